Source: an optimization exercise on an open RTL-to-GDS flow (aim: small area, a short achievable clock period and few clock cycles). Production flows keep margins and buffers that such runs may drop. At most, simulation tests tie the RTL to the original design; equivalence was not proved. The runs stand in the order in which they began. Some may have run side by side, so a run need not build on the results above it, and the first need not be the original design. Not every run is shown, and edits may drop behaviour that the tests do not exercise. For runs 2 to 9 and 19 to 24, only the layout was checked, not whether the RTL still works. In runs 19 and 21 to 23 the design's own scripts or RTL, not TritonCTS, make the clock network. The clock port is modelled as an ideal driver, which makes a skipped or thinned clock tree look cheaper than it is; a real chip needs a root buffer or a tree.

==> flow/design.v <==
package echoPortalPkg;
  typedef struct packed {
    logic [7:0]  wordCount;   
    logic [7:0]  method;
    logic [15:0] portal;
  } portalHeaderT;
  typedef struct packed {
    logic [7:0]                                 method;
    logic [2:0]                                 wordCount;   
    logic [4-1:0][32-1:0] words;
  } requestMsgT;
  typedef struct packed {
    logic [7:0]                                 method;
    logic [2:0]                                 wordCount;   
    logic [5-1:0][32-1:0] words;
  } indicationMsgT;
endpackage
`timescale 1ns/10ps
module requestDecode (
  input  logic                      CLK,
  input  logic                      RST_N,
  input  logic                      sinkBeat,
  input  logic [32-1:0]     sinkData,
  input  logic                      sinkLast,
  output logic                      sinkReady,
  input  logic                      reqFull,
  output logic                      reqPush,
  output echoPortalPkg::requestMsgT reqData,
  output logic                      badPortal
);
  echoPortalPkg::portalHeaderT hdrIn;
  logic         beatTaken;
  logic         keepWord;
  logic         expectHeader;   
  logic         msgDone;        
  logic         portalOk;
  logic [7:0]   method;
  logic [2:0]   wordCount;
  logic [4-1:0][32-1:0] words;
  assign hdrIn     = sinkData;
  assign sinkReady = !msgDone;   
  assign beatTaken = sinkBeat && sinkReady;
  assign keepWord  = beatTaken && !expectHeader && (wordCount < 4);
  assign reqPush   = msgDone && portalOk && !reqFull;
  assign badPortal = msgDone && !portalOk;
  assign reqData.method    = method;
  assign reqData.wordCount = wordCount;
  assign reqData.words     = words;
  always_ff @(posedge CLK) begin
    if (!RST_N) begin
      expectHeader <= 1'b1;
      msgDone      <= 1'b0;
      portalOk     <= 1'b0;
      method       <= '0;
      wordCount    <= '0;
    end else begin
      if (reqPush || badPortal)
        msgDone <= 1'b0;
      if (beatTaken) begin
        expectHeader <= sinkLast;
        if (sinkLast)
          msgDone <= 1'b1;
        if (expectHeader) begin
          portalOk  <= (hdrIn.portal == 16'h0005);
          method    <= hdrIn.method;
          wordCount <= '0;
        end else if (keepWord) begin
          wordCount <= wordCount + 3'd1;
        end
      end
    end
  end
  always_ff @(posedge CLK) begin
    if (keepWord)
      words[wordCount[1:0]] <= sinkData;
  end
endmodule
`timescale 1ns/10ps
module msgQueue #(
  parameter int WIDTH = 32
) (
  input  logic    CLK,
  input  logic    RST_N,
  input  logic    push,
  input  logic [WIDTH-1:0] pushData,
  output logic    full,
  input  logic    pop,
  output logic [WIDTH-1:0] head,
  output logic    empty
);
  logic [WIDTH-1:0] mem [2];
  logic       wrPtr;
  logic       rdPtr;
  logic [1:0] count;   
  assign full  = (count == 2'd2);
  assign empty = (count == 2'd0);
  assign head  = mem[rdPtr];
  always_ff @(posedge CLK) begin
    if (push)
      mem[wrPtr] <= pushData;
  end
  always_ff @(posedge CLK) begin
    if (!RST_N) begin
      wrPtr <= 1'b0;
      rdPtr <= 1'b0;
      count <= 2'd0;
    end else begin
      if (push)
        wrPtr <= !wrPtr;
      if (pop)
        rdPtr <= !rdPtr;
      case ({push, pop})
        2'b10:   count <= count + 2'd1;
        2'b01:   count <= count - 2'd1;
        default: count <= count;   
      endcase
    end
  end
endmodule
`timescale 1ns/10ps
module echoExecute (
  input  logic                         reqEmpty,
  input  echoPortalPkg::requestMsgT    reqHead,
  output logic                         reqPop,
  input  logic                         indFull,
  output logic                         indPush,
  output echoPortalPkg::indicationMsgT indData
);
  localparam int HALF = 32 / 2;
  logic [32-1:0] sum;
  assign reqPop  = !reqEmpty && !indFull;
  assign indPush = reqPop;
  always_comb begin
    sum = '0;
    for (int i = 0; i < 4; i++) begin
      if (i < reqHead.wordCount)
        sum = sum + reqHead.words[i];
    end
  end
  always_comb begin
    indData           = '0;
    indData.method    = reqHead.method;
    indData.wordCount = reqHead.wordCount;
    for (int i = 0; i < 4; i++) begin
      indData.words[i] = reqHead.words[i];
    end
    case (reqHead.method)
      8'h00: begin
      end
      8'h01: begin
        for (int i = 0; i < 4; i++) begin
          indData.words[i] = {reqHead.words[i][HALF-1:0],
                              reqHead.words[i][32-1:HALF]};
        end
      end
      8'h02: begin
        indData.words[reqHead.wordCount] = sum;
        indData.wordCount                = reqHead.wordCount + 3'd1;
      end
      default: begin
        indData.method    = 8'hFF;
        indData.wordCount = '0;   
      end
    endcase
  end
endmodule
`timescale 1ns/10ps
module indicationSerializer (
  input  logic                         CLK,
  input  logic                         RST_N,
  input  logic                         indEmpty,
  input  echoPortalPkg::indicationMsgT indHead,
  output logic                         indPop,
  output logic                         sourceValid,
  output logic [32-1:0]        sourceData,
  output logic                         sourceLast,
  input  logic                         sourceBeat
);
  echoPortalPkg::portalHeaderT hdrOut;
  logic         beatDone;
  logic [2:0]   beatsLeft;   
  logic [5:0][32-1:0] beatBuf;   
  assign indPop     = !sourceValid && !indEmpty;
  assign beatDone   = sourceBeat && sourceValid;
  assign sourceData = beatBuf[0];
  assign sourceLast = (beatsLeft == 3'd1);
  always_comb begin
    hdrOut.wordCount = 8'(indHead.wordCount);
    hdrOut.method    = indHead.method;
    hdrOut.portal    = 16'h0006;
  end
  always_ff @(posedge CLK) begin
    if (!RST_N) begin
      sourceValid <= 1'b0;
      beatsLeft   <= '0;
    end else if (indPop) begin
      sourceValid <= 1'b1;
      beatsLeft   <= indHead.wordCount + 3'd1;
    end else if (beatDone) begin
      beatsLeft <= beatsLeft - 3'd1;
      if (sourceLast)
        sourceValid <= 1'b0;   
    end
  end
  always_ff @(posedge CLK) begin
    if (indPop)
      beatBuf <= {indHead.words, hdrOut};
    else if (beatDone)
      beatBuf <= beatBuf >> 32;
  end
endmodule
`timescale 1ns/10ps
module echoPortalTop (
  input  logic                  CLK,
  input  logic                  RST_N,
  input  logic                  sinkBeat,
  input  logic [32-1:0] sinkData,
  input  logic                  sinkLast,
  output logic                  sinkReady,
  input  logic                  sourceBeat,
  output logic                  sourceValid,
  output logic [32-1:0] sourceData,
  output logic                  sourceLast,
  output logic                  badPortal
);
  logic          reqPush, reqFull, reqPop, reqEmpty;
  logic          indPush, indFull, indPop, indEmpty;
  echoPortalPkg::requestMsgT    reqData, reqHead;
  echoPortalPkg::indicationMsgT indData, indHead;
  requestDecode requestDecode_i (
    .CLK(CLK), .RST_N(RST_N),
    .sinkBeat(sinkBeat), .sinkData(sinkData), .sinkLast(sinkLast), .sinkReady(sinkReady),
    .reqFull(reqFull), .reqPush(reqPush), .reqData(reqData), .badPortal(badPortal)
  );
  msgQueue #(.WIDTH(8 + 3 + 4 * 32)) reqQueue_i (
    .CLK(CLK), .RST_N(RST_N),
    .push(reqPush), .pushData(reqData), .full(reqFull),
    .pop(reqPop), .head(reqHead), .empty(reqEmpty)
  );
  echoExecute echoExecute_i (
    .reqEmpty(reqEmpty), .reqHead(reqHead), .reqPop(reqPop),
    .indFull(indFull), .indPush(indPush), .indData(indData)
  );
  msgQueue #(.WIDTH(8 + 3 + 5 * 32)) indQueue_i (
    .CLK(CLK), .RST_N(RST_N),
    .push(indPush), .pushData(indData), .full(indFull),
    .pop(indPop), .head(indHead), .empty(indEmpty)
  );
  indicationSerializer indicationSerializer_i (
    .CLK(CLK), .RST_N(RST_N),
    .indEmpty(indEmpty), .indHead(indHead), .indPop(indPop),
    .sourceValid(sourceValid), .sourceData(sourceData), .sourceLast(sourceLast),
    .sourceBeat(sourceBeat)
  );
endmodule
==> flow/run.sh <==
#!/bin/bash
# synth_recipe.tcl (not shown) runs the flow's synth.tcl, then flattens the netlist and writes it again
# the make line also repeats each setting of config.mk as NAME=value (left out here)
make -C /OpenROAD-flow-scripts/flow DESIGN_CONFIG=/design/flow/config.mk WORK_HOME=/design/flow/orfs CLKGATE_MAP_FILE= SYNTH_SCRIPT=/design/flow/synth_recipe.tcl finish
==> flow/config.mk <==
export PLATFORM = sky130hd
export DESIGN_NAME = echoPortalTop
export DESIGN_NICKNAME = echoPortalTop
export VERILOG_FILES = /design/flow/design.v
export SDC_FILE = /design/flow/constraint.sdc
export NUM_CORES = 4
export LEC_CHECK = 0
export CAP_MARGIN = 20
export CORE_MARGIN = 2
export CORE_UTILIZATION = 40
export SLEW_MARGIN = 20
==> flow/constraint.sdc <==
create_clock -name core_clock -period 8.5 [get_ports {CLK}]
set_input_delay 1.7000 -clock core_clock [delete_from_list [all_inputs] [get_ports {CLK}]]
set_output_delay 1.7000 -clock core_clock [all_outputs]
set_load 0.01 [all_outputs]
==> results.txt, run 1 <==
Status -> finished clean
GRT overflow -> 0
Hold Path End -> indicationSerializer_i.beatBuf[28]$_SDFFE_PP0P_
DRC -> 0
Cell variety after synth -> 82
WL/cell -> 24.5 um
Most frequent cells in the layout -> 919 x edfxtp_1, 442 x o21ai_0, 427 x nand2_1
Post-synthesis sequential element count -> 968
Final Hold Viols -> 0
Post-synth EDFFs -> 919
Commonest non-fill, non-tap cell in the layout -> edfxtp_1
Clk slew on worst S/H paths -> 60 ps
Largest family of logic cells by synthesized area -> compound AO/OA/AOI/OAI gates
Prevailing post-synth register cell -> edfxtp_1
Fraction of synthesized area in multiplexers -> 0.0753
Global-route total usage across every layer -> 0.221
Clk latency of the worst-skew pair -> 700 ps
Total wire length -> 129 mm
Die X -> 339 um
Vias in the first global route -> 27.5k
Total CTS buffers -> 98
Synthesized area -> 0.0448 sq mm
Post-synthesis xor/xnor area fraction -> 0.0156
Hold path cells -> 2
Post-synthesis cell count -> 3,598
Post-synthesis compound-gate area fraction -> 0.123
Number of antenna violations at the first check in global routing -> 6
Async set or reset register ratio after synthesis -> 0
Max_cap viols -> 0
Die ar. -> 0.115 sq mm
Post-synthesis area per instance -> 12.4 sq um
Setup Buffers After CTS -> 0
Rel. slew slack -> 0.249
Critical path launch point type -> flip-flop
Max Fclk -> 124 MHz
Worst flop-to-flop path endpoint -> indQueue_i.mem[0][127]$_DFFE_PP_
Setup Skew -> 38.6 ps
Simple-gate share of the synthesized area -> 0.0783
Register area share after synthesis -> 0.638
Post-synthesis adder-cell area fraction -> 0.0315
Number of diodes -> 0
Initial core utilization -> 0.404
Endpoints failing setup -> 0
Chip Height -> 339 um
CP max FO -> 44
CTS Root Cell -> clkbuf_16
Critical Path AT -> 8450 ps
Filler cell count -> 10.1k
Gp weighted congestion -> 0.974
Via count -> 29.4k
PostCTS Resize Cnt -> 0
Max H-tree Level -> 3
RSZ-0062 raised after global routing -> no
Min Tclk post-route -> 8070 ps
Layout area overhead -> 13.8%
Slowest library cell on the worst path -> fa_1
R2r worst-path depth -> 34
CP Data Required Time -> 8890 ps
Period utilisation layout -> 0.949
Setup CP Type -> reg2reg
CTS sink cnt -> 968
Core ar. -> 0.111 sq mm
TNS Setup -> 0 ps
Worst reg-to-reg setup slack -> 430 ps
Io pins -> 73
ANT nets after route -> 0
Hold path start -> indicationSerializer_i.beatBuf[60]$_DFFE_PP_
Hold Crit Class -> reg2reg
Share of cells above drive strength 1 -> 0.121
Crit-path max cell delay -> 470 ps
Detailed Route Iter0 Violations -> 3,399
Clk buf depth -> 3
DRT Pass-1 Iters -> 8
Total Nets Final -> 3,862
Syn Nets -> 3,746
IO buf count -> 72
Worst slew pin tran -> 1130 ps
Crit. End Element -> flip-flop
Cell Rows -> 122
Largest net degree at the start of global routing -> 178
Warning count from the yosys run -> 5
Detail Placement HPWL -> 89.6 mm
Hold_buf cts -> 0
CTS tree -> done
Vias/cell -> 5.57
Final Slew Violations -> 0
First-pass GRT wire length -> 187 mm
## synthesized netlist by cell type (all sizes together) (9+ instances only)
cell	count	share of area
o21a	15	0.0025
xor2	26	0.0051
xnor2	54	0.011
nor2b	10	0.0014
a211oi	23	0.0042
o211ai	15	0.0027
o31ai	26	0.0044
nand2	430	0.036
nor2	175	0.015
o22ai	40	0.0056
nand2b	13	0.0018
clkbuf	142	0.012
nor3	38	0.0045
and2	34	0.0048
inv	188	0.016
a31oi	11	0.0019
edfxtp	919	0.62
nand4	9	0.0013
o221ai	14	0.0027
o21ai	456	0.051
buf	74	0.0098
mux2	100	0.025
mux2i	224	0.050
a22oi	75	0.013
dfxtp	49	0.022
nand3	35	0.0039
a21boi	17	0.0029
and3	14	0.0020
a21o	44	0.0074
or3	22	0.0031
ha	108	0.030
a21oi	98	0.011
## worst max-delay path, delay by kind of cell, from the launching register on
family                   cells  cell delay, ps
AND/OR/NAND/NOR              6             730
XOR/XNOR                     2             360
multiplexers                 2             640
flip-flops                   1             410
adder cells (fa/ha/maj)      4            1310
buffers and inverters        4             690
AO/OA/AOI/OAI               16            3550
## per-layer routing
metal  vias up  routed length (um)  GRT usage
met1     14647               59200      0.324
met2      1012               57800      0.335
li1      13558                   -          -
met3       168                8710     0.0363
met4         2                3530     0.0668
met5         -                  13          0
## worst max-delay path by stage
stage / endpoint / cells past startpoint / startpoint / slack (ps)
4_1_cts: indQueue_i.mem[1][127]$_DFFE_PP_ / 38 / flip-flop / 230
3_3_place_gp: indQueue_i.mem[0][127]$_DFFE_PP_ / 37 / flip-flop / 260
2_1_floorplan: indQueue_i.mem[0][0]$_DFFE_PP_ / 2 / reqQueue_i.count[0]$_SDFFE_PN0P_ / 100
5_1_grt: indQueue_i.mem[1][127]$_DFFE_PP_ / 34 / flip-flop / 4
3_5_place_dp: indQueue_i.mem[0][127]$_DFFE_PP_ / 38 / flip-flop / 250
6_report: indQueue_i.mem[0][127]$_DFFE_PP_ / 34 / flip-flop / 430
## sequential cells by signal (all words and copies together), names as in the netlist, 2 cells and up, named ones only
name and flops:
indQueue_i.count 2, reqQueue_i.mem 278, reqQueue_i.count 2, requestDecode_i.wordCount 3, requestDecode_i.method 8, indicationSerializer_i.beatsLeft 3, indQueue_i.mem 342, indicationSerializer_i.beatBuf 192
requestDecode_i.words 128
## area by class of cell
class                      count  area, sq um  share of cell area
clock inverter                57          494             0.00970
multi-input combinational   2226        14700               0.288
sequential                   968        28600               0.561
clock buffer                 120         2560              0.0502
inverter                     188          706              0.0139
tap                         1488         1860              0.0365
timing repair buffer         232         2050              0.0402
## kinds of logic after synthesis
family	count (synthesis)
mux	324
flops	968
buf+inv	404
compound gates	902
fa+ha+maj	111
simple gates	809
xor+xnor	80
## metrics by stage
stage	setup slack, ps	utilization	instances	hold WS, ps	area, sq um
5_1_grt	4.38	0.460	5279	472	50900
4_1_cts	232	0.459	5279	446	50900
6_report	433	0.460	5279	446	50900
2_1_floorplan	96.0	-	3598	418	44800
3_3_place_gp	259	0.432	5102	426	47900
3_5_place_dp	251	0.432	5102	429	47900
Testbench counts, summed over its fixed seeds: cycles 8,929.
Power of run 1 is not shown: the default activity estimate is doubtful for this run.
==> inputs of run 2 (changes only) <==
==> flow/design.v (replaced) <==
package echoPortalPkg;
  typedef struct packed {
    logic [7:0]  wordCount;   
    logic [7:0]  method;
    logic [15:0] portal;
  } portalHeaderT;
  typedef struct packed {
    logic [7:0]                                 method;
    logic [2:0]                                 wordCount;   
    logic [4-1:0][32-1:0] words;
  } requestMsgT;
  typedef struct packed {
    logic [7:0]                                 method;
    logic [2:0]                                 wordCount;   
    logic [5-1:0][32-1:0] words;
  } indicationMsgT;
endpackage
`timescale 1ns/10ps
module echoPortalTop (
  input  logic                  CLK,
  input  logic                  RST_N,
  input  logic                  sinkBeat,
  input  logic [32-1:0] sinkData,
  input  logic                  sinkLast,
  output logic                  sinkReady,
  input  logic                  sourceBeat,
  output logic                  sourceValid,
  output logic [32-1:0] sourceData,
  output logic                  sourceLast,
  output logic                  badPortal
);
  localparam int D  = 4;    
  localparam int DW = $clog2(D);
  localparam int M  = 3;    
  localparam int MW = $clog2(M);
  localparam logic [1:0] C_ECHO = 2'd0, C_SWAP = 2'd1, C_SUM = 2'd2, C_ERR = 2'd3;
  logic          inHdr;      
  logic          pend;       
  logic [2:0]    cnt;        
  logic          curBad;     
  logic [1:0]    curCls;     
  logic [1:0]    hdrCls;
  logic          taken, keepSt, commit, endEv, push;
  logic [2:0]    pushK;
  logic [32-1:0] mem [D];
  logic [D-1:0]  wrSel;      
  logic [DW-1:0] wrPtr, rdPtr;
  logic [DW:0]   occ;
  logic          pop;
  logic [1:0]    mCls [M];
  logic [2:0]    mK   [M];
  logic [MW-1:0] mWr, mRd;
  logic [MW:0]   mOcc;
  logic          mPop, qPush;
  always_comb begin
    case (sinkData[23:16])
      8'h00: hdrCls = C_ECHO;
      8'h01: hdrCls = C_SWAP;
      8'h02:  hdrCls = C_SUM;
      default:      hdrCls = C_ERR;
    endcase
  end
  assign taken  = sinkBeat && sinkReady;
  assign keepSt = !inHdr && (cnt < 3'd4) && !curBad && (curCls != C_ERR);
  assign commit = taken && keepSt;
  assign endEv  = pend || (taken && sinkLast && !inHdr);
  assign push   = endEv && !curBad;
  assign pushK  = (inHdr || curCls == C_ERR) ? 3'd0 : ((cnt < 3'd4) ? cnt + 3'd1 : cnt);
  always_ff @(posedge CLK) begin
    if (!RST_N) begin
      inHdr     <= 1'b1;
      pend      <= 1'b0;
      cnt       <= '0;
      curBad    <= 1'b0;
      curCls    <= C_ECHO;
      badPortal <= 1'b0;
    end else begin
      badPortal <= endEv && curBad;
      pend      <= taken && sinkLast && inHdr;
      if (taken) begin
        inHdr <= sinkLast;
        if (inHdr) begin
          curBad <= (sinkData[15:0] != 16'h0005);
          curCls <= hdrCls;
          cnt    <= '0;
        end else if (cnt < 3'd4) begin
          cnt <= cnt + 3'd1;
        end
      end
    end
  end
  always_ff @(posedge CLK) begin
    for (int i = 0; i < D; i++)
      if (wrSel[i]) mem[i] <= sinkData;
  end
  always_ff @(posedge CLK) begin
    if (qPush) begin
      mCls[mWr] <= curCls;
      mK[mWr]   <= pushK;
    end
  end
  logic [DW:0]   occNext;
  logic [DW-1:0] wrPtrNext;
  logic [MW:0]   mOccNext;
  logic          nextKeep;
  always_comb begin
    occNext   = occ + {{DW{1'b0}}, commit} - {{DW{1'b0}}, pop};
    wrPtrNext = commit ? ((wrPtr == DW'(D-1)) ? '0 : wrPtr + DW'(1)) : wrPtr;
    mOccNext  = mOcc + {{MW{1'b0}}, qPush} - {{MW{1'b0}}, mPop};
    nextKeep  = taken ? (!sinkLast && (inHdr || (keepSt && cnt < 3'd3))) : keepSt;
  end
  always_ff @(posedge CLK) begin
    if (!RST_N) begin
      occ       <= '0;
      wrPtr     <= '0;
      rdPtr     <= '0;
      wrSel     <= D'(1);
      mOcc      <= '0;
      mWr       <= '0;
      mRd       <= '0;
      sinkReady <= 1'b1;
    end else begin
      occ   <= occNext;
      wrPtr <= wrPtrNext;
      if (pop) rdPtr <= (rdPtr == DW'(D-1)) ? '0 : rdPtr + DW'(1);
      for (int i = 0; i < D; i++)
        wrSel[i] <= (wrPtrNext == DW'(i)) && (occNext != (DW+1)'(D));
      mOcc <= mOccNext;
      if (qPush) mWr <= (mWr == MW'(M-1)) ? '0 : mWr + MW'(1);
      if (mPop)  mRd <= (mRd == MW'(M-1)) ? '0 : mRd + MW'(1);
      sinkReady <= ({1'b0, mOccNext} + {{MW{1'b0}}, taken && sinkLast && inHdr} < (MW+2)'(M)) &&
                   !(occNext == (DW+1)'(D) && nextKeep);
    end
  end
  logic [2:0]            oRem;      
  logic                  oSwap, oSumPend;
  logic                  sdWord;    
  logic [32-1:0] acc;       
  logic [32-1:0] sumV;
  logic                  adv, idleOut, load;
  logic [32-1:0] head;
  logic [1:0]            hCls;
  logic [2:0]            hK;
  assign adv     = !sourceValid || sourceBeat;
  assign idleOut = (oRem == 3'd0) && !oSumPend;
  assign head    = mem[rdPtr];
  assign hCls    = (mOcc == '0) ? curCls : mCls[mRd];
  assign hK      = (mOcc == '0) ? pushK : mK[mRd];
  assign load    = (mOcc != '0) || push;
  assign pop     = adv && (oRem != 3'd0);
  assign mPop    = adv && idleOut && (mOcc != '0);
  assign qPush   = push && !(adv && idleOut && (mOcc == '0));
  assign sumV    = acc + (sdWord ? sourceData : '0);
  always_ff @(posedge CLK) begin
    if (!RST_N) begin
      sourceValid <= 1'b0;
      oRem        <= '0;
      oSumPend    <= 1'b0;
    end else if (adv) begin
      if (oRem != 3'd0) begin
        sourceValid <= 1'b1;
        oRem        <= oRem - 3'd1;
      end else if (oSumPend) begin
        sourceValid <= 1'b1;
        oSumPend    <= 1'b0;
      end else begin
        sourceValid <= load;
        oRem        <= load ? hK : 3'd0;
        oSumPend    <= load && (hCls == C_SUM);
      end
    end
  end
  always_ff @(posedge CLK) begin
    if (adv) begin
      if (oRem != 3'd0) begin
        sourceData <= oSwap ? {head[15:0], head[31:16]} : head;
        sourceLast <= (oRem == 3'd1) && !oSumPend;
        sdWord     <= 1'b1;
        acc        <= sumV;
      end else if (oSumPend) begin
        sourceData <= sumV;
        sourceLast <= 1'b1;
        sdWord     <= 1'b0;
      end else begin
        sourceData <= {5'd0, hK + {2'd0, hCls == C_SUM},
                       (hCls == C_ERR) ? 8'hFF : {6'd0, hCls},
                       16'h0006};
        sourceLast <= (hK == 3'd0) && (hCls != C_SUM);
        sdWord     <= 1'b0;
        oSwap      <= (hCls == C_SWAP);
        acc        <= '0;
      end
    end
  end
endmodule
==> run 2 against run 1 <==
- fmax grew 78%
- cell area shrank 73%
- die area shrank 73%
- largest cell class unchanged
==> results.txt, run 2 <==
Status -> finished clean (unchanged)
Synth top area cells -> edfxtp_1 54%, dfxtp_1 6.0%, ha_1 5.1% (was edfxtp_1 62%, o21ai_0 5.0%, mux2i_1 5.0%)
Hold path start -> pend$_SDFF_PN0_ (was indicationSerializer_i.beatBuf[60]$_DFFE_PP_)
Die X -> 175 um (was 339 um)
Number of antenna violations at the first check in global routing -> 1 (was 6)
Final Slew Violations -> 0 (unchanged)
Max H-tree Level -> 1 (was 3)
Rel. slew slack -> 0.325 (was 0.249)
Total Nets Final -> 1,146 (was 3,862)
Register with the most flip-flops -> mem (was indQueue_i.mem)
CTS sink cnt -> 245 (was 968)
Final Hold Viols -> 0 (unchanged)
CTS tree -> done (unchanged)
TNS Setup -> 0 ps (unchanged)
Vias/cell -> 5.50 (was 5.57)
CTS Root Cell -> clkbuf_16 (unchanged)
Max Fclk -> 221 MHz (was 124 MHz)
Largest net degree at the start of global routing -> 55 (was 178)
Hold Crit Class -> reg2reg (unchanged)
Seq. cell area -> 0.00701 sq mm (was 0.0286 sq mm)
Setup Skew -> 14.8 ps (was 38.6 ps)
Clk latency of the worst-skew pair -> 550 ps (was 700 ps)
Clk buf depth -> 3 (unchanged)
Synthesized area -> 0.0117 sq mm (was 0.0448 sq mm)
Core ar. -> 0.0288 sq mm (was 0.111 sq mm)
Prevailing post-synth register cell -> edfxtp_1 (unchanged)
Post-synthesis area per instance -> 11.8 sq um (was 12.4 sq um)
CP delay by family, top -> adder cells (was compound AO/OA/AOI/OAI gates)
Share of cells above drive strength 1 -> 0.0706 (was 0.121)
Async set or reset register ratio after synthesis -> 0 (unchanged)
IO buf count -> 72 (unchanged)
Max_cap viols -> 0 (unchanged)
Post-synth top area share -> 0.537 (was 0.616)
Total CTS buffers -> 27 (was 98)
Register area share after synthesis -> 0.596 (was 0.638)
Post-synth EDFFs -> 210 (was 919)
Layout area overhead -> 17.2% (was 13.8%)
CP Data Required Time -> 8920 ps (was 8890 ps)
Global-route total usage across every layer -> 0.185 (was 0.221)
Period utilisation layout -> 0.533 (was 0.949)
Cell Rows -> 62 (was 122)
Worst slew pin tran -> 1010 ps (was 1130 ps)
CP Cell Sequence -> clkdlybuf4s50_1 -> nor2b_1 -> inv_1 -> buf_4 -> nand3_1 -> o21ai_1 -> ha_1 -> inv_1 -> ha_1 -> inv_1 -> fa_1 -> inv_1 -> ha_1 -> o21ai_0 -> mux2i_1 -> nand3_1 -> nand2_1
RSZ-0062 raised after global routing -> no (unchanged)
Min Tclk post-route -> 4530 ps (was 8070 ps)
Total wire length -> 28.3 mm (was 129 mm)
ANT nets after route -> 0 (unchanged)
CP most frequent cell -> inv_1
Detail Placement HPWL -> 19.1 mm (was 89.6 mm)
Post-synthesis sequential element count -> 245 (was 968)
Number of diodes -> 0 (unchanged)
Top post-synthesis cells by count -> 210 x edfxtp_1, 110 x nor2_1, 85 x a21oi_1, 81 x nand2_1, 48 x ha_1 (was 919 x edfxtp_1, 449 x o21ai_0, 429 x nand2_1, 224 x mux2i_1, 187 x inv_1)
Crit. End Element -> flip-flop (unchanged)
First-pass GRT wire length -> 44.9 mm (was 187 mm)
CP max FO -> 38 (was 44)
Initial core utilization -> 0.408 (was 0.404)
Hold_buf cts -> 0 (unchanged)
WP buf/inv -> 6 (was 4)
Cell variety after synth -> 56 (was 82)
Syn Nets -> 1,086 (was 3,746)
Gp weighted congestion -> 0.866 (was 0.974)
Clk slew on worst S/H paths -> 60 ps (about the same)
Multi-input combinational cell area -> 0.00441 sq mm (was 0.0147 sq mm)
Slowest library cell on the worst path -> fa_1 (unchanged)
Commonest non-fill, non-tap cell in the layout -> edfxtp_1 (unchanged)
Endpoints failing setup -> 0 (unchanged)
PostCTS Resize Cnt -> 0 (unchanged)
Filler cell count -> 2,616 (was 10.1k)
Top flop regs -> mem x128, acc x32, sourceData x32 (was indQueue_i.mem x342, reqQueue_i.mem x278, indicationSerializer_i.beatBuf x192)
Count leader, synth -> edfxtp_1 (unchanged)
Crit-path max cell delay -> 530 ps (was 470 ps)
Setup Buffers After CTS -> 0 (unchanged)
Post-synthesis cell count -> 998 (was 3,598)
Warning count from the yosys run -> 2 (was 5)
DRC -> 0 (unchanged)
Critical path launch point type -> input port (was flip-flop)
Most frequent cells in the layout -> 210 x edfxtp_1, 109 x nor2_1, 85 x a21oi_1 (was 919 x edfxtp_1, 442 x o21ai_0, 427 x nand2_1)
Worst Setup SP -> sourceBeat
Via count -> 8,029 (was 29.4k)
FF-to-FF Start -> sdWord$_DFFE_PN_
Largest area contributor in the netlist -> edfxtp_1 (unchanged)
Vias in the first global route -> 7,825 (was 27.5k)
WL/cell -> 19.3 um (was 24.5 um)
Chip Height -> 175 um (was 339 um)
Detailed Route Iter0 Violations -> 890 (was 3,399)
Io pins -> 73 (unchanged)
Die ar. -> 0.0308 sq mm (was 0.115 sq mm)
GRT overflow -> 0 (unchanged)
DRT Pass-1 Iters -> 5 (was 8)
Setup CP Type -> in2reg (was reg2reg)
Critical Path AT -> 4960 ps (was 8450 ps)
Number of flip-flops in the largest register -> 128 (was 342)
==> run 2: cell type report <==
cell class | count | share of cell area
Multi-Input combinational cell | 666 | 0.320
Inverter | 33 | 0.00900
Sequential cell | 245 | 0.509
Timing Repair Buffer | 85 | 0.0594
Tap cell | 384 | 0.0349
Clock buffer | 30 | 0.0499
Clock inverter | 18 | 0.0174
==> run 2: cell families after synthesis <==
logic type,synth area share
and+or+nand+nor,0.122
muxes,0.0383
buffers and inverters,0.0291
adders and majority gates,0.0562
xor gates and xnor gates,0.0261
AOI/OAI and AO/OA,0.132
DFF,0.596
==> run 2: final timing paths <==
path                               to  slack [ps]  cells past startpoint
min              badPortal$_SDFF_PN0_         500                      2
min reg2reg      badPortal$_SDFF_PN0_         500                      2
max reg2reg  sourceData[30]$_DFFE_PN_        4710                     11
max              sinkReady$_SDFF_PN1_        3970                     17
==> run 2: metrics by stage <==
| step | instances | area (sq um) | util | setup WS (ps) | hold slack [ps] |
|---|---|---|---|---|---|
| 5_1_grt | 1461 | 13800 | 0.478 | 3710 | 520 |
| 6_report | 1461 | 13800 | 0.478 | 3970 | 501 |
| 4_1_cts | 1461 | 13800 | 0.478 | 3970 | 501 |
| 3_3_place_gp | 1413 | 12800 | 0.446 | 3460 | 498 |
| 3_5_place_dp | 1413 | 12800 | 0.446 | 3380 | 487 |
| 2_1_floorplan | 998 | 11700 | - | 3830 | 443 |
==> run 2: metal layers <==
| layer | track usage | routed length, um | vias to the layer above |
|---|---|---|---|
| met3 | 0.0255 | 1320 | 37 |
| met5 | 0 | 0 | - |
| met1 | 0.270 | 13500 | 3919 |
| li1 | - | - | 3848 |
| met4 | 0.0431 | 616 | 0 |
| met2 | 0.293 | 12800 | 225 |
==> run 2: worst min-delay path, cell delays in order (launching register included) <==
cell and delay, ps:
dfxtp_1 310, a31oi_1 60, nor2_1 90
Power of run 2 is not shown: the default activity estimate is doubtful for this run.
==> inputs of run 3 (changes only) <==
--- a/flow/config.mk
+++ b/flow/config.mk
@@ -8,4 +8,5 @@
 export CAP_MARGIN = 20
 export CORE_MARGIN = 2
 export CORE_UTILIZATION = 40
+export SETUP_SLACK_MARGIN = 5
 export SLEW_MARGIN = 20
==> run 3 against run 2 <==
- first-iteration DRC count did not move
- core utilization rose by 0.89 points
- non-clock buffer count rose by 13
- global-route usage rose by 0.076 points
- cell count rose by 1.2%
- still clean
- register-to-register slack improved by 420 ps
- synthesized area did not move
- setup slack improved by 990 ps
==> results.txt, run 3 <==
Largest net degree at the start of global routing -> 55 (unchanged)
Clk buf depth -> 3 (unchanged)
CTS tree -> done (unchanged)
CTS sink cnt -> 245 (unchanged)
Non-filler cells in the finished layout -> 1,478 (was 1,461)
Total Nets Final -> 1,161 (was 1,146)
Largest area contributor in the netlist -> edfxtp_1 (unchanged)
Setup CP Type -> in2reg (unchanged)
Cell Rows -> 62 (unchanged)
Post-synthesis cell count -> 998 (unchanged)
WL/cell -> 19.5 um (was 19.3 um)
GRT overflow -> 0 (unchanged)
Async set or reset register ratio after synthesis -> 0 (unchanged)
Gp weighted congestion -> 0.872 (was 0.866)
Number of diodes -> 0 (unchanged)
Total wire length -> 28.8 mm (was 28.3 mm)
Post-synthesis area per instance -> 11.8 sq um (unchanged)
Total CTS buffers -> 27 (unchanged)
RSZ-0062 raised after global routing -> yes (was no)
Io pins -> 73 (unchanged)
Hold_buf cts -> 0 (unchanged)
Share of cells above drive strength 1 -> 0.112 (was 0.0706)
Placed cell areas -> 0.0128 sq mm (about the same)
DRT Pass-1 Iters -> 6 (was 5)
Die ar. -> 0.0308 sq mm (unchanged)
Most frequent cells in the layout -> 210 x edfxtp_1, 106 x nor2_1, 85 x a21oi_1 (was 210 x edfxtp_1, 109 x nor2_1, 85 x a21oi_1)
Number of antenna violations at the first check in global routing -> 0 (was 1)
Number of flip-flops in the largest register -> 128 (unchanged)
Worst slew pin tran -> 973 ps (was 1010 ps)
Global-route total usage across every layer -> 0.186 (was 0.185)
Placed insts -> 1,411 (was 1,413)
Endpoints failing setup -> 0 (unchanged)
Rel. slew slack -> 0.348 (was 0.325)
Hold Crit Class -> reg2reg (unchanged)
DRC -> 0 (unchanged)
CP max FO -> 3 (was 38)
Max Fclk -> 282 MHz (was 221 MHz)
Vias in the first global route -> 7,839 (was 7,825)
CTS Root Cell -> clkbuf_16 (unchanged)
Detail Placement HPWL -> 19.1 mm (about the same)
Warning count from the yosys run -> 2 (unchanged)
Cell variety after synth -> 56 (unchanged)
Count leader, synth -> edfxtp_1 (unchanged)
First-pass GRT wire length -> 44.6 mm (was 44.9 mm)
Post-synth EDFFs -> 210 (unchanged)
Detailed Route Iter0 Violations -> 890 (unchanged)
Max H-tree Level -> 1 (unchanged)
Final Cell Area -> 0.0140 sq mm (was 0.0138 sq mm)
Final Slew Violations -> 0 (unchanged)
Syn Nets -> 1,086 (unchanged)
Status -> finished clean (unchanged)
Critical Path AT -> 3970 ps (was 4960 ps)
Vias/cell -> 5.46 (was 5.50)
TNS Setup -> 0 ps (unchanged)
CP Data Required Time -> 8920 ps (about the same)
Post-synthesis sequential element count -> 245 (unchanged)
Critical path launch point type -> input port (unchanged)
Layout area overhead -> 19.4% (was 17.2%)
Final Hold Viols -> 0 (unchanged)
Setup Skew -> 20.3 ps (was 14.8 ps)
Max Used Layer -> met4 (unchanged)
Top post-synthesis cells by count -> 210 x edfxtp_1, 110 x nor2_1, 85 x a21oi_1, 81 x nand2_1, 48 x ha_1 (unchanged)
Routed met3 length -> 1.70 mm (was 1.32 mm)
Synthesized area -> 0.0117 sq mm (unchanged)
Register area share after synthesis -> 0.596 (unchanged)
Met2 routed WL -> 13.2 mm (was 12.8 mm)
Filler cell count -> 2,569 (was 2,616)
Crit. End Element -> flip-flop (unchanged)
Commonest non-fill, non-tap cell in the layout -> edfxtp_1 (unchanged)
Chip Height -> 175 um (unchanged)
Post-synth top area share -> 0.537 (unchanged)
Clk slew on worst S/H paths -> 60 ps (about the same)
Prevailing post-synth register cell -> edfxtp_1 (unchanged)
Clk latency of the worst-skew pair -> 550 ps (about the same)
Synth top area cells -> edfxtp_1 54%, dfxtp_1 6.0%, ha_1 5.1% (unchanged)
Final Util -> 0.487 (was 0.478)
Period utilisation layout -> 0.417 (was 0.533)
Top flop regs -> mem x128, acc x32, sourceData x32 (unchanged)
M1 WL -> 13.3 mm (was 13.5 mm)
Die X -> 175 um (unchanged)
Initial core utilization -> 0.408 (unchanged)
Core ar. -> 0.0288 sq mm (unchanged)
Via count -> 8,068 (was 8,029)
ANT nets after route -> 0 (unchanged)
Min Tclk post-route -> 3540 ps (was 4530 ps)
Max_cap viols -> 0 (unchanged)
Register with the most flip-flops -> mem (unchanged)
IO buf count -> 72 (unchanged)
run 3: changes by cell type in the layout (fill, tap and decap cells not counted), sizes merged:
cell	previous run	this run
buf	13	27
bufinv	5	2
clkbuf	30	36
clkdlybuf4s50	72	69
clkinv	7	9
dlygate4sd2	0	2
inv	34	33
run 3: cell type report:
| cell class | count | area [sq um] | share of cell area |
|---|---|---|---|
| Timing Repair Buffer | 98 | 916 | 0.0653 |
| Multi-Input combinational cell | 666 | 4550 | 0.325 |
| Sequential cell | 245 | 7010 | 0.500 |
| Timing Repair inverter | 2 | 10.0 | 0.000714 |
| Tap cell | 384 | 480 | 0.0343 |
| Inverter | 33 | 134 | 0.00955 |
| Clock inverter | 14 | 141 | 0.0101 |
| Clock buffer | 36 | 783 | 0.0559 |
run 3: timing repair:
item                                    in CTS  in global routing
gates resized for setup                     19                 19
gates cloned                                 1                  1
endpoints found under the setup margin      39                 10
setup buffers                               14                  1
hold endpoints to repair                     0                  0
pin swaps                                    9                  8
run 3: kinds of logic after synthesis:
logic type | share of synthesized area
AOI/OAI and AO/OA | 0.132
xor gates and xnor gates | 0.0261
adders and majority gates | 0.0562
buffers and inverters | 0.0291
DFF | 0.596
muxes | 0.0383
and+or+nand+nor | 0.122
run 3: metal layers:
metal,up-vias,global-route usage
li1,3889,-
met1,3910,0.267
met2,230,0.300
met3,39,0.0247
met4,0,0.0427
met5,-,0
run 3: final timing paths:
kind	from	to	slack, ps	cells after the start
max	sinkBeat	sinkReady$_SDFF_PN1_	4960	16
min	oRem[1]$_SDFFE_PN0P_	oRem[1]$_SDFFE_PN0P_	520	2
max reg2reg	sdWord$_DFFE_PN_	sourceData[28]$_DFFE_PN_	5130	11
min reg2reg	oRem[1]$_SDFFE_PN0P_	oRem[1]$_SDFFE_PN0P_	520	2
run 3: worst max-delay path, cell delays in order:
cell           delay, ps
dlygate4sd2_1        240
and2_4               150
a31oi_4              200
nor2_2                70
o21ai_2               90
ha_4                 230
inv_2                 40
ha_2                 150
inv_1                 50
fa_2                 540
inv_1                 50
ha_2                 180
o21ai_1               80
mux2i_1               90
nand3_1               80
nand2_1               50
run 3: metrics by stage:
step / hold WS (ps) / setup slack (ps)
after floorplan: 443 / 4140
after global placement: 500 / 3180
after detailed placement: 506 / 3110
after CTS: 522 / 4900
after global routing: 557 / 4830
final: 522 / 4960
Power of run 3 is not shown: the default activity estimate is doubtful for this run.
==> inputs of run 4 (changes only) <==
--- a/flow/design.v
+++ b/flow/design.v
@@ -29,11 +29,30 @@
   output logic                  sourceLast,
   output logic                  badPortal
 );
-  localparam int D  = 4;    
-  localparam int DW = $clog2(D);
-  localparam int M  = 3;    
-  localparam int MW = $clog2(M);
+  localparam int D = 4;    
+  localparam int M = 3;    
   localparam logic [1:0] C_ECHO = 2'd0, C_SWAP = 2'd1, C_SUM = 2'd2, C_ERR = 2'd3;
+  function automatic logic [32-1:0] add32(input logic [32-1:0] a,
+                                                  input logic [32-1:0] b);
+    logic [32-1:0] g, p, gg, pp, ng, np;
+    g  = a & b;
+    p  = a ^ b;
+    gg = g;
+    pp = p;
+    for (int s = 1; s < 32; s = s * 2) begin
+      ng = gg;
+      np = pp;
+      for (int i = 0; i < 32; i++) begin
+        if ((i / s) % 2 == 1) begin
+          ng[i] = gg[i] | (pp[i] & gg[(i / s) * s - 1]);
+          np[i] = pp[i] & pp[(i / s) * s - 1];
+        end
+      end
+      gg = ng;
+      pp = np;
+    end
+    add32 = p ^ {gg[32-2:0], 1'b0};
+  endfunction
   logic          inHdr;      
   logic          pend;       
   logic [2:0]    cnt;        
@@ -43,14 +62,15 @@
   logic          taken, keepSt, commit, endEv, push;
   logic [2:0]    pushK;
   logic [32-1:0] mem [D];
+  logic [D-1:0]  wrOH;       
   logic [D-1:0]  wrSel;      
-  logic [DW-1:0] wrPtr, rdPtr;
-  logic [DW:0]   occ;
+  logic [D-1:0]  rdOH;       
+  logic [D-1:0]  occT;       
   logic          pop;
   logic [1:0]    mCls [M];
   logic [2:0]    mK   [M];
-  logic [MW-1:0] mWr, mRd;
-  logic [MW:0]   mOcc;
+  logic [M-1:0]  mWrOH, mRdOH;
+  logic [M-1:0]  mOccT;      
   logic          mPop, qPush;
   always_comb begin
     case (sinkData[23:16])
@@ -61,11 +81,11 @@
     endcase
   end
   assign taken  = sinkBeat && sinkReady;
-  assign keepSt = !inHdr && (cnt < 3'd4) && !curBad && (curCls != C_ERR);
+  assign keepSt = !inHdr && !cnt[2] && !curBad && (curCls != C_ERR);
   assign commit = taken && keepSt;
   assign endEv  = pend || (taken && sinkLast && !inHdr);
   assign push   = endEv && !curBad;
-  assign pushK  = (inHdr || curCls == C_ERR) ? 3'd0 : ((cnt < 3'd4) ? cnt + 3'd1 : cnt);
+  assign pushK  = (inHdr || curCls == C_ERR) ? 3'd0 : (cnt[2] ? 3'd4 : cnt + 3'd1);
   always_ff @(posedge CLK) begin
     if (!RST_N) begin
       inHdr     <= 1'b1;
@@ -83,7 +103,7 @@
           curBad <= (sinkData[15:0] != 16'h0005);
           curCls <= hdrCls;
           cnt    <= '0;
-        end else if (cnt < 3'd4) begin
+        end else if (!cnt[2]) begin
           cnt <= cnt + 3'd1;
         end
       end
@@ -94,42 +114,50 @@
       if (wrSel[i]) mem[i] <= sinkData;
   end
   always_ff @(posedge CLK) begin
-    if (qPush) begin
-      mCls[mWr] <= curCls;
-      mK[mWr]   <= pushK;
-    end
-  end
-  logic [DW:0]   occNext;
-  logic [DW-1:0] wrPtrNext;
-  logic [MW:0]   mOccNext;
-  logic          nextKeep;
+    for (int i = 0; i < M; i++)
+      if (qPush && mWrOH[i]) begin
+        mCls[i] <= curCls;
+        mK[i]   <= pushK;
+      end
+  end
+  logic [D-1:0] occTNext, wrOHNext;
+  logic         fullNext, nextKeep, mRoom0, mRoom1, pendGood;
   always_comb begin
-    occNext   = occ + {{DW{1'b0}}, commit} - {{DW{1'b0}}, pop};
-    wrPtrNext = commit ? ((wrPtr == DW'(D-1)) ? '0 : wrPtr + DW'(1)) : wrPtr;
-    mOccNext  = mOcc + {{MW{1'b0}}, qPush} - {{MW{1'b0}}, mPop};
-    nextKeep  = taken ? (!sinkLast && (inHdr || (keepSt && cnt < 3'd3))) : keepSt;
+    case ({commit, pop})
+      2'b10:   occTNext = {occT[D-2:0], 1'b1};
+      2'b01:   occTNext = {1'b0, occT[D-1:1]};
+      default: occTNext = occT;
+    endcase
+    wrOHNext = commit ? {wrOH[D-2:0], wrOH[D-1]} : wrOH;
+    fullNext = !pop && (occT[D-1] || (occT[D-2] && commit));
+    nextKeep = taken ? (!sinkLast && (inHdr || (keepSt && cnt < 3'd3))) : keepSt;
+    pendGood = pend && !curBad;
+    mRoom0   = pendGood ? !mOccT[M-2] : !mOccT[M-1];
+    mRoom1   = pendGood ? !mOccT[M-3] : !mOccT[M-2];
   end
   always_ff @(posedge CLK) begin
     if (!RST_N) begin
-      occ       <= '0;
-      wrPtr     <= '0;
-      rdPtr     <= '0;
+      occT      <= '0;
+      wrOH      <= D'(1);
       wrSel     <= D'(1);
-      mOcc      <= '0;
-      mWr       <= '0;
-      mRd       <= '0;
+      rdOH      <= D'(1);
+      mOccT     <= '0;
+      mWrOH     <= M'(1);
+      mRdOH     <= M'(1);
       sinkReady <= 1'b1;
     end else begin
-      occ   <= occNext;
-      wrPtr <= wrPtrNext;
-      if (pop) rdPtr <= (rdPtr == DW'(D-1)) ? '0 : rdPtr + DW'(1);
-      for (int i = 0; i < D; i++)
-        wrSel[i] <= (wrPtrNext == DW'(i)) && (occNext != (DW+1)'(D));
-      mOcc <= mOccNext;
-      if (qPush) mWr <= (mWr == MW'(M-1)) ? '0 : mWr + MW'(1);
-      if (mPop)  mRd <= (mRd == MW'(M-1)) ? '0 : mRd + MW'(1);
-      sinkReady <= ({1'b0, mOccNext} + {{MW{1'b0}}, taken && sinkLast && inHdr} < (MW+2)'(M)) &&
-                   !(occNext == (DW+1)'(D) && nextKeep);
+      occT  <= occTNext;
+      wrOH  <= wrOHNext;
+      wrSel <= fullNext ? '0 : wrOHNext;
+      if (pop)   rdOH  <= {rdOH[D-2:0], rdOH[D-1]};
+      if (qPush) mWrOH <= {mWrOH[M-2:0], mWrOH[M-1]};
+      if (mPop)  mRdOH <= {mRdOH[M-2:0], mRdOH[M-1]};
+      case ({qPush, mPop})
+        2'b10:   mOccT <= {mOccT[M-2:0], 1'b1};
+        2'b01:   mOccT <= {1'b0, mOccT[M-1:1]};
+        default: mOccT <= mOccT;
+      endcase
+      sinkReady <= ((taken && sinkLast) ? mRoom1 : mRoom0) && !(fullNext && nextKeep);
     end
   end
   logic [2:0]            oRem;      
@@ -139,18 +167,28 @@
   logic [32-1:0] sumV;
   logic                  adv, idleOut, load;
   logic [32-1:0] head;
-  logic [1:0]            hCls;
-  logic [2:0]            hK;
+  logic [1:0]            qCls, hCls;
+  logic [2:0]            qK, hK;
+  always_comb begin
+    head = '0;
+    for (int i = 0; i < D; i++)
+      head = head | (mem[i] & {32{rdOH[i]}});
+    qCls = '0;
+    qK   = '0;
+    for (int i = 0; i < M; i++) begin
+      qCls = qCls | (mCls[i] & {2{mRdOH[i]}});
+      qK   = qK   | (mK[i]   & {3{mRdOH[i]}});
+    end
+  end
   assign adv     = !sourceValid || sourceBeat;
   assign idleOut = (oRem == 3'd0) && !oSumPend;
-  assign head    = mem[rdPtr];
-  assign hCls    = (mOcc == '0) ? curCls : mCls[mRd];
-  assign hK      = (mOcc == '0) ? pushK : mK[mRd];
-  assign load    = (mOcc != '0) || push;
+  assign hCls    = mOccT[0] ? qCls : curCls;
+  assign hK      = mOccT[0] ? qK : pushK;
+  assign load    = mOccT[0] || push;
   assign pop     = adv && (oRem != 3'd0);
-  assign mPop    = adv && idleOut && (mOcc != '0);
-  assign qPush   = push && !(adv && idleOut && (mOcc == '0));
-  assign sumV    = acc + (sdWord ? sourceData : '0);
+  assign mPop    = adv && idleOut && mOccT[0];
+  assign qPush   = push && !(adv && idleOut && !mOccT[0]);
+  assign sumV    = add32(acc, sdWord ? sourceData : '0);
   always_ff @(posedge CLK) begin
     if (!RST_N) begin
       sourceValid <= 1'b0;
==> run 4 against run 3 <==
- cell area is 5.4% lower
- largest cell class unchanged
- register-to-register slack hardly changed
- highest routed layer unchanged
- still clean
- setup slack better by 170 ps
- critical path type is now reg2reg
==> results.txt, run 4 <==
Max Used Layer -> met4 (unchanged)
WL/cell -> 18.8 um (was 19.5 um)
Crit-path max cell delay -> 410 ps (was 540 ps)
CP delay by family, top -> compound AO/OA/AOI/OAI gates (was adder cells)
Commonest non-fill, non-tap cell in the layout -> edfxtp_1 (unchanged)
Final Cell Area -> 0.0133 sq mm (was 0.0140 sq mm)
Total CTS buffers -> 26 (was 27)
Clk buf depth -> 3 (unchanged)
Number of diodes -> 0 (unchanged)
Post-synthesis sequential element count -> 250 (was 245)
Critical path launch point type -> flip-flop (was input port)
Final Hold Viols -> 0 (unchanged)
Cell Rows -> 61 (was 62)
Top flop regs -> mem x128, acc x32, sourceData x32 (unchanged)
Detail Placement HPWL -> 16.8 mm (was 19.1 mm)
Post-synth top area share -> 0.566 (was 0.537)
CP Data Required Time -> 8750 ps (was 8920 ps)
Share of cells above drive strength 1 -> 0.0811 (was 0.112)
Register area share after synthesis -> 0.637 (was 0.596)
Layout area overhead -> 19.0% (was 19.4%)
Post-synth EDFFs -> 210 (unchanged)
Vias in the first global route -> 7,094 (was 7,839)
Crit. End Element -> flip-flop (unchanged)
Placed cell areas -> 0.0123 sq mm (was 0.0128 sq mm)
Post-synthesis cell count -> 910 (was 998)
Total Nets Final -> 1,059 (was 1,161)
Number of flip-flops in the largest register -> 128 (unchanged)
M1 WL -> 12.1 mm (was 13.3 mm)
Largest area contributor in the netlist -> edfxtp_1 (unchanged)
R2r worst-path depth -> 13 (was 11)
GRT overflow -> 0 (unchanged)
CP Cell Sequence -> buf_12 -> and2_1 -> ha_1 -> fa_2 -> a211oi_2 -> nor3_2 -> o2111ai_2 -> a21oi_2 -> o211ai_2 -> a211o_1 -> a211oi_2 -> nor3_2 -> o32ai_2 (was dlygate4sd2_1 -> and2_4 -> a31oi_4 -> nor2_2 -> o21ai_2 -> ha_4 -> inv_2 -> ha_2 -> inv_1 -> fa_2 -> inv_1 -> ha_2 -> o21ai_1 -> mux2i_1 -> nand3_1 -> nand2_1)
Most frequent cells in the layout -> 210 x edfxtp_1, 75 x nor2_1, 74 x a21oi_1 (was 210 x edfxtp_1, 106 x nor2_1, 85 x a21oi_1)
Top post-synthesis cells by count -> 210 x edfxtp_1, 76 x a21oi_1, 75 x nor2_1, 53 x nand2_1, 45 x clkbuf_1 (was 210 x edfxtp_1, 110 x nor2_1, 85 x a21oi_1, 81 x nand2_1, 48 x ha_1)
Async set or reset register ratio after synthesis -> 0 (unchanged)
Largest net degree at the start of global routing -> 62 (was 55)
Period utilisation layout -> 0.397 (was 0.417)
Global-route total usage across every layer -> 0.178 (was 0.186)
First-pass GRT wire length -> 39.9 mm (was 44.6 mm)
Register with the most flip-flops -> mem (unchanged)
ANT nets after route -> 0 (unchanged)
Post-synthesis area per instance -> 12.3 sq um (was 11.8 sq um)
Clk latency of the worst-skew pair -> 530 ps (was 550 ps)
Synthesized area -> 0.0111 sq mm (was 0.0117 sq mm)
Worst slew pin tran -> 1030 ps (was 973 ps)
Setup WS pre-CTS -> 4460 ps (was 3110 ps)
Rel. slew slack -> 0.306 (was 0.348)
RSZ-0062 raised after global routing -> yes (unchanged)
Max Fclk -> 297 MHz (was 282 MHz)
Synth top area cells -> edfxtp_1 57%, dfxtp_1 7.2%, ha_1 4.3% (was edfxtp_1 54%, dfxtp_1 6.0%, ha_1 5.1%)
Total wire length -> 25.9 mm (was 28.8 mm)
CTS sink cnt -> 250 (was 245)
Max H-tree Level -> 1 (unchanged)
Final Slew Violations -> 0 (unchanged)
Met2 routed WL -> 12.3 mm (was 13.2 mm)
IO buf count -> 72 (unchanged)
Status -> finished clean (unchanged)
Slowest library cell on the worst path -> edfxtp_1 (was fa_2)
DRT Pass-1 Iters -> 5 (was 6)
Cell variety after synth -> 56 (unchanged)
FF-to-FF Start -> sdWord$_DFFE_PN_ (unchanged)
Warning count from the yosys run -> 4 (was 2)
Via count -> 7,346 (was 8,068)
Clk slew on worst S/H paths -> 60 ps (about the same)
CP max FO -> 32 (was 3)
Worst flop-to-flop path endpoint -> sourceData[31]$_DFFE_PN_ (was sourceData[28]$_DFFE_PN_)
Initial core utilization -> 0.404 (was 0.408)
Detailed Route Iter0 Violations -> 527 (was 890)
WP buf/inv -> 1 (was 4)
CTS Root Cell -> clkbuf_16 (unchanged)
DRC -> 0 (unchanged)
TNS Setup -> 0 ps (unchanged)
Syn Nets -> 990 (was 1,086)
Setup CP Type -> reg2reg (was in2reg)
Vias/cell -> 5.33 (was 5.46)
Min Tclk post-route -> 3370 ps (was 3540 ps)
Routed met3 length -> 977 um (was 1.70 mm)
Gp weighted congestion -> 0.834 (was 0.872)
Critical Path AT -> 3620 ps (was 3970 ps)
Io pins -> 73 (unchanged)
Hold path cells -> 1 (was 2)
Chip Height -> 171 um (was 175 um)
Endpoints failing setup -> 0 (unchanged)
Die X -> 171 um (was 175 um)
Max_cap viols -> 0 (unchanged)
Number of antenna violations at the first check in global routing -> 0 (unchanged)
Hold Crit Class -> reg2reg (unchanged)
Final setup margin -> 5130 ps (was 4960 ps)
CTS tree -> done (unchanged)
Worst reg-to-reg setup slack -> 5130 ps (about the same)
Hold Path End -> mWrOH[0]$_SDFFE_PN1P_ (was oRem[1]$_SDFFE_PN0P_)
Hold path start -> mWrOH[0]$_SDFFE_PN1P_ (was oRem[1]$_SDFFE_PN0P_)
Count leader, synth -> edfxtp_1 (unchanged)
Core ar. -> 0.0276 sq mm (was 0.0288 sq mm)
Die ar. -> 0.0292 sq mm (was 0.0308 sq mm)
Prevailing post-synth register cell -> edfxtp_1 (unchanged)
Setup Skew -> 12.1 ps (was 20.3 ps)
==> run 4: cell types whose count changed after synthesis, moves of 11 or more <==
cell | before | now
a221oi_1 | 1 | 12
a222oi_1 | 25 | 5
a22oi_1 | 8 | 44
buf_2 | 11 | 0
nand2_1 | 81 | 53
nor2_1 | 110 | 75
xnor2_1 | 24 | 11
==> run 4: how the worst max path moves through the flow <==
stage	depth (start not counted)	from	to	slack (ps)
2_1_floorplan	4	sourceBeat	oRem[1]$_SDFFE_PN0P_	5180
3_3_place_gp	8	sourceBeat	mOccT[0]$_SDFFE_PN0P_	4560
3_5_place_dp	8	sourceBeat	mOccT[0]$_SDFFE_PN0P_	4460
4_1_cts	13	sdWord$_DFFE_PN_	sourceData[31]$_DFFE_PN_	5000
5_1_grt	10	sinkBeat	mOccT[2]$_SDFFE_PN0P_	4950
6_report	13	sdWord$_DFFE_PN_	sourceData[31]$_DFFE_PN_	5130
==> run 4: kinds of logic (layout without fill, tap and decap cells) <==
| kind of cell | Yosys count | after routing | share of synthesized area |
|---|---|---|---|
| and+or+nand+nor | 254 | 254 | 0.112 |
| DFF | 250 | 250 | 0.637 |
| AOI/OAI and AO/OA | 249 | 249 | 0.144 |
| buffers and inverters | 81 | 170 | 0.0273 |
| adders and majority gates | 43 | 43 | 0.0516 |
| xor gates and xnor gates | 19 | 19 | 0.0149 |
| muxes | 14 | 14 | 0.0127 |
==> run 4: final cells by class <==
class / instances / area (sq um)
Sequential cell: 250 / 7110
Clock buffer: 30 / 687
Clock inverter: 18 / 144
Timing Repair Buffer: 90 / 868
Inverter: 32 / 120
Tap cell: 378 / 473
Fill cell: 2512 / 14400
Multi-Input combinational cell: 579 / 3870
==> run 4: repair_timing <==
item / CTS / global route
hold buffers: 0 / 0
resized for setup: 5 / 17
setup endpoints to repair: 25 / 29
pin swaps: 2 / 9
setup buffers: 0 / 2
==> run 4: layer usage <==
metal | global-route usage | vias to the layer above
li1 | - | 3582
met4 | 0.0402 | 0
met1 | 0.247 | 3599
met5 | 0 | -
met2 | 0.299 | 134
met3 | 0.0236 | 31
==> run 4: worst reg2reg max path: cells and delay by family, from the launching register on <==
family | cells | cell delay, ps
AOI/OAI and AO/OA | 7 | 1460
adders and majority gates | 2 | 550
and+or+nand+nor | 3 | 520
DFF | 1 | 410
buffers and inverters | 1 | 180
==> run 4: per-stage QoR <==
stage | instances | hold WS [ps] | util
4_1_cts | 1375 | 468 | 0.476
5_1_grt | 1377 | 480 | 0.480
3_3_place_gp | 1327 | 443 | 0.445
6_report | 1377 | 471 | 0.480
2_1_floorplan | 910 | 427 | -
3_5_place_dp | 1327 | 451 | 0.445
Power of run 4 is not shown: the default activity estimate is doubtful for this run.
==> inputs of run 5 (changes only) <==
==> flow/flow/run.sh (new file) <==
#!/bin/bash
# Standard layout, with faster port buffers and a tighter setup target for repair.
set -o pipefail
bash standard.sh SETUP_SLACK_MARGIN=5.6 "BUFFER_PORTS_ARGS=-buffer_cell sky130_fd_sc_hd__buf_2" finish > standard.log 2>&1
==> flow/standard.sh (new file) <==
#!/bin/bash
# synth_recipe.tcl (not shown) runs the flow's synth.tcl, then flattens the netlist and writes it again
# the make line also repeats each setting of config.mk as NAME=value (left out here)
make -C /OpenROAD-flow-scripts/flow DESIGN_CONFIG=/design/flow/config.mk WORK_HOME=/design/flow/orfs CLKGATE_MAP_FILE= SYNTH_SCRIPT=/design/flow/synth_recipe.tcl "${@:-finish}"
removed: flow/run.sh
==> run 5 against run 4 <==
- clock-buffer cell count grew 7
- global-route usage grew 0.43 points
- cell count rose by 2.3%
- non-clock buffer count up 26
- first-iteration DRC count is 26% lower
- worst hold slack got worse by 19 ps
- sequential share of layout area fell by 1.5 points
- sequential cell count stayed put
- die area is the same
- synthesized area unchanged
- setup slack better by 89 ps
- critical endpoint unchanged
- fmax grew 2.7%
==> results.txt, run 5 <==
Status -> finished clean (unchanged)
Max Fclk -> 305 MHz (was 297 MHz)
Placed cell areas -> 0.0120 sq mm (was 0.0123 sq mm)
Share of cells above drive strength 1 -> 0.234 (was 0.0811)
Critical Path AT -> 3630 ps (was 3620 ps)
Final Util -> 0.495 (was 0.480)
Routed met3 length -> 1.40 mm (was 977 um)
Number of antenna violations at the first check in global routing -> 2 (was 0)
Final Hold Viols -> 0 (unchanged)
Warning count from the yosys run -> 4 (unchanged)
Total Nets Final -> 1,088 (was 1,059)
Commonest non-fill, non-tap cell in the layout -> edfxtp_1 (unchanged)
CTS sink cnt -> 250 (unchanged)
Async set or reset register ratio after synthesis -> 0 (unchanged)
Filler cell count -> 2,447 (was 2,512)
TNS Setup -> 0 ps (unchanged)
ANT nets after route -> 0 (unchanged)
Rel. slew slack -> 0.321 (was 0.306)
Vias/cell -> 5.38 (was 5.33)
Period utilisation layout -> 0.386 (was 0.397)
Endpoints failing setup -> 0 (unchanged)
Global-route total usage across every layer -> 0.182 (was 0.178)
Register with the most flip-flops -> mem (unchanged)
Largest area contributor in the netlist -> edfxtp_1 (unchanged)
Setup CP Type -> reg2reg (unchanged)
Gp weighted congestion -> 0.744 (was 0.834)
Io pins -> 73 (unchanged)
Chip Height -> 171 um (unchanged)
Initial core utilization -> 0.404 (unchanged)
Layout area overhead -> 22.6% (was 19.0%)
DRT Pass-1 Iters -> 5 (unchanged)
Total wire length -> 27.2 mm (was 25.9 mm)
CTS Root Cell -> clkbuf_16 (unchanged)
Core ar. -> 0.0276 sq mm (unchanged)
Min Tclk post-route -> 3280 ps (was 3370 ps)
M1 WL -> 12.2 mm (was 12.1 mm)
CP Data Required Time -> 8850 ps (was 8750 ps)
WL/cell -> 19.3 um (was 18.8 um)
Hold Crit Class -> reg2reg (unchanged)
Die ar. -> 0.0292 sq mm (unchanged)
Slowest library cell on the worst path -> edfxtp_1 (unchanged)
Max Used Layer -> met5 (was met4)
CTS tree -> done (unchanged)
Post-synth EDFFs -> 210 (unchanged)
Most frequent cells in the layout -> 210 x edfxtp_1, 71 x nor2_1, 70 x buf_2 (was 210 x edfxtp_1, 75 x nor2_1, 74 x a21oi_1)
Register area share after synthesis -> 0.637 (unchanged)
Total CTS buffers -> 28 (was 26)
Syn Nets -> 990 (unchanged)
Largest net degree at the start of global routing -> 62 (unchanged)
Count leader, synth -> edfxtp_1 (unchanged)
Top post-synthesis cells by count -> 210 x edfxtp_1, 76 x a21oi_1, 75 x nor2_1, 53 x nand2_1, 45 x clkbuf_1 (unchanged)
Critical path launch point type -> flip-flop (unchanged)
Met2 routed WL -> 12.9 mm (was 12.3 mm)
Top flop regs -> mem x128, acc x32, sourceData x32 (unchanged)
RSZ-0062 raised after global routing -> yes (unchanged)
IO buf count -> 72 (unchanged)
Final Slew Violations -> 0 (unchanged)
Clk slew on worst S/H paths -> 60 ps (about the same)
Synth top area cells -> edfxtp_1 57%, dfxtp_1 7.2%, ha_1 4.3% (unchanged)
Synthesized area -> 0.0111 sq mm (unchanged)
Post-synthesis area per instance -> 12.3 sq um (unchanged)
Post-synthesis sequential element count -> 250 (unchanged)
Die X -> 171 um (unchanged)
CP delay by family, top -> compound AO/OA/AOI/OAI gates (unchanged)
Vias in the first global route -> 7,189 (was 7,094)
Number of flip-flops in the largest register -> 128 (unchanged)
Prevailing post-synth register cell -> edfxtp_1 (unchanged)
Post-synthesis cell count -> 910 (unchanged)
Crit-path max cell delay -> 380 ps (was 410 ps)
Cell Rows -> 61 (unchanged)
Max_cap viols -> 0 (unchanged)
DRC -> 0 (unchanged)
Number of diodes -> 0 (unchanged)
Max H-tree Level -> 1 (unchanged)
Detail Placement HPWL -> 17.2 mm (was 16.8 mm)
First-pass GRT wire length -> 40.5 mm (was 39.9 mm)
CP max FO -> 5 (was 32)
Setup Skew -> 15.4 ps (was 12.1 ps)
Post-synth top area share -> 0.566 (unchanged)
Via count -> 7,574 (was 7,346)
Detailed Route Iter0 Violations -> 390 (was 527)
CP Cell Sequence -> buf_6 -> buf_12 -> and2_4 -> ha_4 -> fa_2 -> a211oi_2 -> nor3_2 -> o2111ai_2 -> a21oi_2 -> o211ai_2 -> a211o_1 -> a211oi_2 -> o21a_1 -> o32ai_1 (was buf_12 -> and2_1 -> ha_1 -> fa_2 -> a211oi_2 -> nor3_2 -> o2111ai_2 -> a21oi_2 -> o211ai_2 -> a211o_1 -> a211oi_2 -> nor3_2 -> o32ai_2)
Worst slew pin tran -> 1020 ps (was 1030 ps)
Hold_buf cts -> 0 (unchanged)
Final Cell Area -> 0.0137 sq mm (was 0.0133 sq mm)
CP most frequent cell -> a211oi_2
Hold Slack -> 452 ps (was 471 ps)
GRT overflow -> 0 (unchanged)
WP buf/inv -> 2 (was 1)
Clk latency of the worst-skew pair -> 540 ps (was 530 ps)
Cell variety after synth -> 56 (unchanged)
Crit. End Element -> flip-flop (unchanged)
Clk buf depth -> 3 (unchanged)
## run 5: cell counts after synthesis
Identical to the previous run, type by type.
## run 5: logic make-up after synthesis
| logic type | count (synthesis) | synth area share |
|---|---|---|
| muxes | 14 | 0.0127 |
| and+or+nand+nor | 254 | 0.112 |
| buffers and inverters | 81 | 0.0273 |
| DFF | 250 | 0.637 |
| AOI/OAI and AO/OA | 249 | 0.144 |
| adders and majority gates | 43 | 0.0516 |
| xor gates and xnor gates | 19 | 0.0149 |
## run 5: stage by stage
stage | setup slack [ps] | instances
2_1_floorplan | 5490 | 910
5_1_grt | 5080 | 1408
6_report | 5220 | 1408
3_5_place_dp | 4950 | 1325
4_1_cts | 5220 | 1394
3_3_place_gp | 5070 | 1325
## run 5: worst register-to-register path, stage by stage (launching register included)
cell       delay [ps]
edfxtp_1          380
buf_6             160
buf_12            130
and2_4            140
ha_4              150
fa_2              350
a211oi_2          250
nor3_2             90
o2111ai_2         280
a21oi_2           110
o211ai_2          190
a211o_1           240
a211oi_2          110
o21a_1            210
o32ai_1           290
## run 5: timing repair
item,4_1_cts,5_1_grt
resized for setup,41,42
pin swaps,25,24
cloned,3,1
setup endpoints to repair,50,74
setup buffers,14,13
## run 5: per-layer routing
metal,track usage,vias to the layer above
met5,0,-
li1,-,3647
met3,0.0296,56
met4,0.0542,4
met1,0.248,3679
met2,0.301,188
## run 5: final cells by class
class | count | area (sq um) | area share
Multi-Input combinational cell | 579 | 4250 | 0.311
Tap cell | 378 | 473 | 0.0346
Timing Repair Buffer | 116 | 793 | 0.0580
Inverter | 32 | 124 | 0.00906
Clock buffer | 37 | 777 | 0.0569
Timing Repair inverter | 1 | 7.51 | 0.000549
Clock inverter | 15 | 133 | 0.00970
Sequential cell | 250 | 7110 | 0.520
## run 5: final timing paths
kind                              start                  endpoint  slack [ps]  depth (start not counted)
hold / removal    mWrOH[0]$_SDFFE_PN1P_     mWrOH[0]$_SDFFE_PN1P_         450                          1
hold reg to reg   mWrOH[0]$_SDFFE_PN1P_     mWrOH[0]$_SDFFE_PN1P_         450                          1
setup / recovery       sdWord$_DFFE_PN_  sourceData[31]$_DFFE_PN_        5220                         14
setup reg to reg       sdWord$_DFFE_PN_  sourceData[31]$_DFFE_PN_        5220                         14
Power of run 5 is not shown: the default activity estimate is doubtful for this run.
==> inputs of run 6 (changes only) <==
--- a/flow/design.v
+++ b/flow/design.v
@@ -32,17 +32,19 @@
   localparam int D = 4;    
   localparam int M = 3;    
   localparam logic [1:0] C_ECHO = 2'd0, C_SWAP = 2'd1, C_SUM = 2'd2, C_ERR = 2'd3;
-  function automatic logic [32-1:0] add32(input logic [32-1:0] a,
-                                                  input logic [32-1:0] b);
-    logic [32-1:0] g, p, gg, pp, ng, np;
-    g  = a & b;
-    p  = a ^ b;
+  localparam int HALF = 32 / 2;
+  function automatic logic [HALF:0] addh(input logic [HALF-1:0] a,
+                                         input logic [HALF-1:0] b,
+                                         input logic            ci);
+    logic [HALF:0] g, p, gg, pp, ng, np;
+    g  = {a & b, ci};
+    p  = {a ^ b, 1'b0};
     gg = g;
     pp = p;
-    for (int s = 1; s < 32; s = s * 2) begin
+    for (int s = 1; s <= HALF; s = s * 2) begin
       ng = gg;
       np = pp;
-      for (int i = 0; i < 32; i++) begin
+      for (int i = 0; i <= HALF; i++) begin
         if ((i / s) % 2 == 1) begin
           ng[i] = gg[i] | (pp[i] & gg[(i / s) * s - 1]);
           np[i] = pp[i] & pp[(i / s) * s - 1];
@@ -51,7 +53,7 @@
       gg = ng;
       pp = np;
     end
-    add32 = p ^ {gg[32-2:0], 1'b0};
+    addh = {gg[HALF], p[HALF:1] ^ gg[HALF-1:0]};
   endfunction
   logic          inHdr;      
   logic          pend;       
@@ -162,9 +164,9 @@
   end
   logic [2:0]            oRem;      
   logic                  oSwap, oSumPend;
-  logic                  sdWord;    
-  logic [32-1:0] acc;       
-  logic [32-1:0] sumV;
+  logic [HALF-1:0]       accLo, accHi;
+  logic                  accCy;     
+  logic [HALF:0]         sumLo, sumHi, incHi;
   logic                  adv, idleOut, load;
   logic [32-1:0] head;
   logic [1:0]            qCls, hCls;
@@ -188,7 +190,9 @@
   assign pop     = adv && (oRem != 3'd0);
   assign mPop    = adv && idleOut && mOccT[0];
   assign qPush   = push && !(adv && idleOut && !mOccT[0]);
-  assign sumV    = add32(acc, sdWord ? sourceData : '0);
+  assign sumLo   = addh(accLo, head[HALF-1:0], 1'b0);
+  assign sumHi   = addh(accHi, head[32-1:HALF], accCy);
+  assign incHi   = addh(accHi, '0, accCy);
   always_ff @(posedge CLK) begin
     if (!RST_N) begin
       sourceValid <= 1'b0;
@@ -213,20 +217,21 @@
       if (oRem != 3'd0) begin
         sourceData <= oSwap ? {head[15:0], head[31:16]} : head;
         sourceLast <= (oRem == 3'd1) && !oSumPend;
-        sdWord     <= 1'b1;
-        acc        <= sumV;
+        accLo      <= sumLo[HALF-1:0];
+        accCy      <= sumLo[HALF];
+        accHi      <= sumHi[HALF-1:0];
       end else if (oSumPend) begin
-        sourceData <= sumV;
+        sourceData <= {incHi[HALF-1:0], accLo};
         sourceLast <= 1'b1;
-        sdWord     <= 1'b0;
       end else begin
         sourceData <= {5'd0, hK + {2'd0, hCls == C_SUM},
                        (hCls == C_ERR) ? 8'hFF : {6'd0, hCls},
                        16'h0006};
         sourceLast <= (hK == 3'd0) && (hCls != C_SUM);
-        sdWord     <= 1'b0;
         oSwap      <= (hCls == C_SWAP);
-        acc        <= '0;
+        accLo      <= '0;
+        accHi      <= '0;
+        accCy      <= 1'b0;
       end
     end
   end
==> run 6 against run 5 <==
- setup slack improved by 120 ps
- routed wire length shrank 1.2%
- first-iteration DRC count grew 64%
- fmax is 3.7% higher
- worst hold slack better by 25 ps
- sequential cell count stayed put
- sequential share of layout area fell by 0.25 points
- via count about the same
- die area is 1.0% higher
- clock-buffer cell count shrank 5
- critical endpoint is now accLo[15]$_SDFFCE_PP0P_
- largest cell class unchanged
- highest routed layer is now met4
==> results.txt, run 6 <==
Status -> finished clean (unchanged)
Synthesized area -> 0.0113 sq mm (was 0.0111 sq mm)
Post-synthesis cell count -> 917 (was 910)
Min Tclk post-route -> 3170 ps (was 3280 ps)
Simple-gate share of the synthesized area -> 0.101 (was 0.112)
Clk latency of the worst-skew pair -> 540 ps (about the same)
Largest family of logic cells by synthesized area -> compound AO/OA/AOI/OAI gates (unchanged)
Global-route total usage across every layer -> 0.180 (was 0.182)
Critical path launch point type -> flip-flop (unchanged)
Vias/cell -> 5.36 (was 5.38)
Top flop regs -> mem x128, sourceData x32 (was mem x128, acc x32, sourceData x32)
WL/cell -> 19.0 um (was 19.3 um)
CTS sink cnt -> 250 (unchanged)
Fraction of synthesized area in multiplexers -> 0.0134 (was 0.0127)
Post-synth EDFFs -> 210 (unchanged)
Commonest non-fill, non-tap cell in the layout -> edfxtp_1 (unchanged)
Die X -> 172 um (was 171 um)
Post-synthesis compound-gate area fraction -> 0.147 (was 0.144)
Syn Nets -> 1,003 (was 990)
Detail Placement HPWL -> 17.0 mm (was 17.2 mm)
Worst slew pin tran -> 938 ps (was 1020 ps)
CTS tree -> done (unchanged)
CTS Root Cell -> clkbuf_16 (unchanged)
Number of antenna violations at the first check in global routing -> 0 (was 2)
Cell Rows -> 61 (unchanged)
Number of diodes -> 0 (unchanged)
Max Fclk -> 316 MHz (was 305 MHz)
Setup Skew -> 21.4 ps (was 15.4 ps)
Register with the most flip-flops -> mem (unchanged)
Total wire length -> 26.9 mm (was 27.2 mm)
Register area share after synthesis -> 0.631 (was 0.637)
RSZ-0062 raised after global routing -> yes (unchanged)
Detailed Route Iter0 Violations -> 639 (was 390)
Max_cap viols -> 0 (unchanged)
Vias in the first global route -> 7,060 (was 7,189)
Clk buf depth -> 3 (unchanged)
Initial core utilization -> 0.406 (was 0.404)
Synth top area cells -> edfxtp_1 56%, dfxtp_1 7.1%, ha_1 4.6% (was edfxtp_1 57%, dfxtp_1 7.2%, ha_1 4.3%)
CP max FO -> 8 (was 5)
Final setup margin -> 5330 ps (was 5220 ps)
First-pass GRT wire length -> 40.6 mm (was 40.5 mm)
Layout area overhead -> 22.0% (was 22.6%)
CP Data Required Time -> 8790 ps (was 8850 ps)
DRC -> 0 (unchanged)
Via count -> 7,579 (was 7,574)
Largest area contributor in the netlist -> edfxtp_1 (unchanged)
Hold Crit Class -> reg2reg (unchanged)
Setup CP Type -> reg2reg (unchanged)
Post-synthesis sequential element count -> 250 (unchanged)
Post-synthesis xor/xnor area fraction -> 0.0218 (was 0.0149)
Final Slew Violations -> 0 (unchanged)
Chip Height -> 172 um (was 171 um)
ANT nets after route -> 0 (unchanged)
DRT Pass-1 Iters -> 5 (unchanged)
Share of cells above drive strength 1 -> 0.244 (was 0.234)
Clk slew on worst S/H paths -> 60 ps (about the same)
GRT overflow -> 0 (unchanged)
Total CTS buffers -> 26 (was 28)
Post-synthesis area per instance -> 12.3 sq um (about the same)
Number of flip-flops in the largest register -> 128 (unchanged)
Prevailing post-synth register cell -> edfxtp_1 (unchanged)
Warning count from the yosys run -> 4 (unchanged)
Hold_buf cts -> 0 (unchanged)
Post-synthesis adder-cell area fraction -> 0.0597 (was 0.0516)
Count leader, synth -> edfxtp_1 (unchanged)
Total Nets Final -> 1,102 (was 1,088)
IO buf count -> 72 (unchanged)
Most frequent cells in the layout -> 210 x edfxtp_1, 74 x a21oi_1, 72 x buf_2 (was 210 x edfxtp_1, 71 x nor2_1, 70 x buf_2)
Placed cell areas -> 0.0121 sq mm (was 0.0120 sq mm)
Setup WS pre-CTS -> 4450 ps (was 4950 ps)
Top post-synthesis cells by count -> 210 x edfxtp_1, 82 x a21oi_1, 73 x nand2_1, 64 x nor2_1, 54 x a22oi_1 (was 210 x edfxtp_1, 76 x a21oi_1, 75 x nor2_1, 53 x nand2_1, 45 x clkbuf_1)
Io pins -> 73 (unchanged)
Endpoints failing setup -> 0 (unchanged)
Final Cell Area -> 0.0138 sq mm (was 0.0137 sq mm)
Core ar. -> 0.0278 sq mm (was 0.0276 sq mm)
Rel. slew slack -> 0.374 (was 0.321)
Max H-tree Level -> 1 (unchanged)
Final Hold Viols -> 0 (unchanged)
TNS Setup -> 0 ps (unchanged)
Cell variety after synth -> 60 (was 56)
Largest net degree at the start of global routing -> 77 (was 62)
Period utilisation layout -> 0.373 (was 0.386)
Async set or reset register ratio after synthesis -> 0 (unchanged)
Gp weighted congestion -> 0.842 (was 0.744)
Post-synth top area share -> 0.560 (was 0.566)
Crit. End Element -> flip-flop (unchanged)
Critical Path AT -> 3460 ps (was 3630 ps)
Die ar. -> 0.0295 sq mm (was 0.0292 sq mm)
## run 6: cell count changes after synthesis, moves of 11 or more
cell and delta:
nor2_1 -11, clkbuf_1 -16, nand3_1 +18, nand2_1 +20, o22ai_1 -11, and2_1 -29
## run 6: area by class of cell
| cell class | instances | area [sq um] |
|---|---|---|
| fill | 2448 | 14000 |
| sequential | 250 | 7120 |
| multi-input combinational | 593 | 4400 |
| timing repair buffer | 116 | 787 |
| clock buffer | 32 | 716 |
| tap | 378 | 473 |
| clock inverter | 16 | 146 |
| inverter | 28 | 109 |
| timing repair inverter | 1 | 7.51 |
## run 6: metrics by stage
stage,utilization,hold slack (ps),cells
after global routing,0.495,502,1414
after CTS,0.484,486,1405
after detailed placement,0.437,472,1333
after global placement,0.437,456,1333
final,0.495,477,1414
after floorplan,-,427,917
## run 6: timing repair
action                     4_1_cts  5_1_grt
setup endpoints to repair       42       33
resized for setup               58       40
pin swaps                       22       29
setup buffers                   22        9
cloned                           2        0
## run 6: kinds of logic after synthesis
logic type / after synthesis
compound gates: 258
flops: 250
simple gates: 243
buf+inv: 74
fa+ha+maj: 49
xor+xnor: 28
mux: 15
## run 6: worst paths after layout
path / from / slack, ps / cells after the start / end
setup / recovery: rdOH[0]$_SDFFE_PN1P_ / 5330 / 13 / accLo[15]$_SDFFCE_PP0P_
hold reg to reg: mWrOH[0]$_SDFFE_PN1P_ / 480 / 1 / mWrOH[0]$_SDFFE_PN1P_
setup reg to reg: rdOH[0]$_SDFFE_PN1P_ / 5330 / 13 / accLo[15]$_SDFFCE_PP0P_
hold / removal: mWrOH[0]$_SDFFE_PN1P_ / 480 / 1 / mWrOH[0]$_SDFFE_PN1P_
## run 6: worst max-delay path, cell delays in order, from the launching register on
cell,delay (ps)
dfxtp_4,350
buf_12,140
buf_12,140
buf_6,110
a22oi_2,230
nand2_2,90
ha_4,260
a21o_1,190
a21o_1,180
and2_1,160
a311o_1,350
a21o_1,190
fa_2,400
and2_4,140
## run 6: routing by layer
layer  global-route usage  wire (um)  vias to the layer above
li1                     -          -                     3682
met1                0.261      12700                     3686
met2                0.277      12200                      183
met3               0.0336       1510                       28
met4               0.0512        553                        0
met5                    0          0                        -
Power of run 6 is not shown: the default activity estimate is doubtful for this run.
==> inputs of run 7 (changes only) <==
==> flow/flow/run.sh (replaced) <==
#!/bin/bash
# Standard layout, with faster port buffers and a tighter setup target for repair.
set -o pipefail
bash standard.sh SETUP_SLACK_MARGIN=5.9 "BUFFER_PORTS_ARGS=-buffer_cell sky130_fd_sc_hd__buf_2" finish > standard.log 2>&1
==> run 7 against run 6 <==
- clock skew is 11 ps lower
- fmax decreased by 0.23%
- sequential share of layout area is 0.96 points lower
- synthesized area stayed put
- clock-buffer cell count fell by 2
- critical path type unchanged
- largest cell class unchanged
==> results.txt, run 7 <==
Number of antenna violations at the first check in global routing -> 1 (was 0)
Endpoints failing setup -> 0 (unchanged)
CTS tree -> done (unchanged)
Post-synthesis compound-gate area fraction -> 0.147 (unchanged)
Commonest non-fill, non-tap cell in the layout -> edfxtp_1 (unchanged)
Max H-tree Level -> 1 (unchanged)
Register area share after synthesis -> 0.631 (unchanged)
Io pins -> 73 (unchanged)
Hold Crit Class -> reg2reg (unchanged)
CP Data Required Time -> 8790 ps (about the same)
RSZ-0062 raised after global routing -> yes (unchanged)
Post-synthesis area per instance -> 12.3 sq um (unchanged)
Critical path launch point type -> flip-flop (unchanged)
Detail Placement HPWL -> 17.1 mm (was 17.0 mm)
Layout area overhead -> 24.4% (was 22.0%)
Via count -> 7,741 (was 7,579)
Initial core utilization -> 0.406 (unchanged)
CP max FO -> 13 (was 8)
Core ar. -> 0.0278 sq mm (unchanged)
Chip Height -> 172 um (unchanged)
Synthesized area -> 0.0113 sq mm (unchanged)
Largest net degree at the start of global routing -> 77 (unchanged)
Total CTS buffers -> 26 (unchanged)
TNS Setup -> 0 ps (unchanged)
Status -> finished clean (unchanged)
Largest family of logic cells by synthesized area -> compound AO/OA/AOI/OAI gates (unchanged)
Crit. End Element -> flip-flop (unchanged)
Gp weighted congestion -> 0.851 (was 0.842)
WP buf/inv -> 2 (was 3)
CTS sink cnt -> 250 (unchanged)
Min Tclk post-route -> 3180 ps (was 3170 ps)
Worst slew pin tran -> 1000 ps (was 938 ps)
Setup Skew -> 10.6 ps (was 21.4 ps)
Critical Path AT -> 3460 ps (about the same)
Synth top area cells -> edfxtp_1 56%, dfxtp_1 7.1%, ha_1 4.6% (unchanged)
Number of flip-flops in the largest register -> 128 (unchanged)
Clk slew on worst S/H paths -> 60 ps (about the same)
Final Util -> 0.505 (was 0.495)
Clk buf depth -> 3 (unchanged)
Clk latency of the worst-skew pair -> 540 ps (about the same)
Cell variety after synth -> 60 (unchanged)
WL/cell -> 19.1 um (was 19.0 um)
Total Nets Final -> 1,115 (was 1,102)
Post-synth top area share -> 0.560 (unchanged)
Vias in the first global route -> 7,183 (was 7,060)
Warning count from the yosys run -> 4 (unchanged)
DRT Pass-1 Iters -> 7 (was 5)
Top flop regs -> mem x128, sourceData x32 (unchanged)
Die X -> 172 um (unchanged)
Total wire length -> 27.3 mm (was 26.9 mm)
Count leader, synth -> edfxtp_1 (unchanged)
Cell Rows -> 61 (unchanged)
Post-synthesis cell count -> 917 (unchanged)
Most frequent cells in the layout -> 210 x edfxtp_1, 73 x a21oi_1, 70 x buf_2 (was 210 x edfxtp_1, 74 x a21oi_1, 72 x buf_2)
Setup WS pre-CTS -> 4440 ps (was 4450 ps)
CP Cell Sequence -> buf_12 -> buf_4 -> a22oi_1 -> nand2_1 -> ha_1 -> a21o_1 -> and2_1 -> a311o_1 -> a21o_1 -> fa_2 -> and2_1 (was buf_12 -> buf_12 -> buf_6 -> a22oi_2 -> nand2_2 -> ha_4 -> a21o_1 -> a21o_1 -> and2_1 -> a311o_1 -> a21o_1 -> fa_2 -> and2_4)
Period utilisation layout -> 0.374 (was 0.373)
Fraction of synthesized area in multiplexers -> 0.0134 (unchanged)
Final Hold Viols -> 0 (unchanged)
IO buf count -> 72 (unchanged)
Vias/cell -> 5.42 (was 5.36)
CP delay by family, top -> compound AO/OA/AOI/OAI gates (unchanged)
ANT nets after route -> 0 (unchanged)
Global-route total usage across every layer -> 0.180 (about the same)
Post-synthesis sequential element count -> 250 (unchanged)
GRT overflow -> 0 (unchanged)
Hold_buf cts -> 0 (unchanged)
Top post-synthesis cells by count -> 210 x edfxtp_1, 82 x a21oi_1, 73 x nand2_1, 64 x nor2_1, 54 x a22oi_1 (unchanged)
First-pass GRT wire length -> 40.7 mm (was 40.6 mm)
Rel. slew slack -> 0.330 (was 0.374)
Register with the most flip-flops -> mem (unchanged)
CTS Root Cell -> clkbuf_16 (unchanged)
Max_cap viols -> 0 (unchanged)
Final Slew Violations -> 0 (unchanged)
Prevailing post-synth register cell -> edfxtp_1 (unchanged)
Slowest library cell on the worst path -> fa_2 (unchanged)
Setup CP Type -> reg2reg (unchanged)
Post-synth EDFFs -> 210 (unchanged)
Syn Nets -> 1,003 (unchanged)
Max Fclk -> 315 MHz (was 316 MHz)
Final setup margin -> 5320 ps (was 5330 ps)
Largest area contributor in the netlist -> edfxtp_1 (unchanged)
Detailed Route Iter0 Violations -> 648 (was 639)
Simple-gate share of the synthesized area -> 0.101 (unchanged)
Post-synthesis xor/xnor area fraction -> 0.0218 (unchanged)
DRC -> 0 (unchanged)
Die ar. -> 0.0295 sq mm (unchanged)
Async set or reset register ratio after synthesis -> 0 (unchanged)
Filler cell count -> 2,424 (was 2,448)
Share of cells above drive strength 1 -> 0.277 (was 0.244)
Post-synthesis adder-cell area fraction -> 0.0597 (unchanged)
Crit-path max cell delay -> 420 ps (was 400 ps)
## run 7: cell counts after synthesis
Identical to the previous run, type by type.
## run 7: layout make-up
type | count | area, sq um | area share
Antenna cell | 1 | 2.50 | 0.000178
Timing Repair inverter | 1 | 7.51 | 0.000535
Sequential cell | 250 | 7120 | 0.508
Clock buffer | 30 | 687 | 0.0490
Timing Repair Buffer | 129 | 942 | 0.0672
Tap cell | 378 | 473 | 0.0337
Inverter | 28 | 109 | 0.00776
Clock inverter | 18 | 119 | 0.00848
Multi-Input combinational cell | 593 | 4560 | 0.325
## run 7: cells by family after synthesis
group,Yosys count
adder cells (fa/ha/maj),49
AO/OA/AOI/OAI,258
XOR/XNOR,28
buffers and inverters,74
AND/OR/NAND/NOR,243
flip-flops,250
multiplexers,15
## run 7: worst reg2reg max path: cells and delay by family (launching register included)
kind | cells | cell delay, ps
fa+ha+maj | 2 | 780
buf+inv | 2 | 310
compound gates | 4 | 1000
simple gates | 3 | 470
flops | 1 | 370
## run 7: timing repair
action | 4_1_cts | 5_1_grt
endpoints found under the setup margin | 130 | 84
pin swaps | 12 | 36
setup buffers | 22 | 21
gates resized for setup | 59 | 75
gates cloned | 3 | 0
## run 7: routing by layer
metal | part of all wire | wire length (um) | vias to the layer above | track usage
met5 | 0 | 0 | - | 0
met4 | 0.011 | 288 | 0 | 0.0424
met3 | 0.053 | 1460 | 21 | 0.0222
met2 | 0.46 | 12600 | 198 | 0.283
met1 | 0.47 | 12900 | 3811 | 0.267
li1 | - | - | 3711 | -
## run 7: metrics by stage
stage / hold WS, ps / instance area, sq um / std cells
after global placement: 455 / 12200 / 1333
after floorplan: 427 / 11500 / 917
final: 481 / 14000 / 1428
after detailed placement: 467 / 12200 / 1333
after global routing: 491 / 14000 / 1428
after CTS: 481 / 13500 / 1406
## run 7: final timing paths
check	start	to	slack [ps]	cells after the start
setup / recovery	rdOH[1]$_SDFFE_PN0P_	accLo[15]$_SDFFCE_PP0P_	5320	11
hold / removal	mWrOH[0]$_SDFFE_PN1P_	mWrOH[0]$_SDFFE_PN1P_	480	1
setup reg to reg	rdOH[1]$_SDFFE_PN0P_	accLo[15]$_SDFFCE_PP0P_	5320	11
hold reg to reg	mWrOH[0]$_SDFFE_PN1P_	mWrOH[0]$_SDFFE_PN1P_	480	1
Power of run 7 is not shown: the default activity estimate is doubtful for this run.
==> inputs of run 8 (changes only) <==
==> flow/flow/run.sh (replaced) <==
#!/bin/bash
# Standard layout, with faster port buffers and a tighter setup target for repair.
set -o pipefail
bash standard.sh SETUP_SLACK_MARGIN=5.6 "BUFFER_PORTS_ARGS=-buffer_cell sky130_fd_sc_hd__buf_2" finish > standard.log 2>&1
--- a/flow/config.mk
+++ b/flow/config.mk
@@ -7,6 +7,8 @@
 export LEC_CHECK = 0
 export CAP_MARGIN = 20
 export CORE_MARGIN = 2
-export CORE_UTILIZATION = 40
+export CORE_UTILIZATION = 60
+export CTS_BUF_LIST = sky130_fd_sc_hd__clkbuf_8
+export CTS_CLUSTER_SIZE = 20
 export SETUP_SLACK_MARGIN = 5
 export SLEW_MARGIN = 20
==> run 8 against run 7 <==
- clock skew grew 4.5 ps
- first-iteration DRC count grew 33%
- routed wire length grew 3.0%
- setup slack gained 4.4 ps
- core utilization grew 23 points
- global-route usage grew 9.3 points
- sequential share of layout area grew 1.6 points
- synthesized cell count is the same
- synthesized area is the same
- non-clock buffer count grew 6
==> results.txt, run 8 <==
Final Slew Violations -> 0 (unchanged)
Final Hold Viols -> 0 (unchanged)
Clk latency of the worst-skew pair -> 540 ps (about the same)
Prevailing post-synth register cell -> edfxtp_1 (unchanged)
Hold_buf cts -> 0 (unchanged)
CTS sink cnt -> 250 (unchanged)
CTS tree -> done (unchanged)
DRC -> 0 (unchanged)
Initial core utilization -> 0.607 (was 0.406)
Max Fclk -> 315 MHz (about the same)
RSZ-0062 raised after global routing -> yes (unchanged)
Multi-input combinational cell area -> 0.00434 sq mm (was 0.00456 sq mm)
Gp weighted congestion -> 0.863 (was 0.851)
Commonest non-fill, non-tap cell in the layout -> edfxtp_1 (unchanged)
Detail Placement HPWL -> 17.1 mm (about the same)
Period utilisation layout -> 0.373 (was 0.374)
Critical Path AT -> 3470 ps (was 3460 ps)
Crit. End Element -> flip-flop (unchanged)
Slowest library cell on the worst path -> fa_2 (unchanged)
Core ar. -> 0.0186 sq mm (was 0.0278 sq mm)
IO buf count -> 72 (unchanged)
Largest net degree at the start of global routing -> 77 (unchanged)
GRT overflow -> 0 (unchanged)
Die ar. -> 0.0199 sq mm (was 0.0295 sq mm)
CP most frequent cell -> a21o_1
CP max FO -> 14 (was 13)
Layout area overhead -> 20.5% (was 24.4%)
Post-synth EDFFs -> 210 (unchanged)
Post-synthesis area per instance -> 12.3 sq um (unchanged)
ANT nets after route -> 0 (unchanged)
Cell Rows -> 50 (was 61)
Clk buf depth -> 3 (unchanged)
Min Tclk post-route -> 3170 ps (was 3180 ps)
Register with the most flip-flops -> mem (unchanged)
Most frequent cells in the layout -> 210 x edfxtp_1, 77 x a21oi_1, 72 x buf_2 (was 210 x edfxtp_1, 73 x a21oi_1, 70 x buf_2)
CP Data Required Time -> 8800 ps (was 8790 ps)
Total CTS buffers -> 40 (was 26)
Critical path launch point type -> flip-flop (unchanged)
Global-route total usage across every layer -> 0.272 (was 0.180)
Vias in the first global route -> 7,601 (was 7,183)
Setup CP Type -> reg2reg (unchanged)
WL/cell -> 21.4 um (was 19.1 um)
Max H-tree Level -> 2 (was 1)
Detailed Route Iter0 Violations -> 864 (was 648)
Total wire length -> 28.1 mm (was 27.3 mm)
Cell variety after synth -> 60 (unchanged)
Rel. slew slack -> 0.260 (was 0.330)
Final Util -> 0.731 (was 0.505)
Seq. cell area -> 0.00712 sq mm (about the same)
TNS Setup -> 0 ps (unchanged)
Synthesized area -> 0.0113 sq mm (unchanged)
Synth top area cells -> edfxtp_1 56%, dfxtp_1 7.1%, ha_1 4.6% (unchanged)
Clk slew on worst S/H paths -> 60 ps (about the same)
Chip Height -> 141 um (was 172 um)
Vias/cell -> 6.26 (was 5.42)
Count leader, synth -> edfxtp_1 (unchanged)
Share of cells above drive strength 1 -> 0.253 (was 0.277)
Post-synthesis cell count -> 917 (unchanged)
Die X -> 141 um (was 172 um)
Number of antenna violations at the first check in global routing -> 0 (was 1)
Post-synth top area share -> 0.560 (unchanged)
CP Cell Sequence -> buf_12 -> a22o_1 -> a221oi_4 -> inv_2 -> ha_4 -> o21a_1 -> and2_4 -> a21o_1 -> a311o_1 -> a21o_1 -> fa_2 -> and2_1 (was buf_12 -> buf_4 -> a22oi_1 -> nand2_1 -> ha_1 -> a21o_1 -> and2_1 -> a311o_1 -> a21o_1 -> fa_2 -> and2_1)
Via count -> 8,235 (was 7,741)
Setup Skew -> 15.0 ps (was 10.6 ps)
Total Nets Final -> 1,135 (was 1,115)
Warning count from the yosys run -> 4 (unchanged)
Endpoints failing setup -> 0 (unchanged)
Io pins -> 73 (unchanged)
CTS Root Cell -> clkbuf_8 (was clkbuf_16)
Post-synthesis sequential element count -> 250 (unchanged)
Number of diodes -> 0 (was 1)
First-pass GRT wire length -> 41.7 mm (was 40.7 mm)
Top post-synthesis cells by count -> 210 x edfxtp_1, 82 x a21oi_1, 73 x nand2_1, 64 x nor2_1, 54 x a22oi_1 (unchanged)
Syn Nets -> 1,003 (unchanged)
Register area share after synthesis -> 0.631 (unchanged)
Max_cap viols -> 0 (unchanged)
Filler cell count -> 1,233 (was 2,424)
Largest area contributor in the netlist -> edfxtp_1 (unchanged)
Worst slew pin tran -> 1110 ps (was 1000 ps)
DRT Pass-1 Iters -> 6 (was 7)
Async set or reset register ratio after synthesis -> 0 (unchanged)
Status -> finished clean (unchanged)
Crit-path max cell delay -> 430 ps (was 420 ps)
Number of flip-flops in the largest register -> 128 (unchanged)
Hold Crit Class -> reg2reg (unchanged)
Top flop regs -> mem x128, sourceData x32 (unchanged)
run 8: worst paths after layout:
path | from | to | slack [ps] | depth (start not counted)
max reg2reg | rdOH[0]$_SDFFE_PN1P_ | accLo[15]$_SDFFCE_PP0P_ | 5330 | 12
min | mWrOH[0]$_SDFFE_PN1P_ | mWrOH[0]$_SDFFE_PN1P_ | 480 | 1
max | rdOH[0]$_SDFFE_PN1P_ | accLo[15]$_SDFFCE_PP0P_ | 5330 | 12
min reg2reg | mWrOH[0]$_SDFFE_PN1P_ | mWrOH[0]$_SDFFE_PN1P_ | 480 | 1
run 8: critical path, delay by kind of cell (launching register included):
kind / cells / cell delay (ps)
AOI/OAI and AO/OA: 6 / 1350
DFF: 1 / 350
adders and majority gates: 2 / 660
and+or+nand+nor: 2 / 320
buffers and inverters: 2 / 240
run 8: what timing repair did:
action                     4_1_cts  5_1_grt
resized for setup               45       44
cloned                           2        3
pin swaps                       11       19
setup buffers                   26       21
hold endpoints to repair         0        0
setup endpoints to repair       47       36
run 8: cell families (layout without fill, tap and decap cells):
logic type | count (synthesis) | count (layout) | synth area share
AOI/OAI and AO/OA | 258 | 258 | 0.147
DFF | 250 | 250 | 0.631
and+or+nand+nor | 243 | 243 | 0.101
buffers and inverters | 74 | 238 | 0.0258
adders and majority gates | 49 | 49 | 0.0597
xor gates and xnor gates | 28 | 28 | 0.0218
muxes | 15 | 15 | 0.0134
run 8: layout make-up:
type | instances | area share
tap | 234 | 0.0216
multi-input combinational | 593 | 0.319
inverter | 28 | 0.00801
sequential | 250 | 0.524
timing repair inverter | 1 | 0.000553
clock inverter | 30 | 0.00958
timing repair buffer | 135 | 0.0722
clock buffer | 44 | 0.0446
run 8: routing by layer:
layer	GRT usage	part of all wire
met5	0	0
met4	0.0742	0.020
met3	0.0506	0.087
met2	0.394	0.44
met1	0.427	0.45
run 8: through the flow:
step	hold WS (ps)	cell area (sq um)	std cells	worst slack, ps
floorplan	427	11500	917	5000
global placement	437	12000	1189	4560
detailed placement	453	12000	1189	4420
CTS	471	13100	1291	5270
global route	485	13600	1315	5260
finish	479	13600	1315	5330
Power of run 8 is not shown: the default activity estimate is doubtful for this run.
==> inputs of run 9 (changes only) <==
==> flow/config.mk (replaced) <==
export PLATFORM = sky130hd
export DESIGN_NAME = echoPortalTop
export DESIGN_NICKNAME = echoPortalTop
export VERILOG_FILES = /design/flow/design.v
export SDC_FILE = /design/flow/constraint.sdc
export NUM_CORES = 4
export LEC_CHECK = 0
export ABC_CLOCK_PERIOD_IN_PS = 3000
export CAP_MARGIN = 20
export CORE_MARGIN = 2
export CORE_UTILIZATION = 40
export SETUP_SLACK_MARGIN = 5
export SLEW_MARGIN = 20
==> run 9 against run 8 <==
- still clean on timing, DRC and antenna
- critical path type unchanged
- highest routed layer unchanged
- largest cell class unchanged
- synthesized cell count is the same
- via count decreased by 8.0%
- global-route usage shrank 9.3 points
==> results.txt, run 9 <==
WL/cell -> 19.0 um (was 21.4 um)
Largest area contributor in the netlist -> edfxtp_1 (unchanged)
Register with the most flip-flops -> mem (unchanged)
Syn Nets -> 1,003 (unchanged)
Prevailing post-synth register cell -> edfxtp_1 (unchanged)
Fraction of synthesized area in multiplexers -> 0.0134 (unchanged)
Largest net degree at the start of global routing -> 77 (unchanged)
Worst Setup SP -> rdOH[0]$_SDFFE_PN1P_ (unchanged)
Seq. cell area -> 0.00712 sq mm (about the same)
Gp weighted congestion -> 0.842 (was 0.863)
Worst flop-to-flop path endpoint -> accLo[15]$_SDFFCE_PP0P_ (unchanged)
Io pins -> 73 (unchanged)
Cell variety after synth -> 60 (unchanged)
DRT Pass-1 Iters -> 5 (was 6)
Global-route total usage across every layer -> 0.180 (was 0.272)
ANT nets after route -> 0 (unchanged)
Register area share after synthesis -> 0.631 (unchanged)
Post-synthesis area per instance -> 12.3 sq um (unchanged)
Period utilisation layout -> 0.373 (about the same)
Layout area overhead -> 22.0% (was 20.5%)
Hold Path End -> mWrOH[0]$_SDFFE_PN1P_ (unchanged)
Post-synthesis compound-gate area fraction -> 0.147 (unchanged)
Post-synthesis adder-cell area fraction -> 0.0597 (unchanged)
Min Tclk post-route -> 3170 ps (about the same)
Placed insts -> 1,333 (was 1,189)
Top post-synthesis cells by count -> 210 x edfxtp_1, 82 x a21oi_1, 73 x nand2_1, 64 x nor2_1, 54 x a22oi_1 (unchanged)
Hold path start -> mWrOH[0]$_SDFFE_PN1P_ (unchanged)
Synthesized area -> 0.0113 sq mm (unchanged)
Number of flip-flops in the largest register -> 128 (unchanged)
Max Fclk -> 316 MHz (was 315 MHz)
Detail Placement HPWL -> 17.0 mm (was 17.1 mm)
Max_cap viols -> 0 (unchanged)
Max H-tree Level -> 1 (was 2)
R2r worst-path depth -> 13 (was 12)
Crit. End Element -> flip-flop (unchanged)
Rel. slew slack -> 0.374 (was 0.260)
Final setup margin -> 5330 ps (about the same)
Hold path cells -> 1 (unchanged)
Clk slew on worst S/H paths -> 60 ps (about the same)
Vias in the first global route -> 7,060 (was 7,601)
Chip Height -> 172 um (was 141 um)
FF-to-FF Start -> rdOH[0]$_SDFFE_PN1P_ (unchanged)
Die X -> 172 um (was 141 um)
Share of cells above drive strength 1 -> 0.244 (was 0.253)
Total CTS buffers -> 26 (was 40)
Clk latency of the worst-skew pair -> 540 ps (about the same)
Core ar. -> 0.0278 sq mm (was 0.0186 sq mm)
Critical path launch point type -> flip-flop (unchanged)
Post-synthesis cell count -> 917 (unchanged)
Async set or reset register ratio after synthesis -> 0 (unchanged)
Setup Skew -> 21.4 ps (was 15.0 ps)
Vias/cell -> 5.36 (was 6.26)
Post-synth EDFFs -> 210 (unchanged)
TNS Setup -> 0 ps (unchanged)
Hold_buf cts -> 0 (unchanged)
GRT overflow -> 0 (unchanged)
Multi-input combinational cell area -> 0.00440 sq mm (was 0.00434 sq mm)
Total wire length -> 26.9 mm (was 28.1 mm)
Number of diodes -> 0 (unchanged)
Post-synth top area share -> 0.560 (unchanged)
CTS Root Cell -> clkbuf_16 (was clkbuf_8)
Detailed Route Iter0 Violations -> 639 (was 864)
Setup WS pre-CTS -> 4450 ps (was 4420 ps)
Via count -> 7,579 (was 8,235)
CTS sink cnt -> 250 (unchanged)
Number of antenna violations at the first check in global routing -> 0 (unchanged)
Worst slew pin tran -> 938 ps (was 1110 ps)
Commonest non-fill, non-tap cell in the layout -> edfxtp_1 (unchanged)
Warning count from the yosys run -> 4 (unchanged)
Cell Rows -> 61 (was 50)
Hold Slack -> 477 ps (was 479 ps)
Worst reg-to-reg setup slack -> 5330 ps (about the same)
CTS tree -> done (unchanged)
Post-synthesis xor/xnor area fraction -> 0.0218 (unchanged)
Simple-gate share of the synthesized area -> 0.101 (unchanged)
Clk buf depth -> 3 (unchanged)
Final Hold Viols -> 0 (unchanged)
Post-synthesis sequential element count -> 250 (unchanged)
Critical Path AT -> 3460 ps (was 3470 ps)
Top flop regs -> mem x128, sourceData x32 (unchanged)
Status -> finished clean (unchanged)
DRC -> 0 (unchanged)
Final Slew Violations -> 0 (unchanged)
RSZ-0062 raised after global routing -> yes (unchanged)
First-pass GRT wire length -> 40.6 mm (was 41.7 mm)
Initial core utilization -> 0.406 (was 0.607)
Die ar. -> 0.0295 sq mm (was 0.0199 sq mm)
Synth top area cells -> edfxtp_1 56%, dfxtp_1 7.1%, ha_1 4.6% (unchanged)
Endpoints failing setup -> 0 (unchanged)
Count leader, synth -> edfxtp_1 (unchanged)
CP Data Required Time -> 8790 ps (was 8800 ps)
Non-filler cells in the finished layout -> 1,414 (was 1,315)
IO buf count -> 72 (unchanged)
Largest family of logic cells by synthesized area -> compound AO/OA/AOI/OAI gates (unchanged)
Setup CP Type -> reg2reg (unchanged)
Hold Crit Class -> reg2reg (unchanged)
Total Nets Final -> 1,102 (was 1,135)
Filler cell count -> 2,448 (was 1,233)
CP max FO -> 8 (was 14)
Most frequent cells in the layout -> 210 x edfxtp_1, 74 x a21oi_1, 72 x buf_2 (was 210 x edfxtp_1, 77 x a21oi_1, 72 x buf_2)
[run 9: worst max-delay path by stage]
stage / to / slack [ps] / depth (start not counted)
floorplan: mOccT[0]$_SDFFE_PN0P_ / 5000 / 8
global placement: mOccT[1]$_SDFFE_PN0P_ / 4470 / 11
detailed placement: mOccT[2]$_SDFFE_PN0P_ / 4450 / 10
CTS: accLo[15]$_SDFFCE_PP0P_ / 5290 / 13
global route: accLo[15]$_SDFFCE_PP0P_ / 5270 / 13
finish: accLo[15]$_SDFFCE_PP0P_ / 5330 / 13
[run 9: layout make-up]
cell class | count | share of cell area
repair buffers | 116 | 0.0572
repair inverters | 1 | 0.000546
inverters | 28 | 0.00791
well taps | 378 | 0.0344
clock buffers | 32 | 0.0520
clock inverters | 16 | 0.0106
flip-flops and latches | 250 | 0.518
multi-input cells | 593 | 0.320
[run 9: cells by family (layout without fill, tap and decap cells)]
family,after synthesis,count (layout)
buf+inv,74,193
compound gates,258,258
fa+ha+maj,49,49
flops,250,250
xor+xnor,28,28
mux,15,15
simple gates,243,243
[run 9: layer usage]
layer / routed length, um / global-route usage
met5: 0 / 0
met4: 553 / 0.0512
met3: 1510 / 0.0336
met2: 12200 / 0.277
met1: 12700 / 0.261
[run 9: what timing repair did]
item                                    4_1_cts  5_1_grt
endpoints found under the setup margin       42       33
gates resized for setup                      58       40
pin swaps                                    22       29
cloned                                        2        0
setup buffers                                22        9
[run 9: worst max-delay path: stages, from the launching register on]
cell and delay [ps]:
dfxtp_4 350, buf_12 140, buf_12 140, buf_6 110
a22oi_2 230, nand2_2 90, ha_4 260, a21o_1 190
a21o_1 180, and2_1 160, a311o_1 350, a21o_1 190
fa_2 400, and2_4 140
[run 9: through the flow]
stage | util | instance area [sq um]
6_report | 0.495 | 13800
5_1_grt | 0.495 | 13800
4_1_cts | 0.484 | 13500
3_5_place_dp | 0.437 | 12100
3_3_place_gp | 0.437 | 12100
2_1_floorplan | - | 11500
Power of run 9 is not shown: the default activity estimate is doubtful for this run.
==> inputs of run 10 (changes only) <==
--- a/flow/design.v
+++ b/flow/design.v
@@ -32,29 +32,8 @@
   localparam int D = 4;    
   localparam int M = 3;    
   localparam logic [1:0] C_ECHO = 2'd0, C_SWAP = 2'd1, C_SUM = 2'd2, C_ERR = 2'd3;
-  localparam int HALF = 32 / 2;
-  function automatic logic [HALF:0] addh(input logic [HALF-1:0] a,
-                                         input logic [HALF-1:0] b,
-                                         input logic            ci);
-    logic [HALF:0] g, p, gg, pp, ng, np;
-    g  = {a & b, ci};
-    p  = {a ^ b, 1'b0};
-    gg = g;
-    pp = p;
-    for (int s = 1; s <= HALF; s = s * 2) begin
-      ng = gg;
-      np = pp;
-      for (int i = 0; i <= HALF; i++) begin
-        if ((i / s) % 2 == 1) begin
-          ng[i] = gg[i] | (pp[i] & gg[(i / s) * s - 1]);
-          np[i] = pp[i] & pp[(i / s) * s - 1];
-        end
-      end
-      gg = ng;
-      pp = np;
-    end
-    addh = {gg[HALF], p[HALF:1] ^ gg[HALF-1:0]};
-  endfunction
+  localparam int SEG = 8;                   
+  localparam int NS  = 32 / SEG;     
   logic          inHdr;      
   logic          pend;       
   logic [2:0]    cnt;        
@@ -164,13 +143,26 @@
   end
   logic [2:0]            oRem;      
   logic                  oSwap, oSumPend;
-  logic [HALF-1:0]       accLo, accHi;
-  logic                  accCy;     
-  logic [HALF:0]         sumLo, sumHi, incHi;
+  logic [32-1:0] acc;
+  logic [NS-1:0]         accCy;     
+  logic [32-1:0] accNext, cyVec, sumFold;
+  logic [NS-1:0]         accCyNext;
   logic                  adv, idleOut, load;
   logic [32-1:0] head;
   logic [1:0]            qCls, hCls;
   logic [2:0]            qK, hK;
+  always_comb begin
+    accCyNext = '0;
+    cyVec     = '0;
+    for (int j = 0; j < NS; j++) begin
+      logic [SEG:0] t;
+      t = {1'b0, acc[j*SEG +: SEG]} + {1'b0, head[j*SEG +: SEG]} + {{SEG{1'b0}}, (j > 0) && accCy[j]};
+      accNext[j*SEG +: SEG] = t[SEG-1:0];
+      if (j + 1 < NS) accCyNext[j+1] = t[SEG];
+      if (j > 0) cyVec[j*SEG] = accCy[j];
+    end
+    sumFold = acc + cyVec;
+  end
   always_comb begin
     head = '0;
     for (int i = 0; i < D; i++)
@@ -190,9 +182,6 @@
   assign pop     = adv && (oRem != 3'd0);
   assign mPop    = adv && idleOut && mOccT[0];
   assign qPush   = push && !(adv && idleOut && !mOccT[0]);
-  assign sumLo   = addh(accLo, head[HALF-1:0], 1'b0);
-  assign sumHi   = addh(accHi, head[32-1:HALF], accCy);
-  assign incHi   = addh(accHi, '0, accCy);
   always_ff @(posedge CLK) begin
     if (!RST_N) begin
       sourceValid <= 1'b0;
@@ -217,11 +206,10 @@
       if (oRem != 3'd0) begin
         sourceData <= oSwap ? {head[15:0], head[31:16]} : head;
         sourceLast <= (oRem == 3'd1) && !oSumPend;
-        accLo      <= sumLo[HALF-1:0];
-        accCy      <= sumLo[HALF];
-        accHi      <= sumHi[HALF-1:0];
+        acc        <= accNext;
+        accCy      <= accCyNext;
       end else if (oSumPend) begin
-        sourceData <= {incHi[HALF-1:0], accLo};
+        sourceData <= sumFold;
         sourceLast <= 1'b1;
       end else begin
         sourceData <= {5'd0, hK + {2'd0, hCls == C_SUM},
@@ -229,9 +217,8 @@
                        16'h0006};
         sourceLast <= (hK == 3'd0) && (hCls != C_SUM);
         oSwap      <= (hCls == C_SWAP);
-        accLo      <= '0;
-        accHi      <= '0;
-        accCy      <= 1'b0;
+        acc        <= '0;
+        accCy      <= '0;
       end
     end
   end
--- a/flow/config.mk
+++ b/flow/config.mk
@@ -5,7 +5,6 @@
 export SDC_FILE = /design/flow/constraint.sdc
 export NUM_CORES = 4
 export LEC_CHECK = 0
-export ABC_CLOCK_PERIOD_IN_PS = 3000
 export CAP_MARGIN = 20
 export CORE_MARGIN = 2
 export CORE_UTILIZATION = 40
==> run 10 against run 9 <==
- largest cell class unchanged
- non-clock buffer count is 22 lower
- synthesized area is 4.3% higher
- global-route usage is 0.56 points higher
- setup slack better by 380 ps
- register-to-register slack better by 400 ps
- cell area is 0.12% higher
- critical path type is now reg2out
- critical path depth is 12 lower
- sequential cell count is 2 higher
- first-iteration DRC count is 31% higher
- core utilization is 1.7 points lower
==> results.txt, run 10 <==
Status -> finished clean (unchanged)
CTS Root Cell -> clkbuf_16 (unchanged)
Seq. cell area -> 0.00717 sq mm (was 0.00712 sq mm)
WP buf/inv -> 1 (was 3)
Post-synthesis sequential element count -> 252 (was 250)
ANT nets after route -> 0 (unchanged)
Synth top area cells -> edfxtp_1 54%, dfxtp_1 6.8%, ha_1 4.3% (was edfxtp_1 56%, dfxtp_1 7.1%, ha_1 4.6%)
Via count -> 8,138 (was 7,579)
Period utilisation layout -> 0.328 (was 0.373)
Total CTS buffers -> 28 (was 26)
Largest net degree at the start of global routing -> 64 (was 77)
RSZ-0062 raised after global routing -> yes (unchanged)
Detail Placement HPWL -> 18.6 mm (was 17.0 mm)
Clk buf depth -> 3 (unchanged)
CP Cell Sequence -> buf_2 (was buf_12 -> buf_12 -> buf_6 -> a22oi_2 -> nand2_2 -> ha_4 -> a21o_1 -> a21o_1 -> and2_1 -> a311o_1 -> a21o_1 -> fa_2 -> and2_4)
Worst reg-to-reg setup slack -> 5730 ps (was 5330 ps)
Number of flip-flops in the largest register -> 128 (unchanged)
Async set or reset register ratio after synthesis -> 0 (unchanged)
Gp weighted congestion -> 0.798 (was 0.842)
Number of diodes -> 0 (unchanged)
Global-route total usage across every layer -> 0.185 (was 0.180)
Crit. End Element -> output pin (was flip-flop)
Setup CP Type -> reg2out (was reg2reg)
Warning count from the yosys run -> 4 (unchanged)
Hold path cells -> 1 (unchanged)
Hold path start -> mWrOH[0]$_SDFFE_PN1P_ (unchanged)
Post-synthesis cell count -> 981 (was 917)
Most frequent cells in the layout -> 212 x edfxtp_1, 76 x nor2_1, 72 x buf_2 (was 210 x edfxtp_1, 74 x a21oi_1, 72 x buf_2)
Final Hold Viols -> 0 (unchanged)
Detailed Route Iter0 Violations -> 837 (was 639)
Clk slew on worst S/H paths -> 60 ps (about the same)
WL/cell -> 19.8 um (was 19.0 um)
Slowest library cell on the worst path -> dfxtp_4 (was fa_2)
Critical Path AT -> 1080 ps (was 3460 ps)
Max_cap viols -> 0 (unchanged)
Synthesized area -> 0.0117 sq mm (was 0.0113 sq mm)
Vias/cell -> 5.57 (was 5.36)
Cell Rows -> 62 (was 61)
R2r worst-path depth -> 12 (was 13)
Register area share after synthesis -> 0.610 (was 0.631)
Max Fclk -> 359 MHz (was 316 MHz)
Io pins -> 73 (unchanged)
Setup Skew -> 28.1 ps (was 21.4 ps)
Number of antenna violations at the first check in global routing -> 1 (was 0)
Min Tclk post-route -> 2780 ps (was 3170 ps)
Vias in the first global route -> 7,626 (was 7,060)
FF-to-FF Start -> rdOH[0]$_SDFFE_PN1P_ (unchanged)
CTS tree -> done (unchanged)
Hold Crit Class -> reg2reg (unchanged)
Largest area contributor in the netlist -> edfxtp_1 (unchanged)
Die ar. -> 0.0308 sq mm (was 0.0295 sq mm)
Filler cell count -> 2,557 (was 2,448)
DRC -> 0 (unchanged)
Hold_buf cts -> 0 (unchanged)
Core ar. -> 0.0288 sq mm (was 0.0278 sq mm)
Max H-tree Level -> 1 (unchanged)
Rel. slew slack -> 0.327 (was 0.374)
DRT Pass-1 Iters -> 5 (unchanged)
Register with the most flip-flops -> mem (unchanged)
Post-synthesis area per instance -> 12.0 sq um (was 12.3 sq um)
Top flop regs -> mem x128, acc x32, sourceData x32 (was mem x128, sourceData x32)
Total Nets Final -> 1,140 (was 1,102)
IO buf count -> 72 (unchanged)
Share of cells above drive strength 1 -> 0.167 (was 0.244)
Final Slew Violations -> 0 (unchanged)
Worst flop-to-flop path endpoint -> acc[30]$_SDFFCE_PP0P_ (was accLo[15]$_SDFFCE_PP0P_)
Clk latency of the worst-skew pair -> 550 ps (was 540 ps)
Post-synth EDFFs -> 212 (was 210)
Prevailing post-synth register cell -> edfxtp_1 (unchanged)
Chip Height -> 175 um (was 172 um)
Initial core utilization -> 0.408 (was 0.406)
Layout area overhead -> 17.2% (was 22.0%)
GRT overflow -> 0 (unchanged)
First-pass GRT wire length -> 44.4 mm (was 40.6 mm)
Total wire length -> 28.9 mm (was 26.9 mm)
Top post-synthesis cells by count -> 212 x edfxtp_1, 77 x nor2_1, 68 x nand2_1, 60 x a22oi_1, 55 x o21ai_0 (was 210 x edfxtp_1, 82 x a21oi_1, 73 x nand2_1, 64 x nor2_1, 54 x a22oi_1)
CP delay by family, top -> flip-flops (was compound AO/OA/AOI/OAI gates)
Commonest non-fill, non-tap cell in the layout -> edfxtp_1 (unchanged)
Die X -> 175 um (was 172 um)
Endpoints failing setup -> 0 (unchanged)
Syn Nets -> 1,065 (was 1,003)
CP Data Required Time -> 6800 ps (was 8790 ps)
Count leader, synth -> edfxtp_1 (unchanged)
Worst slew pin tran -> 1010 ps (was 938 ps)
Crit-path max cell delay -> 400 ps (about the same)
Worst Setup SP -> sinkReady$_SDFF_PN1_ (was rdOH[0]$_SDFFE_PN1P_)
CTS sink cnt -> 252 (was 250)
Cell variety after synth -> 69 (was 60)
Post-synth top area share -> 0.542 (was 0.560)
TNS Setup -> 0 ps (unchanged)
Multi-input combinational cell area -> 0.00443 sq mm (was 0.00440 sq mm)
Critical path launch point type -> flip-flop (unchanged)
CP max FO -> 11 (was 8)
Hold Path End -> mWrOH[0]$_SDFFE_PN1P_ (unchanged)
==> run 10: cell types whose count changed after synthesis, moves of 7 or more <==
cell and change:
a21oi_1 -29, nor2_1 +13, o21ai_0 +12, nand2b_1 +9, nand3_1 +8, inv_1 +7
o21a_1 +7
==> run 10: area by class of cell <==
type | instances | area share
timing repair buffer | 94 | 0.0452
clock inverter | 19 | 0.0142
clock buffer | 33 | 0.0522
sequential | 252 | 0.521
inverter | 35 | 0.0102
tap | 384 | 0.0349
multi-input combinational | 644 | 0.322
timing repair inverter | 1 | 0.000545
==> run 10: through the flow <==
| stage | instances | util | hold slack, ps | area, sq um | setup slack (ps) |
|---|---|---|---|---|---|
| after floorplan | 981 | - | 450 | 11800 | 4930 |
| after global placement | 1400 | 0.437 | 456 | 12600 | 4510 |
| after detailed placement | 1400 | 0.437 | 468 | 12600 | 4440 |
| after CTS | 1454 | 0.472 | 484 | 13600 | 5580 |
| after global routing | 1462 | 0.478 | 501 | 13800 | 5580 |
| final | 1462 | 0.478 | 479 | 13800 | 5720 |
==> run 10: worst max-delay path by stage <==
stage                               end  slack (ps)  depth (start not counted)
5_1_grt           acc[30]$_SDFFCE_PP0P_        5580                         12
4_1_cts        sourceData[27]$_DFFE_PP_        5580                          3
3_3_place_gp       occT[2]$_SDFFE_PN0P_        4510                         10
2_1_floorplan      occT[0]$_SDFFE_PN0P_        4930                          8
6_report                      sinkReady        5720                          1
3_5_place_dp       occT[0]$_SDFFE_PN0P_        4440                          8
==> run 10: cell families (layout without fill, tap and decap cells) <==
family | count (synthesis) | after routing | share of synthesized area
and+or+nand+nor | 292 | 292 | 0.122
AOI/OAI and AO/OA | 264 | 264 | 0.151
DFF | 252 | 252 | 0.610
buffers and inverters | 85 | 182 | 0.0292
adders and majority gates | 47 | 47 | 0.0545
xor gates and xnor gates | 22 | 22 | 0.0164
muxes | 19 | 19 | 0.0165
==> run 10: repair_timing <==
action | in CTS | in global routing
pin swaps | 0 | 4
setup buffers | 1 | 6
gates cloned | 1 | 2
resized for setup | 16 | 28
endpoints found under the setup margin | 29 | 35
==> run 10: routing by layer <==
metal | vias up | routed length (um) | global-route usage | share of wire
met4 | 0 | 742 | 0.0472 | 0.026
li1 | 3907 | - | - | -
met3 | 46 | 1710 | 0.0227 | 0.059
met5 | - | 0 | 0 | 0
met1 | 3928 | 14200 | 0.291 | 0.49
met2 | 257 | 12300 | 0.270 | 0.42
Testbench counts for the RTL of run 10, summed over its fixed seeds: cycles 7,470.
Power of run 10 is not shown: the default activity estimate is doubtful for this run.
==> inputs of run 11 (changes only) <==
--- a/flow/config.mk
+++ b/flow/config.mk
@@ -8,5 +8,8 @@
 export CAP_MARGIN = 20
 export CORE_MARGIN = 2
 export CORE_UTILIZATION = 40
+export CTS_BUF_LIST = sky130_fd_sc_hd__clkbuf_4
+export CTS_CLUSTER_DIAMETER = 50
+export CTS_CLUSTER_SIZE = 10
 export SETUP_SLACK_MARGIN = 5
 export SLEW_MARGIN = 20
==> run 11 against run 10 <==
- die area unchanged
- register-to-register slack worse by 50 ps
- via count down 0.41%
- largest cell class unchanged
==> results.txt, run 11 <==
Prevailing post-synth register cell -> edfxtp_1 (unchanged)
Hold path cells -> 2 (was 1)
Clk slew on worst S/H paths -> 100 ps (was 60 ps)
Filler cell count -> 2,612 (was 2,557)
Setup Skew -> 31.3 ps (was 28.1 ps)
Detailed Route Iter0 Violations -> 858 (was 837)
Endpoints failing setup -> 0 (unchanged)
Met1 Resource Use GR -> 0.291 (about the same)
Crit-path max cell delay -> 390 ps (was 400 ps)
Clk buf depth -> 3 (unchanged)
CTS Root Cell -> clkbuf_4 (was clkbuf_16)
Post-synth top area share -> 0.542 (unchanged)
Share of cells above drive strength 1 -> 0.177 (was 0.167)
Final Hold Viols -> 0 (unchanged)
DRC -> 0 (unchanged)
Detail Placement HPWL -> 18.6 mm (unchanged)
Rel. slew slack -> 0.318 (was 0.327)
ANT nets after route -> 0 (unchanged)
Top flop regs -> mem x128, acc x32, sourceData x32 (unchanged)
First-pass GRT wire length -> 44.4 mm (about the same)
Syn Nets -> 1,065 (unchanged)
TNS Setup -> 0 ps (unchanged)
Top post-synthesis cells by count -> 212 x edfxtp_1, 77 x nor2_1, 68 x nand2_1, 60 x a22oi_1, 55 x o21ai_0 (unchanged)
Warning count from the yosys run -> 4 (unchanged)
Critical path launch point type -> flip-flop (unchanged)
CP delay by family, top -> flip-flops (unchanged)
Hold_buf cts -> 0 (unchanged)
Via count -> 8,105 (was 8,138)
RSZ-0062 raised after global routing -> yes (unchanged)
Max Fclk -> 347 MHz (was 359 MHz)
CTS tree -> done (unchanged)
CTS sink cnt -> 252 (unchanged)
CP Cell Sequence -> buf_2 (unchanged)
Most Crowded Layer GR -> met1 (unchanged)
Total wire length -> 29.2 mm (was 28.9 mm)
Post-synthesis sequential element count -> 252 (unchanged)
CP Data Required Time -> 6800 ps (about the same)
Final Slew Violations -> 0 (unchanged)
Total Nets Final -> 1,145 (was 1,140)
Setup CP Type -> reg2out (unchanged)
Critical Path AT -> 1180 ps (was 1080 ps)
Async set or reset register ratio after synthesis -> 0 (unchanged)
Status -> finished clean (unchanged)
Clk latency of the worst-skew pair -> 630 ps (was 550 ps)
Die X -> 175 um (unchanged)
Cell Rows -> 62 (unchanged)
Register area share after synthesis -> 0.610 (unchanged)
Io pins -> 73 (unchanged)
Core ar. -> 0.0288 sq mm (unchanged)
Period utilisation layout -> 0.339 (was 0.328)
Post-synth EDFFs -> 212 (unchanged)
Total CTS buffers -> 34 (was 28)
Most frequent cells in the layout -> 212 x edfxtp_1, 76 x nor2_1, 71 x buf_2 (was 212 x edfxtp_1, 76 x nor2_1, 72 x buf_2)
Largest area contributor in the netlist -> edfxtp_1 (unchanged)
Number of flip-flops in the largest register -> 128 (unchanged)
Synthesized area -> 0.0117 sq mm (unchanged)
Vias in the first global route -> 7,665 (was 7,626)
Commonest non-fill, non-tap cell in the layout -> edfxtp_1 (unchanged)
Hold Crit Class -> reg2reg (unchanged)
GR Util met2 -> 0.273 (was 0.270)
Gp weighted congestion -> 0.798 (unchanged)
Post-synthesis cell count -> 981 (unchanged)
Max_cap viols -> 0 (unchanged)
Synth top area cells -> edfxtp_1 54%, dfxtp_1 6.8%, ha_1 4.3% (unchanged)
Crit. End Element -> output pin (unchanged)
Chip Height -> 175 um (unchanged)
Global-route total usage across every layer -> 0.186 (was 0.185)
Initial core utilization -> 0.408 (unchanged)
Post-synthesis area per instance -> 12.0 sq um (unchanged)
Max H-tree Level -> 2 (was 1)
Layout area overhead -> 13.4% (was 17.2%)
DRT Pass-1 Iters -> 6 (was 5)
Slowest library cell on the worst path -> edfxtp_1 (was dfxtp_4)
Count leader, synth -> edfxtp_1 (unchanged)
Min Tclk post-route -> 2880 ps (was 2780 ps)
Cell variety after synth -> 69 (unchanged)
Number of antenna violations at the first check in global routing -> 2 (was 1)
Worst slew pin tran -> 1020 ps (was 1010 ps)
Register with the most flip-flops -> mem (unchanged)
CP max FO -> 1 (was 11)
R2r worst-path depth -> 12 (unchanged)
Largest net degree at the start of global routing -> 64 (unchanged)
IO buf count -> 72 (unchanged)
Vias/cell -> 5.54 (was 5.57)
WP buf/inv -> 1 (unchanged)
WL/cell -> 19.9 um (was 19.8 um)
WP depth -> 1 (unchanged)
Routing usage on met3 -> 0.0260 (was 0.0227)
GRT overflow -> 0 (unchanged)
Die ar. -> 0.0308 sq mm (unchanged)
## run 11: cells by family (layout without fill, tap and decap cells)
group           count (synthesis)  count (layout)  share of synthesized area
xor+xnor                       22              22                     0.0164
fa+ha+maj                      47              47                     0.0545
simple gates                  292             292                      0.122
flops                         252             252                      0.610
other cells                     0               1                          0
mux                            19              19                     0.0165
buf+inv                        85             183                     0.0292
compound gates                264             264                      0.151
## run 11: final timing paths
path                                  from  slack, ps                    end
hold reg to reg        curBad$_SDFFE_PN0P_        490   badPortal$_SDFF_PN0_
hold / removal         curBad$_SDFFE_PN0P_        490   badPortal$_SDFF_PN0_
setup reg to reg      rdOH[0]$_SDFFE_PN1P_       5680  acc[30]$_SDFFCE_PP0P_
setup / recovery  sourceData[16]$_DFFE_PP_       5620         sourceData[16]
## run 11: what timing repair did
action                                  in CTS  in global routing
hold endpoints to repair                     0                  0
gates resized for setup                     11                 36
endpoints found under the setup margin      42                 48
cloned                                       1                  3
setup buffers                                2                  3
pin swaps                                    0                  4
## run 11: layout make-up
class | count | area [sq um] | area share
Timing Repair Buffer | 93 | 626 | 0.0470
Multi-Input combinational cell | 644 | 4430 | 0.332
Sequential cell | 252 | 7180 | 0.539
Antenna cell | 1 | 2.50 | 0.000188
Clock inverter | 12 | 140 | 0.0105
Tap cell | 384 | 480 | 0.0361
Clock buffer | 42 | 315 | 0.0237
Inverter | 35 | 140 | 0.0105
Timing Repair inverter | 1 | 5.00 | 0.000376
## run 11: metrics by stage
step	setup WS (ps)	cells	area, sq um	utilization	hold slack, ps
floorplan	4930	981	11800	-	450
global placement	4510	1400	12600	0.437	456
detailed placement	4440	1400	12600	0.437	468
CTS	5490	1457	13100	0.455	492
global route	5530	1464	13300	0.463	510
finish	5620	1464	13300	0.463	487
## run 11: worst min-delay path: cells and delay by family (launching register included)
kind / cells / cell delay (ps)
and+or+nand+nor: 1 / 70
AOI/OAI and AO/OA: 1 / 40
DFF: 1 / 360
## run 11: layer usage
layer	share of wire	up-vias	routed length [um]
li1	-	3914	-
met1	0.50	3921	14500
met2	0.44	236	12800
met3	0.048	34	1410
met4	0.016	0	467
met5	0	-	0
Power of run 11 is not shown: the default activity estimate is doubtful for this run.
==> inputs of run 12 (changes only) <==
--- a/flow/design.v
+++ b/flow/design.v
@@ -44,7 +44,6 @@
   logic [2:0]    pushK;
   logic [32-1:0] mem [D];
   logic [D-1:0]  wrOH;       
-  logic [D-1:0]  wrSel;      
   logic [D-1:0]  rdOH;       
   logic [D-1:0]  occT;       
   logic          pop;
@@ -92,7 +91,7 @@
   end
   always_ff @(posedge CLK) begin
     for (int i = 0; i < D; i++)
-      if (wrSel[i]) mem[i] <= sinkData;
+      if (wrOH[i] && !occT[D-1]) mem[i] <= sinkData;
   end
   always_ff @(posedge CLK) begin
     for (int i = 0; i < M; i++)
@@ -103,6 +102,7 @@
   end
   logic [D-1:0] occTNext, wrOHNext;
   logic         fullNext, nextKeep, mRoom0, mRoom1, pendGood;
+  logic [M-1:0] mOccA;
   always_comb begin
     case ({commit, pop})
       2'b10:   occTNext = {occT[D-2:0], 1'b1};
@@ -113,14 +113,14 @@
     fullNext = !pop && (occT[D-1] || (occT[D-2] && commit));
     nextKeep = taken ? (!sinkLast && (inHdr || (keepSt && cnt < 3'd3))) : keepSt;
     pendGood = pend && !curBad;
-    mRoom0   = pendGood ? !mOccT[M-2] : !mOccT[M-1];
-    mRoom1   = pendGood ? !mOccT[M-3] : !mOccT[M-2];
+    mOccA    = mPop ? {1'b0, mOccT[M-1:1]} : mOccT;
+    mRoom0   = pendGood ? !mOccA[M-2] : !mOccA[M-1];
+    mRoom1   = pendGood ? !mOccA[M-3] : !mOccA[M-2];
   end
   always_ff @(posedge CLK) begin
     if (!RST_N) begin
       occT      <= '0;
       wrOH      <= D'(1);
-      wrSel     <= D'(1);
       rdOH      <= D'(1);
       mOccT     <= '0;
       mWrOH     <= M'(1);
@@ -129,7 +129,6 @@
     end else begin
       occT  <= occTNext;
       wrOH  <= wrOHNext;
-      wrSel <= fullNext ? '0 : wrOHNext;
       if (pop)   rdOH  <= {rdOH[D-2:0], rdOH[D-1]};
       if (qPush) mWrOH <= {mWrOH[M-2:0], mWrOH[M-1]};
       if (mPop)  mRdOH <= {mRdOH[M-2:0], mRdOH[M-1]};
==> flow/flow/run.sh (replaced) <==
#!/bin/bash
# Standard layout, with faster port buffers, a smaller clock tree and a
# tighter setup target for repair.
set -o pipefail
bash standard.sh SETUP_SLACK_MARGIN=5.6 \
  "BUFFER_PORTS_ARGS=-buffer_cell sky130_fd_sc_hd__buf_2" \
  "CTS_ARGS=-sink_clustering_enable -repair_clock_nets -buf_list sky130_fd_sc_hd__clkbuf_16 -sink_clustering_size 25 -sink_clustering_max_diameter 120" \
  finish > standard.log 2>&1
--- a/flow/config.mk
+++ b/flow/config.mk
@@ -8,8 +8,5 @@
 export CAP_MARGIN = 20
 export CORE_MARGIN = 2
 export CORE_UTILIZATION = 40
-export CTS_BUF_LIST = sky130_fd_sc_hd__clkbuf_4
-export CTS_CLUSTER_DIAMETER = 50
-export CTS_CLUSTER_SIZE = 10
 export SETUP_SLACK_MARGIN = 5
 export SLEW_MARGIN = 20
==> run 12 against run 11 <==
- via count fell by 3.4%
- cell area fell by 2.6%
- cell count fell by 3.1%
- non-clock buffer count fell by 9
- fmax rose by 2.3%
- core utilization fell by 0.96 points
- worst hold slack improved by 0.60 ps
- routed wire length fell by 5.6%
- clock skew fell by 11 ps
- synthesized cell count fell by 0.41%
- synthesized area fell by 1.1%
- critical endpoint is now acc[14]$_SDFFCE_PN0P_
- highest routed layer is now met5
==> results.txt, run 12 <==
CP Data Required Time -> 8820 ps (was 6800 ps)
Final Slew Violations -> 0 (unchanged)
Total Nets Final -> 1,115 (was 1,145)
Prevailing post-synth register cell -> edfxtp_1 (unchanged)
Max Fclk -> 356 MHz (was 347 MHz)
Endpoints failing setup -> 0 (unchanged)
Number of antenna violations at the first check in global routing -> 1 (was 2)
Max_cap viols -> 0 (unchanged)
Most Crowded Layer GR -> met1 (unchanged)
Top post-synthesis cells by count -> 212 x edfxtp_1, 77 x nand2_1, 75 x nor2_1, 72 x a21oi_1, 56 x a22oi_1 (was 212 x edfxtp_1, 77 x nor2_1, 68 x nand2_1, 60 x a22oi_1, 55 x o21ai_0)
GR Util met2 -> 0.263 (was 0.273)
Layout area overhead -> 11.7% (was 13.4%)
Worst slew pin tran -> 1080 ps (was 1020 ps)
Syn Nets -> 1,061 (was 1,065)
Largest net degree at the start of global routing -> 64 (unchanged)
Most frequent cells in the layout -> 212 x edfxtp_1, 75 x nand2_1, 75 x nor2_1 (was 212 x edfxtp_1, 76 x nor2_1, 71 x buf_2)
Filler cell count -> 2,556 (was 2,612)
RSZ-0062 raised after global routing -> yes (unchanged)
Routing usage on met3 -> 0.0227 (was 0.0260)
Detailed Route Iter0 Violations -> 723 (was 858)
Hold Crit Class -> reg2reg (unchanged)
R2r worst-path depth -> 10 (was 12)
Cell variety after synth -> 66 (was 69)
DRT Pass-1 Iters -> 5 (was 6)
Register area share after synthesis -> 0.610 (about the same)
Clk buf depth -> 3 (unchanged)
CTS tree -> done (unchanged)
Number of diodes -> 0 (was 1)
Commonest non-fill, non-tap cell in the layout -> edfxtp_1 (unchanged)
TNS Setup -> 0 ps (unchanged)
Number of flip-flops in the largest register -> 128 (unchanged)
Max H-tree Level -> 1 (was 2)
Final Hold Viols -> 0 (unchanged)
Clk latency of the worst-skew pair -> 480 ps (was 630 ps)
WL/cell -> 19.4 um (was 19.9 um)
Crit-path max cell delay -> 430 ps (was 390 ps)
CTS Root Cell -> clkbuf_16 (was clkbuf_4)
Share of cells above drive strength 1 -> 0.132 (was 0.177)
Warning count from the yosys run -> 4 (unchanged)
Crit. End Element -> flip-flop (was output pin)
Initial core utilization -> 0.406 (was 0.408)
Min Tclk post-route -> 2810 ps (was 2880 ps)
Top flop regs -> mem x128, acc x32, sourceData x32 (unchanged)
Cell Rows -> 62 (unchanged)
CTS sink cnt -> 248 (was 252)
Setup CP Type -> reg2reg (was reg2out)
Period utilisation layout -> 0.331 (was 0.339)
GRT overflow -> 0 (unchanged)
Io pins -> 73 (unchanged)
Count leader, synth -> edfxtp_1 (unchanged)
Die ar. -> 0.0304 sq mm (was 0.0308 sq mm)
Async set or reset register ratio after synthesis -> 0 (unchanged)
Total wire length -> 27.5 mm (was 29.2 mm)
CP Cell Sequence -> clkbuf_8 -> a22o_1 -> a221oi_4 -> fa_1 -> fa_1 -> nor2b_1 -> o21ai_0 -> a21boi_1 -> o21ai_0 -> a211oi_1 (was buf_2)
Met1 Resource Use GR -> 0.278 (was 0.291)
Synthesized area -> 0.0116 sq mm (was 0.0117 sq mm)
FF-to-FF Start -> rdOH[0]$_SDFFE_PN1P_ (unchanged)
Vias in the first global route -> 7,225 (was 7,665)
Hold_buf cts -> 0 (unchanged)
Worst flop-to-flop path endpoint -> acc[14]$_SDFFCE_PN0P_ (was acc[30]$_SDFFCE_PP0P_)
Largest area contributor in the netlist -> edfxtp_1 (unchanged)
Post-synthesis area per instance -> 11.9 sq um (was 12.0 sq um)
Crit path capture -> acc[14]$_SDFFCE_PN0P_ (was sourceData[16])
Post-synth EDFFs -> 212 (unchanged)
CP max FO -> 34 (was 1)
Core ar. -> 0.0286 sq mm (was 0.0288 sq mm)
Detail Placement HPWL -> 18.9 mm (was 18.6 mm)
Chip Height -> 174 um (was 175 um)
Critical path launch point type -> flip-flop (unchanged)
Register with the most flip-flops -> mem (unchanged)
First-pass GRT wire length -> 41.6 mm (was 44.4 mm)
Slowest library cell on the worst path -> fa_1 (was edfxtp_1)
Gp weighted congestion -> 0.827 (was 0.798)
Post-synthesis cell count -> 977 (was 981)
Total CTS buffers -> 13 (was 34)
Worst Setup SP -> rdOH[0]$_SDFFE_PN1P_ (was sourceData[16]$_DFFE_PP_)
Worst reg-to-reg setup slack -> 5690 ps (was 5680 ps)
IO buf count -> 72 (unchanged)
Hold Slack -> 488 ps (was 487 ps)
Setup Skew -> 20.2 ps (was 31.3 ps)
Vias/cell -> 5.52 (was 5.54)
Synth top area cells -> edfxtp_1 55%, dfxtp_1 6.2%, ha_1 4.3% (was edfxtp_1 54%, dfxtp_1 6.8%, ha_1 4.3%)
Post-synthesis sequential element count -> 248 (was 252)
DRC -> 0 (unchanged)
Status -> finished clean (unchanged)
ANT nets after route -> 0 (unchanged)
Rel. slew slack -> 0.278 (was 0.318)
Clk slew on worst S/H paths -> 100 ps (about the same)
Die X -> 174 um (was 175 um)
Post-synth top area share -> 0.548 (was 0.542)
Critical Path AT -> 3130 ps (was 1180 ps)
Via count -> 7,826 (was 8,105)
Global-route total usage across every layer -> 0.176 (was 0.186)
[run 12: cell count changes in the layout (fill, tap and decap cells not counted), sizes merged, moves of 5 or more]
cell	change
inv	+5
clkbuf	-31
buf	-7
nor2b	+5
xor2	+5
xnor2	+5
and2	-6
a21oi	+19
nand2	+10
[run 12: worst min-delay path by stage]
stage | startpoint | cells after the start | endpoint | slack (ps)
final | occT[0]$_SDFFE_PN0P_ | 2 | occT[0]$_SDFFE_PN0P_ | 490
after CTS | wrOH[1]$_SDFFE_PN0P_ | 2 | wrOH[1]$_SDFFE_PN0P_ | 490
after detailed placement | mWrOH[0]$_SDFFE_PN1P_ | 1 | mWrOH[0]$_SDFFE_PN1P_ | 470
after floorplan | wrOH[1]$_SDFFE_PN0P_ | 2 | wrOH[1]$_SDFFE_PN0P_ | 440
after global placement | occT[0]$_SDFFE_PN0P_ | 2 | occT[0]$_SDFFE_PN0P_ | 460
after global routing | wrOH[3]$_SDFFE_PN0P_ | 2 | wrOH[3]$_SDFFE_PN0P_ | 510
[run 12: cell type report]
cell class	count	area [sq um]	share of cell area
repair buffers	84	480	0.0370
clock inverters	5	18.8	0.00145
multi-input cells	644	4400	0.339
clock buffers	13	325	0.0251
flip-flops and latches	248	7090	0.547
repair inverters	1	8.76	0.000675
well taps	384	480	0.0370
inverters	39	169	0.0130
[run 12: kinds of logic (layout without fill, tap and decap cells)]
logic type	after synthesis	count (layout)	synth area share
AND/OR/NAND/NOR	283	283	0.116
AO/OA/AOI/OAI	270	270	0.154
flip-flops	248	248	0.610
buffers and inverters	85	142	0.0297
adder cells (fa/ha/maj)	47	47	0.0551
XOR/XNOR	32	32	0.0241
multiplexers	12	12	0.0103
[run 12: stage by stage]
stage / cell area [sq um] / setup slack (ps) / util / instances
6_report: 13000 / 5690 / 0.453 / 1418
5_1_grt: 13000 / 5530 / 0.453 / 1418
4_1_cts: 12900 / 5560 / 0.449 / 1415
3_5_place_dp: 12500 / 5120 / 0.436 / 1397
3_3_place_gp: 12500 / 5120 / 0.436 / 1397
2_1_floorplan: 11700 / 5450 / - / 977
[run 12: repair_timing]
item,in CTS,in global routing
pin swaps,0,1
endpoints found under the setup margin,12,14
resized for setup,9,16
setup buffers,0,2
endpoints found under the hold margin,0,0
gates cloned,0,1
[run 12: routing by layer]
layer / wire length, um / up-vias
met2: 12000 / 200
met5: 12 / -
met3: 1490 / 15
met1: 13800 / 3796
li1: - / 3813
met4: 213 / 2
[run 12: critical path, delay by kind of cell, from the launching register on]
family,cells,cell delay (ps)
DFF,1,330
adders and majority gates,2,850
buffers and inverters,1,290
AOI/OAI and AO/OA,6,1000
and+or+nand+nor,1,180
Testbench counts for the RTL of run 12, summed over its fixed seeds: cycles 7,454.
Power of run 12 is not shown: the default activity estimate is doubtful for this run.
==> inputs of run 13 (changes only) <==
==> flow/flow/run.sh (replaced) <==
#!/bin/bash
# Standard layout, with faster port buffers, a smaller clock tree and a
# tighter setup target for repair.
set -o pipefail
bash standard.sh SETUP_SLACK_MARGIN=5.8 \
  "BUFFER_PORTS_ARGS=-buffer_cell sky130_fd_sc_hd__buf_2" \
  "CTS_ARGS=-sink_clustering_enable -repair_clock_nets -buf_list sky130_fd_sc_hd__clkbuf_16 -sink_clustering_size 25 -sink_clustering_max_diameter 120" \
  finish > standard.log 2>&1
==> run 13 against run 12 <==
- routed wire length up 3.3%
- clock skew grew 0.63 ps
- first-iteration DRC count increased by 10%
- sequential share of layout area fell by 1.3 points
- non-clock buffer count increased by 25
- via count grew 1.9%
- synthesized area unchanged
- critical path type is now reg2out
==> results.txt, run 13 <==
Met1 Resource Use GR -> 0.281 (was 0.278)
Clk buf depth -> 3 (unchanged)
ANT nets after route -> 0 (unchanged)
Worst slew pin tran -> 1030 ps (was 1080 ps)
Gp weighted congestion -> 0.816 (was 0.827)
Crit. End Element -> output pin (was flip-flop)
Syn Nets -> 1,061 (unchanged)
Placed insts -> 1,399 (was 1,397)
Post-synthesis cell count -> 977 (unchanged)
Max_cap viols -> 0 (unchanged)
Final Slew Violations -> 0 (unchanged)
Vias in the first global route -> 7,249 (was 7,225)
Most frequent cells in the layout -> 212 x edfxtp_1, 75 x nor2_1, 72 x nand2_1, 72 x buf_2, 68 x a21oi_1 (was 212 x edfxtp_1, 75 x nand2_1, 75 x nor2_1)
Cell variety after synth -> 66 (unchanged)
Worst flop-to-flop path endpoint -> accCy[3]$_SDFFCE_PN0P_ (was acc[14]$_SDFFCE_PN0P_)
Worst reg-to-reg setup slack -> 5830 ps (was 5690 ps)
WP buf/inv -> 1 (unchanged)
Synthesized area -> 0.0116 sq mm (unchanged)
GRT overflow -> 0 (unchanged)
Warning count from the yosys run -> 4 (unchanged)
Largest net degree at the start of global routing -> 64 (unchanged)
Setup CP Type -> reg2out (was reg2reg)
Hold Crit Class -> reg2reg (unchanged)
GR Util met2 -> 0.269 (was 0.263)
Hold Path End -> wrOH[1]$_SDFFE_PN0P_ (was occT[0]$_SDFFE_PN0P_)
CP max FO -> 1 (was 34)
Total wire length -> 28.4 mm (was 27.5 mm)
DRT Pass-1 Iters -> 6 (was 5)
Crit-path max cell delay -> 430 ps (about the same)
Share of cells above drive strength 1 -> 0.172 (was 0.132)
Number of diodes -> 0 (unchanged)
Top flop regs -> mem x128, acc x32, sourceData x32 (unchanged)
Hold path cells -> 2 (unchanged)
Post-synth top area share -> 0.548 (unchanged)
Critical path launch point type -> flip-flop (unchanged)
Worst Setup SP -> sourceData[31]$_DFFE_PP_ (was rdOH[0]$_SDFFE_PN1P_)
Clk latency of the worst-skew pair -> 490 ps (was 480 ps)
Register area share after synthesis -> 0.610 (unchanged)
CTS tree -> done (unchanged)
Initial core utilization -> 0.406 (unchanged)
Register with the most flip-flops -> mem (unchanged)
Slowest library cell on the worst path -> edfxtp_1 (was fa_1)
Via count -> 7,971 (was 7,826)
Post-synthesis area per instance -> 11.9 sq um (unchanged)
Clk slew on worst S/H paths -> 100 ps (about the same)
Global-route total usage across every layer -> 0.181 (was 0.176)
CP Data Required Time -> 6800 ps (was 8820 ps)
Hold_buf cts -> 0 (unchanged)
Number of flip-flops in the largest register -> 128 (unchanged)
Cell Rows -> 62 (unchanged)
Status -> finished clean (unchanged)
Vias/cell -> 5.52 (about the same)
CP Cell Sequence -> buf_2 (was clkbuf_8 -> a22o_1 -> a221oi_4 -> fa_1 -> fa_1 -> nor2b_1 -> o21ai_0 -> a21boi_1 -> o21ai_0 -> a211oi_1)
Top post-synthesis cells by count -> 212 x edfxtp_1, 77 x nand2_1, 75 x nor2_1, 72 x a21oi_1, 56 x a22oi_1 (unchanged)
Setup Skew -> 20.9 ps (was 20.2 ps)
Total CTS buffers -> 13 (unchanged)
Post-synth EDFFs -> 212 (unchanged)
Hold path start -> wrOH[1]$_SDFFE_PN0P_ (was occT[0]$_SDFFE_PN0P_)
Max H-tree Level -> 1 (unchanged)
Commonest non-fill, non-tap cell in the layout -> edfxtp_1 (unchanged)
Setup WS pre-CTS -> 5110 ps (was 5120 ps)
Routing usage on met3 -> 0.0293 (was 0.0227)
Chip Height -> 174 um (unchanged)
First-pass GRT wire length -> 42.8 mm (was 41.6 mm)
Async set or reset register ratio after synthesis -> 0 (unchanged)
Non-filler cells in the finished layout -> 1,445 (was 1,418)
Synth top area cells -> edfxtp_1 55%, dfxtp_1 6.2%, ha_1 4.3% (unchanged)
R2r worst-path depth -> 11 (was 10)
Die ar. -> 0.0304 sq mm (unchanged)
Endpoints failing setup -> 0 (unchanged)
Largest area contributor in the netlist -> edfxtp_1 (unchanged)
Die X -> 174 um (unchanged)
CTS Root Cell -> clkbuf_16 (unchanged)
Layout area overhead -> 14.5% (was 11.7%)
Post-synthesis sequential element count -> 248 (unchanged)
IO buf count -> 72 (unchanged)
RSZ-0062 raised after global routing -> yes (unchanged)
Number of antenna violations at the first check in global routing -> 1 (unchanged)
Rel. slew slack -> 0.315 (was 0.278)
TNS Setup -> 0 ps (unchanged)
Critical Path AT -> 1070 ps (was 3130 ps)
Final Hold Viols -> 0 (unchanged)
Prevailing post-synth register cell -> edfxtp_1 (unchanged)
Most Crowded Layer GR -> met1 (unchanged)
Period utilisation layout -> 0.326 (was 0.331)
Io pins -> 73 (unchanged)
Total Nets Final -> 1,141 (was 1,115)
Detail Placement HPWL -> 18.9 mm (about the same)
Count leader, synth -> edfxtp_1 (unchanged)
Min Tclk post-route -> 2770 ps (was 2810 ps)
CP delay by family, top -> flip-flops (was compound AO/OA/AOI/OAI gates)
DRC -> 0 (unchanged)
CTS sink cnt -> 248 (unchanged)
FF-to-FF Start -> rdOH[0]$_SDFFE_PN1P_ (unchanged)
WL/cell -> 19.7 um (was 19.4 um)
Detailed Route Iter0 Violations -> 796 (was 723)
Max Fclk -> 361 MHz (was 356 MHz)
Final setup margin -> 5730 ps (was 5690 ps)
Core ar. -> 0.0286 sq mm (unchanged)
[run 13: cell counts after synthesis]
No cell type changed its count.
[run 13: cells by family (layout without fill, tap and decap cells)]
kind of cell | after synthesis | in the layout | share of synthesized area
flip-flops | 248 | 248 | 0.610
multiplexers | 12 | 12 | 0.0103
adder cells (fa/ha/maj) | 47 | 47 | 0.0551
XOR/XNOR | 32 | 32 | 0.0241
AO/OA/AOI/OAI | 270 | 270 | 0.154
buffers and inverters | 85 | 169 | 0.0297
AND/OR/NAND/NOR | 283 | 283 | 0.116
[run 13: area by class of cell]
cell class,count,area (sq um)
tap,384,480
inverter,39,170
clock inverter,6,22.5
timing repair buffer,109,724
sequential,248,7100
fill,2616,15300
timing repair inverter,2,17.5
multi-input combinational,644,4460
clock buffer,13,325
[run 13: per-layer routing]
layer | wire, um | vias to the layer above
met1 | 13700 | 3844
li1 | - | 3866
met4 | 411 | 2
met5 | 7 | -
met2 | 12600 | 233
met3 | 1780 | 26
[run 13: timing repair]
item,4_1_cts,5_1_grt
resized for setup,31,28
endpoints found under the setup margin,96,64
pin swaps,2,10
setup buffers,3,21
cloned,2,1
[run 13: how the worst max path moves through the flow]
stage	endpoint	slack [ps]	cells past startpoint
finish	sourceData[31]	5730	1
global route	accCy[1]$_SDFFCE_PN0P_	5650	11
detailed placement	mOccT[2]$_SDFFE_PN0P_	5110	10
floorplan	mOccT[1]$_SDFFE_PN0P_	5450	10
CTS	accCy[2]$_SDFFCE_PN0P_	5670	10
global placement	mOccT[1]$_SDFFE_PN0P_	5120	11
[run 13: stage by stage]
| stage | area (sq um) | hold WS, ps | utilization |
|---|---|---|---|
| 5_1_grt | 13300 | 501 | 0.465 |
| 3_3_place_gp | 12500 | 461 | 0.437 |
| 6_report | 13300 | 476 | 0.465 |
| 2_1_floorplan | 11800 | 445 | - |
| 4_1_cts | 13000 | 481 | 0.454 |
| 3_5_place_dp | 12500 | 464 | 0.437 |
Power of run 13 is not shown: the default activity estimate is doubtful for this run.
==> inputs of run 14 (changes only) <==
--- a/flow/design.v
+++ b/flow/design.v
@@ -32,7 +32,7 @@
   localparam int D = 4;    
   localparam int M = 3;    
   localparam logic [1:0] C_ECHO = 2'd0, C_SWAP = 2'd1, C_SUM = 2'd2, C_ERR = 2'd3;
-  localparam int SEG = 8;                   
+  localparam int SEG = 4;                   
   localparam int NS  = 32 / SEG;     
   logic          inHdr;      
   logic          pend;       
@@ -104,11 +104,10 @@
   logic         fullNext, nextKeep, mRoom0, mRoom1, pendGood;
   logic [M-1:0] mOccA;
   always_comb begin
-    case ({commit, pop})
-      2'b10:   occTNext = {occT[D-2:0], 1'b1};
-      2'b01:   occTNext = {1'b0, occT[D-1:1]};
-      default: occTNext = occT;
-    endcase
+    for (int i = 0; i < D; i++)
+      occTNext[i] = ((i + 1 < D) ? occT[(i + 1) % D] : 1'b0)
+                  | (occT[i] && (!pop || commit))
+                  | (((i > 0) ? occT[(i + D - 1) % D] : 1'b1) && commit && !pop);
     wrOHNext = commit ? {wrOH[D-2:0], wrOH[D-1]} : wrOH;
     fullNext = !pop && (occT[D-1] || (occT[D-2] && commit));
     nextKeep = taken ? (!sinkLast && (inHdr || (keepSt && cnt < 3'd3))) : keepSt;
@@ -132,11 +131,10 @@
       if (pop)   rdOH  <= {rdOH[D-2:0], rdOH[D-1]};
       if (qPush) mWrOH <= {mWrOH[M-2:0], mWrOH[M-1]};
       if (mPop)  mRdOH <= {mRdOH[M-2:0], mRdOH[M-1]};
-      case ({qPush, mPop})
-        2'b10:   mOccT <= {mOccT[M-2:0], 1'b1};
-        2'b01:   mOccT <= {1'b0, mOccT[M-1:1]};
-        default: mOccT <= mOccT;
-      endcase
+      for (int i = 0; i < M; i++)
+        mOccT[i] <= ((i + 1 < M) ? mOccT[(i + 1) % M] : 1'b0)
+                  | (mOccT[i] && (!mPop || qPush))
+                  | (((i > 0) ? mOccT[(i + M - 1) % M] : 1'b1) && qPush && !mPop);
       sinkReady <= ((taken && sinkLast) ? mRoom1 : mRoom0) && !(fullNext && nextKeep);
     end
   end
==> flow/flow/run.sh (replaced) <==
#!/bin/bash
set -o pipefail
bash standard.sh SETUP_SLACK_MARGIN=5.9 \
  "BUFFER_PORTS_ARGS=-buffer_cell sky130_fd_sc_hd__buf_2" \
  "PRE_CTS_TCL=$PWD/flow/clock_tree.tcl" \
  "CTS_ARGS=-clk_nets CLK" \
  finish > standard.log 2>&1
==> flow/flow/clock_tree.tcl (new file) <==
# Two-level clock tree: the clock port drives one root buffer, which drives NL leaf buffers, each
# placed at the centre of a group of flip-flops cut from the placement by
# alternate x/y median splits; each leaf drives its group's clock pins.
proc split_groups {pins n} {
  # pins: list of {x y iterm}; returns n groups
  set groups [list $pins]
  set axis 0
  while {[llength $groups] < $n} {
    set ng {}
    foreach g $groups {
      set s [lsort -integer -index $axis $g]
      set h [expr {[llength $s] / 2}]
      lappend ng [lrange $s 0 [expr {$h - 1}]] [lrange $s $h end]
    }
    set groups $ng
    set axis [expr {1 - $axis}]
  }
  return $groups
}
proc mk_clock_tree {nl bufname rootname} {
  set db [ord::get_db]
  set block [ord::get_db_block]
  set clk [$block findNet CLK]
  set master [$db findMaster $bufname]
  set pins {}
  foreach it [$clk getITerms] {
    set inst [$it getInst]
    set bb [$inst getBBox]
    lappend pins [list [expr {([$bb xMin] + [$bb xMax]) / 2}] [expr {([$bb yMin] + [$bb yMax]) / 2}] $it]
  }
  set groups [split_groups $pins $nl]
  # root buffer at the centre of all the clock pins, driven by the port
  set sx 0; set sy 0
  foreach p $pins { incr sx [lindex $p 0]; incr sy [lindex $p 1] }
  set root [odb::dbInst_create $block [$db findMaster $rootname] "clkroot"]
  $root setLocation [expr {$sx / [llength $pins]}] [expr {$sy / [llength $pins]}]
  $root setPlacementStatus PLACED
  set rnet [odb::dbNet_create $block "clknet_root"]
  $rnet setSigType CLOCK
  [$root findITerm A] connect $clk
  [$root findITerm X] connect $rnet
  foreach t [$root getITerms] { if {[[$t getMTerm] getSigType] eq "POWER"} { $t connect [$block findNet VDD] } elseif {[[$t getMTerm] getSigType] eq "GROUND"} { $t connect [$block findNet VSS] } }
  set i 0
  foreach g $groups {
    set sx 0; set sy 0
    foreach p $g { incr sx [lindex $p 0]; incr sy [lindex $p 1] }
    set cx [expr {$sx / [llength $g]}]; set cy [expr {$sy / [llength $g]}]
    set inst [odb::dbInst_create $block $master "clkleaf_$i"]
    $inst setLocation $cx $cy
    $inst setPlacementStatus PLACED
    set net [odb::dbNet_create $block "clknet_leaf_$i"]
    $net setSigType CLOCK
    foreach p $g {
      set it [lindex $p 2]
      $it disconnect
      $it connect $net
    }
    [$inst findITerm A] connect $rnet
    [$inst findITerm X] connect $net
    foreach t [$inst getITerms] { if {[[$t getMTerm] getSigType] eq "POWER"} { $t connect [$block findNet VDD] } elseif {[[$t getMTerm] getSigType] eq "GROUND"} { $t connect [$block findNet VSS] } }
    incr i
  }
}

mk_clock_tree 8 sky130_fd_sc_hd__clkbuf_16 sky130_fd_sc_hd__clkbuf_16
==> run 14 against run 13 <==
- synthesized cell count is 4.0% lower
- core utilization increased by 0.70 points
- worst hold slack improved by 25 ps
- cell count down 2.4%
- synthesized area rose by 0.72%
- critical path depth is the same
- die area grew 0.71%
- via count is 2.2% lower
==> results.txt, run 14 <==
Status -> finished clean (unchanged)
Most frequent cells in the layout -> 216 x edfxtp_1, 69 x nand2_1, 65 x buf_2 (was 212 x edfxtp_1, 75 x nor2_1, 72 x nand2_1, 72 x buf_2, 68 x a21oi_1)
Core ar. -> 0.0288 sq mm (was 0.0286 sq mm)
Slowest library cell on the worst path -> edfxtp_1 (unchanged)
Largest area contributor in the netlist -> edfxtp_1 (unchanged)
FF-to-FF Start -> curCls[0]$_SDFFE_PN0P_ (was rdOH[0]$_SDFFE_PN1P_)
DRT Pass-1 Iters -> 5 (was 6)
Vias/cell -> 5.53 (was 5.52)
Post-synthesis cell count -> 938 (was 977)
Post-synth top area share -> 0.554 (was 0.548)
Vias in the first global route -> 7,460 (was 7,249)
Post-synthesis sequential element count -> 252 (was 248)
WP buf/inv -> 1 (unchanged)
Clk latency of the worst-skew pair -> 410 ps (was 490 ps)
Synth top area cells -> edfxtp_1 55%, dfxtp_1 6.2%, ha_1 4.1% (was edfxtp_1 55%, dfxtp_1 6.2%, ha_1 4.3%)
Gp weighted congestion -> 0.824 (was 0.816)
Initial core utilization -> 0.407 (was 0.406)
Cell variety after synth -> 66 (unchanged)
Largest net degree at the start of global routing -> 64 (unchanged)
Synthesized area -> 0.0117 sq mm (was 0.0116 sq mm)
Crit. End Element -> output pin (unchanged)
Worst reg-to-reg setup slack -> 5980 ps (was 5830 ps)
Io pins -> 73 (unchanged)
Commonest non-fill, non-tap cell in the layout -> edfxtp_1 (unchanged)
Post-synth EDFFs -> 216 (was 212)
Number of diodes -> 0 (unchanged)
Setup Skew -> 17.6 ps (was 20.9 ps)
Top post-synthesis cells by count -> 216 x edfxtp_1, 77 x nand2_1, 66 x a21oi_1, 60 x nor2_1, 58 x a22oi_1 (was 212 x edfxtp_1, 77 x nand2_1, 75 x nor2_1, 72 x a21oi_1, 56 x a22oi_1)
Clk slew on worst S/H paths -> 120 ps (was 100 ps)
GRT overflow -> 0 (unchanged)
ANT nets after route -> 0 (unchanged)
CP delay by family, top -> flip-flops (unchanged)
Total wire length -> 27.8 mm (was 28.4 mm)
Hold Path End -> rdOH[2]$_SDFFE_PN0N_ (was wrOH[1]$_SDFFE_PN0P_)
Layout area overhead -> 16.0% (was 14.5%)
Hold path start -> rdOH[1]$_SDFFE_PN0N_ (was wrOH[1]$_SDFFE_PN0P_)
WL/cell -> 19.7 um (about the same)
Worst slew pin tran -> 860 ps (was 1030 ps)
CP max FO -> 1 (unchanged)
Die X -> 175 um (was 174 um)
Register area share after synthesis -> 0.616 (was 0.610)
Min Tclk post-route -> 2710 ps (was 2770 ps)
TNS Setup -> 0 ps (unchanged)
DRC -> 0 (unchanged)
Period utilisation layout -> 0.319 (was 0.326)
Register with the most flip-flops -> mem (unchanged)
CP Data Required Time -> 6800 ps (about the same)
Non-filler cells in the finished layout -> 1,410 (was 1,445)
CP Cell Sequence -> buf_2 (unchanged)
Crit-path max cell delay -> 440 ps (was 430 ps)
RSZ-0062 raised after global routing -> yes (unchanged)
Hold Crit Class -> reg2reg (unchanged)
Critical Path AT -> 1010 ps (was 1070 ps)
Async set or reset register ratio after synthesis -> 0 (unchanged)
Via count -> 7,797 (was 7,971)
Max Fclk -> 369 MHz (was 361 MHz)
Count leader, synth -> edfxtp_1 (unchanged)
Top flop regs -> mem x128, acc x32, sourceData x32 (unchanged)
R2r worst-path depth -> 8 (was 11)
Chip Height -> 175 um (was 174 um)
Cell Rows -> 62 (unchanged)
Worst flop-to-flop path endpoint -> sourceData[25]$_DFFE_PN_ (was accCy[3]$_SDFFCE_PN0P_)
Hold path cells -> 2 (unchanged)
Critical path launch point type -> flip-flop (unchanged)
Final Slew Violations -> 0 (unchanged)
Die ar. -> 0.0306 sq mm (was 0.0304 sq mm)
Rel. slew slack -> 0.425 (was 0.315)
Total Nets Final -> 1,118 (was 1,141)
Detailed Route Iter0 Violations -> 733 (was 796)
Placed insts -> 1,361 (was 1,399)
Warning count from the yosys run -> 4 (unchanged)
Detail Placement HPWL -> 18.2 mm (was 18.9 mm)
IO buf count -> 72 (unchanged)
Endpoints failing setup -> 0 (unchanged)
Syn Nets -> 1,028 (was 1,061)
Share of cells above drive strength 1 -> 0.192 (was 0.172)
Number of flip-flops in the largest register -> 128 (unchanged)
Global-route total usage across every layer -> 0.178 (was 0.181)
Number of antenna violations at the first check in global routing -> 0 (was 1)
First-pass GRT wire length -> 43.4 mm (was 42.8 mm)
Post-synthesis area per instance -> 12.5 sq um (was 11.9 sq um)
Final Hold Viols -> 0 (unchanged)
Hold_buf cts -> 0 (unchanged)
Setup CP Type -> reg2out (unchanged)
Max_cap viols -> 0 (unchanged)
Prevailing post-synth register cell -> edfxtp_1 (unchanged)
[run 14: cell count changes after synthesis, sizes merged, moves of 11 or more]
cell,before,now
nor2,75,61
a21o,4,18
and2,7,26
nor3,22,10
inv,37,14
o21ai,54,43
[run 14: layer usage]
metal / global-route usage / up-vias / part of all wire
li1: - / 3736 / -
met1: 0.284 / 3838 / 0.49
met2: 0.271 / 204 / 0.44
met3: 0.0165 / 19 / 0.053
met4: 0.0219 / 0 / 0.016
met5: 0 / - / 0
[run 14: repair_timing]
action,4_1_cts,5_1_grt
setup endpoints to repair,127,65
cloned,7,0
setup buffers,32,1
pin swaps,19,3
resized for setup,68,28
endpoints found under the hold margin,0,0
[run 14: worst max path at each step]
stage	to	slack, ps	startpoint	depth (start not counted)
CTS	mCls[2][0]$_DFFE_PP_	5490	sourceBeat	7
detailed placement	occT[0]$_SDFF_PN0_	5010	sourceBeat	6
global route	sourceData[0]	5760	sourceData[0]$_DFFE_PN_	1
floorplan	occT[0]$_SDFF_PN0_	5540	sourceBeat	5
finish	sourceData[0]	5790	sourceData[0]$_DFFE_PN_	1
global placement	occT[0]$_SDFF_PN0_	5090	sourceBeat	6
[run 14: cell type report]
type	instances	area, sq um
Buffer	9	225
Fill cell	2590	15200
Inverter	14	62.6
Multi-Input combinational cell	626	4550
Sequential cell	252	7210
Tap cell	384	480
Timing Repair Buffer	124	1030
Timing Repair inverter	1	7.51
[run 14: kinds of logic (layout without fill, tap and decap cells)]
family | Yosys count | after routing | share of synthesized area
and+or+nand+nor | 252 | 252 | 0.105
adders and majority gates | 55 | 55 | 0.0680
muxes | 7 | 7 | 0.00599
AOI/OAI and AO/OA | 272 | 272 | 0.155
DFF | 252 | 252 | 0.616
xor gates and xnor gates | 40 | 40 | 0.0299
buffers and inverters | 60 | 148 | 0.0200
[run 14: stage by stage]
stage / hold WS [ps] / utilization / instance area (sq um) / worst slack (ps)
final: 501 / 0.472 / 13600 / 5790
after global placement: 452 / 0.436 / 12500 / 5090
after floorplan: 435 / - / 11800 / 5540
after global routing: 541 / 0.472 / 13600 / 5760
after CTS: 469 / 0.468 / 13500 / 5490
after detailed placement: 456 / 0.436 / 12500 / 5010
Testbench counts for the RTL of run 14, summed over its fixed seeds: cycles 7,454.
Power of run 14 is not shown: the default activity estimate is doubtful for this run.
==> inputs of run 15 (changes only) <==
--- a/flow/design.v
+++ b/flow/design.v
@@ -32,7 +32,7 @@
   localparam int D = 4;    
   localparam int M = 3;    
   localparam logic [1:0] C_ECHO = 2'd0, C_SWAP = 2'd1, C_SUM = 2'd2, C_ERR = 2'd3;
-  localparam int SEG = 4;                   
+  localparam int SEG = 8;                   
   localparam int NS  = 32 / SEG;     
   logic          inHdr;      
   logic          pend;       
@@ -104,10 +104,11 @@
   logic         fullNext, nextKeep, mRoom0, mRoom1, pendGood;
   logic [M-1:0] mOccA;
   always_comb begin
-    for (int i = 0; i < D; i++)
-      occTNext[i] = ((i + 1 < D) ? occT[(i + 1) % D] : 1'b0)
-                  | (occT[i] && (!pop || commit))
-                  | (((i > 0) ? occT[(i + D - 1) % D] : 1'b1) && commit && !pop);
+    case ({commit, pop})
+      2'b10:   occTNext = {occT[D-2:0], 1'b1};
+      2'b01:   occTNext = {1'b0, occT[D-1:1]};
+      default: occTNext = occT;
+    endcase
     wrOHNext = commit ? {wrOH[D-2:0], wrOH[D-1]} : wrOH;
     fullNext = !pop && (occT[D-1] || (occT[D-2] && commit));
     nextKeep = taken ? (!sinkLast && (inHdr || (keepSt && cnt < 3'd3))) : keepSt;
@@ -131,10 +132,11 @@
       if (pop)   rdOH  <= {rdOH[D-2:0], rdOH[D-1]};
       if (qPush) mWrOH <= {mWrOH[M-2:0], mWrOH[M-1]};
       if (mPop)  mRdOH <= {mRdOH[M-2:0], mRdOH[M-1]};
-      for (int i = 0; i < M; i++)
-        mOccT[i] <= ((i + 1 < M) ? mOccT[(i + 1) % M] : 1'b0)
-                  | (mOccT[i] && (!mPop || qPush))
-                  | (((i > 0) ? mOccT[(i + M - 1) % M] : 1'b1) && qPush && !mPop);
+      case ({qPush, mPop})
+        2'b10:   mOccT <= {mOccT[M-2:0], 1'b1};
+        2'b01:   mOccT <= {1'b0, mOccT[M-1:1]};
+        default: mOccT <= mOccT;
+      endcase
       sinkReady <= ((taken && sinkLast) ? mRoom1 : mRoom0) && !(fullNext && nextKeep);
     end
   end
==> run 15 against run 14 <==
- setup slack hardly changed
- sequential share of layout area is 2.3 points lower
- first-iteration DRC count is 25% higher
- fmax hardly changed
- sequential cell count is 4 lower
- global-route usage is 1.3 points higher
- worst hold slack worse by 4.9 ps
- cell count is 4.5% higher
- synthesized area is 0.72% lower
- core utilization is 1.7 points higher
- critical endpoint is now sourceData[16]
- largest cell class unchanged
- cell area is 3.0% higher
==> results.txt, run 15 <==
Register area share after synthesis -> 0.610 (was 0.616)
WP depth -> 1 (unchanged)
Post-synthesis cell count -> 977 (was 938)
Worst slew pin tran -> 1070 ps (was 860 ps)
Hold Slack -> 496 ps (was 501 ps)
Total wire length -> 29.8 mm (was 27.8 mm)
Post-synthesis sequential element count -> 248 (was 252)
R2r worst-path depth -> 12 (was 8)
Number of diodes -> 0 (unchanged)
Slowest library cell on the worst path -> edfxtp_1 (unchanged)
Vias/cell -> 5.63 (was 5.53)
Number of flip-flops in the largest register -> 128 (unchanged)
CP Data Required Time -> 6800 ps (about the same)
Worst Setup SP -> sourceData[16]$_DFFE_PP_ (was sourceData[0]$_DFFE_PN_)
Register with the most flip-flops -> mem (unchanged)
Post-synth EDFFs -> 212 (was 216)
Synthesized area -> 0.0116 sq mm (was 0.0117 sq mm)
Async set or reset register ratio after synthesis -> 0 (unchanged)
Via count -> 8,295 (was 7,797)
WP buf/inv -> 1 (unchanged)
Clk slew on worst S/H paths -> 120 ps (about the same)
Number of antenna violations at the first check in global routing -> 0 (unchanged)
Prevailing post-synth register cell -> edfxtp_1 (unchanged)
Share of cells above drive strength 1 -> 0.250 (was 0.192)
Core ar. -> 0.0286 sq mm (was 0.0288 sq mm)
Syn Nets -> 1,061 (was 1,028)
Total Nets Final -> 1,176 (was 1,118)
Hold Crit Class -> reg2reg (unchanged)
WL/cell -> 20.2 um (was 19.7 um)
RSZ-0062 raised after global routing -> yes (unchanged)
CP max FO -> 1 (unchanged)
Global-route total usage across every layer -> 0.191 (was 0.178)
Status -> finished clean (unchanged)
Setup Skew -> 24.9 ps (was 17.6 ps)
Detailed Route Iter0 Violations -> 918 (was 733)
Period utilisation layout -> 0.319 (about the same)
Top post-synthesis cells by count -> 212 x edfxtp_1, 77 x nand2_1, 75 x nor2_1, 72 x a21oi_1, 56 x a22oi_1 (was 216 x edfxtp_1, 77 x nand2_1, 66 x a21oi_1, 60 x nor2_1, 58 x a22oi_1)
Cell Rows -> 62 (unchanged)
IO buf count -> 72 (unchanged)
Critical path launch point type -> flip-flop (unchanged)
Crit. End Element -> output pin (unchanged)
Setup CP Type -> reg2out (unchanged)
ANT nets after route -> 0 (unchanged)
Cell variety after synth -> 66 (unchanged)
Top flop regs -> mem x128, acc x32, sourceData x32 (unchanged)
Worst reg-to-reg setup slack -> 5860 ps (was 5980 ps)
Warning count from the yosys run -> 4 (unchanged)
Max_cap viols -> 0 (unchanged)
Detail Placement HPWL -> 19.0 mm (was 18.2 mm)
Min Tclk post-route -> 2710 ps (about the same)
Rel. slew slack -> 0.282 (was 0.425)
Die ar. -> 0.0304 sq mm (was 0.0306 sq mm)
DRC -> 0 (unchanged)
Hold_buf cts -> 0 (unchanged)
Hold path cells -> 2 (unchanged)
CP Cell Sequence -> buf_2 (unchanged)
Post-synthesis area per instance -> 11.9 sq um (was 12.5 sq um)
GRT overflow -> 0 (unchanged)
Max Fclk -> 369 MHz (about the same)
Largest net degree at the start of global routing -> 73 (was 64)
Die X -> 174 um (was 175 um)
Final Hold Viols -> 0 (unchanged)
CP delay by family, top -> flip-flops (unchanged)
Post-synth top area share -> 0.548 (was 0.554)
Crit-path max cell delay -> 440 ps (about the same)
First-pass GRT wire length -> 45.9 mm (was 43.4 mm)
TNS Setup -> 0 ps (unchanged)
Hold path start -> wrOH[2]$_SDFFE_PN0P_ (was rdOH[1]$_SDFFE_PN0N_)
Most frequent cells in the layout -> 212 x edfxtp_1, 74 x nor2_1, 66 x nand2_1 (was 216 x edfxtp_1, 69 x nand2_1, 65 x buf_2)
Synth top area cells -> edfxtp_1 55%, dfxtp_1 6.2%, ha_1 4.3% (was edfxtp_1 55%, dfxtp_1 6.2%, ha_1 4.1%)
Final Slew Violations -> 0 (unchanged)
Initial core utilization -> 0.406 (was 0.407)
Vias in the first global route -> 7,846 (was 7,460)
Clk latency of the worst-skew pair -> 420 ps (was 410 ps)
Filler cell count -> 2,518 (was 2,590)
Count leader, synth -> edfxtp_1 (unchanged)
Layout area overhead -> 20.4% (was 16.0%)
Gp weighted congestion -> 0.824 (about the same)
Io pins -> 73 (unchanged)
Critical Path AT -> 1010 ps (about the same)
FF-to-FF Start -> rdOH[0]$_SDFFE_PN1P_ (was curCls[0]$_SDFFE_PN0P_)
Chip Height -> 174 um (was 175 um)
Endpoints failing setup -> 0 (unchanged)
Commonest non-fill, non-tap cell in the layout -> edfxtp_1 (unchanged)
DRT Pass-1 Iters -> 6 (was 5)
Largest area contributor in the netlist -> edfxtp_1 (unchanged)
-- run 15: cell types whose count changed after synthesis, moves of 10 or more --
cell	change
o21ai_1	-10
a21o_1	-14
nor2_1	+15
inv_1	+24
nor3_1	+13
and2_1	-19
o21ai_0	+20
-- run 15: layout make-up --
class                      instances  area [sq um]  share of cell area
buffer                             9           225              0.0161
inverter                          39           174              0.0124
multi-input combinational        644          4760               0.340
sequential                       248          7100               0.508
tap                              384           480              0.0344
timing repair buffer             148          1210              0.0863
timing repair inverter             2          32.5             0.00233
-- run 15: path summary, 6_finish.rpt --
path / to
worst min-delay path: wrOH[2]$_SDFFE_PN0P_
worst min register to register: wrOH[2]$_SDFFE_PN0P_
worst max register to register: accCy[3]$_SDFFCE_PN0P_
worst max-delay path: sourceData[16]
-- run 15: routing by layer --
layer  GRT usage  part of all wire
met1       0.285              0.47
met5           0                 0
met4      0.0263             0.014
met2       0.311              0.47
met3      0.0190             0.055
-- run 15: repair_timing --
item	4_1_cts	5_1_grt
pin swaps	31	30
setup buffers	39	20
setup endpoints to repair	141	71
cloned	6	0
resized for setup	105	60
endpoints found under the hold margin	0	0
-- run 15: kinds of logic after synthesis --
logic type / count (synthesis) / share of synthesized area
XOR/XNOR: 32 / 0.0241
multiplexers: 12 / 0.0103
adder cells (fa/ha/maj): 47 / 0.0551
AND/OR/NAND/NOR: 283 / 0.116
AO/OA/AOI/OAI: 270 / 0.154
buffers and inverters: 85 / 0.0297
flip-flops: 248 / 0.610
-- run 15: metrics by stage --
step	std cells	area [sq um]	setup WS, ps	util
floorplan	977	11800	5450	-
global placement	1400	12500	5120	0.437
detailed placement	1400	12500	5090	0.437
CTS	1454	13600	5480	0.475
global route	1474	14000	5730	0.489
finish	1474	14000	5790	0.489
Testbench counts for the RTL of run 15, summed over its fixed seeds: cycles 7,454.
Power of run 15 is not shown: the default activity estimate is doubtful for this run.
==> inputs of run 16 (changes only) <==
--- a/flow/design.v
+++ b/flow/design.v
@@ -32,7 +32,7 @@
   localparam int D = 4;    
   localparam int M = 3;    
   localparam logic [1:0] C_ECHO = 2'd0, C_SWAP = 2'd1, C_SUM = 2'd2, C_ERR = 2'd3;
-  localparam int SEG = 8;                   
+  localparam int SEG = 4;                   
   localparam int NS  = 32 / SEG;     
   logic          inHdr;      
   logic          pend;       
@@ -104,11 +104,10 @@
   logic         fullNext, nextKeep, mRoom0, mRoom1, pendGood;
   logic [M-1:0] mOccA;
   always_comb begin
-    case ({commit, pop})
-      2'b10:   occTNext = {occT[D-2:0], 1'b1};
-      2'b01:   occTNext = {1'b0, occT[D-1:1]};
-      default: occTNext = occT;
-    endcase
+    for (int i = 0; i < D; i++)
+      occTNext[i] = ((i + 1 < D) ? occT[(i + 1) % D] : 1'b0)
+                  | (occT[i] && (!pop || commit))
+                  | (((i > 0) ? occT[(i + D - 1) % D] : 1'b1) && commit && !pop);
     wrOHNext = commit ? {wrOH[D-2:0], wrOH[D-1]} : wrOH;
     fullNext = !pop && (occT[D-1] || (occT[D-2] && commit));
     nextKeep = taken ? (!sinkLast && (inHdr || (keepSt && cnt < 3'd3))) : keepSt;
@@ -132,11 +131,10 @@
       if (pop)   rdOH  <= {rdOH[D-2:0], rdOH[D-1]};
       if (qPush) mWrOH <= {mWrOH[M-2:0], mWrOH[M-1]};
       if (mPop)  mRdOH <= {mRdOH[M-2:0], mRdOH[M-1]};
-      case ({qPush, mPop})
-        2'b10:   mOccT <= {mOccT[M-2:0], 1'b1};
-        2'b01:   mOccT <= {1'b0, mOccT[M-1:1]};
-        default: mOccT <= mOccT;
-      endcase
+      for (int i = 0; i < M; i++)
+        mOccT[i] <= ((i + 1 < M) ? mOccT[(i + 1) % M] : 1'b0)
+                  | (mOccT[i] && (!mPop || qPush))
+                  | (((i > 0) ? mOccT[(i + M - 1) % M] : 1'b1) && qPush && !mPop);
       sinkReady <= ((taken && sinkLast) ? mRoom1 : mRoom0) && !(fullNext && nextKeep);
     end
   end
==> flow/flow/run.sh (replaced) <==
#!/bin/bash
set -o pipefail
bash standard.sh SETUP_SLACK_MARGIN=5.75 \
  "BUFFER_PORTS_ARGS=-buffer_cell sky130_fd_sc_hd__buf_2" \
  "PRE_CTS_TCL=$PWD/flow/clock_tree.tcl" \
  "CTS_ARGS=-clk_nets CLK" \
  finish > standard.log 2>&1
--- a/flow/flow/clock_tree.tcl
+++ b/flow/flow/clock_tree.tcl
@@ -1,19 +1,24 @@
 # Two-level clock tree: the clock port drives one root buffer, which drives NL leaf buffers, each
 # placed at the centre of a group of flip-flops cut from the placement by
-# alternate x/y median splits; each leaf drives its group's clock pins.
+# median splits; each leaf drives its group's clock pins.
 proc split_groups {pins n} {
-  # pins: list of {x y iterm}; returns n groups
+  # pins: list of {x y iterm}; returns n groups, splitting the largest group
+  # at its median along its longer side until there are n
   set groups [list $pins]
-  set axis 0
   while {[llength $groups] < $n} {
-    set ng {}
-    foreach g $groups {
-      set s [lsort -integer -index $axis $g]
-      set h [expr {[llength $s] / 2}]
-      lappend ng [lrange $s 0 [expr {$h - 1}]] [lrange $s $h end]
+    set bi 0
+    for {set i 1} {$i < [llength $groups]} {incr i} {
+      if {[llength [lindex $groups $i]] > [llength [lindex $groups $bi]]} { set bi $i }
     }
-    set groups $ng
-    set axis [expr {1 - $axis}]
+    set g [lindex $groups $bi]
+    set xs [lmap p $g {lindex $p 0}]
+    set ys [lmap p $g {lindex $p 1}]
+    set w [expr {[tcl::mathfunc::max {*}$xs] - [tcl::mathfunc::min {*}$xs]}]
+    set h [expr {[tcl::mathfunc::max {*}$ys] - [tcl::mathfunc::min {*}$ys]}]
+    set axis [expr {$w >= $h ? 0 : 1}]
+    set s [lsort -integer -index $axis $g]
+    set half [expr {[llength $s] / 2}]
+    set groups [lreplace $groups $bi $bi [lrange $s 0 [expr {$half - 1}]] [lrange $s $half end]]
   }
   return $groups
 }
@@ -62,4 +67,4 @@
   }
 }
 
-mk_clock_tree 8 sky130_fd_sc_hd__clkbuf_16 sky130_fd_sc_hd__clkbuf_16
+mk_clock_tree 12 sky130_fd_sc_hd__clkbuf_16 sky130_fd_sc_hd__clkbuf_16
==> run 16 against run 15 <==
- routed wire length decreased by 8.5%
- still clean on timing, DRC and antenna
- clock skew increased by 16 ps
- register-to-register slack improved by 20 ps
- sequential share of layout area up 4.2 points
- first-iteration DRC count is 12% lower
- fmax shrank 0.12%
- setup slack lost 3.3 ps
- cell area decreased by 6.2%
- synthesized area is 0.72% higher
- critical path depth unchanged
==> results.txt, run 16 <==
Final Hold Viols -> 0 (unchanged)
Max Fclk -> 368 MHz (was 369 MHz)
Top flop regs -> mem x128, acc x32, sourceData x32 (unchanged)
Total wire length -> 27.3 mm (was 29.8 mm)
Crit. End Element -> output pin (unchanged)
IO buf count -> 72 (unchanged)
Count leader, synth -> edfxtp_1 (unchanged)
WP buf/inv -> 1 (unchanged)
Post-synth top area share -> 0.554 (was 0.548)
Worst slew pin tran -> 787 ps (was 1070 ps)
Worst Setup SP -> sourceData[10]$_DFFE_PN_ (was sourceData[16]$_DFFE_PP_)
Hold Crit Class -> reg2reg (unchanged)
ANT nets after route -> 0 (unchanged)
Via count -> 7,590 (was 8,295)
Syn Nets -> 1,028 (was 1,061)
Warning count from the yosys run -> 4 (unchanged)
CP Cell Sequence -> buf_2 (unchanged)
Post-synthesis area per instance -> 12.5 sq um (was 11.9 sq um)
Cell variety after synth -> 66 (unchanged)
Seq. cell area -> 0.00721 sq mm (was 0.00710 sq mm)
Detailed Route Iter0 Violations -> 804 (was 918)
Period utilisation layout -> 0.319 (about the same)
Io pins -> 73 (unchanged)
Vias/cell -> 5.47 (was 5.63)
CP max FO -> 1 (unchanged)
Most frequent cells in the layout -> 216 x edfxtp_1, 73 x nand2_1, 71 x buf_2 (was 212 x edfxtp_1, 74 x nor2_1, 66 x nand2_1)
First-pass GRT wire length -> 42.7 mm (was 45.9 mm)
Chip Height -> 175 um (was 174 um)
CP delay by family, top -> flip-flops (unchanged)
TNS Setup -> 0 ps (unchanged)
Largest area contributor in the netlist -> edfxtp_1 (unchanged)
Detail Placement HPWL -> 18.1 mm (was 19.0 mm)
Gp weighted congestion -> 0.808 (was 0.824)
Share of cells above drive strength 1 -> 0.149 (was 0.250)
Min Tclk post-route -> 2720 ps (was 2710 ps)
Setup CP Type -> reg2out (unchanged)
Hold Slack -> 493 ps (was 496 ps)
Initial core utilization -> 0.407 (was 0.406)
Crit-path max cell delay -> 400 ps (was 440 ps)
Total Nets Final -> 1,095 (was 1,176)
Top post-synthesis cells by count -> 216 x edfxtp_1, 77 x nand2_1, 66 x a21oi_1, 60 x nor2_1, 58 x a22oi_1 (was 212 x edfxtp_1, 77 x nand2_1, 75 x nor2_1, 72 x a21oi_1, 56 x a22oi_1)
Number of antenna violations at the first check in global routing -> 0 (unchanged)
Filler cell count -> 2,629 (was 2,518)
DRC -> 0 (unchanged)
Status -> finished clean (unchanged)
Post-synth EDFFs -> 216 (was 212)
Number of diodes -> 0 (unchanged)
Post-synthesis sequential element count -> 252 (was 248)
Prevailing post-synth register cell -> edfxtp_1 (unchanged)
Clk latency of the worst-skew pair -> 470 ps (was 420 ps)
Clk slew on worst S/H paths -> 120 ps (about the same)
Slowest library cell on the worst path -> edfxtp_1 (unchanged)
Largest net degree at the start of global routing -> 64 (was 73)
CP Data Required Time -> 6800 ps (about the same)
Vias in the first global route -> 7,305 (was 7,846)
FF-to-FF Start -> rdOH[1]$_SDFFE_PN0N_ (was rdOH[0]$_SDFFE_PN1P_)
Die X -> 175 um (was 174 um)
Hold path start -> mWrOH[0]$_SDFFE_PN1N_ (was wrOH[2]$_SDFFE_PN0P_)
WL/cell -> 19.7 um (was 20.2 um)
DRT Pass-1 Iters -> 5 (was 6)
Cell Rows -> 62 (unchanged)
Register with the most flip-flops -> mem (unchanged)
Final setup margin -> 5780 ps (was 5790 ps)
Die ar. -> 0.0306 sq mm (was 0.0304 sq mm)
GRT overflow -> 0 (unchanged)
RSZ-0062 raised after global routing -> no (was yes)
Global-route total usage across every layer -> 0.176 (was 0.191)
Layout area overhead -> 12.1% (was 20.4%)
Final Slew Violations -> 0 (unchanged)
Number of flip-flops in the largest register -> 128 (unchanged)
Critical path launch point type -> flip-flop (unchanged)
Synthesized area -> 0.0117 sq mm (was 0.0116 sq mm)
Multi-input combinational cell area -> 0.00442 sq mm (was 0.00476 sq mm)
Commonest non-fill, non-tap cell in the layout -> edfxtp_1 (unchanged)
Register area share after synthesis -> 0.616 (was 0.610)
Core ar. -> 0.0288 sq mm (was 0.0286 sq mm)
Synth top area cells -> edfxtp_1 55%, dfxtp_1 6.2%, ha_1 4.1% (was edfxtp_1 55%, dfxtp_1 6.2%, ha_1 4.3%)
Critical Path AT -> 1020 ps (was 1010 ps)
Async set or reset register ratio after synthesis -> 0 (unchanged)
Endpoints failing setup -> 0 (unchanged)
Max_cap viols -> 0 (unchanged)
Setup Skew -> 41.0 ps (was 24.9 ps)
Setup WS pre-CTS -> 4980 ps (was 5090 ps)
Rel. slew slack -> 0.476 (was 0.282)
Post-synthesis cell count -> 938 (was 977)
[run 16: worst paths after layout]
path                            end  slack (ps)  cells past startpoint
max                  sourceData[10]        5780                      1
min           mWrOH[0]$_SDFFE_PN1N_         490                      2
max reg2reg  accCy[4]$_SDFFCE_PN0P_        5880                      8
min reg2reg   mWrOH[0]$_SDFFE_PN1N_         490                      2
[run 16: metal layers]
metal | vias up | part of all wire | track usage | routed length [um]
li1 | 3692 | - | - | -
met1 | 3723 | 0.51 | 0.284 | 13800
met2 | 160 | 0.44 | 0.268 | 12000
met3 | 15 | 0.043 | 0.0120 | 1170
met4 | 0 | 0.011 | 0.0167 | 303
met5 | - | 0 | 0 | 0
[run 16: cells by family (layout without fill, tap and decap cells)]
| logic type | after synthesis | in the layout | share of synthesized area |
|---|---|---|---|
| AO/OA/AOI/OAI | 272 | 272 | 0.155 |
| flip-flops | 252 | 252 | 0.616 |
| AND/OR/NAND/NOR | 252 | 252 | 0.105 |
| buffers and inverters | 60 | 125 | 0.0200 |
| adder cells (fa/ha/maj) | 55 | 55 | 0.0680 |
| XOR/XNOR | 40 | 40 | 0.0299 |
| multiplexers | 7 | 7 | 0.00599 |
[run 16: layout make-up]
cell class                      instances  share of cell area
Sequential cell                       252               0.549
Multi-Input combinational cell        626               0.337
Timing Repair Buffer                   97              0.0468
Tap cell                              384              0.0366
Buffer                                 13              0.0248
Inverter                               14             0.00448
Timing Repair inverter                  1            0.000572
[run 16: metrics by stage]
stage	util	area, sq um	std cells
2_1_floorplan	-	11800	938
3_3_place_gp	0.435	12500	1361
3_5_place_dp	0.435	12500	1361
4_1_cts	0.454	13100	1387
5_1_grt	0.456	13100	1387
6_report	0.456	13100	1387
[run 16: repair_timing]
item,in CTS,in global routing
endpoints found under the setup margin,123,29
gates resized for setup,17,12
hold buffers,0,0
pin swaps,6,0
setup buffers,12,0
gates cloned,1,0
Testbench counts for the RTL of run 16, summed over its fixed seeds: cycles 7,454.
Power of run 16 is not shown: the default activity estimate is doubtful for this run.
==> inputs of run 17 (changes only) <==
--- a/flow/flow/clock_tree.tcl
+++ b/flow/flow/clock_tree.tcl
@@ -1,24 +1,19 @@
 # Two-level clock tree: the clock port drives one root buffer, which drives NL leaf buffers, each
 # placed at the centre of a group of flip-flops cut from the placement by
-# median splits; each leaf drives its group's clock pins.
+# alternate x/y median splits; each leaf drives its group's clock pins.
 proc split_groups {pins n} {
-  # pins: list of {x y iterm}; returns n groups, splitting the largest group
-  # at its median along its longer side until there are n
+  # pins: list of {x y iterm}; returns n groups
   set groups [list $pins]
+  set axis 0
   while {[llength $groups] < $n} {
-    set bi 0
-    for {set i 1} {$i < [llength $groups]} {incr i} {
-      if {[llength [lindex $groups $i]] > [llength [lindex $groups $bi]]} { set bi $i }
+    set ng {}
+    foreach g $groups {
+      set s [lsort -integer -index $axis $g]
+      set h [expr {[llength $s] / 2}]
+      lappend ng [lrange $s 0 [expr {$h - 1}]] [lrange $s $h end]
     }
-    set g [lindex $groups $bi]
-    set xs [lmap p $g {lindex $p 0}]
-    set ys [lmap p $g {lindex $p 1}]
-    set w [expr {[tcl::mathfunc::max {*}$xs] - [tcl::mathfunc::min {*}$xs]}]
-    set h [expr {[tcl::mathfunc::max {*}$ys] - [tcl::mathfunc::min {*}$ys]}]
-    set axis [expr {$w >= $h ? 0 : 1}]
-    set s [lsort -integer -index $axis $g]
-    set half [expr {[llength $s] / 2}]
-    set groups [lreplace $groups $bi $bi [lrange $s 0 [expr {$half - 1}]] [lrange $s $half end]]
+    set groups $ng
+    set axis [expr {1 - $axis}]
   }
   return $groups
 }
@@ -67,4 +62,4 @@
   }
 }
 
-mk_clock_tree 12 sky130_fd_sc_hd__clkbuf_16 sky130_fd_sc_hd__clkbuf_16
+mk_clock_tree 16 sky130_fd_sc_hd__clkbuf_16 sky130_fd_sc_hd__clkbuf_16
==> run 17 against run 16 <==
- die area unchanged
- cell count up 0.50%
- routed wire length up 0.48%
- core utilization up 0.48 points
- global-route usage up 0.10 points
- sequential cell count unchanged
- sequential share of layout area down 0.58 points
- register-to-register slack about the same
- via count up 1.3%
- largest cell class unchanged
- worst hold slack worse by 17 ps
- critical endpoint unchanged
- setup slack better by 15 ps
==> results.txt, run 17 <==
Die X -> 175 um (unchanged)
Core ar. -> 0.0288 sq mm (unchanged)
Critical path launch point type -> flip-flop (unchanged)
CP delay by family, top -> flip-flops (unchanged)
WP buf/inv -> 1 (unchanged)
Prevailing post-synth register cell -> edfxtp_1 (unchanged)
Worst Setup SP -> sourceData[10]$_DFFE_PN_ (unchanged)
Synth top area cells -> edfxtp_1 55%, dfxtp_1 6.2%, ha_1 4.1% (unchanged)
Setup CP Type -> reg2out (unchanged)
IO buf count -> 72 (unchanged)
Warning count from the yosys run -> 4 (unchanged)
Worst slew pin tran -> 731 ps (was 787 ps)
Rel. slew slack -> 0.513 (was 0.476)
GRT overflow -> 0 (unchanged)
Syn Nets -> 1,028 (unchanged)
Layout area overhead -> 13.3% (was 12.1%)
Die ar. -> 0.0306 sq mm (unchanged)
Slowest library cell on the worst path -> edfxtp_1 (unchanged)
TNS Setup -> 0 ps (unchanged)
WL/cell -> 19.7 um (about the same)
Max_cap viols -> 0 (unchanged)
Detail Placement HPWL -> 18.1 mm (unchanged)
Gp weighted congestion -> 0.808 (unchanged)
Vias in the first global route -> 7,305 (unchanged)
First-pass GRT wire length -> 42.9 mm (was 42.7 mm)
Most frequent cells in the layout -> 216 x edfxtp_1, 73 x nand2_1, 71 x buf_2 (unchanged)
Crit-path max cell delay -> 380 ps (was 400 ps)
Detailed Route Iter0 Violations -> 813 (was 804)
CP max FO -> 1 (unchanged)
Hold Slack -> 476 ps (was 493 ps)
Largest area contributor in the netlist -> edfxtp_1 (unchanged)
WP depth -> 1 (unchanged)
RSZ-0062 raised after global routing -> yes (was no)
Number of flip-flops in the largest register -> 128 (unchanged)
Final Slew Violations -> 0 (unchanged)
Global-route total usage across every layer -> 0.177 (was 0.176)
CP Cell Sequence -> buf_2 (unchanged)
Clk latency of the worst-skew pair -> 470 ps (about the same)
Initial core utilization -> 0.407 (unchanged)
Crit. End Element -> output pin (unchanged)
Total wire length -> 27.4 mm (was 27.3 mm)
Number of diodes -> 0 (unchanged)
Total Nets Final -> 1,102 (was 1,095)
Status -> finished clean (unchanged)
Top flop regs -> mem x128, acc x32, sourceData x32 (unchanged)
Cell variety after synth -> 66 (unchanged)
R2r worst-path depth -> 8 (unchanged)
Hold path start -> mWrOH[0]$_SDFFE_PN1N_ (unchanged)
Register with the most flip-flops -> mem (unchanged)
Io pins -> 73 (unchanged)
Critical Path AT -> 1000 ps (was 1020 ps)
Share of cells above drive strength 1 -> 0.156 (was 0.149)
Post-synthesis cell count -> 938 (unchanged)
Clk slew on worst S/H paths -> 70 ps (was 120 ps)
ANT nets after route -> 0 (unchanged)
Filler cell count -> 2,618 (was 2,629)
Worst reg-to-reg setup slack -> 5890 ps (was 5880 ps)
Setup Skew -> 10.5 ps (was 41.0 ps)
Post-synthesis sequential element count -> 252 (unchanged)
CP Data Required Time -> 6800 ps (about the same)
Largest net degree at the start of global routing -> 64 (unchanged)
Chip Height -> 175 um (unchanged)
Period utilisation layout -> 0.318 (was 0.319)
DRC -> 0 (unchanged)
DRT Pass-1 Iters -> 5 (unchanged)
Endpoints failing setup -> 0 (unchanged)
Min Tclk post-route -> 2700 ps (was 2720 ps)
Max Fclk -> 370 MHz (was 368 MHz)
Vias/cell -> 5.52 (was 5.47)
Hold path cells -> 2 (unchanged)
Final Hold Viols -> 0 (unchanged)
Commonest non-fill, non-tap cell in the layout -> edfxtp_1 (unchanged)
Post-synth EDFFs -> 216 (unchanged)
Number of antenna violations at the first check in global routing -> 0 (unchanged)
Async set or reset register ratio after synthesis -> 0 (unchanged)
Register area share after synthesis -> 0.616 (unchanged)
Via count -> 7,690 (was 7,590)
Top post-synthesis cells by count -> 216 x edfxtp_1, 77 x nand2_1, 66 x a21oi_1, 60 x nor2_1, 58 x a22oi_1 (unchanged)
Hold Crit Class -> reg2reg (unchanged)
Count leader, synth -> edfxtp_1 (unchanged)
Cell Rows -> 62 (unchanged)
Synthesized area -> 0.0117 sq mm (unchanged)
Post-synthesis area per instance -> 12.5 sq um (unchanged)
FF-to-FF Start -> curCls[0]$_SDFFE_PN0P_ (was rdOH[1]$_SDFFE_PN0N_)
Post-synth top area share -> 0.554 (unchanged)
run 17: changes by cell type in the layout (fill, tap and decap cells not counted):
cell | previous run | this run
buf_8 | 1 | 2
buf_4 | 17 | 18
fa_1 | 15 | 14
clkbuf_16 | 13 | 17
a21boi_0 | 3 | 2
nor2_4 | 3 | 2
nor2_1 | 57 | 58
nand3_1 | 35 | 33
fa_2 | 0 | 1
a21boi_1 | 6 | 7
buf_6 | 5 | 6
nand3_2 | 0 | 2
run 17: path summary, 6_finish.rpt:
kind / to
hold reg to reg: mWrOH[0]$_SDFFE_PN1N_
setup / recovery: sourceData[10]
setup reg to reg: sourceData[25]$_DFFE_PN_
hold / removal: mWrOH[0]$_SDFFE_PN1N_
run 17: final cells by class:
type / instances / area [sq um] / area share
Multi-Input combinational cell: 626 / 4430 / 0.334
Timing Repair Buffer: 100 / 648 / 0.0489
Inverter: 14 / 58.8 / 0.00444
Timing Repair inverter: 1 / 7.51 / 0.000566
Buffer: 17 / 425 / 0.0321
Tap cell: 384 / 480 / 0.0362
Sequential cell: 252 / 7210 / 0.544
run 17: stage by stage:
step           worst slack, ps  std cells   util  cell area, sq um
6_report                  5800       1394  0.461             13300
3_3_place_gp              5070       1361  0.435             12500
5_1_grt                   5740       1394  0.461             13300
2_1_floorplan             5540        938      -             11800
3_5_place_dp              4980       1361  0.435             12500
4_1_cts                   5440       1393  0.459             13200
run 17: repair_timing:
action,CTS,global route
pin swaps,8,0
gates cloned,1,0
setup buffers,14,1
endpoints found under the hold margin,0,0
setup endpoints to repair,123,28
hold buffers,0,0
gates resized for setup,22,13
run 17: kinds of logic after synthesis:
family / count (synthesis) / share of synthesized area
buffers and inverters: 60 / 0.0200
AOI/OAI and AO/OA: 272 / 0.155
DFF: 252 / 0.616
xor gates and xnor gates: 40 / 0.0299
and+or+nand+nor: 252 / 0.105
muxes: 7 / 0.00599
adders and majority gates: 55 / 0.0680
run 17: layer usage:
metal  up-vias  global-route usage  share of wire
met2       167               0.267           0.44
met3        21              0.0141          0.044
li1       3701                   -              -
met1      3801               0.286           0.51
met5         -                   0              0
met4         0              0.0174          0.011
Power of run 17 is not shown: the default activity estimate is doubtful for this run.
==> inputs of run 18 (changes only) <==
--- a/flow/config.mk
+++ b/flow/config.mk
@@ -7,6 +7,6 @@
 export LEC_CHECK = 0
 export CAP_MARGIN = 20
 export CORE_MARGIN = 2
-export CORE_UTILIZATION = 40
+export CORE_UTILIZATION = 55
 export SETUP_SLACK_MARGIN = 5
 export SLEW_MARGIN = 20
==> run 18 against run 17 <==
- clock skew increased by 4.8 ps
- highest routed layer unchanged
- routed wire length increased by 1.2%
- largest cell class unchanged
- sequential share of layout area decreased by 0.52 points
- critical path type unchanged
- global-route usage increased by 6.9 points
- die area decreased by 27%
==> results.txt, run 18 <==
Status -> finished clean (unchanged)
Top post-synthesis cells by count -> 216 x edfxtp_1, 77 x nand2_1, 66 x a21oi_1, 60 x nor2_1, 58 x a22oi_1 (unchanged)
Min Tclk post-route -> 2730 ps (was 2700 ps)
Non-filler cells in the finished layout -> 1,301 (was 1,394)
Filler cell count -> 1,620 (was 2,618)
Most Crowded Layer GR -> met2 (was met1)
Number of diodes -> 0 (unchanged)
Period utilisation layout -> 0.321 (was 0.318)
Die ar. -> 0.0225 sq mm (was 0.0306 sq mm)
Post-synthesis area per instance -> 12.5 sq um (unchanged)
Met1 Resource Use GR -> 0.380 (was 0.286)
Count leader, synth -> edfxtp_1 (unchanged)
Post-synthesis compound-gate area fraction -> 0.155 (unchanged)
Detailed Route Iter0 Violations -> 599 (was 813)
DRC -> 0 (unchanged)
Setup Skew -> 15.3 ps (was 10.5 ps)
Largest family of logic cells by synthesized area -> compound AO/OA/AOI/OAI gates (unchanged)
Post-synthesis sequential element count -> 252 (unchanged)
Final Hold Viols -> 0 (unchanged)
Worst slew pin tran -> 813 ps (was 731 ps)
Simple-gate share of the synthesized area -> 0.105 (unchanged)
Placed cell areas -> 0.0124 sq mm (was 0.0125 sq mm)
Via count -> 7,927 (was 7,690)
Routing usage on met3 -> 0.0125 (was 0.0141)
Final Slew Violations -> 0 (unchanged)
Layout area overhead -> 14.4% (was 13.3%)
Post-synthesis cell count -> 938 (unchanged)
Core ar. -> 0.0210 sq mm (was 0.0288 sq mm)
Multi-input combinational cell area -> 0.00444 sq mm (was 0.00443 sq mm)
CP delay by family, top -> flip-flops (unchanged)
Number of antenna violations at the first check in global routing -> 0 (unchanged)
Rel. slew slack -> 0.457 (was 0.513)
Hold Crit Class -> reg2reg (unchanged)
ANT nets after route -> 0 (unchanged)
Async set or reset register ratio after synthesis -> 0 (unchanged)
Top flop regs -> mem x128, acc x32, sourceData x32 (unchanged)
Post-synth EDFFs -> 216 (unchanged)
Crit path capture -> sourceData[2] (was sourceData[10])
Hold_buf cts -> 0 (unchanged)
Largest area contributor in the netlist -> edfxtp_1 (unchanged)
Vias in the first global route -> 7,573 (was 7,305)
Crit-path max cell delay -> 400 ps (was 380 ps)
Most frequent cells in the layout -> 216 x edfxtp_1, 72 x nand2_1, 69 x buf_2 (was 216 x edfxtp_1, 73 x nand2_1, 71 x buf_2)
RSZ-0062 raised after global routing -> no (was yes)
WP depth -> 1 (unchanged)
Post-synth top area share -> 0.554 (unchanged)
Initial core utilization -> 0.558 (was 0.407)
Endpoints failing setup -> 0 (unchanged)
Register area share after synthesis -> 0.616 (unchanged)
Vias/cell -> 6.09 (was 5.52)
Max_cap viols -> 0 (unchanged)
Setup CP Type -> reg2out (unchanged)
CP Cell Sequence -> buf_2 (unchanged)
Synth top area cells -> edfxtp_1 55%, dfxtp_1 6.2%, ha_1 4.1% (unchanged)
Total wire length -> 27.7 mm (was 27.4 mm)
Detail Placement HPWL -> 18.3 mm (was 18.1 mm)
Register with the most flip-flops -> mem (unchanged)
Total Nets Final -> 1,118 (was 1,102)
IO buf count -> 72 (unchanged)
Clk latency of the worst-skew pair -> 480 ps (was 470 ps)
CP Data Required Time -> 6800 ps (about the same)
R2r worst-path depth -> 8 (unchanged)
Largest net degree at the start of global routing -> 64 (unchanged)
WP buf/inv -> 1 (unchanged)
Chip Height -> 150 um (was 175 um)
CP max FO -> 1 (unchanged)
Placed insts -> 1,251 (was 1,361)
GR Util met2 -> 0.389 (was 0.267)
Final Cell Area -> 0.0134 sq mm (was 0.0133 sq mm)
Worst reg-to-reg setup slack -> 5860 ps (was 5890 ps)
Number of flip-flops in the largest register -> 128 (unchanged)
WL/cell -> 21.3 um (was 19.7 um)
Warning count from the yosys run -> 4 (unchanged)
Fraction of synthesized area in multiplexers -> 0.00599 (unchanged)
TNS Setup -> 0 ps (unchanged)
Critical Path AT -> 1030 ps (was 1000 ps)
Max Fclk -> 366 MHz (was 370 MHz)
Syn Nets -> 1,028 (unchanged)
Commonest non-fill, non-tap cell in the layout -> edfxtp_1 (unchanged)
Cell Rows -> 53 (was 62)
Cell variety after synth -> 66 (unchanged)
Post-synthesis xor/xnor area fraction -> 0.0299 (unchanged)
Io pins -> 73 (unchanged)
Worst Setup SP -> sourceData[2]$_DFFE_PN_ (was sourceData[10]$_DFFE_PN_)
Die X -> 150 um (was 175 um)
GRT overflow -> 0 (unchanged)
Prevailing post-synth register cell -> edfxtp_1 (unchanged)
Global-route total usage across every layer -> 0.245 (was 0.177)
Clk slew on worst S/H paths -> 70 ps (about the same)
FF-to-FF Start -> rdOH[2]$_SDFFE_PN0N_ (was curCls[0]$_SDFFE_PN0P_)
Worst flop-to-flop path endpoint -> accCy[7]$_SDFFCE_PN0P_ (was sourceData[25]$_DFFE_PN_)
Slowest library cell on the worst path -> edfxtp_1 (unchanged)
Share of cells above drive strength 1 -> 0.172 (was 0.156)
Hold path start -> mWrOH[0]$_SDFFE_PN1N_ (unchanged)
Seq. cell area -> 0.00721 sq mm (about the same)
Critical path launch point type -> flip-flop (unchanged)
Post-synthesis adder-cell area fraction -> 0.0680 (unchanged)
First-pass GRT wire length -> 42.3 mm (was 42.9 mm)
Gp weighted congestion -> 0.852 (was 0.808)
DRT Pass-1 Iters -> 7 (was 5)
Crit. End Element -> output pin (unchanged)
Synthesized area -> 0.0117 sq mm (unchanged)
==> run 18: cell types whose count changed in the layout (fill, tap and decap cells not counted), sizes merged <==
cell | before | now
buf | 100 | 116
==> run 18: how the worst min path moves through the flow <==
stage,endpoint,slack [ps],cells after the start
final,mWrOH[0]$_SDFFE_PN1N_,470,2
after global routing,mWrOH[0]$_SDFFE_PN1N_,500,2
after CTS,mWrOH[0]$_SDFFE_PN1N_,460,2
after detailed placement,mWrOH[0]$_SDFFE_PN1N_,460,2
after global placement,mWrOH[0]$_SDFFE_PN1N_,460,2
after floorplan,mWrOH[0]$_SDFFE_PN1N_,440,2
==> run 18: per-layer routing <==
layer  vias up  share of wire
met2       253           0.46
met4         0          0.025
met5         -              0
li1       3749              -
met1      3888           0.47
met3        37          0.053
==> run 18: cell type report <==
type,instances,share of cell area
Inverter,14,0.00439
Tap cell,275,0.0257
Timing Repair inverter,1,0.000561
Multi-Input combinational cell,626,0.332
Buffer,17,0.0318
Sequential cell,252,0.539
Timing Repair Buffer,116,0.0670
==> run 18: cells by family after synthesis <==
family                   count (synthesis)
AO/OA/AOI/OAI                          272
XOR/XNOR                                40
adder cells (fa/ha/maj)                 55
buffers and inverters                   60
flip-flops                             252
multiplexers                             7
AND/OR/NAND/NOR                        252
==> run 18: through the flow <==
step	setup WS [ps]	hold slack [ps]	utilization
5_1_grt	5750	498	0.639
2_1_floorplan	5540	435	-
4_1_cts	5480	461	0.637
3_5_place_dp	5010	460	0.591
3_3_place_gp	5130	456	0.591
6_report	5770	475	0.639
==> run 18: what timing repair did <==
action,in CTS,in global routing
gates resized for setup,46,8
setup buffers,28,0
cloned,5,0
setup endpoints to repair,117,7
pin swaps,9,0
hold endpoints to repair,0,0
Power of run 18 is not shown: the default activity estimate is doubtful for this run.
==> inputs of run 19 (changes only) <==
--- a/flow/design.v
+++ b/flow/design.v
@@ -41,14 +41,15 @@
   logic [1:0]    curCls;     
   logic [1:0]    hdrCls;
   logic          taken, keepSt, commit, endEv, push;
-  logic [2:0]    pushK;
+  logic [2:0]    pushK;      
+  logic [2:0]    pushKOut;   
   logic [32-1:0] mem [D];
   logic [D-1:0]  wrOH;       
   logic [D-1:0]  rdOH;       
   logic [D-1:0]  occT;       
   logic          pop;
   logic [1:0]    mCls [M];
-  logic [2:0]    mK   [M];
+  logic [2:0]    mKOut[M];   
   logic [M-1:0]  mWrOH, mRdOH;
   logic [M-1:0]  mOccT;      
   logic          mPop, qPush;
@@ -65,7 +66,8 @@
   assign commit = taken && keepSt;
   assign endEv  = pend || (taken && sinkLast && !inHdr);
   assign push   = endEv && !curBad;
-  assign pushK  = (inHdr || curCls == C_ERR) ? 3'd0 : (cnt[2] ? 3'd4 : cnt + 3'd1);
+  assign pushK    = (inHdr || curCls == C_ERR) ? 3'd0 : (cnt[2] ? 3'd4 : cnt + 3'd1);
+  assign pushKOut = pushK + {2'd0, curCls == C_SUM};
   always_ff @(posedge CLK) begin
     if (!RST_N) begin
       inHdr     <= 1'b1;
@@ -95,9 +97,9 @@
   end
   always_ff @(posedge CLK) begin
     for (int i = 0; i < M; i++)
-      if (qPush && mWrOH[i]) begin
-        mCls[i] <= curCls;
-        mK[i]   <= pushK;
+      if (mWrOH[i] && !mOccT[M-1]) begin
+        mCls[i]  <= curCls;
+        mKOut[i] <= pushKOut;
       end
   end
   logic [D-1:0] occTNext, wrOHNext;
@@ -133,8 +135,8 @@
       if (mPop)  mRdOH <= {mRdOH[M-2:0], mRdOH[M-1]};
       for (int i = 0; i < M; i++)
         mOccT[i] <= ((i + 1 < M) ? mOccT[(i + 1) % M] : 1'b0)
-                  | (mOccT[i] && (!mPop || qPush))
-                  | (((i > 0) ? mOccT[(i + M - 1) % M] : 1'b1) && qPush && !mPop);
+                  | (mOccT[i] && !(hdrGo && mOccT[0] && !push))
+                  | (((i > 0) ? mOccT[(i + M - 1) % M] : 1'b1) && push && !hdrGo);
       sinkReady <= ((taken && sinkLast) ? mRoom1 : mRoom0) && !(fullNext && nextKeep);
     end
   end
@@ -144,10 +146,10 @@
   logic [NS-1:0]         accCy;     
   logic [32-1:0] accNext, cyVec, sumFold;
   logic [NS-1:0]         accCyNext;
-  logic                  adv, idleOut, load;
+  logic                  adv, idleOut, load, hdrGo;
   logic [32-1:0] head;
   logic [1:0]            qCls, hCls;
-  logic [2:0]            qK, hK;
+  logic [2:0]            qKOut, qK, hK, hKOut;
   always_comb begin
     accCyNext = '0;
     cyVec     = '0;
@@ -165,54 +167,55 @@
     for (int i = 0; i < D; i++)
       head = head | (mem[i] & {32{rdOH[i]}});
     qCls = '0;
-    qK   = '0;
+    qKOut = '0;
     for (int i = 0; i < M; i++) begin
-      qCls = qCls | (mCls[i] & {2{mRdOH[i]}});
-      qK   = qK   | (mK[i]   & {3{mRdOH[i]}});
+      qCls  = qCls  | (mCls[i]  & {2{mRdOH[i]}});
+      qKOut = qKOut | (mKOut[i] & {3{mRdOH[i]}});
     end
   end
   assign adv     = !sourceValid || sourceBeat;
-  assign idleOut = (oRem == 3'd0) && !oSumPend;
+  assign idleOut = !sourceValid || ((oRem == 3'd0) && !oSumPend);
+  assign qK      = qKOut - {2'd0, qCls == C_SUM};
   assign hCls    = mOccT[0] ? qCls : curCls;
   assign hK      = mOccT[0] ? qK : pushK;
+  assign hKOut   = mOccT[0] ? qKOut : pushKOut;
   assign load    = mOccT[0] || push;
-  assign pop     = adv && (oRem != 3'd0);
-  assign mPop    = adv && idleOut && mOccT[0];
-  assign qPush   = push && !(adv && idleOut && !mOccT[0]);
+  assign hdrGo   = adv && idleOut;           
+  assign pop     = adv && sourceValid && (oRem != 3'd0);
+  assign mPop    = hdrGo && mOccT[0];
+  assign qPush   = push && !(hdrGo && !mOccT[0]);
   always_ff @(posedge CLK) begin
     if (!RST_N) begin
       sourceValid <= 1'b0;
       oRem        <= '0;
       oSumPend    <= 1'b0;
     end else if (adv) begin
-      if (oRem != 3'd0) begin
+      if (!idleOut) begin
         sourceValid <= 1'b1;
-        oRem        <= oRem - 3'd1;
-      end else if (oSumPend) begin
-        sourceValid <= 1'b1;
-        oSumPend    <= 1'b0;
+        if (oRem != 3'd0) oRem <= oRem - 3'd1;
+        else              oSumPend <= 1'b0;
       end else begin
         sourceValid <= load;
-        oRem        <= load ? hK : 3'd0;
-        oSumPend    <= load && (hCls == C_SUM);
+        oRem        <= hK;
+        oSumPend    <= (hCls == C_SUM);
       end
     end
   end
   always_ff @(posedge CLK) begin
     if (adv) begin
-      if (oRem != 3'd0) begin
+      if (!idleOut && oRem != 3'd0) begin
         sourceData <= oSwap ? {head[15:0], head[31:16]} : head;
         sourceLast <= (oRem == 3'd1) && !oSumPend;
         acc        <= accNext;
         accCy      <= accCyNext;
-      end else if (oSumPend) begin
+      end else if (!idleOut) begin
         sourceData <= sumFold;
         sourceLast <= 1'b1;
       end else begin
-        sourceData <= {5'd0, hK + {2'd0, hCls == C_SUM},
+        sourceData <= {5'd0, hKOut,
                        (hCls == C_ERR) ? 8'hFF : {6'd0, hCls},
                        16'h0006};
-        sourceLast <= (hK == 3'd0) && (hCls != C_SUM);
+        sourceLast <= (hKOut == 3'd0);
         oSwap      <= (hCls == C_SWAP);
         acc        <= '0;
         accCy      <= '0;
==> flow/flow/run.sh (replaced) <==
#!/bin/bash
set -o pipefail
bash standard.sh SETUP_SLACK_MARGIN=5.85 \
  "BUFFER_PORTS_ARGS=-buffer_cell sky130_fd_sc_hd__buf_2" \
  "PRE_CTS_TCL=$PWD/flow/clock_tree.tcl" \
  finish > standard.log 2>&1
==> flow/flow/clock_tree.tcl (replaced) <==
# Balanced two-level clock tree built in place of TritonCTS's. The flip-flops
# are cut into NL groups by median splits of the placement (largest group
# first, along its longer side); each group gets a leaf buffer at its centre.
# The leaves are cut the same way into NR groups, each driven by a root
# buffer at the centre of its leaves; the clock port drives the NR roots.
proc split_groups {pins n} {
  # pins: list of {x y item}; returns n groups
  set groups [list $pins]
  while {[llength $groups] < $n} {
    set bi 0
    for {set i 1} {$i < [llength $groups]} {incr i} {
      if {[llength [lindex $groups $i]] > [llength [lindex $groups $bi]]} { set bi $i }
    }
    set g [lindex $groups $bi]
    set xs [lmap p $g {lindex $p 0}]
    set ys [lmap p $g {lindex $p 1}]
    set w [expr {[tcl::mathfunc::max {*}$xs] - [tcl::mathfunc::min {*}$xs]}]
    set h [expr {[tcl::mathfunc::max {*}$ys] - [tcl::mathfunc::min {*}$ys]}]
    set axis [expr {$w >= $h ? 0 : 1}]
    set s [lsort -integer -index $axis $g]
    set half [expr {[llength $s] / 2}]
    set groups [lreplace $groups $bi $bi [lrange $s 0 [expr {$half - 1}]] [lrange $s $half end]]
  }
  return $groups
}
proc centre {g} {
  set sx 0; set sy 0
  foreach p $g { incr sx [lindex $p 0]; incr sy [lindex $p 1] }
  return [list [expr {$sx / [llength $g]}] [expr {$sy / [llength $g]}]]
}
proc add_buffer {block master name xy innet outname} {
  set inst [odb::dbInst_create $block $master $name]
  $inst setLocation [lindex $xy 0] [lindex $xy 1]
  $inst setPlacementStatus PLACED
  set net [odb::dbNet_create $block $outname]
  $net setSigType CLOCK
  [$inst findITerm A] connect $innet
  [$inst findITerm X] connect $net
  foreach t [$inst getITerms] {
    set st [[$t getMTerm] getSigType]
    if {$st eq "POWER"} { $t connect [$block findNet VDD] } elseif {$st eq "GROUND"} { $t connect [$block findNet VSS] }
  }
  return $net
}
proc mk_clock_tree {nr nl bufname rootname} {
  set db [ord::get_db]
  set block [ord::get_db_block]
  set clk [$block findNet CLK]
  set pins {}
  foreach it [$clk getITerms] {
    set bb [[$it getInst] getBBox]
    lappend pins [list [expr {([$bb xMin] + [$bb xMax]) / 2}] [expr {([$bb yMin] + [$bb yMax]) / 2}] $it]
  }
  set leaves {}
  set i 0
  foreach g [split_groups $pins $nl] {
    lappend leaves [concat [centre $g] [list $g $i]]
    incr i
  }
  set r 0
  foreach rg [split_groups $leaves $nr] {
    set rnet [add_buffer $block [$db findMaster $rootname] "clkroot_$r" [centre $rg] $clk "clknet_root_$r"]
    foreach l $rg {
      set li [lindex $l 3]
      set lnet [add_buffer $block [$db findMaster $bufname] "clkleaf_$li" [lrange $l 0 1] $rnet "clknet_leaf_$li"]
      foreach p [lindex $l 2] {
        set it [lindex $p 2]
        $it disconnect
        $it connect $lnet
      }
    }
    incr r
  }
}

mk_clock_tree 4 16 sky130_fd_sc_hd__clkbuf_16 sky130_fd_sc_hd__clkbuf_16

# the tree above replaces TritonCTS's, which this step would otherwise run
rename clock_tree_synthesis tritoncts_unused
proc clock_tree_synthesis {args} { puts "clock tree built by flow/clock_tree.tcl" }
--- a/flow/config.mk
+++ b/flow/config.mk
@@ -7,6 +7,6 @@
 export LEC_CHECK = 0
 export CAP_MARGIN = 20
 export CORE_MARGIN = 2
-export CORE_UTILIZATION = 55
+export CORE_UTILIZATION = 40
 export SETUP_SLACK_MARGIN = 5
 export SLEW_MARGIN = 20
==> run 19 against run 18 <==
- cell area is 3.5% higher
- first-iteration DRC count grew 19%
- clock skew rose by 8.9 ps
- cell count is 9.3% higher
- synthesized cell count grew 1.1%
- highest routed layer is now met5
==> results.txt, run 19 <==
Post-synthesis sequential element count -> 252 (unchanged)
Total wire length -> 29.1 mm (was 27.7 mm)
CP delay by family, top -> flip-flops (unchanged)
ANT nets after route -> 0 (unchanged)
Critical Path AT -> 1050 ps (was 1030 ps)
Max Fclk -> 364 MHz (was 366 MHz)
Die ar. -> 0.0308 sq mm (was 0.0225 sq mm)
Register area share after synthesis -> 0.613 (was 0.616)
Detailed Route Iter0 Violations -> 710 (was 599)
Slowest library cell on the worst path -> dfxtp_4 (was edfxtp_1)
Post-synthesis area per instance -> 12.4 sq um (was 12.5 sq um)
DRT Pass-1 Iters -> 5 (was 7)
Warning count from the yosys run -> 4 (unchanged)
Final Util -> 0.481 (was 0.639)
WP buf/inv -> 2 (was 1)
Initial core utilization -> 0.408 (was 0.558)
DRC -> 0 (unchanged)
Number of flip-flops in the largest register -> 128 (unchanged)
Post-synthesis cell count -> 948 (was 938)
Setup CP Type -> reg2out (unchanged)
Share of cells above drive strength 1 -> 0.202 (was 0.172)
Io pins -> 73 (unchanged)
Crit. End Element -> output pin (unchanged)
Via count -> 7,910 (was 7,927)
Prevailing post-synth register cell -> edfxtp_1 (unchanged)
Cell variety after synth -> 66 (unchanged)
Top post-synthesis cells by count -> 216 x edfxtp_1, 80 x nand2_1, 69 x nor2_1, 59 x a21oi_1, 47 x a22oi_1 (was 216 x edfxtp_1, 77 x nand2_1, 66 x a21oi_1, 60 x nor2_1, 58 x a22oi_1)
FF-to-FF Start -> rdOH[1]$_SDFFE_PN0N_ (was rdOH[2]$_SDFFE_PN0N_)
Most frequent cells in the layout -> 216 x edfxtp_1, 70 x nand2_1, 68 x nor2_1 (was 216 x edfxtp_1, 72 x nand2_1, 69 x buf_2)
Post-synth top area share -> 0.552 (was 0.554)
Commonest non-fill, non-tap cell in the layout -> edfxtp_1 (unchanged)
Chip Height -> 175 um (was 150 um)
Gp weighted congestion -> 0.802 (was 0.852)
WP depth -> 2 (was 1)
Crit-path max cell delay -> 420 ps (was 400 ps)
Register with the most flip-flops -> mem (unchanged)
Setup Skew -> 24.2 ps (was 15.3 ps)
Endpoints failing setup -> 0 (unchanged)
Clk latency of the worst-skew pair -> 310 ps (was 480 ps)
R2r worst-path depth -> 9 (was 8)
Post-synth EDFFs -> 216 (unchanged)
Worst Setup SP -> sourceValid$_SDFFE_PN0N_ (was sourceData[2]$_DFFE_PN_)
Hold_buf cts -> 0 (unchanged)
Worst slew pin tran -> 1050 ps (was 813 ps)
Global-route total usage across every layer -> 0.188 (was 0.245)
Count leader, synth -> edfxtp_1 (unchanged)
Final Slew Violations -> 0 (unchanged)
Detail Placement HPWL -> 18.9 mm (was 18.3 mm)
CP Cell Sequence -> buf_12 -> buf_2 (was buf_2)
Hold path start -> oRem[1]$_SDFFE_PN0P_ (was mWrOH[0]$_SDFFE_PN1N_)
Critical path launch point type -> flip-flop (unchanged)
Layout area overhead -> 17.8% (was 14.4%)
Synth top area cells -> edfxtp_1 55%, dfxtp_1 6.1%, ha_1 4.3% (was edfxtp_1 55%, dfxtp_1 6.2%, ha_1 4.1%)
Hold Crit Class -> reg2reg (unchanged)
Vias/cell -> 5.56 (was 6.09)
GRT overflow -> 0 (unchanged)
IO buf count -> 72 (unchanged)
Rel. slew slack -> 0.301 (was 0.457)
WL/cell -> 20.5 um (was 21.3 um)
Clk slew on worst S/H paths -> 80 ps (was 70 ps)
Die X -> 175 um (was 150 um)
Core ar. -> 0.0288 sq mm (was 0.0210 sq mm)
Largest net degree at the start of global routing -> 65 (was 64)
RSZ-0062 raised after global routing -> yes (was no)
Number of antenna violations at the first check in global routing -> 1 (was 0)
Status -> finished clean (unchanged)
Syn Nets -> 1,040 (was 1,028)
Max_cap viols -> 0 (unchanged)
Filler cell count -> 2,568 (was 1,620)
CP max FO -> 19 (was 1)
Number of diodes -> 0 (unchanged)
Period utilisation layout -> 0.323 (was 0.321)
Cell Rows -> 62 (was 53)
Min Tclk post-route -> 2750 ps (was 2730 ps)
Async set or reset register ratio after synthesis -> 0 (unchanged)
Hold path cells -> 2 (unchanged)
TNS Setup -> 0 ps (unchanged)
Final Hold Viols -> 0 (unchanged)
Vias in the first global route -> 7,724 (was 7,573)
CP Data Required Time -> 6800 ps (about the same)
Total Nets Final -> 1,132 (was 1,118)
Synthesized area -> 0.0118 sq mm (was 0.0117 sq mm)
Top flop regs -> mem x128, acc x32, sourceData x32 (unchanged)
Largest area contributor in the netlist -> edfxtp_1 (unchanged)
First-pass GRT wire length -> 45.1 mm (was 42.3 mm)
-- run 19: path summary, 6_finish.rpt --
check / to / slack, ps
max reg2reg: accCy[4]$_SDFFCE_PN0P_ / 5940
min reg2reg: oRem[1]$_SDFFE_PN0P_ / 450
max: sourceValid / 5750
min: oRem[1]$_SDFFE_PN0P_ / 450
-- run 19: metrics by stage --
step           hold WS, ps  instance area, sq um  cells  setup slack, ps
2_1_floorplan          443                 11800    948             4970
3_3_place_gp           466                 12600   1364             4140
3_5_place_dp           459                 12600   1364             4140
4_1_cts                443                 13700   1419             5570
5_1_grt                483                 13800   1422             5720
6_report               453                 13800   1422             5750
-- run 19: worst register-to-register path, cell delays in order, from the launching register on --
cell and delay (ps):
dfxtp_1 320, buf_8 180, a22o_1 290, a221oi_4 290, inv_1 120, fa_2 380, fa_2 360, a21o_1 190
a21oi_1 140, nor2_1 50
-- run 19: layout make-up --
cell class / count / area [sq um] / share of cell area
buffer: 20 / 500 / 0.0361
inverter: 25 / 101 / 0.00732
multi-input combinational: 623 / 4640 / 0.335
sequential: 252 / 7220 / 0.521
tap: 384 / 480 / 0.0347
timing repair buffer: 114 / 880 / 0.0635
timing repair inverter: 4 / 30.0 / 0.00217
-- run 19: logic make-up (layout without fill, tap and decap cells) --
group / count (synthesis) / after routing / share of synthesized area
mux: 10 / 10 / 0.00873
xor+xnor: 40 / 40 / 0.0298
compound gates: 260 / 260 / 0.150
buf+inv: 73 / 163 / 0.0241
fa+ha+maj: 57 / 57 / 0.0698
simple gates: 256 / 256 / 0.104
flops: 252 / 252 / 0.613
-- run 19: repair_timing --
item,CTS,global route
resized for setup,81,27
pin swaps,23,2
setup endpoints to repair,152,60
endpoints found under the hold margin,0,0
setup buffers,30,2
gates cloned,5,0
-- run 19: per-layer routing --
layer | GRT usage | vias to the layer above | wire [um]
li1 | - | 3747 | -
met1 | 0.281 | 3872 | 13400
met2 | 0.287 | 241 | 13000
met3 | 0.0290 | 48 | 1920
met4 | 0.0462 | 2 | 835
met5 | 0 | - | 13
Power of run 19 is not shown: the default activity estimate is doubtful for this run.
==> inputs of run 20 (changes only) <==
==> flow/flow/run.sh (replaced) <==
#!/bin/bash
set -o pipefail
bash standard.sh SETUP_SLACK_MARGIN=5.75 \
  "BUFFER_PORTS_ARGS=-buffer_cell sky130_fd_sc_hd__buf_2" \
  "PRE_CTS_TCL=$PWD/flow/clock_tree.tcl" \
  "CTS_ARGS=-clk_nets CLK" \
  finish > standard.log 2>&1
==> flow/flow/clock_tree.tcl: back to that of run 17 <==
==> run 20 against run 19 <==
- still clean
- worst hold slack better by 6.5 ps
- cell area is 2.1% lower
- via count is 1.5% lower
- synthesized area stayed put
- sequential cell count stayed put
- die area stayed put
- critical endpoint unchanged
==> results.txt, run 20 <==
Slowest library cell on the worst path -> dfxtp_2 (was dfxtp_4)
Register with the most flip-flops -> mem (unchanged)
Period utilisation layout -> 0.329 (was 0.323)
Die ar. -> 0.0308 sq mm (unchanged)
Hold Crit Class -> reg2reg (unchanged)
Syn Nets -> 1,040 (unchanged)
Total wire length -> 28.6 mm (was 29.1 mm)
RSZ-0062 raised after global routing -> yes (unchanged)
Post-synth top area share -> 0.552 (unchanged)
Gp weighted congestion -> 0.811 (was 0.802)
Vias in the first global route -> 7,564 (was 7,724)
Synthesized area -> 0.0118 sq mm (unchanged)
Clk latency of the worst-skew pair -> 480 ps (was 310 ps)
Max Fclk -> 358 MHz (was 364 MHz)
Async set or reset register ratio after synthesis -> 0 (unchanged)
TNS Setup -> 0 ps (unchanged)
Warning count from the yosys run -> 4 (unchanged)
Largest area contributor in the netlist -> edfxtp_1 (unchanged)
Layout area overhead -> 15.4% (was 17.8%)
ANT nets after route -> 0 (unchanged)
Max_cap viols -> 0 (unchanged)
Hold path cells -> 2 (unchanged)
Core ar. -> 0.0288 sq mm (unchanged)
CP Cell Sequence -> buf_2 (was buf_12 -> buf_2)
Cell Rows -> 62 (unchanged)
Crit. End Element -> output pin (unchanged)
Post-synthesis sequential element count -> 252 (unchanged)
Initial core utilization -> 0.408 (unchanged)
Largest net degree at the start of global routing -> 65 (unchanged)
Setup Skew -> 13.1 ps (was 24.2 ps)
Non-filler cells in the finished layout -> 1,408 (was 1,422)
Post-synthesis area per instance -> 12.4 sq um (unchanged)
Clk slew on worst S/H paths -> 70 ps (was 80 ps)
Met2 routed WL -> 12.7 mm (was 13.0 mm)
Worst slew pin tran -> 1090 ps (was 1050 ps)
CP Data Required Time -> 6800 ps (about the same)
Chip Height -> 175 um (unchanged)
Post-synth EDFFs -> 216 (unchanged)
Commonest non-fill, non-tap cell in the layout -> edfxtp_1 (unchanged)
FF-to-FF Start -> rdOH[1]$_SDFFE_PN0N_ (unchanged)
Detailed Route Iter0 Violations -> 793 (was 710)
Cell variety after synth -> 66 (unchanged)
Via count -> 7,791 (was 7,910)
Io pins -> 73 (unchanged)
Post-synthesis cell count -> 948 (unchanged)
Setup CP Type -> reg2out (unchanged)
Worst reg-to-reg setup slack -> 5850 ps (was 5940 ps)
Final Hold Viols -> 0 (unchanged)
Worst Setup SP -> sourceValid$_SDFFE_PN0N_ (unchanged)
WL/cell -> 20.3 um (was 20.5 um)
Placed insts -> 1,365 (was 1,364)
Register area share after synthesis -> 0.613 (unchanged)
Vias/cell -> 5.53 (was 5.56)
WP buf/inv -> 1 (was 2)
DRT Pass-1 Iters -> 5 (unchanged)
IO buf count -> 72 (unchanged)
Top post-synthesis cells by count -> 216 x edfxtp_1, 80 x nand2_1, 69 x nor2_1, 59 x a21oi_1, 47 x a22oi_1 (unchanged)
Total Nets Final -> 1,118 (was 1,132)
Synth top area cells -> edfxtp_1 55%, dfxtp_1 6.1%, ha_1 4.3% (unchanged)
Crit-path max cell delay -> 440 ps (was 420 ps)
Global-route total usage across every layer -> 0.185 (was 0.188)
CP max FO -> 10 (was 19)
Worst flop-to-flop path endpoint -> accCy[2]$_SDFFCE_PN0P_ (was accCy[4]$_SDFFCE_PN0P_)
Max Used Layer -> met5 (unchanged)
Status -> finished clean (unchanged)
DRC -> 0 (unchanged)
First-pass GRT wire length -> 44.6 mm (was 45.1 mm)
Rel. slew slack -> 0.273 (was 0.301)
Top flop regs -> mem x128, acc x32, sourceData x32 (unchanged)
Filler cell count -> 2,548 (was 2,568)
Most frequent cells in the layout -> 216 x edfxtp_1, 73 x nand2_1, 68 x nor2_1 (was 216 x edfxtp_1, 70 x nand2_1, 68 x nor2_1)
Critical path launch point type -> flip-flop (unchanged)
Number of flip-flops in the largest register -> 128 (unchanged)
Endpoints failing setup -> 0 (unchanged)
Number of diodes -> 0 (unchanged)
Critical Path AT -> 1090 ps (was 1050 ps)
R2r worst-path depth -> 9 (unchanged)
Die X -> 175 um (unchanged)
Detail Placement HPWL -> 18.9 mm (about the same)
CP delay by family, top -> flip-flops (unchanged)
Number of antenna violations at the first check in global routing -> 2 (was 1)
Min Tclk post-route -> 2790 ps (was 2750 ps)
Final Slew Violations -> 0 (unchanged)
Routed met3 length -> 1.86 mm (was 1.92 mm)
Hold Path End -> oRem[1]$_SDFFE_PN0P_ (unchanged)
Count leader, synth -> edfxtp_1 (unchanged)
Hold path start -> oRem[1]$_SDFFE_PN0P_ (unchanged)
GRT overflow -> 0 (unchanged)
Prevailing post-synth register cell -> edfxtp_1 (unchanged)
M1 WL -> 13.2 mm (was 13.4 mm)
Share of cells above drive strength 1 -> 0.181 (was 0.202)
[run 20: cell counts after synthesis]
No cell type changed its count.
[run 20: per-stage QoR]
stage                     cell area [sq um]  setup slack, ps   util  hold slack, ps
after floorplan                       11800             4970      -             443
after global placement                12500             4200  0.436             462
after detailed placement              12500             4140  0.436             461
after CTS                             13400             5650  0.467             449
after global routing                  13600             5650  0.471             473
final                                 13600             5710  0.471             460
[run 20: what timing repair did]
item | in CTS | in global routing
pin swaps | 16 | 0
setup buffers | 16 | 2
cloned | 7 | 0
hold endpoints to repair | 0 | 0
resized for setup | 60 | 18
endpoints found under the setup margin | 141 | 21
hold buffers | 0 | 0
[run 20: worst max path at each step]
stage | endpoint | cells after the start
after global routing | sourceValid | 1
after global placement | accCy[2]$_SDFFCE_PN0P_ | 5
after CTS | mOccT[0]$_SDFF_PN0_ | 6
final | sourceValid | 1
after floorplan | accCy[1]$_SDFFCE_PN0P_ | 4
after detailed placement | acc[7]$_SDFFCE_PN0P_ | 5
[run 20: cells by family (layout without fill, tap and decap cells)]
kind of cell | after synthesis | in the layout | share of synthesized area
muxes | 10 | 10 | 0.00873
and+or+nand+nor | 256 | 256 | 0.104
buffers and inverters | 73 | 149 | 0.0241
xor gates and xnor gates | 40 | 40 | 0.0298
adders and majority gates | 57 | 57 | 0.0698
AOI/OAI and AO/OA | 260 | 260 | 0.150
DFF | 252 | 252 | 0.613
[run 20: area by class of cell]
cell class,instances,area (sq um),area share
Buffer,17,425,0.0314
Multi-Input combinational cell,623,4590,0.338
Timing Repair inverter,6,45.0,0.00332
Sequential cell,252,7210,0.532
Tap cell,384,480,0.0354
Inverter,25,101,0.00748
Timing Repair Buffer,101,708,0.0522
[run 20: layer usage]
metal | global-route usage | vias up
li1 | - | 3731
met5 | 0 | -
met2 | 0.287 | 232
met1 | 0.275 | 3776
met4 | 0.0431 | 4
met3 | 0.0253 | 48
Power of run 20 is not shown: the default activity estimate is doubtful for this run.
==> inputs of run 21 (changes only) <==
==> flow/flow/run.sh (replaced) <==
#!/bin/bash
set -o pipefail
bash standard.sh SETUP_SLACK_MARGIN=5.5 \
  "BUFFER_PORTS_ARGS=-buffer_cell sky130_fd_sc_hd__buf_2" \
  "PRE_CTS_TCL=$PWD/flow/clock_tree.tcl" \
  finish > standard.log 2>&1
==> flow/flow/clock_tree.tcl: back to that of run 19 <==
==> run 21 against run 20 <==
- still clean on timing, DRC and antenna
- die area stayed put
- first-iteration DRC count is 11% lower
- critical path depth is 8 higher
- core utilization is 1.1 points lower
- sequential cell count stayed put
- routed wire length is 0.91% lower
- setup slack worse by 56 ps
- via count is 0.31% lower
- clock skew is 11 ps higher
- critical path type is now reg2reg
- critical endpoint is now accCy[2]$_SDFFCE_PN0P_
==> results.txt, run 21 <==
Synth top area cells -> edfxtp_1 55%, dfxtp_1 6.1%, ha_1 4.3% (unchanged)
Placed insts -> 1,363 (was 1,365)
RSZ-0062 raised after global routing -> yes (unchanged)
Clk slew on worst S/H paths -> 70 ps (about the same)
Layout area overhead -> 12.7% (was 15.4%)
Number of flip-flops in the largest register -> 128 (unchanged)
Final Slew Violations -> 0 (unchanged)
IO buf count -> 72 (unchanged)
Total Nets Final -> 1,108 (was 1,118)
Register area share after synthesis -> 0.613 (unchanged)
Max_cap viols -> 0 (unchanged)
CP most frequent cell -> fa_1
ANT nets after route -> 0 (unchanged)
Rel. slew slack -> 0.285 (was 0.273)
Status -> finished clean (unchanged)
Detailed Route Iter0 Violations -> 708 (was 793)
Vias/cell -> 5.56 (was 5.53)
Top flop regs -> mem x128, acc x32, sourceData x32 (unchanged)
CP Data Required Time -> 8550 ps (was 6800 ps)
Commonest non-fill, non-tap cell in the layout -> edfxtp_1 (unchanged)
Total wire length -> 28.3 mm (was 28.6 mm)
Cell Rows -> 62 (unchanged)
Final Hold Viols -> 0 (unchanged)
Most frequent cells in the layout -> 216 x edfxtp_1, 78 x nand2_1, 72 x buf_2 (was 216 x edfxtp_1, 73 x nand2_1, 68 x nor2_1)
Hold Crit Class -> reg2reg (unchanged)
Post-synthesis sequential element count -> 252 (unchanged)
Chip Height -> 175 um (unchanged)
GRT overflow -> 0 (unchanged)
Post-synth top area share -> 0.552 (unchanged)
Die ar. -> 0.0308 sq mm (unchanged)
Prevailing post-synth register cell -> edfxtp_1 (unchanged)
Largest net degree at the start of global routing -> 65 (unchanged)
Largest area contributor in the netlist -> edfxtp_1 (unchanged)
Share of cells above drive strength 1 -> 0.146 (was 0.181)
Placed cell areas -> 0.0125 sq mm (about the same)
Global-route total usage across every layer -> 0.180 (was 0.185)
Register with the most flip-flops -> mem (unchanged)
Period utilisation layout -> 0.335 (was 0.329)
Count leader, synth -> edfxtp_1 (unchanged)
Final Cell Area -> 0.0132 sq mm (was 0.0136 sq mm)
Vias in the first global route -> 7,246 (was 7,564)
Via count -> 7,767 (was 7,791)
Setup Skew -> 23.8 ps (was 13.1 ps)
Core ar. -> 0.0288 sq mm (unchanged)
Synthesized area -> 0.0118 sq mm (unchanged)
CP Cell Sequence -> buf_6 -> a22o_1 -> a221oi_2 -> inv_1 -> fa_1 -> fa_1 -> a21o_1 -> a21oi_1 -> nor2_1 (was buf_2)
WL/cell -> 20.2 um (was 20.3 um)
Gp weighted congestion -> 0.840 (was 0.811)
Number of diodes -> 0 (unchanged)
Top post-synthesis cells by count -> 216 x edfxtp_1, 80 x nand2_1, 69 x nor2_1, 59 x a21oi_1, 47 x a22oi_1 (unchanged)
First-pass GRT wire length -> 43.2 mm (was 44.6 mm)
Io pins -> 73 (unchanged)
Worst slew pin tran -> 1070 ps (was 1090 ps)
WP buf/inv -> 2 (was 1)
Post-synthesis cell count -> 948 (unchanged)
Clk latency of the worst-skew pair -> 310 ps (was 480 ps)
Post-synthesis area per instance -> 12.4 sq um (unchanged)
Final Util -> 0.460 (was 0.471)
Die X -> 175 um (unchanged)
CP max FO -> 19 (was 10)
Post-synth EDFFs -> 216 (unchanged)
DRC -> 0 (unchanged)
Non-filler cells in the finished layout -> 1,398 (was 1,408)
Critical path launch point type -> flip-flop (unchanged)
Syn Nets -> 1,040 (unchanged)
Slowest library cell on the worst path -> dfxtp_2 (unchanged)
Critical Path AT -> 2900 ps (was 1090 ps)
Hold_buf cts -> 0 (unchanged)
CP delay by family, top -> compound AO/OA/AOI/OAI gates (was flip-flops)
Detail Placement HPWL -> 18.6 mm (was 18.9 mm)
TNS Setup -> 0 ps (unchanged)
Min Tclk post-route -> 2850 ps (was 2790 ps)
Cell variety after synth -> 66 (unchanged)
DRT Pass-1 Iters -> 5 (unchanged)
Max Fclk -> 351 MHz (was 358 MHz)
Setup CP Type -> reg2reg (was reg2out)
Crit-path max cell delay -> 440 ps (about the same)
Initial core utilization -> 0.408 (unchanged)
Endpoints failing setup -> 0 (unchanged)
Crit. End Element -> flip-flop (was output pin)
Async set or reset register ratio after synthesis -> 0 (unchanged)
Number of antenna violations at the first check in global routing -> 3 (was 2)
Warning count from the yosys run -> 4 (unchanged)
## run 21: cell count changes in the layout (fill, tap and decap cells not counted), sizes merged
cell,previous run,this run
buf,101,89
clkinvlp,8,7
clkbuf,17,20
## run 21: repair_timing
action | 4_1_cts | 5_1_grt
endpoints found under the setup margin | 118 | 10
cloned | 5 | 0
pin swaps | 4 | 0
setup buffers | 9 | 0
gates resized for setup | 21 | 5
## run 21: cell type report
class                      instances  area (sq um)
multi-input combinational        623          4390
tap                              384           480
timing repair inverter             5          37.5
timing repair buffer              89           524
fill                            2609         15500
buffer                            20           500
sequential                       252          7210
inverter                          25           101
## run 21: kinds of logic (layout without fill, tap and decap cells)
kind of cell / Yosys count / count (layout) / synth area share
flip-flops: 252 / 252 / 0.613
AO/OA/AOI/OAI: 260 / 260 / 0.150
XOR/XNOR: 40 / 40 / 0.0298
adder cells (fa/ha/maj): 57 / 57 / 0.0698
buffers and inverters: 73 / 139 / 0.0241
AND/OR/NAND/NOR: 256 / 256 / 0.104
multiplexers: 10 / 10 / 0.00873
## run 21: worst min-delay path, delay by kind of cell, from the launching register on
family | cells | cell delay (ps)
DFF | 1 | 310
AOI/OAI and AO/OA | 1 | 60
and+or+nand+nor | 1 | 50
## run 21: worst paths after layout
check / cells after the start / to / startpoint / slack [ps]
min reg2reg: 2 / oRem[1]$_SDFFE_PN0P_ / oRem[1]$_SDFFE_PN0P_ / 470
min: 2 / oRem[1]$_SDFFE_PN0P_ / oRem[1]$_SDFFE_PN0P_ / 470
max reg2reg: 9 / accCy[2]$_SDFFCE_PN0P_ / rdOH[1]$_SDFFE_PN0N_ / 5650
max: 9 / accCy[2]$_SDFFCE_PN0P_ / rdOH[1]$_SDFFE_PN0N_ / 5650
## run 21: metrics by stage
stage	hold slack, ps	setup slack [ps]
floorplan	443	4970
global placement	464	4180
detailed placement	464	4140
CTS	464	5510
global route	504	5490
finish	469	5650
## run 21: layer usage
metal,share of wire,track usage
met1,0.48,0.279
met2,0.44,0.278
met3,0.062,0.0193
met4,0.017,0.0226
met5,0.00039,0
Power of run 21 is not shown: the default activity estimate is doubtful for this run.
==> inputs of run 22 (changes only) <==
==> flow/flow/run.sh (replaced) <==
#!/bin/bash
set -o pipefail
bash standard.sh SETUP_SLACK_MARGIN=5.7 \
  "BUFFER_PORTS_ARGS=-buffer_cell sky130_fd_sc_hd__buf_2" \
  "PRE_CTS_TCL=$PWD/flow/clock_tree.tcl" \
  finish > standard.log 2>&1
==> run 22 against run 21 <==
- synthesized area unchanged
- critical path type unchanged
- cell count rose by 0.86%
- via count is 1.8% higher
- cell area rose by 2.3%
- fmax rose by 3.9%
- critical path depth fell by 1
- global-route usage grew 0.56 points
==> results.txt, run 22 <==
Number of antenna violations at the first check in global routing -> 2 (was 3)
Routed met3 length -> 2.04 mm (was 1.75 mm)
Layout area overhead -> 15.3% (was 12.7%)
Top post-synthesis cells by count -> 216 x edfxtp_1, 80 x nand2_1, 69 x nor2_1, 59 x a21oi_1, 47 x a22oi_1 (unchanged)
Hold_buf cts -> 0 (unchanged)
Post-synth EDFFs -> 216 (unchanged)
Post-synthesis sequential element count -> 252 (unchanged)
Simple-gate share of the synthesized area -> 0.104 (unchanged)
Vias in the first global route -> 7,522 (was 7,246)
Crit. End Element -> flip-flop (unchanged)
Period utilisation layout -> 0.323 (was 0.335)
Setup CP Type -> reg2reg (unchanged)
Total wire length -> 28.7 mm (was 28.3 mm)
Number of flip-flops in the largest register -> 128 (unchanged)
Prevailing post-synth register cell -> edfxtp_1 (unchanged)
Setup Skew -> 25.8 ps (was 23.8 ps)
Register area share after synthesis -> 0.613 (unchanged)
Post-synthesis compound-gate area fraction -> 0.150 (unchanged)
Non-filler cells in the finished layout -> 1,410 (was 1,398)
Met2 routed WL -> 12.9 mm (was 12.5 mm)
Via count -> 7,910 (was 7,767)
Core ar. -> 0.0288 sq mm (unchanged)
WL/cell -> 20.4 um (was 20.2 um)
Max Used Layer -> met5 (unchanged)
Io pins -> 73 (unchanged)
Fraction of synthesized area in multiplexers -> 0.00873 (unchanged)
IO buf count -> 72 (unchanged)
Total Nets Final -> 1,120 (was 1,108)
Clk latency of the worst-skew pair -> 310 ps (about the same)
Global-route total usage across every layer -> 0.185 (was 0.180)
Number of diodes -> 0 (unchanged)
Post-synthesis area per instance -> 12.4 sq um (unchanged)
M1 WL -> 13.1 mm (was 13.5 mm)
Cell Rows -> 62 (unchanged)
First-pass GRT wire length -> 44.5 mm (was 43.2 mm)
DRC -> 0 (unchanged)
CP Data Required Time -> 8550 ps (about the same)
Min Tclk post-route -> 2740 ps (was 2850 ps)
Seq. cell area -> 0.00721 sq mm (about the same)
Clk slew on worst S/H paths -> 80 ps (was 70 ps)
Vias/cell -> 5.61 (was 5.56)
Multi-input combinational cell area -> 0.00452 sq mm (was 0.00439 sq mm)
Filler cell count -> 2,566 (was 2,609)
Final Hold Viols -> 0 (unchanged)
Rel. slew slack -> 0.270 (was 0.285)
Gp weighted congestion -> 0.830 (was 0.840)
Chip Height -> 175 um (unchanged)
Detailed Route Iter0 Violations -> 775 (was 708)
Die X -> 175 um (unchanged)
Largest area contributor in the netlist -> edfxtp_1 (unchanged)
Hold Crit Class -> reg2reg (unchanged)
Post-synthesis adder-cell area fraction -> 0.0698 (unchanged)
Die ar. -> 0.0308 sq mm (unchanged)
Cell variety after synth -> 66 (unchanged)
Detail Placement HPWL -> 18.9 mm (was 18.6 mm)
Endpoints failing setup -> 0 (unchanged)
Hold Slack -> 468 ps (was 469 ps)
Syn Nets -> 1,040 (unchanged)
Initial core utilization -> 0.408 (unchanged)
Commonest non-fill, non-tap cell in the layout -> edfxtp_1 (unchanged)
Status -> finished clean (unchanged)
Synthesized area -> 0.0118 sq mm (unchanged)
Max_cap viols -> 0 (unchanged)
TNS Setup -> 0 ps (unchanged)
Post-synthesis cell count -> 948 (unchanged)
Synth top area cells -> edfxtp_1 55%, dfxtp_1 6.1%, ha_1 4.3% (unchanged)
RSZ-0062 raised after global routing -> yes (unchanged)
Most frequent cells in the layout -> 216 x edfxtp_1, 74 x nand2_1, 68 x buf_2 (was 216 x edfxtp_1, 78 x nand2_1, 72 x buf_2)
Post-synth top area share -> 0.552 (unchanged)
DRT Pass-1 Iters -> 7 (was 5)
Warning count from the yosys run -> 4 (unchanged)
Final Slew Violations -> 0 (unchanged)
Register with the most flip-flops -> mem (unchanged)
Critical path launch point type -> flip-flop (unchanged)
CP max FO -> 5 (was 19)
Placed insts -> 1,364 (was 1,363)
Max Fclk -> 365 MHz (was 351 MHz)
Largest family of logic cells by synthesized area -> compound AO/OA/AOI/OAI gates (unchanged)
Worst slew pin tran -> 1090 ps (was 1070 ps)
Critical Path AT -> 2790 ps (was 2900 ps)
Count leader, synth -> edfxtp_1 (unchanged)
Final Util -> 0.471 (was 0.460)
Async set or reset register ratio after synthesis -> 0 (unchanged)
GRT overflow -> 0 (unchanged)
Post-synthesis xor/xnor area fraction -> 0.0298 (unchanged)
Share of cells above drive strength 1 -> 0.172 (was 0.146)
ANT nets after route -> 0 (unchanged)
Top flop regs -> mem x128, acc x32, sourceData x32 (unchanged)
Largest net degree at the start of global routing -> 65 (unchanged)
## run 22: through the flow
step	worst slack (ps)	area (sq um)
finish	5760	13600
global route	5600	13600
CTS	5660	13500
detailed placement	4200	12500
global placement	4180	12500
floorplan	4970	11800
## run 22: cell type report
class	instances	area share
timing repair inverter	5	0.00277
multi-input combinational	623	0.333
inverter	25	0.00748
tap	384	0.0355
timing repair buffer	101	0.0522
sequential	252	0.532
buffer	20	0.0369
## run 22: final timing paths
kind                          startpoint                  endpoint  slack [ps]  cells after the start
setup reg to reg  accCy[1]$_SDFFCE_PN0P_  sourceData[26]$_DFFE_PN_        5760                      8
setup / recovery  accCy[1]$_SDFFCE_PN0P_  sourceData[26]$_DFFE_PN_        5760                      8
hold / removal      oRem[1]$_SDFFE_PN0P_      oRem[1]$_SDFFE_PN0P_         470                      2
hold reg to reg     oRem[1]$_SDFFE_PN0P_      oRem[1]$_SDFFE_PN0P_         470                      2
## run 22: kinds of logic after synthesis
| family | Yosys count |
|---|---|
| XOR/XNOR | 40 |
| AND/OR/NAND/NOR | 256 |
| buffers and inverters | 73 |
| multiplexers | 10 |
| adder cells (fa/ha/maj) | 57 |
| AO/OA/AOI/OAI | 260 |
| flip-flops | 252 |
## run 22: metal layers
metal | GRT usage | vias up
li1 | - | 3736
met1 | 0.276 | 3859
met2 | 0.286 | 258
met3 | 0.0297 | 53
met4 | 0.0385 | 4
met5 | 0 | -
## run 22: what timing repair did
item	CTS	global route
setup buffers	17	2
gates cloned	6	0
endpoints found under the setup margin	129	46
endpoints found under the hold margin	0	0
gates resized for setup	47	13
pin swaps	12	0
## run 22: worst max-delay path, cell delays in order, from the launching register on
cell,delay (ps)
edfxtp_1,480
ha_1,270
ha_1,250
a41o_1,300
a31oi_2,330
o21a_1,320
nor2_1,80
a2111oi_1,340
nor3_1,100
Power of run 22 is not shown: the default activity estimate is doubtful for this run.
==> inputs of run 23 (changes only) <==
--- a/flow/design.v
+++ b/flow/design.v
@@ -154,13 +154,66 @@
     accCyNext = '0;
     cyVec     = '0;
     for (int j = 0; j < NS; j++) begin
-      logic [SEG:0] t;
-      t = {1'b0, acc[j*SEG +: SEG]} + {1'b0, head[j*SEG +: SEG]} + {{SEG{1'b0}}, (j > 0) && accCy[j]};
-      accNext[j*SEG +: SEG] = t[SEG-1:0];
-      if (j + 1 < NS) accCyNext[j+1] = t[SEG];
+      logic [SEG-1:0] a, b, g, p;
+      logic [SEG:0]   c;
+      a = acc[j*SEG +: SEG];
+      b = head[j*SEG +: SEG];
+      g = a & b;
+      p = a ^ b;
+      c[0] = (j > 0) && accCy[j];
+      for (int i = 1; i <= SEG; i++) begin
+        logic t;
+        t = c[0];
+        for (int k = 0; k < i; k++) t = t & p[k];
+        for (int k = 0; k < i; k++) begin
+          logic u;
+          u = g[k];
+          for (int m = k + 1; m < i; m++) u = u & p[m];
+          t = t | u;
+        end
+        c[i] = t;
+      end
+      accNext[j*SEG +: SEG] = p ^ c[SEG-1:0];
+      if (j + 1 < NS) accCyNext[j+1] = c[SEG];
       if (j > 0) cyVec[j*SEG] = accCy[j];
     end
-    sumFold = acc + cyVec;
+  end
+  logic [NS-1:0] segAll, segK, segG, segCin;
+  always_comb begin
+    for (int j = 0; j < NS; j++) begin
+      logic y;
+      y = (j > 0) && accCy[j];
+      segAll[j] = &acc[j*SEG +: SEG];
+      segK[j]   = segAll[j] || ((acc[j*SEG +: SEG] == SEG'((1 << SEG) - 2)) && y);   
+      segG[j]   = segAll[j] && y;                                                    
+    end
+    for (int j = 0; j < NS; j++) begin
+      logic t;
+      t = 1'b0;
+      for (int i = 0; i < j; i++) begin
+        logic u;
+        u = segG[i];
+        for (int k = i + 1; k < j; k++) u = u & segK[k];
+        t = t | u;
+      end
+      segCin[j] = t;
+    end
+    for (int j = 0; j < NS; j++) begin
+      logic y, d0, e;
+      logic [SEG-1:0] a, r;
+      y  = (j > 0) && accCy[j];
+      a  = acc[j*SEG +: SEG];
+      d0 = y ^ segCin[j];
+      e  = (y && segCin[j]) || (a[0] && d0);    
+      r[0] = a[0] ^ d0;
+      for (int i = 1; i < SEG; i++) begin
+        logic t;
+        t = e;
+        for (int k = 1; k < i; k++) t = t & a[k];
+        r[i] = a[i] ^ t;
+      end
+      sumFold[j*SEG +: SEG] = r;
+    end
   end
   always_comb begin
     head = '0;
==> flow/flow/run.sh (replaced) <==
#!/bin/bash
set -o pipefail
bash standard.sh SETUP_SLACK_MARGIN=5.75 \
  "BUFFER_PORTS_ARGS=-buffer_cell sky130_fd_sc_hd__buf_2" \
  "PRE_CTS_TCL=$PWD/flow/clock_tree.tcl" \
  finish > standard.log 2>&1
==> run 23 against run 22 <==
- setup slack got worse by 120 ps
- first-iteration DRC count decreased by 12%
- sequential cell count unchanged
- synthesized cell count increased by 0.21%
- worst hold slack improved by 42 ps
- die area increased by 0.28%
- critical path depth decreased by 7
- sequential share of layout area decreased by 0.57 points
- critical path type is now reg2out
- largest cell class unchanged
==> results.txt, run 23 <==
Top post-synthesis cells by count -> 216 x edfxtp_1, 92 x nand2_1, 65 x a21oi_1, 62 x ha_1, 61 x a22oi_1 (was 216 x edfxtp_1, 80 x nand2_1, 69 x nor2_1, 59 x a21oi_1, 47 x a22oi_1)
Syn Nets -> 1,063 (was 1,040)
Io pins -> 73 (unchanged)
WL/cell -> 19.5 um (was 20.4 um)
Cell Rows -> 62 (unchanged)
Endpoints failing setup -> 0 (unchanged)
Post-synthesis cell count -> 950 (was 948)
Synthesized area -> 0.0118 sq mm (about the same)
Post-synthesis area per instance -> 12.4 sq um (about the same)
Vias in the first global route -> 7,411 (was 7,522)
TNS Setup -> 0 ps (unchanged)
Clk latency of the worst-skew pair -> 310 ps (about the same)
Setup Skew -> 22.6 ps (was 25.8 ps)
Non-filler cells in the finished layout -> 1,424 (was 1,410)
CP Data Required Time -> 6800 ps (was 8550 ps)
Setup CP Type -> reg2out (was reg2reg)
Post-synth EDFFs -> 216 (unchanged)
Vias/cell -> 5.46 (was 5.61)
Critical Path AT -> 1170 ps (was 2790 ps)
Met1 Resource Use GR -> 0.266 (was 0.276)
Synth top area cells -> edfxtp_1 55%, ha_1 6.6%, dfxtp_1 6.1% (was edfxtp_1 55%, dfxtp_1 6.1%, ha_1 4.3%)
Final Slew Violations -> 0 (unchanged)
Number of flip-flops in the largest register -> 128 (unchanged)
CP delay by family, top -> flip-flops (was compound AO/OA/AOI/OAI gates)
GR Util met2 -> 0.279 (was 0.286)
IO buf count -> 72 (unchanged)
Crit. End Element -> output pin (was flip-flop)
Crit-path max cell delay -> 620 ps (was 480 ps)
Final Hold Viols -> 0 (unchanged)
First-pass GRT wire length -> 43.0 mm (was 44.5 mm)
Total Nets Final -> 1,153 (was 1,120)
Slowest library cell on the worst path -> dfxtp_2 (was edfxtp_1)
Rel. slew slack -> 0.464 (was 0.270)
Global-route total usage across every layer -> 0.176 (was 0.185)
Largest area contributor in the netlist -> edfxtp_1 (unchanged)
Gp weighted congestion -> 0.840 (was 0.830)
CP Cell Sequence -> buf_2 (was ha_1 -> ha_1 -> a41o_1 -> a31oi_2 -> o21a_1 -> nor2_1 -> a2111oi_1 -> nor3_1)
Layout area overhead -> 16.3% (was 15.3%)
GRT overflow -> 0 (unchanged)
Number of antenna violations at the first check in global routing -> 2 (unchanged)
RSZ-0062 raised after global routing -> yes (unchanged)
Initial core utilization -> 0.408 (about the same)
Final Util -> 0.475 (was 0.471)
Share of cells above drive strength 1 -> 0.196 (was 0.172)
Most Crowded Layer GR -> met2 (unchanged)
Critical path launch point type -> flip-flop (unchanged)
Clk slew on worst S/H paths -> 70 ps (was 80 ps)
Warning count from the yosys run -> 4 (unchanged)
Period utilisation layout -> 0.337 (was 0.323)
Die ar. -> 0.0309 sq mm (was 0.0308 sq mm)
Placed insts -> 1,372 (was 1,364)
Min Tclk post-route -> 2870 ps (was 2740 ps)
Via count -> 7,772 (was 7,910)
Core ar. -> 0.0289 sq mm (was 0.0288 sq mm)
Top flop regs -> mem x128, acc x32, sourceData x32 (unchanged)
Die X -> 176 um (was 175 um)
DRT Pass-1 Iters -> 5 (was 7)
Max_cap viols -> 0 (unchanged)
Async set or reset register ratio after synthesis -> 0 (unchanged)
Seq. cell area -> 0.00721 sq mm (about the same)
Worst slew pin tran -> 805 ps (was 1090 ps)
Commonest non-fill, non-tap cell in the layout -> edfxtp_1 (unchanged)
Post-synthesis sequential element count -> 252 (unchanged)
Filler cell count -> 2,547 (was 2,566)
Register with the most flip-flops -> mem (unchanged)
Status -> finished clean (unchanged)
ANT nets after route -> 0 (unchanged)
Detailed Route Iter0 Violations -> 684 (was 775)
Chip Height -> 176 um (was 175 um)
Multi-input combinational cell area -> 0.00462 sq mm (was 0.00452 sq mm)
Routing usage on met3 -> 0.0171 (was 0.0297)
Total wire length -> 27.8 mm (was 28.7 mm)
Largest net degree at the start of global routing -> 65 (unchanged)
Register area share after synthesis -> 0.612 (was 0.613)
Hold_buf cts -> 0 (unchanged)
Hold Crit Class -> reg2reg (unchanged)
Most frequent cells in the layout -> 216 x edfxtp_1, 81 x nand2_1, 69 x buf_2 (was 216 x edfxtp_1, 74 x nand2_1, 68 x buf_2)
Prevailing post-synth register cell -> edfxtp_1 (unchanged)
WP buf/inv -> 1 (was 0)
DRC -> 0 (unchanged)
CP max FO -> 15 (was 5)
Post-synth top area share -> 0.550 (was 0.552)
Detail Placement HPWL -> 18.5 mm (was 18.9 mm)
Cell variety after synth -> 59 (was 66)
Max Fclk -> 349 MHz (was 365 MHz)
Count leader, synth -> edfxtp_1 (unchanged)
-- run 23: cell types whose count changed after synthesis, moves of 8 or more --
cell and delta:
a21o_1 -15, a22o_1 -8, a22oi_1 +14, and3_1 -12, clkbuf_1 -8, ha_1 +22
inv_1 +14, nand2_1 +12, nand3_1 +11, nor2_1 -10, o21ai_0 +11
-- run 23: timing repair --
| item | CTS | global route |
|---|---|---|
| pin swaps | 11 | 11 |
| setup buffers | 17 | 10 |
| endpoints found under the setup margin | 117 | 28 |
| cloned | 3 | 0 |
| resized for setup | 60 | 39 |
-- run 23: area by class of cell --
| type | instances | area share |
|---|---|---|
| diodes | 2 | 0.000365 |
| flip-flops and latches | 252 | 0.526 |
| repair buffers | 109 | 0.0528 |
| plain buffers | 20 | 0.0365 |
| multi-input cells | 616 | 0.337 |
| inverters | 41 | 0.0120 |
| well taps | 384 | 0.0350 |
-- run 23: final timing paths --
path | start | endpoint | cells after the start | slack, ps
setup / recovery | sourceValid$_SDFFE_PN0N_ | sourceValid | 1 | 5630
hold / removal | mWrOH[0]$_SDFFE_PN1P_ | mWrOH[0]$_SDFFE_PN1P_ | 2 | 510
setup reg to reg | acc[5]$_SDFFCE_PN0P_ | sourceData[27]$_DFFE_PN_ | 10 | 5720
hold reg to reg | mWrOH[0]$_SDFFE_PN1P_ | mWrOH[0]$_SDFFE_PN1P_ | 2 | 510
-- run 23: layer usage --
layer | share of wire | routed length [um] | vias to the layer above
met5 | 0 | 0 | -
met4 | 0.021 | 581 | 0
met3 | 0.060 | 1660 | 40
met2 | 0.46 | 12800 | 234
met1 | 0.46 | 12800 | 3802
li1 | - | - | 3696
-- run 23: kinds of logic (layout without fill, tap and decap cells) --
group / count (synthesis) / after routing / share of synthesized area
xor+xnor: 34 / 34 / 0.0253
simple gates: 245 / 248 / 0.0954
compound gates: 244 / 244 / 0.138
other cells: 0 / 2 / 0
flops: 252 / 252 / 0.612
buf+inv: 85 / 170 / 0.0282
mux: 11 / 11 / 0.00934
fa+ha+maj: 79 / 79 / 0.0922
-- run 23: per-stage QoR --
| step | setup WS (ps) | instance area [sq um] | hold WS [ps] |
|---|---|---|---|
| 2_1_floorplan | 5750 | 11800 | 456 |
| 6_report | 5630 | 13700 | 510 |
| 4_1_cts | 5620 | 13500 | 489 |
| 3_3_place_gp | 5370 | 12500 | 480 |
| 3_5_place_dp | 5340 | 12500 | 488 |
| 5_1_grt | 5600 | 13700 | 534 |
Power of run 23 is not shown: the default activity estimate is doubtful for this run.
==> inputs of run 24 (changes only) <==
==> flow/flow/run.sh (replaced) <==
#!/bin/bash
set -o pipefail
bash standard.sh SETUP_SLACK_MARGIN=5.75 \
  "BUFFER_PORTS_ARGS=-buffer_cell sky130_fd_sc_hd__buf_2" \
  "PRE_CTS_TCL=$PWD/flow/clock_tree.tcl" \
  "CTS_ARGS=-clk_nets CLK" \
  finish > standard.log 2>&1
==> flow/flow/clock_tree.tcl: back to that of run 17 <==
==> run 24 against run 23 <==
- sequential share of layout area increased by 0.073 points
- synthesized cell count is the same
- synthesized area unchanged
- global-route usage about the same
- critical path type unchanged
- sequential cell count unchanged
- die area unchanged
- cell area stayed put
- setup slack lost 16 ps
- still clean on timing, DRC and antenna
- critical path depth stayed put
- routed wire length rose by 0.23%
==> results.txt, run 24 <==
FF-to-FF Start -> accCy[1]$_SDFFCE_PN0P_ (was acc[5]$_SDFFCE_PN0P_)
ANT nets after route -> 0 (unchanged)
DRT Pass-1 Iters -> 5 (unchanged)
Worst slew pin tran -> 847 ps (was 805 ps)
Worst flop-to-flop path endpoint -> sourceData[27]$_DFFE_PN_ (unchanged)
Endpoints failing setup -> 0 (unchanged)
Cell variety after synth -> 59 (unchanged)
Detailed Route Iter0 Violations -> 727 (was 684)
Vias/cell -> 5.45 (was 5.46)
Commonest non-fill, non-tap cell in the layout -> edfxtp_1 (unchanged)
Vias in the first global route -> 7,370 (was 7,411)
Clk latency of the worst-skew pair -> 470 ps (was 310 ps)
GRT overflow -> 0 (unchanged)
Post-synthesis cell count -> 950 (unchanged)
Syn Nets -> 1,063 (unchanged)
Hold Crit Class -> reg2reg (unchanged)
Worst reg-to-reg setup slack -> 5710 ps (was 5720 ps)
Global-route total usage across every layer -> 0.177 (was 0.176)
Initial core utilization -> 0.408 (unchanged)
Share of cells above drive strength 1 -> 0.203 (was 0.196)
Min Tclk post-route -> 2880 ps (was 2870 ps)
Non-filler cells in the finished layout -> 1,423 (was 1,424)
TNS Setup -> 0 ps (unchanged)
Total wire length -> 27.9 mm (was 27.8 mm)
Placed insts -> 1,372 (unchanged)
Hold path cells -> 2 (unchanged)
WL/cell -> 19.6 um (was 19.5 um)
Rel. slew slack -> 0.435 (was 0.464)
Register area share after synthesis -> 0.612 (unchanged)
Slowest library cell on the worst path -> dfxtp_4 (was dfxtp_2)
CP Cell Sequence -> buf_2 (unchanged)
Final Hold Viols -> 0 (unchanged)
Number of flip-flops in the largest register -> 128 (unchanged)
First-pass GRT wire length -> 42.9 mm (was 43.0 mm)
Setup Skew -> 13.3 ps (was 22.6 ps)
Die X -> 176 um (unchanged)
Count leader, synth -> edfxtp_1 (unchanged)
Hold_buf cts -> 0 (unchanged)
Post-synth top area share -> 0.550 (unchanged)
DRC -> 0 (unchanged)
Met2 routed WL -> 12.8 mm (about the same)
Layout area overhead -> 16.3% (unchanged)
Max_cap viols -> 0 (unchanged)
CP Data Required Time -> 6800 ps (about the same)
Period utilisation layout -> 0.339 (was 0.337)
Warning count from the yosys run -> 4 (unchanged)
IO buf count -> 72 (unchanged)
Io pins -> 73 (unchanged)
Top flop regs -> mem x128, acc x32, sourceData x32 (unchanged)
Synthesized area -> 0.0118 sq mm (unchanged)
Crit-path max cell delay -> 500 ps (was 620 ps)
Post-synthesis sequential element count -> 252 (unchanged)
Register with the most flip-flops -> mem (unchanged)
Largest net degree at the start of global routing -> 65 (unchanged)
Prevailing post-synth register cell -> edfxtp_1 (unchanged)
Max Fclk -> 347 MHz (was 349 MHz)
Number of antenna violations at the first check in global routing -> 1 (was 2)
R2r worst-path depth -> 10 (unchanged)
Critical path launch point type -> flip-flop (unchanged)
Post-synth EDFFs -> 216 (unchanged)
Total Nets Final -> 1,153 (unchanged)
Chip Height -> 176 um (unchanged)
Final Slew Violations -> 0 (unchanged)
Synth top area cells -> edfxtp_1 55%, ha_1 6.6%, dfxtp_1 6.1% (unchanged)
Hold Slack -> 511 ps (was 510 ps)
Status -> finished clean (unchanged)
Setup CP Type -> reg2out (unchanged)
Critical Path AT -> 1180 ps (was 1170 ps)
RSZ-0062 raised after global routing -> yes (unchanged)
Die ar. -> 0.0309 sq mm (unchanged)
Detail Placement HPWL -> 18.5 mm (unchanged)
WP buf/inv -> 1 (unchanged)
Via count -> 7,753 (was 7,772)
Top post-synthesis cells by count -> 216 x edfxtp_1, 92 x nand2_1, 65 x a21oi_1, 62 x ha_1, 61 x a22oi_1 (unchanged)
Async set or reset register ratio after synthesis -> 0 (unchanged)
Max Used Layer -> met4 (unchanged)
Hold Path End -> mWrOH[0]$_SDFFE_PN1P_ (unchanged)
Hold path start -> mWrOH[0]$_SDFFE_PN1P_ (unchanged)
Routed met3 length -> 1.70 mm (was 1.66 mm)
Cell Rows -> 62 (unchanged)
Core ar. -> 0.0289 sq mm (unchanged)
CP max FO -> 15 (unchanged)
Gp weighted congestion -> 0.840 (unchanged)
Most frequent cells in the layout -> 216 x edfxtp_1, 79 x nand2_1, 69 x buf_2 (was 216 x edfxtp_1, 81 x nand2_1, 69 x buf_2)
M1 WL -> 12.8 mm (about the same)
Largest area contributor in the netlist -> edfxtp_1 (unchanged)
Post-synthesis area per instance -> 12.4 sq um (unchanged)
CP delay by family, top -> flip-flops (unchanged)
Crit. End Element -> output pin (unchanged)
Clk slew on worst S/H paths -> 70 ps (about the same)
[run 24: cell counts after synthesis]
No cell type changed its count.
[run 24: cell type report]
class	instances	area (sq um)
sequential	252	7220
fill	2551	15100
tap	384	480
antenna	1	2.50
buffer	17	425
inverter	41	164
timing repair buffer	112	753
multi-input combinational	616	4660
[run 24: per-layer routing]
| layer | vias to the layer above | GRT usage |
|---|---|---|
| met4 | 0 | 0.0293 |
| li1 | 3690 | - |
| met2 | 223 | 0.281 |
| met1 | 3809 | 0.266 |
| met5 | - | 0 |
| met3 | 31 | 0.0214 |
[run 24: how the worst max path moves through the flow]
stage / startpoint / end / slack (ps) / cells past startpoint
after CTS: sourceBeat / occT[0]$_SDFF_PN0_ / 5620 / 4
final: sourceValid$_SDFFE_PN0N_ / sourceValid / 5620 / 1
after global placement: rdOH[0]$_SDFFE_PN1P_ / accCy[2]$_SDFFCE_PN0P_ / 5370 / 12
after floorplan: sinkBeat / mOccT[0]$_SDFF_PN0_ / 5750 / 5
after detailed placement: rdOH[0]$_SDFFE_PN1P_ / accCy[2]$_SDFFCE_PN0P_ / 5340 / 12
after global routing: sourceValid$_SDFFE_PN0N_ / sourceValid / 5570 / 1
[run 24: cells by family after synthesis]
group	share of synthesized area
AO/OA/AOI/OAI	0.138
XOR/XNOR	0.0253
adder cells (fa/ha/maj)	0.0922
buffers and inverters	0.0282
flip-flops	0.612
multiplexers	0.00934
AND/OR/NAND/NOR	0.0954
[run 24: timing repair]
action                                  4_1_cts  5_1_grt
endpoints found under the setup margin      117       36
setup buffers                                17       13
hold endpoints to repair                      0        0
cloned                                        3        0
pin swaps                                    11       15
resized for setup                            58       57
[run 24: stage by stage]
step / util / cell area [sq um] / setup WS (ps)
finish: 0.475 / 13700 / 5620
global route: 0.475 / 13700 / 5570
CTS: 0.464 / 13400 / 5620
detailed placement: 0.435 / 12500 / 5340
global placement: 0.435 / 12500 / 5370
floorplan: - / 11800 / 5750
Power of run 24 is not shown: the default activity estimate is doubtful for this run.

==> separate check: timing with driven ports <==
How much do the figures lean on ideal ports? The routed layouts below were timed once more, with nothing changed but the port constraints.
Step 1 sets driving cells, clkbuf_16 on the clock port and buf_2 on the other inputs (assumed; they add their load-dependent delay and slew).
Step 2 adds t to the input delays and takes it off the output delays; t is the mean of the earliest and latest rising clock arrival at the registers after step 1. Input paths then give back, and output paths get back, about the clock's delay inside the block.
Three values: ideal, step 1, step 2; two values: the first two.
| run | shift t [ns] | setup WS [ns] | hold WS [ns] |
|---|---|---|---|
| run 1 | 0.748 | 0.433 / 0.433 / 0.433 | 0.446 / 0.446 / 0.446 |
| run 2 | 0.587 | 3.965 / 3.972 / 3.385 | 0.501 / 0.501 / 0.501 |
| run 3 | 0.591 | 4.957 / 4.990 / 4.399 | 0.522 / 0.522 / 0.522 |
| run 4 | 0.566 | 5.127 / 5.127 / 4.599 | 0.471 / 0.471 / 0.471 |
| run 5 | 0.584 | 5.217 / 5.217 / 5.217 | 0.452 / 0.452 / 0.452 |
| run 6 | 0.572 | 5.332 / 5.332 / 5.160 | 0.477 / 0.477 / 0.477 |
| run 7 | 0.574 | 5.325 / 5.325 / 5.273 | 0.481 / 0.481 / 0.481 |
| run 8 | 0.571 | 5.329 / 5.329 / 5.124 | 0.479 / 0.479 / 0.479 |
| run 9 | 0.572 | 5.332 / 5.332 / 5.160 | 0.477 / 0.477 / 0.477 |
| run 10 | 0.589 | 5.715 / 5.668 / 5.187 | 0.479 / 0.479 / 0.479 |
| run 11 | 0.666 | 5.622 / 5.579 / 5.070 | 0.487 / 0.487 / 0.487 |
| run 12 | 0.522 | 5.688 / 5.660 / 5.245 | 0.488 / 0.488 / 0.488 |
| run 13 | 0.528 | 5.728 / 5.677 / 5.370 | 0.476 / 0.476 / 0.476 |
| run 14 | 0.450 | 5.788 / 5.744 / 5.502 | 0.501 / 0.501 / 0.501 |
| run 15 | 0.451 | 5.788 / 5.742 / 5.428 | 0.496 / 0.496 / 0.496 |
| run 16 | 0.491 | 5.785 / 5.741 / 5.446 | 0.493 / 0.493 / 0.493 |
| run 17 | 0.512 | 5.800 / 5.756 / 5.420 | 0.476 / 0.476 / 0.476 |
| run 18 | 0.514 | 5.771 / 5.728 / 5.454 | 0.475 / 0.475 / 0.475 |
| run 19 | 0.398 | 5.752 / 5.653 / 5.577 | 0.453 / 0.453 / 0.453 |
| run 20 | 0.516 | 5.706 / 5.659 / 5.591 | 0.460 / 0.460 / 0.460 |
| run 21 | 0.395 | 5.650 / 5.555 / 5.472 | 0.469 / 0.469 / 0.469 |
| run 22 | 0.399 | 5.757 / 5.666 / 5.603 | 0.468 / 0.468 / 0.468 |
| run 23 | 0.399 | 5.634 / 5.532 / 5.580 | 0.510 / 0.510 / 0.510 |
| run 24 | 0.511 | 5.618 / 5.575 / 5.577 | 0.511 / 0.511 / 0.511 |
After both steps setup and hold are still met in every run listed. For run 2, which loses most, drivers alone change the setup slack by +0.007 ns; drivers and shift together by -0.580 ns.
